This design comes from an exercise in tuning for small area and a short achievable clock period on the open sky130 flow, not from production work. The RTL was checked by simulation tests, not by an equivalence proof against the original design. The runs stand in the order in which they began. Some may have run side by side, so a run need not build on the results above it, and the first need not be the original design. Some runs may be left out. An edit can pass the tests and still lose a function that they never use. Power figures rest on the tool's default switching activity, not on a simulated workload.

==> flow/design.v <==
package multi_rf_renamer_pkg;
  localparam int DEF_NUM_RF      = 2;
  localparam int DEF_ARCH_REGS   = 32;
  localparam int DEF_PHYS_REGS   = 64;
  localparam int DEF_READ_PORTS  = 3;
  localparam int DEF_INUSE_DEPTH = 32;
  localparam int PHYS_ADDR_W = $clog2(DEF_PHYS_REGS);
  localparam int ARCH_ADDR_W = $clog2(DEF_ARCH_REGS);
  localparam int RF_IDX_W    = (DEF_NUM_RF > 1) ? $clog2(DEF_NUM_RF) : 1;
  typedef logic [PHYS_ADDR_W-1:0] phys_addr_t;
  typedef enum logic {ST_INIT, ST_RUN} init_state_e;
  typedef struct packed {
    logic [RF_IDX_W-1:0]    rf;
    logic [ARCH_ADDR_W-1:0] rd;
    phys_addr_t             old_phys;
    phys_addr_t             new_phys;
  } renamer_inuse_entry_t;
  function automatic int next_idx(input int idx, input int depth);
    next_idx = (idx == depth - 1) ? 0 : idx + 1;
  endfunction
endpackage
module multi_rf_renamer_free_list #(
  parameter int DEPTH = 32,
  parameter int PA_W  = 6
) (
  input  logic            clk,
  input  logic            rst,
  input  logic            push,
  input  logic [PA_W-1:0] push_phys,
  input  logic            pop,
  input  logic            rollback,
  output logic [PA_W-1:0] head,
  output logic            empty
);
  localparam int PTR_W = (DEPTH > 1) ? $clog2(DEPTH) : 1;
  localparam int CNT_W = $clog2(DEPTH + 1);
  logic [PA_W-1:0]  mem [DEPTH];
  logic [PTR_W-1:0] rd_ptr;
  logic [PTR_W-1:0] wr_ptr;
  logic [CNT_W-1:0] count;
  always_ff @(posedge clk) begin
    if (push) mem[wr_ptr] <= push_phys;
  end
  always_ff @(posedge clk or negedge rst) begin
    if (!rst) begin
      rd_ptr <= '0;
      wr_ptr <= '0;
      count  <= '0;
    end else begin
      if (push) wr_ptr <= PTR_W'(multi_rf_renamer_pkg::next_idx(int'(wr_ptr), DEPTH));
      if (pop)
        rd_ptr <= PTR_W'(multi_rf_renamer_pkg::next_idx(int'(rd_ptr), DEPTH));
      else if (rollback)
        rd_ptr <= (rd_ptr == '0) ? PTR_W'(DEPTH - 1) : rd_ptr - 1'b1;
      count <= count + CNT_W'(push) + CNT_W'(rollback) - CNT_W'(pop);
    end
  end
  assign head  = mem[rd_ptr];
  assign empty = (count == '0);
endmodule
module multi_rf_renamer #(
  parameter int              NUM_RF        = multi_rf_renamer_pkg::DEF_NUM_RF,
  parameter int              ARCH_REGS     = multi_rf_renamer_pkg::DEF_ARCH_REGS,
  parameter int              PHYS_REGS     = multi_rf_renamer_pkg::DEF_PHYS_REGS,
  parameter int              READ_PORTS    = multi_rf_renamer_pkg::DEF_READ_PORTS,
  parameter int              INUSE_DEPTH   = multi_rf_renamer_pkg::DEF_INUSE_DEPTH,
  parameter logic [NUM_RF-1:0] ZERO_REG_MASK = 2'b01,
  localparam int PA_W = $clog2(PHYS_REGS),
  localparam int AA_W = $clog2(ARCH_REGS),
  localparam int RF_W = (NUM_RF > 1) ? $clog2(NUM_RF) : 1
) (
  input  logic                       clk,
  input  logic                       rst,
  output logic                       init_done,
  input  logic                       rename_req,
  input  logic [RF_W-1:0]            rename_rf,
  input  logic [AA_W-1:0]            rename_rd,
  output logic                       rename_ready,
  output logic [PA_W-1:0]            rename_phys_rd,
  input  logic [READ_PORTS*RF_W-1:0] rs_rf,
  input  logic [READ_PORTS*AA_W-1:0] rs_addr,
  output logic [READ_PORTS*PA_W-1:0] rs_phys,
  input  logic                       issue_commit,
  input  logic                       rollback,
  input  logic                       retire_valid,
  input  logic                       retire_discard,
  output logic                       inuse_full
);
  localparam int FL_DEPTH    = PHYS_REGS - ARCH_REGS;
  localparam int INIT_CYCLES = (ARCH_REGS > FL_DEPTH) ? ARCH_REGS : FL_DEPTH;
  localparam int INIT_W      = $clog2(INIT_CYCLES);
  localparam int IU_PTR_W    = (INUSE_DEPTH > 1) ? $clog2(INUSE_DEPTH) : 1;
  localparam int IU_CNT_W    = $clog2(INUSE_DEPTH + 1);
  localparam int IU_ENTRY_W  = multi_rf_renamer_pkg::RF_IDX_W + multi_rf_renamer_pkg::ARCH_ADDR_W
                             + 2 * multi_rf_renamer_pkg::PHYS_ADDR_W;
  multi_rf_renamer_pkg::init_state_e          state, state_next;
  logic [INIT_W-1:0]    init_cnt;
  logic                 run;
  logic [PA_W-1:0]      spec_table [NUM_RF][ARCH_REGS];
  logic [NUM_RF-1:0]    tbl_we;
  logic [AA_W-1:0]      tbl_waddr;
  logic [PA_W-1:0]      tbl_wdata;
  logic [NUM_RF-1:0]    fl_push, fl_pop, fl_unpop, fl_empty;
  logic [PA_W-1:0]      fl_push_phys;
  logic [PA_W-1:0]      fl_head [NUM_RF];
  multi_rf_renamer_pkg::renamer_inuse_entry_t prev_r;
  logic [IU_ENTRY_W-1:0] iu_mem [INUSE_DEPTH];
  multi_rf_renamer_pkg::renamer_inuse_entry_t iu_head;
  logic [IU_PTR_W-1:0]  iu_rd_ptr, iu_wr_ptr;
  logic [IU_CNT_W-1:0]  iu_count;
  logic init_tbl, init_fl;
  logic rename_zero, prev_zero, rename_fire;
  logic rollback_fire, retire_fire, discard_fire, iu_push;
  logic [PA_W-1:0] rename_old_phys;
  function automatic logic is_zero(input logic [RF_W-1:0] rf, input logic [AA_W-1:0] rd);
    is_zero = (rd == '0) && ZERO_REG_MASK[rf];
  endfunction
  always_ff @(posedge clk or negedge rst) begin
    if (!rst) state <= multi_rf_renamer_pkg::ST_INIT;
    else      state <= state_next;
  end
  always_comb begin
    state_next = state;
    if (state == multi_rf_renamer_pkg::ST_INIT && int'(init_cnt) == INIT_CYCLES - 1) state_next = multi_rf_renamer_pkg::ST_RUN;
  end
  always_comb begin
    run       = (state == multi_rf_renamer_pkg::ST_RUN);
    init_done = run;
  end
  always_ff @(posedge clk or negedge rst) begin
    if (!rst)                 init_cnt <= '0;
    else if (state == multi_rf_renamer_pkg::ST_INIT) init_cnt <= init_cnt + 1'b1;
  end
  assign init_tbl = (state == multi_rf_renamer_pkg::ST_INIT) && (int'(init_cnt) < ARCH_REGS);
  assign init_fl  = (state == multi_rf_renamer_pkg::ST_INIT) && (int'(init_cnt) < FL_DEPTH);
  assign iu_head         = iu_mem[iu_rd_ptr];
  assign inuse_full      = (int'(iu_count) == INUSE_DEPTH);
  assign rename_zero     = is_zero(rename_rf, rename_rd);
  assign prev_zero       = is_zero(prev_r.rf, prev_r.rd);
  assign rename_old_phys = spec_table[rename_rf][rename_rd];
  assign rename_ready    = run & ~rollback & ~(retire_valid & retire_discard)
                         & (rename_zero | ~fl_empty[rename_rf]);
  assign rename_phys_rd  = rename_zero ? '0 : fl_head[rename_rf];
  assign rename_fire     = rename_req & rename_ready;
  assign rollback_fire   = run & rollback & ~prev_zero;
  assign retire_fire     = run & retire_valid & (iu_count != '0);
  assign discard_fire    = retire_fire & retire_discard;
  assign iu_push         = run & issue_commit & ~prev_zero & ~inuse_full;
  always_comb begin
    fl_push      = '0;
    fl_pop       = '0;
    fl_unpop     = '0;
    fl_push_phys = iu_head.old_phys;
    if (init_fl) begin
      fl_push      = '1;
      fl_push_phys = PA_W'(ARCH_REGS) + PA_W'(init_cnt);
    end else begin
      if (retire_fire) begin
        fl_push[iu_head.rf] = 1'b1;
        fl_push_phys        = retire_discard ? iu_head.new_phys : iu_head.old_phys;
      end
      if (rename_fire && !rename_zero) fl_pop[rename_rf] = 1'b1;
      if (rollback_fire)               fl_unpop[prev_r.rf] = 1'b1;
    end
  end
  for (genvar r = 0; r < NUM_RF; r++) begin : g_fl
    multi_rf_renamer_free_list #(.DEPTH(FL_DEPTH), .PA_W(PA_W)) u_fl (
      .clk       (clk),
      .rst       (rst),
      .push      (fl_push[r]),
      .push_phys (fl_push_phys),
      .pop       (fl_pop[r]),
      .rollback  (fl_unpop[r]),
      .head      (fl_head[r]),
      .empty     (fl_empty[r])
    );
  end
  always_comb begin
    tbl_we    = '0;
    tbl_waddr = rename_rd;
    tbl_wdata = rename_phys_rd;
    if (init_tbl) begin
      tbl_we    = '1;
      tbl_waddr = init_cnt[AA_W-1:0];
      tbl_wdata = PA_W'(init_cnt);
    end else if (rollback_fire) begin
      tbl_we[prev_r.rf] = 1'b1;
      tbl_waddr         = prev_r.rd;
      tbl_wdata         = prev_r.old_phys;
    end else if (discard_fire) begin
      tbl_we[iu_head.rf] = 1'b1;
      tbl_waddr          = iu_head.rd;
      tbl_wdata          = iu_head.old_phys;
    end else if (rename_fire && !rename_zero) begin
      tbl_we[rename_rf] = 1'b1;
    end
  end
  always_ff @(posedge clk) begin
    for (int r = 0; r < NUM_RF; r++)
      if (tbl_we[r]) spec_table[r][tbl_waddr] <= tbl_wdata;
  end
  always_comb begin
    rs_phys = '0;
    for (int p = 0; p < READ_PORTS; p++)
      if (!is_zero(rs_rf[p*RF_W +: RF_W], rs_addr[p*AA_W +: AA_W]))
        rs_phys[p*PA_W +: PA_W] = spec_table[rs_rf[p*RF_W +: RF_W]][rs_addr[p*AA_W +: AA_W]];
  end
  always_ff @(posedge clk or negedge rst) begin
    if (!rst)             prev_r <= '0;
    else if (rename_fire) prev_r <= {rename_rf, rename_rd, rename_old_phys, rename_phys_rd};
  end
  always_ff @(posedge clk) begin
    if (iu_push) iu_mem[iu_wr_ptr] <= prev_r;
  end
  always_ff @(posedge clk or negedge rst) begin
    if (!rst) begin
      iu_rd_ptr <= '0;
      iu_wr_ptr <= '0;
      iu_count  <= '0;
    end else begin
      if (iu_push)     iu_wr_ptr <= IU_PTR_W'(multi_rf_renamer_pkg::next_idx(int'(iu_wr_ptr), INUSE_DEPTH));
      if (retire_fire) iu_rd_ptr <= IU_PTR_W'(multi_rf_renamer_pkg::next_idx(int'(iu_rd_ptr), INUSE_DEPTH));
      iu_count <= iu_count + IU_CNT_W'(iu_push) - IU_CNT_W'(retire_fire);
    end
  end
endmodule
==> flow/run.sh <==
#!/bin/bash
# synth_recipe.tcl (not shown) runs the flow's synth.tcl, then flattens the netlist and writes it again
# the make line also repeats each setting of config.mk as NAME=value (left out here)
make -C /OpenROAD-flow-scripts/flow DESIGN_CONFIG=/design/flow/config.mk WORK_HOME=/design/flow/orfs CLKGATE_MAP_FILE= SYNTH_SCRIPT=/design/flow/synth_recipe.tcl finish
==> flow/config.mk <==
export PLATFORM = sky130hd
export DESIGN_NAME = multi_rf_renamer
export DESIGN_NICKNAME = multi_rf_renamer
export VERILOG_FILES = /design/flow/design.v
export SDC_FILE = /design/flow/constraint.sdc
export NUM_CORES = 4
export LEC_CHECK = 0
export CAP_MARGIN = 20
export CORE_MARGIN = 2
export CORE_UTILIZATION = 40
export SLEW_MARGIN = 20
==> flow/constraint.sdc <==
create_clock -name core_clock -period 5.2 [get_ports {clk}]
set_input_delay 1.0400 -clock core_clock [delete_from_list [all_inputs] [get_ports {clk}]]
set_output_delay 1.0400 -clock core_clock [all_outputs]
set_load 0.01 [all_outputs]
==> flow_summary.rst, run 1 <==
.. list-table::
   :header-rows: 1

   * - Metric
     - Value
   * - Run status
     - finished clean
   * - Number of enable flip-flop cells after synthesis
     - roughly 1300
   * - Fraction of layout instances using a drive strength above 1
     - a little over a third
   * - Wire length of the first global-routing pass
     - between 200 and 300 mm
   * - Met3 wire length
     - 13.9 mm
   * - Clock skew after layout
     - ~0.054 ns
   * - Core area
     - 0.165 sq mm
   * - Die H
     - a little over 400 microns
   * - Routed length on met2
     - just under 90 mm
   * - Final hold viol count
     - 0
   * - Warnings from Yosys
     - 3
   * - Average footprint of a synthesized cell
     - a little under 20 sq um
   * - Max-Cap Viols
     - 0
   * - Routed WL per cell
     - roughly 31 microns
   * - Maximum fanout count along the critical path
     - 14
   * - Metal1 wirelength
     - between 70 and 80 mm
   * - HP Class
     - in -> async
   * - Count of boundary I/O pins
     - 58
   * - Number of iterations in the first detailed-routing pass
     - 5
   * - Kind of launch point of the worst setup path
     - primary input
   * - Detail Placement HPWL
     - approximately 120 mm
   * - Vias in the first global route
     - 36400
   * - Tightest Pin Transition
     - ~1.2 ns
   * - DR vias/cell
     - about 6.2
   * - Setup_tns
     - 0 ns
   * - Worst Slack Setup Final
     - roughly 0.037 ns
   * - Dpl ws
     - ~0.064 ns
   * - Launch instance of the worst register-to-register path
     - iu_rd_ptr[1]
   * - Primary flip-flop cell chosen by synthesis mapping
     - edfxtp_1
   * - Hold_ws
     - ~0.29 ns
   * - Synth-to-Final Area Change
     - 15.1%
   * - Number of storage elements in the synthesis netlist
     - roughly 1400
   * - Minimum clock period after layout
     - between 5 and 6 ns
   * - Arrival time of data at the critical path endpoint
     - between 4 and 5 ns
   * - RSZ-0062 raised after global routing
     - no
   * - Maximum number of buffers from clock root to sink
     - 3
   * - DIE WIDTH
     - 411 microns
   * - Post-Syn Area
     - ~0.066 sq mm
   * - Hold bufs inserted after CTS
     - 0
   * - Count of standard-cell rows
     - around 150
   * - TritonCTS clock tree
     - done
   * - Slew HR
     - 19.8%
   * - Element type at the critical path end
     - primary output
   * - Class of the most critical setup path
     - in -> out
   * - Insertion delay to the later sink of the worst-skew pair
     - between 0.8 and 0.9 ns
   * - Cell count after synthesis
     - about 3300
   * - Uppermost signal routing layer after detailed routing
     - met5
   * - Vias after detailed routing
     - around 36000
   * - Data required, critical path
     - about 4.2 ns
   * - GR Overflow Total
     - 0
   * - Final Setup Violations
     - 0
   * - CTS sink cnt
     - 1416
   * - Post-synthesis sequential area ratio
     - a little under two thirds
   * - Port bufs
     - 57
   * - Final GP Congestion
     - about 0.87
   * - Clock tree root driver cell
     - clkbuf_16
   * - Cells after DPL
     - roughly 5600
   * - Maximum number of pins on one net before global-route repair
     - 86
   * - Count of nets left with antenna violations after detail routing
     - 0
   * - Clock H-tree levels
     - 4
   * - Leakage power
     - between 20 and 25 nW
   * - Nets@finish
     - 3672
   * - Number of distinct library cell variants in the gate-level netlist after synthesis
     - between 80 and 90
   * - DRC violations left
     - 0
   * - Initial antenna violation count
     - 4
   * - Non-Filler Instances
     - about 6000
   * - Die area
     - 0.169 sq mm
   * - CTS Buf Count
     - 155
   * - Period Utilization, post-route
     - ~99%
   * - First DRT Iteration DRCs
     - between 4000 and 5000
   * - Effective utilization at floorplan
     - approximately 40%
   * - Critical R2R Capture
     - spec_table[46][1]
   * - Fmax
     - 0.194 GHz
   * - Final-report max-slew violation count
     - 0
   * - Async SR Flop Fraction
     - between 5 and 6%
   * - Final routed wirelength across all metal layers
     - between 150 and 200 mm
   * - Leading cell types in the layout, fill and taps excluded
     - 1344 x edfxtp_1, 697 x mux4_2, 240 x buf_4
   * - Tot GR Track Use
     - a little over a fifth
   * - Path depth of the worst reg2reg path
     - 10
   * - Commonest non-fill, non-tap cell in the layout
     - edfxtp_1
   * - Post-synthesis net count
     - approximately 3400
   * - Reg clk slew, reported paths
     - about 0.06 ns
   * - Pwr Density
     - 492 mW/mm^2
   * - Worst-case register-to-register setup slack
     - approximately 0.76 ns
   * - Worst supply voltage drop on vdd
     - 0.430 mV
   * - Filler Cells Inserted
     - roughly 14000
cells by family after synthesis:
| kind of cell | share of synthesized area, % |
|---|---|
| mux | 26.8 |
| xor+xnor | 0.225 |
| simple gates | 3.09 |
| fa+ha+maj | 1.10 |
| compound gates | 2.81 |
| flops | 63.8 |
| buf+inv | 2.21 |
registers in the layout, indices dropped and copies added (netlist names):
signal,cells
g_fl.u_fl.count,12
g_fl.u_fl.mem,384
g_fl.u_fl.rd_ptr,10
g_fl.u_fl.wr_ptr,10
init_cnt,5
iu_count,6
iu_mem,576
iu_rd_ptr,5
iu_wr_ptr,5
prev_r,18
spec_table,384
state,1
worst max path at each step:
stage,start,endpoint,slack [ns],depth (start not counted)
6_report,rs_addr[2],rs_phys[0],0.04,10
5_1_grt,g_fl[1].u_fl.rd_ptr[0],rename_phys_rd[4],0.03,7
4_1_cts,g_fl[1].u_fl.rd_ptr[0],rename_phys_rd[4],0.05,7
3_5_place_dp,rs_addr[2],rs_phys[0],0.06,10
3_3_place_gp,rs_addr[1],rs_phys[0],0.05,8
2_1_floorplan,iu_rd_ptr[1],g_fl[0].u_fl.mem[0][2],0.64,13
layout make-up:
type,count,area [sq um],share of cell area (%)
clock buffers,198,4160,5.47
repair buffers,328,3020,3.97
inverters,61,229,0.301
clock inverters,86,1040,1.36
diodes,2,5.00,0.00658
flip-flops and latches,1416,42200,55.5
multi-input cells,1624,22700,29.8
well taps,2189,2740,3.60
worst max-delay path, stage by stage:
cell,delay (ns)
buf_2,0.42
nand2b_1,0.54
buf_4,0.24
o221ai_1,0.12
o22ai_1,0.22
nor3_1,0.11
a211oi_1,0.61
nor3_1,0.13
buf_4,0.19
clkdlybuf4s50_1,0.46
cells in the mapped netlist (7+ instances only):
master	n	area share, %
a21oi_1	47	0.36
a221oi_1	12	0.16
a22o_1	9	0.12
a31oi_1	9	0.085
and3_1	11	0.10
buf_1	36	0.20
buf_2	59	0.45
buf_4	21	0.24
buf_6	11	0.19
clkbuf_1	107	0.61
dfrtp_1	72	2.7
edfxtp_1	1344	61
ha_1	50	0.95
inv_1	58	0.33
mux2_2	45	0.77
mux2i_1	96	1.5
mux4_1	20	0.79
mux4_2	697	24
nand2_1	87	0.49
nand3_1	19	0.14
nand3b_1	14	0.16
nor2_1	160	0.91
nor2b_1	21	0.20
nor3_1	90	0.68
o21a_1	7	0.079
o21ai_0	35	0.27
o221ai_1	27	0.36
o22ai_1	25	0.24
xnor2_1	11	0.15
repair_timing:
| item | in CTS | in global routing |
|---|---|---|
| endpoints found under the setup margin | 6 | 0 |
| gates resized for setup | 6 | 0 |
| setup buffers | 3 | 0 |
per-stage QoR:
step / total power (W) / utilization [%] / area, sq um
final: 0.0374 / 46.2 / 76100
after global routing: 0.0389 / 46.2 / 76100
after CTS: 0.0378 / 46.2 / 76000
after detailed placement: 0.0265 / 43.0 / 70800
after global placement: 0.0263 / 43.0 / 70700
after floorplan: 0.0223 / - / 66100
per-layer routing:
layer	global-route usage [%]	vias to the layer above
li1	-	14800
met1	30.9	19500
met2	34.1	1671
met3	3.99	312
met4	7.23	2
met5	0	-
where the power goes:
part	switching, W	internal, W	total (W)	leakage (nW)
Combinational	0.00614	0.00408	0.0102	9.09
Sequential	0.000998	0.0151	0.0161	13.0
Clock	0.00472	0.00639	0.0111	2.52
Total	0.0119	0.0256	0.0374	24.6
==> run 2: changes to the inputs <==
==> flow/design.v (replaced) <==
package multi_rf_renamer_pkg;
  localparam int DEF_NUM_RF      = 2;
  localparam int DEF_ARCH_REGS   = 32;
  localparam int DEF_PHYS_REGS   = 64;
  localparam int DEF_READ_PORTS  = 3;
  localparam int DEF_INUSE_DEPTH = 32;
endpackage
module multi_rf_renamer_free_list (
  input  logic       clk,
  input  logic       rst,
  input  logic       init,        
  input  logic [4:0] init_idx,
  input  logic       push,        
  input  logic       push_keep,   
  input  logic [5:0] push_phys,
  input  logic       pop,
  input  logic       rollback,
  input  logic [5:0] rollback_phys,   
  output logic [5:0] head,
  output logic       empty
);
  logic [5:0] mem [32];
  logic [4:0] rd_nxt;
  logic [4:0] wr_ptr;
  logic [5:0] used;    
  logic       we;
  logic [4:0] waddr;
  logic [5:0] wdata;
  assign we    = init | (push & ~push_keep);
  assign waddr = init ? init_idx : wr_ptr;
  assign wdata = init ? {1'b1, init_idx} : push_phys;
  always_ff @(posedge clk) begin
    for (int i = 0; i < 32; i++)
      if (we && waddr == 5'(i)) mem[i] <= wdata;
  end
  always_ff @(posedge clk or negedge rst) begin
    if (!rst) begin
      rd_nxt <= 5'd1;
      wr_ptr <= '0;
      used   <= '0;
    end else begin
      if (push) wr_ptr <= wr_ptr + 1'b1;
      if (pop)           rd_nxt <= rd_nxt + 1'b1;
      else if (rollback) rd_nxt <= rd_nxt - 1'b1;
      used <= used + 6'(pop) - 6'(push) - 6'(rollback);
    end
  end
  always_ff @(posedge clk) begin
    if (init)
      head <= 6'd32;
    else if (pop)
      head <= (push && !push_keep && used == 6'd31) ? push_phys : mem[rd_nxt];
    else if (rollback)
      head <= rollback_phys;
    else if (push && !push_keep && used[5])
      head <= push_phys;
  end
  assign empty = used[5];
endmodule
module multi_rf_renamer (
  input  logic        clk,
  input  logic        rst,
  output logic        init_done,
  input  logic        rename_req,
  input  logic [0:0]  rename_rf,
  input  logic [4:0]  rename_rd,
  output logic        rename_ready,
  output logic [5:0]  rename_phys_rd,
  input  logic [2:0]  rs_rf,
  input  logic [14:0] rs_addr,
  output logic [17:0] rs_phys,
  input  logic        issue_commit,
  input  logic        rollback,
  input  logic        retire_valid,
  input  logic        retire_discard,
  output logic        inuse_full
);
  logic       run;
  logic [4:0] init_cnt;
  always_ff @(posedge clk or negedge rst) begin
    if (!rst) begin
      run      <= 1'b0;
      init_cnt <= '0;
    end else if (!run) begin
      init_cnt <= init_cnt + 1'b1;
      if (init_cnt == 5'd31) run <= 1'b1;
    end
  end
  assign init_done = run;
  logic [5:0] tbl [64];
  function automatic logic [5:0] tbl_rd(input logic [5:0] idx);
    logic [5:0] lv [64];
    lv[0] = '0;
    for (int i = 1; i < 64; i++) lv[i] = tbl[i];
    for (int b = 0; b < 6; b++)
      for (int i = 0; i < (64 >> (b + 1)); i++)
        lv[i] = idx[b] ? lv[2*i + 1] : lv[2*i];
    tbl_rd = lv[0];
  endfunction
  logic       prev_nz;    
  logic       prev_rf;
  logic [4:0] prev_rd;
  logic [5:0] prev_old;
  logic [5:0] prev_new;   
  logic [11:0] iu_mem [32];    
  logic [4:0]  iu_rd_nxt, iu_wr_ptr;    
  logic [5:0]  iu_count;
  logic        h_rf;                   
  logic [4:0]  h_rd;
  logic [5:0]  h_old;
  assign inuse_full = iu_count[5];
  logic [1:0] fl_push, fl_pop, fl_unpop, fl_empty;
  logic [5:0] fl_head [2];
  logic rename_zero, rename_fire, ren_write;
  logic rollback_fire, retire_fire, discard_fire, iu_push;
  assign rename_zero    = (rename_rd == 5'd0) & ~rename_rf[0];
  assign rename_ready   = run & ~rollback & ~(retire_valid & retire_discard)
                        & (rename_zero | ~fl_empty[rename_rf]);
  assign rename_phys_rd = rename_zero ? 6'd0 : fl_head[rename_rf];
  assign rename_fire    = rename_req & rename_ready;
  assign ren_write      = rename_fire & ~rename_zero;
  assign rollback_fire  = run & rollback & prev_nz;
  assign retire_fire    = run & retire_valid & (iu_count != 6'd0);
  assign discard_fire   = retire_fire & retire_discard;
  assign iu_push        = run & issue_commit & prev_nz & ~inuse_full;
  always_comb begin
    fl_push  = '0;
    fl_pop   = '0;
    fl_unpop = '0;
    fl_push[h_rf]       = retire_fire;
    fl_pop[rename_rf]   = ren_write;
    fl_unpop[prev_rf]   = rollback_fire;
  end
  for (genvar r = 0; r < 2; r++) begin : g_fl
    multi_rf_renamer_free_list u_fl (
      .clk       (clk),
      .rst       (rst),
      .init      (~run),
      .init_idx  (init_cnt),
      .push      (fl_push[r]),
      .push_keep (retire_discard),
      .push_phys (h_old),
      .pop       (fl_pop[r]),
      .rollback  (fl_unpop[r]),
      .rollback_phys (prev_new),
      .head      (fl_head[r]),
      .empty     (fl_empty[r])
    );
  end
  logic       tw_en;
  logic       tw_rf;
  logic [4:0] tw_rd;
  logic [5:0] tw_data;
  always_comb begin
    tw_en   = ren_write;
    tw_rf   = rename_rf;
    tw_rd   = rename_rd;
    tw_data = rename_phys_rd;
    if (rollback_fire) begin
      tw_en   = 1'b1;
      tw_rf   = prev_rf;
      tw_rd   = prev_rd;
      tw_data = prev_old;
    end else if (discard_fire) begin
      tw_en   = 1'b1;
      tw_rf   = h_rf;
      tw_rd   = h_rd;
      tw_data = h_old;
    end
    if (!run) begin
      tw_rd   = init_cnt;
      tw_data = {1'b0, init_cnt};
    end
  end
  always_ff @(posedge clk) begin
    for (int i = 1; i < 64; i++)
      if (tw_rd == 5'(i) && (!run || (tw_en && tw_rf == (i >= 32)))) tbl[i] <= tw_data;
  end
  always_comb begin
    for (int p = 0; p < 3; p++)
      rs_phys[6*p +: 6] = tbl_rd({rs_rf[p], rs_addr[5*p +: 5]});
  end
  always_ff @(posedge clk or negedge rst) begin
    if (!rst)             prev_nz <= 1'b0;
    else if (rename_fire) prev_nz <= ~rename_zero;
  end
  always_ff @(posedge clk) begin
    if (rename_fire) begin
      prev_rf  <= rename_rf;
      prev_rd  <= rename_rd;
      prev_old <= tbl_rd({rename_rf, rename_rd});
      prev_new <= rename_phys_rd;
    end
  end
  always_ff @(posedge clk) begin
    for (int i = 0; i < 32; i++)
      if (iu_push && iu_wr_ptr == 5'(i)) iu_mem[i] <= {prev_rf, prev_rd, prev_old};
  end
  always_ff @(posedge clk) begin
    if (retire_fire)
      {h_rf, h_rd, h_old} <= (iu_push && iu_count == 6'd1) ? {prev_rf, prev_rd, prev_old}
                                                           : iu_mem[iu_rd_nxt];
    else if (iu_push && iu_count == 6'd0)
      {h_rf, h_rd, h_old} <= {prev_rf, prev_rd, prev_old};
  end
  always_ff @(posedge clk or negedge rst) begin
    if (!rst) begin
      iu_rd_nxt <= 5'd1;
      iu_wr_ptr <= '0;
      iu_count  <= '0;
    end else begin
      if (iu_push)     iu_wr_ptr <= iu_wr_ptr + 1'b1;
      if (retire_fire) iu_rd_nxt <= iu_rd_nxt + 1'b1;
      iu_count <= iu_count + 6'(iu_push) - 6'(retire_fire);
    end
  end
endmodule
--- a/flow/config.mk
+++ b/flow/config.mk
@@ -10,2 +10,3 @@
 export CORE_UTILIZATION = 40
+export SETUP_SLACK_MARGIN = 1.6
 export SLEW_MARGIN = 20
==> flow_summary.rst, run 2 <==
.. list-table::
   :header-rows: 1

   * - Metric
     - Value
   * - Top Registers
     - g_fl.u_fl.mem x384, iu_mem x384, tbl x378
   * - Worst-case register-to-register setup slack
     - 1.67 ns (+0.91 ns)
   * - Dpl ws
     - 0.339 ns (+0.276 ns)
   * - Die H
     - 391 microns (-4.9%)
   * - Post-synthesis sequential area ratio
     - 61.8% (-2.0 points)
   * - Element type at the critical path end
     - primary output
   * - Count of standard-cell rows
     - 141 (-5.4%)
   * - Dominant cells by area after synthesis
     - edfxtp_1 59%, mux4_2 17%, dfrtp_1 2.2%
   * - Count of nets left with antenna violations after detail routing
     - 0 (unchanged)
   * - Count of boundary I/O pins
     - 58 (unchanged)
   * - Wire length of the first global-routing pass
     - 281 mm (+5.9%)
   * - Commonest non-fill, non-tap cell in the layout
     - edfxtp_1
   * - CTS sink cnt
     - 1243 (-12%)
   * - Primary flip-flop cell chosen by synthesis mapping
     - edfxtp_1
   * - First DRT Iteration DRCs
     - 6009 (+37%)
   * - Cell count after synthesis
     - 3640 (+8.9%)
   * - Fmax
     - 0.245 GHz (+26%)
   * - Average footprint of a synthesized cell
     - 16.4 sq um (-17%)
   * - DRC violations left
     - 0 (unchanged)
   * - Async SR Flop Fraction
     - 4.42% (-0.66 points)
   * - Vias after detailed routing
     - 39300 (+8.2%)
   * - Maximum number of pins on one net before global-route repair
     - 105 (+22%)
   * - Pwr Density
     - 442 mW/mm^2 (-10%)
   * - Fraction of layout instances using a drive strength above 1
     - 31.2% (-5.1 points)
   * - Run status
     - finished clean
   * - Period Utilization, post-route
     - 78.6% (-21 points)
   * - DIE WIDTH
     - 391 microns (-4.9%)
   * - Number of iterations in the first detailed-routing pass
     - 6 (+1)
   * - Number of distinct library cell variants in the gate-level netlist after synthesis
     - 92 (+14%)
   * - RSZ-0062 raised after global routing
     - yes
   * - Port bufs
     - 57 (unchanged)
   * - Kind of launch point of the worst setup path
     - primary input
   * - Cells after DPL
     - 5601 (-0.23%)
   * - Hold bufs inserted after CTS
     - 0 (unchanged)
   * - Initial antenna violation count
     - 3 (-1)
   * - Largest area contributor in the netlist
     - edfxtp_1
   * - Minimum clock period after layout
     - 4.09 ns (-1.07 ns)
   * - Die area
     - 0.153 sq mm (-9.5%)
   * - Detail Placement HPWL
     - 126 mm (+6.0%)
   * - Final standard cell area without fillers
     - 0.0705 sq mm (-7.4%)
   * - Number of storage elements in the synthesis netlist
     - 1243 (-12%)
   * - Launch instance of the worst register-to-register path
     - iu_rd_nxt[0]
   * - Worst Slack Setup Final
     - 1.11 ns (+1.07 ns)
   * - Final-report max-slew violation count
     - 0 (unchanged)
   * - Synth-to-Final Area Change
     - 17.9%
   * - Setup_tns
     - 0 ns (unchanged)
   * - DR vias/cell
     - 6.61 (+7.5%)
   * - Number of enable flip-flop cells after synthesis
     - 1176 (-13%)
   * - Vias in the first global route
     - 37900 (+4.1%)
   * - Maximum fanout count along the critical path
     - 5 (-9)
   * - Leakage power
     - 23.0 nW (-6.5%)
   * - Core area
     - 0.148 sq mm (-10%)
   * - Final routed wirelength across all metal layers
     - 197 mm (+7.6%)
   * - HP Class
     - in -> async
   * - Post-Syn Area
     - 0.0598 sq mm (-9.6%)
   * - Insertion delay to the later sink of the worst-skew pair
     - 0.77 ns (-0.04 ns)
   * - Critical Path Sink
     - rs_phys[8]
   * - GR Overflow Total
     - 0 (unchanged)
   * - Tightest Pin Transition
     - 1.21 ns (+0.00349 ns)
   * - Maximum number of buffers from clock root to sink
     - 3 (unchanged)
   * - Arrival time of data at the critical path endpoint
     - 3.05 ns (-1.07 ns)
   * - Path depth of the worst reg2reg path
     - 9 (-1)
   * - Non-Filler Instances
     - 5944 (+0.68%)
   * - Warnings from Yosys
     - 16 (+13)
   * - Tot GR Track Use
     - 25.6% (+3.8 points)
   * - CTS Buf Count
     - 138 (-11%)
   * - Filler Cells Inserted
     - 12400 (-9.9%)
   * - Critical R2R Capture
     - h_old[3]
   * - Class of the most critical setup path
     - in -> out
   * - Most frequent cells after synthesis
     - 1176 x edfxtp_1, 463 x mux4_2, 220 x nor2_1
   * - Post-place instance area
     - 0.0638 sq mm (-9.8%)
   * - Max-Cap Viols
     - 0 (unchanged)
   * - Data required, critical path
     - 4.16 ns (about the same)
   * - Worst setup startpoint
     - rs_addr[5]
   * - Nets@finish
     - 4000 (+8.9%)
   * - Slew HR
     - 19.2% (-0.61 points)
   * - Leading cell types in the layout, fill and taps excluded
     - 1176 x edfxtp_1, 463 x mux4_2, 247 x buf_4
   * - TritonCTS clock tree
     - done
   * - Share of the synthesized area in the top cell type
     - 59.1% (-2.0 points)
   * - Final hold viol count
     - 0 (unchanged)
   * - Clock skew after layout
     - 0.0316 ns (-0.0220 ns)
   * - Final Setup Violations
     - 0 (unchanged)
   * - Routed WL per cell
     - 33.1 microns (+6.9%)
   * - Most common cell in the netlist
     - edfxtp_1
   * - Clock H-tree levels
     - 4 (unchanged)
   * - Clock tree root driver cell
     - clkbuf_16
   * - Effective utilization at floorplan
     - 40.4% (+0.23 points)
   * - Final GP Congestion
     - 0.946 (+9.0%)
   * - Worst supply voltage drop on vdd
     - 0.315 mV (-27%)
   * - Reg clk slew, reported paths
     - 0.06 ns (about the same)
   * - Post-synthesis net count
     - 3730 (+8.8%)
run 2: logic make-up (layout without fill, tap and decap cells):
kind of cell	after synthesis	in the layout	share of synthesized area (%)
and+or+nand+nor	761	761	6.55
buffers and inverters	335	705	2.37
other	0	4	0
DFF	1243	1243	61.8
xor gates and xnor gates	35	35	0.513
adders and majority gates	59	59	1.30
muxes	616	616	20.2
AOI/OAI and AO/OA	591	591	7.32
run 2: critical path, cell delays in order:
cell and delay [ns]:
buf_16 0.15, buf_12 0.14, buf_8 0.12, mux4_2 0.49, mux4_2 0.58, o22ai_4 0.21, buf_6 0.16, nor2_4 0.04
buf_6 0.12
run 2: layer usage:
| metal | track usage (%) | vias to the layer above | routed length (microns) |
|---|---|---|---|
| met5 | 0 | - | 13 |
| met4 | 9.98 | 2 | 8430 |
| met3 | 5.94 | 488 | 22500 |
| met2 | 39.1 | 2702 | 90200 |
| met1 | 35.7 | 20300 | 75800 |
| li1 | - | 15800 | - |
run 2: worst min path at each step:
stage | start | to | slack (ns) | depth (start not counted)
global route | rst | iu_rd_nxt[1] | 0.50 | 2
global placement | g_fl[1].u_fl.wr_ptr[4] | g_fl[1].u_fl.wr_ptr[4] | 0.48 | 1
CTS | rst | iu_rd_nxt[3] | 0.46 | 2
finish | rst | iu_rd_nxt[3] | 0.44 | 2
detailed placement | g_fl[1].u_fl.wr_ptr[4] | g_fl[1].u_fl.wr_ptr[4] | 0.49 | 1
floorplan | g_fl[1].u_fl.head[5] | g_fl[1].u_fl.head[5] | 0.46 | 2
run 2: final cells by class:
cell class,instances,area (sq um),area share (%)
Sequential cell,1243,36900,52.4
Multi-Input combinational cell,2062,22200,31.5
Timing Repair Buffer,396,4250,6.03
Clock buffer,173,3720,5.28
Tap cell,1930,2410,3.43
Clock inverter,67,632,0.897
Inverter,69,275,0.391
Antenna cell,4,10.0,0.0142
run 2: per-stage QoR:
| stage | utilization, % | hold slack (ns) | total power (W) |
|---|---|---|---|
| final | 47.6 | 0.440 | 0.0311 |
| after global routing | 47.6 | 0.496 | 0.0321 |
| after CTS | 47.4 | 0.462 | 0.0310 |
| after detailed placement | 43.1 | 0.491 | 0.0212 |
| after global placement | 43.1 | 0.484 | 0.0211 |
| after floorplan | - | 0.461 | 0.0177 |
run 2: power by group:
group / total [W] / internal, W / switching [W]
Combinational: 0.00885 / 0.00302 / 0.00583
Sequential: 0.0127 / 0.0121 / 0.000555
Clock: 0.00960 / 0.00556 / 0.00403
run 2: timing repair:
action,4_1_cts,5_1_grt
setup buffers,62,20
gates resized for setup,285,46
cloned,17,0
pin swaps,43,12
setup endpoints to repair,120,129
==> run 3: changes to the inputs <==
--- a/flow/config.mk
+++ b/flow/config.mk
@@ -9,3 +9,3 @@
 export CORE_MARGIN = 2
-export CORE_UTILIZATION = 40
+export CORE_UTILIZATION = 55
 export SETUP_SLACK_MARGIN = 1.6
==> flow_summary.rst, run 3 <==
.. list-table::
   :header-rows: 1

   * - Metric
     - Value
   * - Path depth of the worst reg2reg path
     - 8 (-1)
   * - Kind of launch point of the worst setup path
     - primary input
   * - Fraction of layout instances using a drive strength above 1
     - 30.2% (-0.98 points)
   * - Element type at the critical path end
     - primary output
   * - Data required, critical path
     - 4.16 ns (about the same)
   * - Maximum number of buffers from clock root to sink
     - 3 (unchanged)
   * - Insertion delay to the later sink of the worst-skew pair
     - 0.76 ns (about the same)
   * - Count of boundary I/O pins
     - 58 (unchanged)
   * - RSZ-0062 raised after global routing
     - yes
   * - Maximum fanout count along the critical path
     - 6 (+1)
   * - Clock H-tree levels
     - 4 (unchanged)
   * - Core area
     - 0.108 sq mm (-27%)
   * - Async SR Flop Fraction
     - 4.42% (unchanged)
   * - DR vias/cell
     - 7.36 (+11%)
   * - Dominant cells by area after synthesis
     - edfxtp_1 59%, mux4_2 17%, dfrtp_1 2.2%
   * - Share of the synthesized area in the top cell type
     - 59.1% (unchanged)
   * - Clock tree root driver cell
     - clkbuf_16
   * - TritonCTS clock tree
     - done
   * - Final GP Congestion
     - 0.981 (+3.6%)
   * - Vias in the first global route
     - 38700 (+2.0%)
   * - Most common cell in the netlist
     - edfxtp_1
   * - Max-Cap Viols
     - 0 (unchanged)
   * - CTS sink cnt
     - 1243 (unchanged)
   * - Leakage power
     - 22.7 nW (-1.2%)
   * - Initial antenna violation count
     - 2 (-1)
   * - Nets@finish
     - 3947 (-1.3%)
   * - Overall power after layout
     - 0.0310 W (-0.31%)
   * - Detail Placement HPWL
     - 128 mm (+2.1%)
   * - Leading cell types in the layout, fill and taps excluded
     - 1176 x edfxtp_1, 463 x mux4_2, 204 x buf_4
   * - Post-synthesis sequential area ratio
     - 61.8% (unchanged)
   * - Tot GR Track Use
     - 35.6% (+10 points)
   * - Cells after DPL
     - 5043 (-10%)
   * - Routed WL per cell
     - 36.8 microns (+11%)
   * - Maximum number of pins on one net before global-route repair
     - 65 (-38%)
   * - Wire length of the first global-routing pass
     - 283 mm (+0.66%)
   * - Hold bufs inserted after CTS
     - 0 (unchanged)
   * - Fmax
     - 0.245 GHz (+0.33%)
   * - CTS Buf Count
     - 132 (-4.3%)
   * - Vias after detailed routing
     - 39500 (+0.48%)
   * - Setup_tns
     - 0 ns (unchanged)
   * - Number of enable flip-flop cells after synthesis
     - 1176 (unchanged)
   * - Class of the most critical setup path
     - in -> out
   * - Count of nets left with antenna violations after detail routing
     - 0 (unchanged)
   * - Number of iterations in the first detailed-routing pass
     - 9 (+3)
   * - Die area
     - 0.111 sq mm (-27%)
   * - Clock skew after layout
     - 0.0392 ns (+0.00763 ns)
   * - Count of standard-cell rows
     - 120 (-15%)
   * - Worst supply voltage drop on vdd
     - 0.356 mV (+13%)
   * - Largest area contributor in the netlist
     - edfxtp_1
   * - Pwr Density
     - 447 mW/mm^2 (+1.3%)
   * - First DRT Iteration DRCs
     - 6419 (+6.8%)
   * - Final Setup Violations
     - 0 (unchanged)
   * - Arrival time of data at the critical path endpoint
     - 3.04 ns (about the same)
   * - Reg clk slew, reported paths
     - 0.06 ns (about the same)
   * - Number of storage elements in the synthesis netlist
     - 1243 (unchanged)
   * - Final-report max-slew violation count
     - 0 (unchanged)
   * - Slew HR
     - 17.7% (-1.5 points)
   * - Post-synthesis net count
     - 3730 (unchanged)
   * - Die H
     - 334 microns (-15%)
   * - Minimum clock period after layout
     - 4.08 ns (-0.0133 ns)
   * - Post-Syn Area
     - 0.0598 sq mm (unchanged)
   * - Warnings from Yosys
     - 16 (unchanged)
   * - Effective utilization at floorplan
     - 55.6% (+15 points)
   * - Commonest non-fill, non-tap cell in the layout
     - edfxtp_1
   * - Port bufs
     - 57 (unchanged)
   * - Cell count after synthesis
     - 3640 (unchanged)
   * - Final hold viol count
     - 0 (unchanged)
   * - Primary flip-flop cell chosen by synthesis mapping
     - edfxtp_1
   * - Synth-to-Final Area Change
     - 16.0%
   * - Top Registers
     - g_fl.u_fl.mem x384, iu_mem x384, tbl x378
   * - HP Class
     - in -> async
   * - Average footprint of a synthesized cell
     - 16.4 sq um (unchanged)
   * - DIE WIDTH
     - 334 microns (-15%)
   * - Tightest Pin Transition
     - 1.22 ns (+0.0107 ns)
   * - DRC violations left
     - 0 (unchanged)
   * - Final routed wirelength across all metal layers
     - 198 mm (+0.31%)
   * - Non-Filler Instances
     - 5365 (-9.7%)
   * - Most frequent cells after synthesis
     - 1176 x edfxtp_1, 463 x mux4_2, 220 x nor2_1
   * - Run status
     - finished clean
   * - GR Overflow Total
     - 0 (unchanged)
   * - Number of distinct library cell variants in the gate-level netlist after synthesis
     - 92 (unchanged)
   * - Antenna Cells
     - 0 (-4)
   * - Filler Cells Inserted
     - 7590 (-39%)
   * - Period Utilization, post-route
     - 78.4% (-0.26 points)
run 3: cell counts after synthesis:
Identical to the previous run, type by type.
run 3: final timing paths:
check,start,to,slack (ns)
setup / recovery,rs_addr[0],rs_phys[2],1.12
min in group core_clock,g_fl[0].u_fl.wr_ptr[4],g_fl[0].u_fl.wr_ptr[4],0.50
hold / removal,rst,g_fl[0].u_fl.rd_nxt[3],0.43
hold reg to reg,g_fl[0].u_fl.wr_ptr[4],g_fl[0].u_fl.wr_ptr[4],0.50
max in group asynchronous,rst,iu_rd_nxt[2],4.10
setup reg to reg,g_fl[1].u_fl.rd_nxt[0],g_fl[1].u_fl.head[3],1.60
run 3: cell families (layout without fill, tap and decap cells):
logic type                 Yosys count  count (layout)  synth area share [%]
DFF                               1243            1243                  61.8
and+or+nand+nor                    761             761                  6.55
muxes                              616             616                  20.2
AOI/OAI and AO/OA                  591             591                  7.32
buffers and inverters              335             657                  2.37
adders and majority gates           59              59                  1.30
xor gates and xnor gates            35              35                 0.513
run 3: routing by layer:
metal	share of wire [%]	wire, microns	vias to the layer above	track usage [%]
li1	-	-	15700	-
met2	46	90300	3037	53.8
met4	5.2	10300	2	16.0
met3	12	24400	589	9.28
met1	37	72600	20200	49.2
met5	0.0091	18	-	0
run 3: worst max-delay path, cell delays in order:
cell     delay [ns]
buf_16         0.16
buf_12         0.14
buf_6          0.11
mux4_2         0.50
mux4_2         0.54
o22ai_2        0.28
nor2_1         0.11
buf_2          0.16
run 3: metrics by stage:
step                      setup WS, ns  hold WS, ns  util (%)  cell area, sq um
after detailed placement         0.260        0.491      58.6             63000
after global routing              1.12        0.490      64.5             69300
final                             1.12        0.426      64.5             69300
after floorplan                   1.39        0.461         -             60200
after CTS                         1.15        0.460      64.0             68800
after global placement           0.256        0.490      58.6             62900
run 3: where the power goes:
| group | switching, W | internal (W) | total [W] |
|---|---|---|---|
| clock network | 0.00401 | 0.00537 | 0.00939 |
| registers | 0.000649 | 0.0121 | 0.0128 |
| logic | 0.00585 | 0.00302 | 0.00887 |
| total | 0.0105 | 0.0205 | 0.0310 |
run 3: repair_timing:
| action | 4_1_cts | 5_1_grt |
|---|---|---|
| resized for setup | 264 | 49 |
| setup buffers | 40 | 24 |
| gates cloned | 15 | 3 |
| pin swaps | 37 | 20 |
| setup endpoints to repair | 64 | 295 |
run 3: layout make-up:
cell class	instances	area (sq um)	share of cell area, %
Clock buffer	170	3550	5.12
Inverter	69	269	0.388
Sequential cell	1243	37000	53.3
Multi-Input combinational cell	2062	22200	32.0
Tap cell	1403	1760	2.53
Clock inverter	69	723	1.04
Timing Repair Buffer	349	3870	5.58
==> run 4: changes to the inputs <==
--- a/flow/design.v
+++ b/flow/design.v
@@ -25,2 +25,10 @@
   logic [5:0] used;    
+  function automatic logic [5:0] mem_rd(input logic [4:0] idx);
+    logic [5:0] lv [32];
+    for (int i = 0; i < 32; i++) lv[i] = mem[i];
+    for (int b = 0; b < 5; b++)
+      for (int i = 0; i < (32 >> (b + 1)); i++)
+        lv[i] = idx[b] ? lv[2*i + 1] : lv[2*i];
+    mem_rd = lv[0];
+  endfunction
   logic       we;
@@ -51,3 +59,3 @@
     else if (pop)
-      head <= (push && !push_keep && used == 6'd31) ? push_phys : mem[rd_nxt];
+      head <= (push && !push_keep && used == 6'd31) ? push_phys : mem_rd(rd_nxt);
     else if (rollback)
@@ -107,2 +115,10 @@
   logic [5:0]  iu_count;
+  function automatic logic [11:0] iu_rd(input logic [4:0] idx);
+    logic [11:0] lv [32];
+    for (int i = 0; i < 32; i++) lv[i] = iu_mem[i];
+    for (int b = 0; b < 5; b++)
+      for (int i = 0; i < (32 >> (b + 1)); i++)
+        lv[i] = idx[b] ? lv[2*i + 1] : lv[2*i];
+    iu_rd = lv[0];
+  endfunction
   logic        h_rf;                   
@@ -201,3 +217,3 @@
       {h_rf, h_rd, h_old} <= (iu_push && iu_count == 6'd1) ? {prev_rf, prev_rd, prev_old}
-                                                           : iu_mem[iu_rd_nxt];
+                                                           : iu_rd(iu_rd_nxt);
     else if (iu_push && iu_count == 6'd0)
--- a/flow/config.mk
+++ b/flow/config.mk
@@ -9,3 +9,4 @@
 export CORE_MARGIN = 2
-export CORE_UTILIZATION = 55
+export CORE_UTILIZATION = 40
+export CTS_BUF_LIST = sky130_fd_sc_hd__clkbuf_4 sky130_fd_sc_hd__clkbuf_8
 export SETUP_SLACK_MARGIN = 1.6
==> flow_summary.rst, run 4 <==
.. list-table::
   :header-rows: 1

   * - Metric
     - Value
   * - Combined area of the multi-input logic cells
     - 0.0214 sq mm (-3.9%)
   * - Dominant cells by area after synthesis
     - edfxtp_1 60%, mux4_2 25%, dfrtp_1 2.2%
   * - Final Setup Violations
     - 0 (unchanged)
   * - Number of iterations in the first detailed-routing pass
     - 5 (-4)
   * - Element type at the critical path end
     - primary output
   * - DIE WIDTH
     - 388 microns (+16%)
   * - Detail Placement HPWL
     - 107 mm (-17%)
   * - GR Overflow Total
     - 0 (unchanged)
   * - Routed WL per cell
     - 30.1 microns (-18%)
   * - Number of distinct library cell variants in the gate-level netlist after synthesis
     - 68 (-26%)
   * - RSZ-0062 raised after global routing
     - yes
   * - Slew HR
     - 25.9% (+8.2 points)
   * - Vias in the first global route
     - 34300 (-11%)
   * - Commonest non-fill, non-tap cell in the layout
     - edfxtp_1
   * - Primary flip-flop cell chosen by synthesis mapping
     - edfxtp_1
   * - Nets@finish
     - 3530 (-11%)
   * - Fraction of layout instances using a drive strength above 1
     - 39.1% (+8.9 points)
   * - Fmax
     - 0.240 GHz (-2.1%)
   * - Port bufs
     - 57 (unchanged)
   * - Count of boundary I/O pins
     - 58 (unchanged)
   * - CTS Buf Count
     - 205 (+55%)
   * - CTS sink cnt
     - 1243 (unchanged)
   * - Worst supply voltage drop on vdd
     - 0.320 mV (-10%)
   * - Share of the core filled with cells
     - 47.0% (-17 points)
   * - Worst-case register-to-register setup slack
     - 1.75 ns (+0.15 ns)
   * - Count of nets left with antenna violations after detail routing
     - 0 (unchanged)
   * - Maximum number of pins on one net before global-route repair
     - 74 (+14%)
   * - Initial antenna violation count
     - 9 (+7)
   * - Dpl ws
     - 0.389 ns (+0.129 ns)
   * - Reg clk slew, reported paths
     - 0.06 ns (about the same)
   * - Run status
     - finished clean
   * - Die H
     - 388 microns (+16%)
   * - Pwr Density
     - 426 mW/mm^2 (-4.8%)
   * - Clock H-tree levels
     - 4 (unchanged)
   * - Clock tree root driver cell
     - clkbuf_8
   * - Leakage power
     - 22.5 nW (-0.75%)
   * - Maximum fanout count along the critical path
     - 9 (+3)
   * - HP Class
     - in -> async
   * - Top Registers
     - g_fl.u_fl.mem x384, iu_mem x384, tbl x378
   * - Tot GR Track Use
     - 22.1% (-13 points)
   * - Hold_ws
     - 0.174 ns (-0.252 ns)
   * - Warnings from Yosys
     - 19 (+3)
   * - Period Utilization, post-route
     - 80.1% (+1.7 points)
   * - Non-Filler Instances
     - 5540 (+3.3%)
   * - Minimum clock period after layout
     - 4.16 ns (+0.0880 ns)
   * - Largest area contributor in the netlist
     - edfxtp_1
   * - Kind of launch point of the worst setup path
     - primary input
   * - Number of storage elements in the synthesis netlist
     - 1243 (unchanged)
   * - Critical R2R Capture
     - tbl[3][4]
   * - Data required, critical path
     - 4.16 ns (about the same)
   * - Number of enable flip-flop cells after synthesis
     - 1176 (unchanged)
   * - Cell count after synthesis
     - 3125 (-14%)
   * - Hold bufs inserted after CTS
     - 0 (unchanged)
   * - Final routed wirelength across all metal layers
     - 167 mm (-16%)
   * - Leading cell types in the layout, fill and taps excluded
     - 1176 x edfxtp_1, 644 x mux4_2, 212 x buf_4
   * - Post-synthesis net count
     - 3204 (-14%)
   * - Clock skew after layout
     - 0.0538 ns (+0.0145 ns)
   * - Most common cell in the netlist
     - edfxtp_1
   * - Launch instance of the worst register-to-register path
     - iu_count[5]
   * - Post-Syn Area
     - 0.0591 sq mm (-1.2%)
   * - Cells after DPL
     - 5077 (+0.67%)
   * - Arrival time of data at the critical path endpoint
     - 3.12 ns (+0.08 ns)
   * - DRC violations left
     - 0 (unchanged)
   * - Insertion delay to the later sink of the worst-skew pair
     - 0.93 ns (+0.17 ns)
   * - Async SR Flop Fraction
     - 4.42% (unchanged)
   * - Post-synthesis sequential area ratio
     - 62.5% (+0.75 points)
   * - Final GP Congestion
     - 0.889 (-9.3%)
   * - Setup_tns
     - 0 ns (unchanged)
   * - Reg area
     - 0.0370 sq mm (about the same)
   * - First DRT Iteration DRCs
     - 4151 (-35%)
   * - DR vias/cell
     - 6.10 (-17%)
   * - Most frequent cells after synthesis
     - 1176 x edfxtp_1, 644 x mux4_2, 177 x nor2_1
   * - Max-Cap Viols
     - 0 (unchanged)
   * - TritonCTS clock tree
     - done
   * - Class of the most critical setup path
     - in -> out
   * - Worst Slack Setup Final
     - 1.04 ns (-0.0880 ns)
   * - Count of standard-cell rows
     - 140 (+17%)
   * - Final hold viol count
     - 0 (unchanged)
   * - Wire length of the first global-routing pass
     - 243 mm (-14%)
   * - Worst setup startpoint
     - rs_addr[0]
   * - Effective utilization at floorplan
     - 40.4% (-15 points)
   * - Filler Cells Inserted
     - 12300 (+62%)
   * - Synth-to-Final Area Change
     - 16.3%
   * - Maximum number of buffers from clock root to sink
     - 3 (unchanged)
   * - Share of the synthesized area in the top cell type
     - 59.8% (+0.72 points)
   * - Core area
     - 0.146 sq mm (+36%)
   * - Path depth of the worst reg2reg path
     - 8 (unchanged)
   * - Vias after detailed routing
     - 33800 (-14%)
   * - Average footprint of a synthesized cell
     - 18.9 sq um (+15%)
   * - Final-report max-slew violation count
     - 0 (unchanged)
   * - Die area
     - 0.151 sq mm (+35%)
   * - Tightest Pin Transition
     - 1.11 ns (-0.105 ns)
-- run 4: cell count changes after synthesis, moves of 21 or more --
cell      previous run  this run
nand3_1             95        12
a32oi_1             40         2
clkbuf_1           118        81
a221oi_1            25         2
o22ai_1             73        52
nand2_1            146        95
nor2_1             220       177
a22oi_1             94        33
nand4_1             52        13
mux2_2              59        29
mux4_2             463       644
-- run 4: critical path: stages --
cell	delay, ns
buf_16	0.14
buf_16	0.16
buf_8	0.16
mux4_2	0.52
mux4_2	0.56
o22ai_2	0.20
buf_6	0.16
nor2_4	0.04
buf_6	0.12
-- run 4: power breakdown --
| part | switching [W] | total, W | internal [W] | leakage, nW |
|---|---|---|---|---|
| sequential | 0.000887 | 0.0130 | 0.0121 | 11.4 |
| combinational | 0.00410 | 0.00752 | 0.00342 | 9.01 |
| clock | 0.00401 | 0.00872 | 0.00472 | 2.18 |
| total | 0.00899 | 0.0292 | 0.0202 | 22.5 |
-- run 4: final cells by class --
class                   count  area share [%]
diodes                      4          0.0146
clock buffers             273            4.89
clock inverters           102            1.15
inverters                  64           0.350
multi-input cells        1598            31.1
flip-flops and latches   1243            53.8
well taps                1917            3.49
repair buffers            339            5.22
-- run 4: kinds of logic after synthesis --
kind of cell    Yosys count  synth area share (%)
flops                  1243                  62.5
mux                     776                  26.9
simple gates            432                  3.36
compound gates          306                  3.47
buf+inv                 284                  2.12
fa+ha+maj                48                  1.11
xor+xnor                 36                 0.534
-- run 4: how the worst max path moves through the flow --
stage / cells past startpoint / slack [ns] / to
5_1_grt: 7 / 1.03 / rs_phys[2]
3_3_place_gp: 7 / 0.39 / rs_phys[6]
4_1_cts: 7 / 1.02 / rs_phys[2]
6_report: 9 / 1.04 / rs_phys[2]
2_1_floorplan: 7 / 1.55 / rs_phys[0]
3_5_place_dp: 7 / 0.39 / rs_phys[6]
-- run 4: what timing repair did --
item	CTS	global route
pin swaps	32	8
setup buffers	56	11
cloned	15	2
endpoints found under the setup margin	125	125
gates resized for setup	208	18
-- run 4: metal layers --
metal / track usage (%) / up-vias / routed length [microns]
met3: 5.67 / 333 / 15400
met4: 8.16 / 10 / 5600
li1: - / 13900 / -
met5: 0 / - / 76
met1: 30.9 / 17800 / 68500
met2: 33.7 / 1799 / 77200
-- run 4: through the flow --
step	total power [W]	cell area (sq um)
after floorplan	0.0179	59400
after global placement	0.0205	62800
after detailed placement	0.0206	62900
after CTS	0.0295	68400
after global routing	0.0305	68700
final	0.0292	68700
==> run 5: changes to the inputs <==
--- a/flow/design.v
+++ b/flow/design.v
@@ -99,9 +99,13 @@
   function automatic logic [5:0] tbl_rd(input logic [5:0] idx);
-    logic [5:0] lv [64];
-    lv[0] = '0;
-    for (int i = 1; i < 64; i++) lv[i] = tbl[i];
-    for (int b = 0; b < 6; b++)
-      for (int i = 0; i < (64 >> (b + 1)); i++)
-        lv[i] = idx[b] ? lv[2*i + 1] : lv[2*i];
-    tbl_rd = lv[0];
+    logic [5:0]  lv [2];
+    logic [31:0] sel;
+    sel    = 32'(1) << idx[5:1];
+    tbl_rd = '0;
+    for (int g = 0; g < 32; g++) begin
+      for (int k = 0; k < 2; k++) lv[k] = (g == 0 && k == 0) ? 6'd0 : tbl[2*g + k];
+      for (int b = 0; b < 1; b++)
+        for (int k = 0; k < (2 >> (b + 1)); k++)
+          lv[k] = idx[b] ? lv[2*k + 1] : lv[2*k];
+      tbl_rd = tbl_rd | ({6{sel[g]}} & lv[0]);
+    end
   endfunction
@@ -113,3 +117,3 @@
   logic [11:0] iu_mem [32];    
-  logic [4:0]  iu_rd_nxt, iu_wr_ptr;    
+  logic [4:0]  iu_rd_ptr, iu_wr_ptr;
   logic [5:0]  iu_count;
@@ -126,2 +130,3 @@
   logic [5:0]  h_old;
+  assign {h_rf, h_rd, h_old} = iu_rd(iu_rd_ptr);
   assign inuse_full = iu_count[5];
@@ -214,12 +219,5 @@
   end
-  always_ff @(posedge clk) begin
-    if (retire_fire)
-      {h_rf, h_rd, h_old} <= (iu_push && iu_count == 6'd1) ? {prev_rf, prev_rd, prev_old}
-                                                           : iu_rd(iu_rd_nxt);
-    else if (iu_push && iu_count == 6'd0)
-      {h_rf, h_rd, h_old} <= {prev_rf, prev_rd, prev_old};
-  end
   always_ff @(posedge clk or negedge rst) begin
     if (!rst) begin
-      iu_rd_nxt <= 5'd1;
+      iu_rd_ptr <= '0;
       iu_wr_ptr <= '0;
@@ -228,3 +226,3 @@
       if (iu_push)     iu_wr_ptr <= iu_wr_ptr + 1'b1;
-      if (retire_fire) iu_rd_nxt <= iu_rd_nxt + 1'b1;
+      if (retire_fire) iu_rd_ptr <= iu_rd_ptr + 1'b1;
       iu_count <= iu_count + 6'(iu_push) - 6'(retire_fire);
--- a/flow/config.mk
+++ b/flow/config.mk
@@ -9,5 +9,5 @@
 export CORE_MARGIN = 2
-export CORE_UTILIZATION = 40
+export CORE_UTILIZATION = 55
 export CTS_BUF_LIST = sky130_fd_sc_hd__clkbuf_4 sky130_fd_sc_hd__clkbuf_8
-export SETUP_SLACK_MARGIN = 1.6
+export SETUP_SLACK_MARGIN = 2.0
 export SLEW_MARGIN = 20
==> flow_summary.rst, run 5 <==
.. list-table::
   :header-rows: 1

   * - Metric
     - Value
   * - Run status
     - did not finish
   * - GR Overflow Total
     - roughly 60
   * - Maximum number of buffers from clock root to sink
     - 3 (unchanged)
   * - Exit stage
     - 5_1_grt
   * - Stop err
     - [ERROR GRT-0232] Routing congestion too high. Check the congestion heatmap in the GUI.
   * - Cell count after synthesis
     - 3971 (+27%)
   * - CTS sink cnt
     - 1231 (-0.97%)
   * - Post-Syn Area
     - 0.0566 sq mm (-4.1%)
   * - Post-synthesis net count
     - 4050 (+26%)
   * - CTS Buf Count
     - 196 (-4.4%)
   * - Clock tree root driver cell
     - clkbuf_8
   * - Count of standard-cell rows
     - 117 (-16%)
   * - Die H
     - 325 microns (-16%)
   * - DIE WIDTH
     - 325 microns (-16%)
   * - Maximum number of pins on one net before global-route repair
     - between 70 and 80
   * - Dpl ws
     - -0.257 ns (-0.646 ns)
   * - Largest area contributor in the netlist
     - edfxtp_1
   * - Tot GR Track Use
     - between 70% and 80%
   * - Final GP Congestion
     - 1.32 (+49%)
   * - Most frequent cells after synthesis
     - 1164 x edfxtp_1, 462 x a22oi_1, 325 x nand2_1
   * - Number of storage elements in the synthesis netlist
     - 1231 (-0.97%)
   * - Most common cell in the netlist
     - edfxtp_1
   * - Number of distinct library cell variants in the gate-level netlist after synthesis
     - 94 (+38%)
   * - Effective utilization at floorplan
     - 55.6% (+15 points)
   * - Post-synthesis sequential area ratio
     - 64.6% (+2.0 points)
   * - Primary flip-flop cell chosen by synthesis mapping
     - edfxtp_1
   * - Count of boundary I/O pins
     - 58 (unchanged)
   * - Share of the synthesized area in the top cell type
     - 61.7% (+1.9 points)
   * - Dominant cells by area after synthesis
     - edfxtp_1 62%, a22oi_1 6.1%, mux4_2 5.9%
   * - Hold bufs inserted after CTS
     - 0 (unchanged)
   * - Port bufs
     - 57 (unchanged)
   * - Average footprint of a synthesized cell
     - 14.3 sq um (-25%)
   * - Async SR Flop Fraction
     - 4.47% (+0.043 points)
   * - Number of enable flip-flop cells after synthesis
     - 1164 (-1.0%)
   * - Warnings from Yosys
     - 19 (unchanged)
   * - Detail Placement HPWL
     - 212 mm (+98%)
   * - Clock H-tree levels
     - 4 (unchanged)
## run 5: changes by cell type after synthesis, sizes merged, moves of 34 or more
cell,previous run,this run
nor2,178,247
buf,139,73
nand3,12,111
a222oi,0,91
nand4,13,89
a22oi,33,462
nor3,34,68
clkbuf,81,181
nand2,95,325
a21oi,51,111
mux4,644,155
## run 5: logic make-up after synthesis
kind of cell    synth area share, %
fa+ha+maj                      1.15
mux                            9.64
flops                          64.6
simple gates                   8.97
buf+inv                        2.34
compound gates                 12.8
xor+xnor                      0.557
## run 5: power by group through the flow
stage	Clock, W	Combinational (W)	Sequential [W]
after floorplan	0	0.00601	0.0134
after global placement	0	0.00841	0.0141
after detailed placement	0	0.00918	0.0142
after CTS	0.00887	0.0108	0.0139
## run 5: metal layers
metal / track usage, % / overflow
met3: 57.5 / 1
met2: 84.8 / 27
met4: 62.3 / 28
met5: 36.7 / 2
met1: 74.8 / 1
## run 5: worst max path at each step
stage               slack [ns]  cells past startpoint                   end          from
floorplan                 1.49                     19  g_fl[0].u_fl.used[5]  iu_rd_ptr[0]
global placement         -0.30                     12            rs_phys[2]      rs_rf[0]
detailed placement       -0.26                     10           rs_phys[13]      rs_rf[2]
CTS                       0.92                     12            rs_phys[2]    rs_addr[3]
## run 5: what timing repair did
action,4_1_cts
resized for setup,632
gates cloned,6
setup buffers,185
setup endpoints to repair,1699
pin swaps,153
## run 5: through the flow
step | power (W) | util, % | instance area, sq um | TNS [ns] | instances
2_1_floorplan | 0.0195 | - | 57300 | 0 | 3971
3_3_place_gp | 0.0225 | 61.8 | 63000 | -1.23 | 5669
3_5_place_dp | 0.0234 | 61.8 | 63000 | -1.11 | 5669
4_1_cts | 0.0336 | 69.6 | 70900 | 0 | 6228
==> run 6: changes to the inputs <==
--- a/flow/design.v
+++ b/flow/design.v
@@ -99,12 +99,11 @@
   function automatic logic [5:0] tbl_rd(input logic [5:0] idx);
-    logic [5:0]  lv [2];
-    logic [31:0] sel;
-    sel    = 32'(1) << idx[5:1];
+    logic [5:0]  q [4];
+    logic [5:0]  grp;
+    logic [15:0] sel;
+    sel    = 16'(1) << idx[5:2];
     tbl_rd = '0;
-    for (int g = 0; g < 32; g++) begin
-      for (int k = 0; k < 2; k++) lv[k] = (g == 0 && k == 0) ? 6'd0 : tbl[2*g + k];
-      for (int b = 0; b < 1; b++)
-        for (int k = 0; k < (2 >> (b + 1)); k++)
-          lv[k] = idx[b] ? lv[2*k + 1] : lv[2*k];
-      tbl_rd = tbl_rd | ({6{sel[g]}} & lv[0]);
+    for (int g = 0; g < 16; g++) begin
+      for (int k = 0; k < 4; k++) q[k] = (g == 0 && k == 0) ? 6'd0 : tbl[4*g + k];
+      grp = idx[1] ? (idx[0] ? q[3] : q[2]) : (idx[0] ? q[1] : q[0]);
+      tbl_rd = tbl_rd | ({6{sel[g]}} & grp);
     end
==> flow_summary.rst, run 6 <==
.. list-table::
   :header-rows: 1

   * - Metric
     - Value
   * - Net switching share of the total power
     - 36.9%
   * - Initial antenna violation count
     - 18
   * - Share of the core filled with cells
     - 70.5%
   * - CTS Buf Count
     - 192 (-2.0%)
   * - WP buf/inv
     - 4
   * - Post-Syn Area
     - 0.0596 sq mm (+5.2%)
   * - Worst Slack Setup Final
     - between 0.9 and 1 ns
   * - Maximum number of pins on one net before global-route repair
     - 65
   * - Arrival time of data at the critical path endpoint
     - 3.21 ns
   * - Worst path depth
     - 11
   * - Vias in the first global route
     - between 30000 and 40000
   * - First DRT Iteration DRCs
     - about 7700
   * - Final-report max-slew violation count
     - 0
   * - DR vias/cell
     - between 7 and 8
   * - Power share of the combinational group
     - a little over two fifths
   * - Warnings from Yosys
     - 19 (unchanged)
   * - DIE WIDTH
     - 333 microns (+2.5%)
   * - Internal cell power
     - 0.0246 W
   * - CTS sink cnt
     - 1231 (unchanged)
   * - Die H
     - 333 microns (+2.5%)
   * - Series of cell instances along the critical path
     - buf_16 -> buf_12 -> mux4_2 -> mux2i_4 -> nor2_1 -> nor2_1 -> a21oi_1 -> a31oi_1 -> buf_4 -> o211ai_1 -> buf_2
   * - Largest area contributor in the netlist
     - edfxtp_1
   * - Data required, critical path
     - approximately 4.2 ns
   * - Commonest non-fill, non-tap cell in the layout
     - edfxtp_1
   * - Crit-path most repeated cell
     - nor2_1
   * - Family with the most delay on the worst path
     - multiplexers
   * - Clock tree root driver cell
     - clkbuf_8
   * - Share of the synthesized area in the top cell type
     - 58.7% (-3.1 points)
   * - Post-synthesis net count
     - 3657 (-9.7%)
   * - Count of standard-cell rows
     - 120 (+2.6%)
   * - Final Setup Violations
     - 0
   * - Top Registers
     - g_fl.u_fl.mem x384, iu_mem x384, tbl x378
   * - Wire length of the first global-routing pass
     - 310 mm
   * - Worst supply voltage drop on vdd
     - 0.525 mV
   * - Dpl ws
     - -0.0554 ns (+0.202 ns)
   * - Critical Path Sink
     - rs_phys[16]
   * - Worst-case register-to-register setup slack
     - 1.36 ns
   * - Tightest Pin Transition
     - about 1.3 ns
   * - Path depth of the worst reg2reg path
     - 17
   * - Core area
     - about 0.11 sq mm
   * - GR Overflow Total
     - 0
   * - Number of distinct library cell variants in the gate-level netlist after synthesis
     - 88 (-6.4%)
   * - Worst setup startpoint
     - rs_addr[10]
   * - Number of iterations in the first detailed-routing pass
     - 8
   * - Leading cell types in the layout, fill and taps excluded
     - 1164 x edfxtp_1, 510 x mux4_2, 377 x buf_4
   * - Class of the most critical setup path
     - in -> out
   * - Number of storage elements in the synthesis netlist
     - 1231 (unchanged)
   * - HP Class
     - in -> async
   * - Max stage delay on crit path
     - 0.58 ns
   * - Fraction of power consumed by sequential logic
     - 35.0%
   * - Die area
     - between 0.1 and 0.15 sq mm
   * - Period Utilization, post-route
     - 81.7%
   * - Final routed wirelength across all metal layers
     - ~240 mm
   * - Filler Cells Inserted
     - about 6600
   * - Effective utilization at floorplan
     - 55.6% (about the same)
   * - Element type at the critical path end
     - primary output
   * - Detail Placement HPWL
     - 157 mm (-26%)
   * - Reg clk slew, reported paths
     - ~0.06 ns
   * - Nets@finish
     - ~4300
   * - Routed WL per cell
     - roughly 42 microns
   * - Insertion delay to the later sink of the worst-skew pair
     - a little over 0.9 ns
   * - Pwr Density
     - 516 mW/mm^2
   * - Reported net switching power
     - around 0.014 W
   * - Fmax
     - between 0.2 and 0.25 GHz
   * - Most common cell in the netlist
     - edfxtp_1
   * - Primary flip-flop cell chosen by synthesis mapping
     - edfxtp_1
   * - Most frequent cells after synthesis
     - 1164 x edfxtp_1, 510 x mux4_2, 251 x nor2_1
   * - Post-synthesis sequential area ratio
     - 61.4% (-3.2 points)
   * - Launch instance of the worst register-to-register path
     - iu_rd_ptr[1]
   * - Cell with the largest stage delay on the worst path
     - mux4_2
   * - Share of power burned in the clock network
     - between 20% and 30%
   * - Critical R2R Capture
     - g_fl[0].u_fl.used[5]
   * - Vias after detailed routing
     - approximately 43000
   * - Max-Cap Viols
     - 0
   * - Number of enable flip-flop cells after synthesis
     - 1164 (unchanged)
   * - Slew HR
     - 13.2%
   * - Synth-to-Final Area Change
     - 26.9%
   * - DRC violations left
     - 0
   * - RSZ-0062 raised after global routing
     - yes
   * - Clock skew after layout
     - between 0.07 and 0.08 ns
   * - Setup_tns
     - 0 ns
   * - Port bufs
     - 57 (unchanged)
   * - Fraction of layout instances using a drive strength above 1
     - between 40 and 50%
   * - Dominant cells by area after synthesis
     - edfxtp_1 59%, mux4_2 19%, mux2i_1 2.4%
   * - Async SR Flop Fraction
     - 4.47% (unchanged)
   * - Average footprint of a synthesized cell
     - 16.7 sq um (+17%)
   * - Cell count after synthesis
     - 3578 (-9.9%)
   * - Final hold viol count
     - 0
   * - Maximum fanout count along the critical path
     - 7
   * - Leakage power
     - 25.8 nW
   * - TritonCTS clock tree
     - done
   * - Count of boundary I/O pins
     - 58 (unchanged)
   * - Kind of launch point of the worst setup path
     - primary input
   * - Final GP Congestion
     - 1.06 (-20%)
   * - Tot GR Track Use
     - between 40% and 50%
   * - Count of nets left with antenna violations after detail routing
     - 0
   * - Maximum number of buffers from clock root to sink
     - 3 (unchanged)
   * - Minimum clock period after layout
     - between 4 and 5 ns
   * - Clock H-tree levels
     - 4 (unchanged)
   * - Run status
     - finished clean
## run 6: cell count changes after synthesis, moves of 17 or more
cell and change:
a211oi_1 -21, a22oi_1 -408, nor3_1 -28, a222oi_1 -85
nand4_1 -73, nand3_1 -47, buf_2 +28, nor2b_1 +33
clkbuf_1 -49, mux4_2 +362, o21ai_0 +17, nand2_1 -141
buf_1 +17, a32oi_1 +28
## run 6: power groups by stage
stage	clock network, W	logic (W)	registers, W
floorplan	0	0.00668	0.0135
global placement	0	0.00984	0.0141
detailed placement	0	0.0102	0.0141
CTS	0.00848	0.0112	0.0138
global route	0.00891	0.0171	0.0137
finish	0.00850	0.0169	0.0136
## run 6: repair_timing
item / 4_1_cts / 5_1_grt
hold buffers: 0 / 0
cloned: 14 / 57
resized for setup: 423 / 478
setup buffers: 177 / 136
pin swaps: 73 / 145
setup endpoints to repair: 1577 / 1576
## run 6: worst min path at each step
stage,end,cells past startpoint,start
detailed placement,g_fl[1].u_fl.wr_ptr[4],1,g_fl[1].u_fl.wr_ptr[4]
global route,g_fl[0].u_fl.used[0],2,rst
CTS,iu_wr_ptr[2],2,rst
finish,g_fl[0].u_fl.used[0],2,rst
global placement,g_fl[1].u_fl.wr_ptr[4],1,g_fl[1].u_fl.wr_ptr[4]
floorplan,g_fl[1].u_fl.wr_ptr[4],1,g_fl[1].u_fl.wr_ptr[4]
## run 6: cells by family after synthesis
| group | synth area share (%) |
|---|---|
| xor+xnor | 0.529 |
| mux | 22.7 |
| flops | 61.4 |
| compound gates | 6.51 |
| buf+inv | 2.20 |
| simple gates | 5.56 |
| fa+ha+maj | 1.10 |
## run 6: layout make-up
cell class              count  area (sq um)  area share (%)
flip-flops and latches   1231         36600            48.4
multi-input cells        2037         24500            32.3
repair buffers            723          8590            11.4
clock buffers             245          3060            4.04
well taps                1403          1760            2.32
clock inverters           111           886            1.17
inverters                  66           272           0.359
diodes                      9          22.5          0.0298
## run 6: per-stage QoR
step	power [W]	hold WS, ns	instance area (sq um)	instances
3_3_place_gp	0.0239	0.468	64000	5071
5_1_grt	0.0397	0.353	75600	5817
6_report	0.0390	0.330	75600	5825
3_5_place_dp	0.0243	0.471	64000	5072
4_1_cts	0.0335	0.288	71100	5619
2_1_floorplan	0.0202	0.446	61100	3578
## run 6: per-layer routing
metal,global-route usage [%],up-vias,share of wire (%)
li1,-,16300,-
met1,55.1,22000,34
met2,59.6,3956,44
met3,10.6,835,14
met4,23.0,22,7.8
met5,0,-,0.074
==> run 7: changes to the inputs <==
--- a/flow/design.v
+++ b/flow/design.v
@@ -99,12 +99,9 @@
   function automatic logic [5:0] tbl_rd(input logic [5:0] idx);
-    logic [5:0]  q [4];
-    logic [5:0]  grp;
-    logic [15:0] sel;
-    sel    = 16'(1) << idx[5:2];
-    tbl_rd = '0;
-    for (int g = 0; g < 16; g++) begin
-      for (int k = 0; k < 4; k++) q[k] = (g == 0 && k == 0) ? 6'd0 : tbl[4*g + k];
-      grp = idx[1] ? (idx[0] ? q[3] : q[2]) : (idx[0] ? q[1] : q[0]);
-      tbl_rd = tbl_rd | ({6{sel[g]}} & grp);
-    end
+    logic [5:0] lv [64];
+    lv[0] = '0;
+    for (int i = 1; i < 64; i++) lv[i] = tbl[i];
+    for (int b = 0; b < 6; b++)
+      for (int i = 0; i < (64 >> (b + 1)); i++)
+        lv[i] = idx[b] ? lv[2*i + 1] : lv[2*i];
+    tbl_rd = lv[0];
   endfunction
--- a/flow/config.mk
+++ b/flow/config.mk
@@ -11,3 +11,4 @@
 export CTS_BUF_LIST = sky130_fd_sc_hd__clkbuf_4 sky130_fd_sc_hd__clkbuf_8
-export SETUP_SLACK_MARGIN = 2.0
+export SETUP_SLACK_MARGIN = 1.6
 export SLEW_MARGIN = 20
+export TNS_END_PERCENT = 5
==> flow_summary.rst, run 7 <==
.. list-table::
   :header-rows: 1

   * - Metric
     - Value
   * - Run status
     - finished clean
   * - Cell count after synthesis
     - 3063 (-14%)
   * - Top Registers
     - g_fl.u_fl.mem x384, iu_mem x384, tbl x378
   * - Clock H-tree levels
     - 4 (unchanged)
   * - Detail Placement HPWL
     - 111 mm (-30%)
   * - Crit-path most repeated cell
     - mux4_2
   * - Max stage delay on crit path
     - 0.59 ns (about the same)
   * - Count of nets left with antenna violations after detail routing
     - 0 (unchanged)
   * - Worst-case register-to-register setup slack
     - 1.14 ns (-0.22 ns)
   * - Overall power after layout
     - 0.0322 W (-18%)
   * - Post-place instance area
     - 0.0621 sq mm (-3.0%)
   * - Worst path depth
     - 6 (-5)
   * - Most common cell in the netlist
     - edfxtp_1
   * - Async SR Flop Fraction
     - 4.47% (unchanged)
   * - Most frequent cells after synthesis
     - 1164 x edfxtp_1, 642 x mux4_2, 200 x nor2_1
   * - Average footprint of a synthesized cell
     - 19.2 sq um (+15%)
   * - Slew HR
     - 26.1% (+13 points)
   * - Die area
     - 0.109 sq mm (-1.4%)
   * - Reg clk slew, reported paths
     - 0.06 ns (about the same)
   * - Family with the most delay on the worst path
     - multiplexers
   * - WP buf/inv
     - 3 (-1)
   * - Period Utilization, post-route
     - 82.4% (+0.63 points)
   * - Combined area of the multi-input logic cells
     - 0.0214 sq mm (-12%)
   * - Tightest Pin Transition
     - 1.10 ns (-0.198 ns)
   * - Insertion delay to the later sink of the worst-skew pair
     - 0.89 ns (-0.04 ns)
   * - Number of storage elements in the synthesis netlist
     - 1231 (unchanged)
   * - Kind of launch point of the worst setup path
     - primary input
   * - Port bufs
     - 57 (unchanged)
   * - Largest area contributor in the netlist
     - edfxtp_1
   * - Maximum number of pins on one net before global-route repair
     - 100 (+54%)
   * - CTS sink cnt
     - 1231 (unchanged)
   * - Initial antenna violation count
     - 10 (-8)
   * - DIE WIDTH
     - 331 microns (-0.69%)
   * - Warnings from Yosys
     - 19 (unchanged)
   * - Share of the synthesized area in the top cell type
     - 59.5% (+0.83 points)
   * - Nets@finish
     - 3497 (-19%)
   * - Wire length of the first global-routing pass
     - 246 mm (-21%)
   * - Fmax
     - 0.234 GHz (-0.77%)
   * - Count of boundary I/O pins
     - 58 (unchanged)
   * - Worst supply voltage drop on vdd
     - 0.368 mV (-30%)
   * - Minimum clock period after layout
     - 4.28 ns (+0.0329 ns)
   * - Tot GR Track Use
     - 31.9% (-8.6 points)
   * - Synth-to-Final Area Change
     - 15.8%
   * - Final routed wirelength across all metal layers
     - 171 mm (-30%)
   * - Vias in the first global route
     - 34400 (-13%)
   * - Maximum fanout count along the critical path
     - 19 (+12)
   * - Data required, critical path
     - 4.16 ns (about the same)
   * - Final GP Congestion
     - 0.930 (-12%)
   * - Fraction of layout instances using a drive strength above 1
     - 40.9% (-4.0 points)
   * - Dominant cells by area after synthesis
     - edfxtp_1 59%, mux4_2 25%, dfrtp_1 2.3%
   * - Number of distinct library cell variants in the gate-level netlist after synthesis
     - 85 (-3.4%)
   * - First DRT Iteration DRCs
     - 4171 (-46%)
   * - Primary flip-flop cell chosen by synthesis mapping
     - edfxtp_1
   * - Count of standard-cell rows
     - 119 (-0.83%)
   * - Post-Syn Area
     - 0.0588 sq mm (-1.4%)
   * - Hold_ws
     - 0.148 ns (-0.182 ns)
   * - Element type at the critical path end
     - primary output
   * - Final standard cell area without fillers
     - 0.0680 sq mm (-10%)
   * - Setup_tns
     - 0 ns (unchanged)
   * - Final-report max-slew violation count
     - 0 (unchanged)
   * - HP Class
     - in -> async
   * - Hold bufs inserted after CTS
     - 0 (unchanged)
   * - Leading cell types in the layout, fill and taps excluded
     - 1164 x edfxtp_1, 645 x mux4_2, 218 x buf_4
   * - Die H
     - 331 microns (-0.69%)
   * - Post-synthesis net count
     - 3142 (-14%)
   * - Final Setup Violations
     - 0 (unchanged)
   * - Arrival time of data at the critical path endpoint
     - 3.24 ns (+0.03 ns)
   * - Effective utilization at floorplan
     - 55.7% (+0.073 points)
   * - Maximum number of buffers from clock root to sink
     - 3 (unchanged)
   * - Leakage power
     - 22.6 nW (-13%)
   * - Routed WL per cell
     - 34.3 microns (-18%)
   * - Final hold viol count
     - 0 (unchanged)
   * - RSZ-0062 raised after global routing
     - yes
   * - Filler Cells Inserted
     - 7226 (+9.9%)
   * - Pwr Density
     - 473 mW/mm^2 (-8.3%)
   * - Number of enable flip-flop cells after synthesis
     - 1164 (unchanged)
   * - Cell with the largest stage delay on the worst path
     - mux4_2
   * - Path depth of the worst reg2reg path
     - 15 (-2)
   * - Commonest non-fill, non-tap cell in the layout
     - edfxtp_1
   * - Clock tree root driver cell
     - clkbuf_8
   * - Core area
     - 0.106 sq mm (-1.5%)
   * - Class of the most critical setup path
     - in -> out
   * - GR Overflow Total
     - 0 (unchanged)
   * - Reg area
     - 0.0366 sq mm (about the same)
   * - Clock skew after layout
     - 0.0436 ns (-0.0336 ns)
   * - CTS Buf Count
     - 198 (+3.1%)
   * - DRC violations left
     - 0 (unchanged)
   * - Vias after detailed routing
     - 34300 (-20%)
   * - Number of iterations in the first detailed-routing pass
     - 6 (-2)
   * - DR vias/cell
     - 6.88 (-7.2%)
   * - Post-synthesis sequential area ratio
     - 62.2% (+0.87 points)
   * - Cells after DPL
     - 4512 (-11%)
   * - Series of cell instances along the critical path
     - buf_8 -> bufbuf_16 -> mux4_2 -> mux4_2 -> mux4_2 -> buf_6
   * - Non-Filler Instances
     - 4989 (-14%)
   * - Max-Cap Viols
     - 0 (unchanged)
   * - TritonCTS clock tree
     - done
run 7: cell count changes after synthesis, moves of 28 or more:
cell      before  now
mux2i_1      144   62
a22oi_1       54   13
mux4_2       510  642
clkbuf_1     131  103
a21oi_1       98   34
o21ai_0       86   38
nor2_1       251  200
nand3_1       63   14
nand2_1      184   95
run 7: kinds of logic after synthesis:
| family | after synthesis | synth area share [%] |
|---|---|---|
| flip-flops | 1231 | 62.2 |
| XOR/XNOR | 36 | 0.537 |
| AND/OR/NAND/NOR | 460 | 3.74 |
| buffers and inverters | 271 | 2.03 |
| AO/OA/AOI/OAI | 255 | 3.28 |
| adder cells (fa/ha/maj) | 48 | 1.11 |
| multiplexers | 762 | 27.1 |
run 7: layout make-up:
cell class              count  area share (%)
inverters                  57           0.318
repair buffers            369            6.01
clock inverters           105            1.02
well taps                1391            2.56
diodes                     10          0.0368
clock buffers             265            4.78
flip-flops and latches   1231            53.8
multi-input cells        1561            31.5
run 7: timing repair:
item,4_1_cts,5_1_grt
endpoints found under the setup margin,1371,1000
setup buffers,51,30
gates resized for setup,193,68
hold endpoints to repair,0,0
gates cloned,14,2
pin swaps,5,11
run 7: worst paths after layout:
kind / start / end
max: rs_addr[11] / rs_phys[17]
min: rst / iu_count[2]
max reg2reg: iu_rd_ptr[0] / g_fl[1].u_fl.used[5]
min reg2reg: g_fl[1].u_fl.wr_ptr[4] / g_fl[1].u_fl.wr_ptr[4]
max in group asynchronous: rst / g_fl[0].u_fl.rd_nxt[0]
min in group core_clock: g_fl[1].u_fl.wr_ptr[4] / g_fl[1].u_fl.wr_ptr[4]
run 7: worst reg2reg max path, stage by stage, from the launching register on:
cell and delay, ns:
dfrtp_4 0.50, buf_8 0.16, or3b_4 0.42, o32ai_2 0.17, nor3_2 0.10, buf_4 0.18, a22o_1 0.22, nor2_1 0.21
inv_1 0.12, fa_1 0.50, ha_1 0.20, ha_1 0.24, fa_1 0.44, a21o_1 0.19, a21oi_1 0.18, xnor2_1 0.14
run 7: through the flow:
| stage | setup slack (ns) | utilization (%) |
|---|---|---|
| final | 0.917 | 64.4 |
| after global routing | 0.906 | 64.4 |
| after CTS | 0.900 | 63.9 |
| after detailed placement | 0.185 | 58.8 |
| after global placement | 0.220 | 58.8 |
| after floorplan | 1.27 | - |
run 7: per-layer routing:
layer / up-vias / routed length [microns] / part of all wire [%] / global-route usage (%)
li1: 13800 / - / - / -
met1: 18100 / 65900 / 38 / 43.7
met2: 2045 / 83600 / 49 / 51.1
met3: 408 / 14800 / 8.6 / 6.20
met4: 8 / 6930 / 4.0 / 12.5
met5: - / 52 / 0.030 / 0
run 7: where the power goes:
group | switching, W | internal (W) | total [W] | leakage, nW
Combinational | 0.00611 | 0.00411 | 0.0102 | 9.21
Sequential | 0.000724 | 0.0129 | 0.0136 | 11.2
Clock | 0.00395 | 0.00437 | 0.00832 | 2.11
==> run 8: changes to the inputs <==
--- a/flow/config.mk
+++ b/flow/config.mk
@@ -10,5 +10,3 @@
 export CORE_UTILIZATION = 55
-export CTS_BUF_LIST = sky130_fd_sc_hd__clkbuf_4 sky130_fd_sc_hd__clkbuf_8
 export SETUP_SLACK_MARGIN = 1.6
 export SLEW_MARGIN = 20
-export TNS_END_PERCENT = 5
==> flow_summary.rst, run 8 <==
.. list-table::
   :header-rows: 1

   * - Metric
     - Value
   * - DRC violations left
     - 0 (unchanged)
   * - Hold bufs inserted after CTS
     - 0 (unchanged)
   * - Average footprint of a synthesized cell
     - 19.2 sq um (unchanged)
   * - Initial antenna violation count
     - 8 (-2)
   * - RSZ-0062 raised after global routing
     - yes
   * - Post-place instance area
     - 0.0625 sq mm (+0.58%)
   * - Hold_ws
     - 0.466 ns (+0.318 ns)
   * - Core area
     - 0.106 sq mm (unchanged)
   * - Post-synthesis net count
     - 3142 (unchanged)
   * - Max-Cap Viols
     - 0 (unchanged)
   * - Top Registers
     - g_fl.u_fl.mem x384, iu_mem x384, tbl x378
   * - Most common cell in the netlist
     - edfxtp_1
   * - Leakage power
     - 23.7 nW (+4.9%)
   * - Final hold viol count
     - 0 (unchanged)
   * - Vias after detailed routing
     - 35000 (+1.9%)
   * - Tot GR Track Use
     - 32.4% (+0.55 points)
   * - Class of the most critical setup path
     - in -> out
   * - Routed WL per cell
     - 35.3 microns (+2.8%)
   * - Final standard cell area without fillers
     - 0.0713 sq mm (+4.8%)
   * - Leading cell types in the layout, fill and taps excluded
     - 1164 x edfxtp_1, 648 x mux4_2, 191 x buf_4
   * - Warnings from Yosys
     - 19 (unchanged)
   * - GR Overflow Total
     - 0 (unchanged)
   * - Synth-to-Final Area Change
     - 21.4%
   * - Reg clk slew, reported paths
     - 0.06 ns (about the same)
   * - Pwr Density
     - 487 mW/mm^2 (+2.9%)
   * - Maximum number of pins on one net before global-route repair
     - 100 (unchanged)
   * - Final routed wirelength across all metal layers
     - 176 mm (+2.7%)
   * - Commonest non-fill, non-tap cell in the layout
     - edfxtp_1
   * - Dominant cells by area after synthesis
     - edfxtp_1 59%, mux4_2 25%, dfrtp_1 2.3%
   * - Wire length of the first global-routing pass
     - 249 mm (+1.2%)
   * - Final-report max-slew violation count
     - 0 (unchanged)
   * - Largest area contributor in the netlist
     - edfxtp_1
   * - CTS Buf Count
     - 131 (-34%)
   * - Vias in the first global route
     - 34800 (+1.1%)
   * - Primary flip-flop cell chosen by synthesis mapping
     - edfxtp_1
   * - Effective utilization at floorplan
     - 55.7% (unchanged)
   * - Period Utilization, post-route
     - 83.0% (+0.66 points)
   * - Filler Cells Inserted
     - 6771 (-6.3%)
   * - Worst supply voltage drop on vdd
     - 0.454 mV (+23%)
   * - Element type at the critical path end
     - primary output
   * - Post-synthesis sequential area ratio
     - 62.2% (unchanged)
   * - Nets@finish
     - 3564 (+1.9%)
   * - Clock skew after layout
     - 0.0317 ns (-0.0119 ns)
   * - Post-Syn Area
     - 0.0588 sq mm (unchanged)
   * - Clock tree root driver cell
     - clkbuf_16
   * - Die area
     - 0.109 sq mm (unchanged)
   * - DR vias/cell
     - 7.02 (+2.0%)
   * - Setup_tns
     - 0 ns (unchanged)
   * - Port bufs
     - 57 (unchanged)
   * - Count of boundary I/O pins
     - 58 (unchanged)
   * - DIE WIDTH
     - 331 microns (unchanged)
   * - Kind of launch point of the worst setup path
     - primary input
   * - Die H
     - 331 microns (unchanged)
   * - Slew HR
     - 31.1% (+5.0 points)
   * - Count of standard-cell rows
     - 119 (unchanged)
   * - Fmax
     - 0.232 GHz (-0.79%)
   * - Most frequent cells after synthesis
     - 1164 x edfxtp_1, 642 x mux4_2, 200 x nor2_1
   * - Run status
     - finished clean
   * - CTS sink cnt
     - 1231 (unchanged)
   * - Share of the synthesized area in the top cell type
     - 59.5% (unchanged)
   * - Tightest Pin Transition
     - 1.03 ns (-0.0754 ns)
   * - First DRT Iteration DRCs
     - 4572 (+9.6%)
   * - HP Class
     - in -> async
   * - Number of distinct library cell variants in the gate-level netlist after synthesis
     - 85 (unchanged)
   * - Maximum number of buffers from clock root to sink
     - 3 (unchanged)
   * - Clock H-tree levels
     - 4 (unchanged)
   * - Minimum clock period after layout
     - 4.32 ns (+0.0341 ns)
   * - Insertion delay to the later sink of the worst-skew pair
     - 0.76 ns (-0.13 ns)
   * - Async SR Flop Fraction
     - 4.47% (unchanged)
   * - Number of enable flip-flop cells after synthesis
     - 1164 (unchanged)
   * - Number of storage elements in the synthesis netlist
     - 1231 (unchanged)
   * - TritonCTS clock tree
     - done
   * - Cell count after synthesis
     - 3063 (unchanged)
   * - Overall power after layout
     - 0.0347 W (+7.9%)
   * - Final GP Congestion
     - 0.889 (-4.4%)
   * - Final Setup Violations
     - 0 (unchanged)
   * - Data required, critical path
     - 4.16 ns (about the same)
   * - Arrival time of data at the critical path endpoint
     - 3.28 ns (+0.04 ns)
   * - Number of iterations in the first detailed-routing pass
     - 7 (+1)
   * - Maximum fanout count along the critical path
     - 6 (-13)
   * - Detail Placement HPWL
     - 110 mm (-0.55%)
   * - Fraction of layout instances using a drive strength above 1
     - 44.6% (+3.7 points)
   * - Count of nets left with antenna violations after detail routing
     - 0 (unchanged)
==> run 8: changes by cell type in the layout (fill, tap and decap cells not counted), moves of 23 or more <==
| cell | before | now |
|---|---|---|
| nor2_4 | 3 | 62 |
| buf_8 | 11 | 52 |
| buf_6 | 47 | 146 |
| clkbuf_4 | 64 | 0 |
| clkinv_1 | 47 | 24 |
| clkbuf_8 | 202 | 2 |
| clkbuf_16 | 2 | 139 |
| nor2_1 | 190 | 114 |
| buf_4 | 218 | 191 |
==> run 8: repair_timing <==
item                                     CTS  global route
setup buffers                            136            43
pin swaps                                 62            70
gates cloned                              17             6
endpoints found under the setup margin  1236           766
resized for setup                        396           278
==> run 8: layer usage <==
layer / GRT usage [%] / wire, microns / up-vias / share of wire, %
met4: 13.4 / 8140 / 6 / 4.6
met2: 50.2 / 83400 / 2088 / 47
met5: 0 / 39 / - / 0.022
met3: 6.83 / 16900 / 425 / 9.6
met1: 45.5 / 67500 / 18500 / 38
li1: - / - / 13900 / -
==> run 8: logic make-up after synthesis <==
group	synth area share, %
flip-flops	62.2
multiplexers	27.1
AND/OR/NAND/NOR	3.74
buffers and inverters	2.03
AO/OA/AOI/OAI	3.28
adder cells (fa/ha/maj)	1.11
XOR/XNOR	0.537
==> run 8: stage by stage <==
stage	utilization (%)	setup slack, ns	std cells
after floorplan	-	1.27	3063
after global placement	59.2	0.230	4537
after detailed placement	59.2	0.219	4537
after CTS	65.9	0.928	4925
after global routing	67.5	0.897	4978
final	67.5	0.883	4981
==> run 8: area by class of cell <==
| class | instances | area, sq um | area share (%) |
|---|---|---|---|
| antenna | 3 | 7.51 | 0.0105 |
| clock buffer | 159 | 3490 | 4.89 |
| clock inverter | 76 | 696 | 0.976 |
| inverter | 57 | 223 | 0.312 |
| multi-input combinational | 1563 | 22500 | 31.5 |
| sequential | 1231 | 36600 | 51.3 |
| tap | 1391 | 1740 | 2.44 |
| timing repair buffer | 501 | 6090 | 8.54 |
==> run 8: worst max-delay path: stages <==
cell and delay (ns):
buf_16 0.13, buf_8 0.14, buf_16 0.13, mux4_2 0.52, mux4_2 0.57, mux4_2 0.57, buf_6 0.15
==> run 8: final timing paths <==
check | depth (start not counted) | from | to | slack, ns
worst max-delay path | 7 | rs_addr[5] | rs_phys[9] | 0.88
worst min-delay path | 2 | rst | iu_count[3] | 0.47
worst max register to register | 16 | iu_rd_ptr[0] | tbl[49][2] | 1.30
worst min register to register | 2 | g_fl[1].u_fl.head[2] | g_fl[1].u_fl.head[2] | 0.52
max in group asynchronous | 2 | rst | run | 4.10
min in group core_clock | 2 | g_fl[1].u_fl.head[2] | g_fl[1].u_fl.head[2] | 0.52
==> run 8: power by group <==
part	internal, W	switching (W)	leakage (nW)	total, W
logic	0.00508	0.00686	10.4	0.0119
clock network	0.00529	0.00391	2.05	0.00920
registers	0.0129	0.000664	11.2	0.0136
==> run 9: changes to the inputs <==
--- a/flow/design.v
+++ b/flow/design.v
@@ -25,10 +25,2 @@
   logic [5:0] used;    
-  function automatic logic [5:0] mem_rd(input logic [4:0] idx);
-    logic [5:0] lv [32];
-    for (int i = 0; i < 32; i++) lv[i] = mem[i];
-    for (int b = 0; b < 5; b++)
-      for (int i = 0; i < (32 >> (b + 1)); i++)
-        lv[i] = idx[b] ? lv[2*i + 1] : lv[2*i];
-    mem_rd = lv[0];
-  endfunction
   logic       we;
@@ -59,3 +51,3 @@
     else if (pop)
-      head <= (push && !push_keep && used == 6'd31) ? push_phys : mem_rd(rd_nxt);
+      head <= (push && !push_keep && used == 6'd31) ? push_phys : mem[rd_nxt];
     else if (rollback)
@@ -113,12 +105,4 @@
   logic [11:0] iu_mem [32];    
-  logic [4:0]  iu_rd_ptr, iu_wr_ptr;
+  logic [4:0]  iu_rd_nxt, iu_wr_ptr;    
   logic [5:0]  iu_count;
-  function automatic logic [11:0] iu_rd(input logic [4:0] idx);
-    logic [11:0] lv [32];
-    for (int i = 0; i < 32; i++) lv[i] = iu_mem[i];
-    for (int b = 0; b < 5; b++)
-      for (int i = 0; i < (32 >> (b + 1)); i++)
-        lv[i] = idx[b] ? lv[2*i + 1] : lv[2*i];
-    iu_rd = lv[0];
-  endfunction
   logic        h_rf;                   
@@ -126,3 +110,2 @@
   logic [5:0]  h_old;
-  assign {h_rf, h_rd, h_old} = iu_rd(iu_rd_ptr);
   assign inuse_full = iu_count[5];
@@ -215,5 +198,12 @@
   end
+  always_ff @(posedge clk) begin
+    if (retire_fire)
+      {h_rf, h_rd, h_old} <= (iu_push && iu_count == 6'd1) ? {prev_rf, prev_rd, prev_old}
+                                                           : iu_mem[iu_rd_nxt];
+    else if (iu_push && iu_count == 6'd0)
+      {h_rf, h_rd, h_old} <= {prev_rf, prev_rd, prev_old};
+  end
   always_ff @(posedge clk or negedge rst) begin
     if (!rst) begin
-      iu_rd_ptr <= '0;
+      iu_rd_nxt <= 5'd1;
       iu_wr_ptr <= '0;
@@ -222,3 +212,3 @@
       if (iu_push)     iu_wr_ptr <= iu_wr_ptr + 1'b1;
-      if (retire_fire) iu_rd_ptr <= iu_rd_ptr + 1'b1;
+      if (retire_fire) iu_rd_nxt <= iu_rd_nxt + 1'b1;
       iu_count <= iu_count + 6'(iu_push) - 6'(retire_fire);
--- a/flow/config.mk
+++ b/flow/config.mk
@@ -10,3 +10,4 @@
 export CORE_UTILIZATION = 55
-export SETUP_SLACK_MARGIN = 1.6
+export CTS_BUF_LIST = sky130_fd_sc_hd__clkbuf_4 sky130_fd_sc_hd__clkbuf_8
+export SETUP_SLACK_MARGIN = 1.2
 export SLEW_MARGIN = 20
==> flow_summary.rst, run 9 <==
.. list-table::
   :header-rows: 1

   * - Metric
     - Value
   * - Fraction of met2 tracks used by global routing
     - 54.7% (+4.5 points)
   * - First DRT Iteration DRCs
     - 6191 (+35%)
   * - Count of standard-cell rows
     - 120 (+0.84%)
   * - Max-Cap Viols
     - 0 (unchanged)
   * - Top Registers
     - g_fl.u_fl.mem x384, iu_mem x384, tbl x378
   * - CTS Buf Count
     - 204 (+56%)
   * - Path depth of the worst reg2reg path
     - 7 (-9)
   * - Element type at the critical path end
     - primary output
   * - DIE WIDTH
     - 334 microns (+0.85%)
   * - Initial antenna violation count
     - 11 (+3)
   * - Synth-to-Final Area Change
     - 15.3%
   * - Final hold viol count
     - 0 (unchanged)
   * - Post-place instance area
     - 0.0629 sq mm (+0.61%)
   * - Critical R2R Capture
     - h_rf
   * - Most frequent cells after synthesis
     - 1176 x edfxtp_1, 463 x mux4_2, 220 x nor2_1
   * - Fraction of layout instances using a drive strength above 1
     - 31.6% (-13 points)
   * - Reported net switching power
     - 0.0107 W (-6.5%)
   * - Met3 demand-to-capacity share in global routing
     - 9.41% (+2.6 points)
   * - Warnings from Yosys
     - 16 (-3)
   * - Clock skew after layout
     - 0.0602 ns (+0.0285 ns)
   * - Leakage power
     - 22.7 nW (-3.9%)
   * - Die H
     - 334 microns (+0.85%)
   * - Data required, critical path
     - 4.16 ns (about the same)
   * - Clock H-tree levels
     - 4 (unchanged)
   * - Final-report max-slew violation count
     - 0 (unchanged)
   * - Core area
     - 0.108 sq mm (+1.8%)
   * - Final Setup Violations
     - 0 (unchanged)
   * - Post-synthesis sequential area ratio
     - 61.8% (-0.45 points)
   * - Share of power burned in the clock network
     - 29.2% (+2.7 points)
   * - Leading cell types in the layout, fill and taps excluded
     - 1176 x edfxtp_1, 463 x mux4_2, 211 x clkbuf_8
   * - Vias in the first global route
     - 39500 (+14%)
   * - Minimum clock period after layout
     - 4.10 ns (-0.214 ns)
   * - RSZ-0062 raised after global routing
     - yes
   * - Insertion delay to the later sink of the worst-skew pair
     - 0.92 ns (+0.16 ns)
   * - Pwr Density
     - 443 mW/mm^2 (-9.0%)
   * - Final GP Congestion
     - 0.958 (+7.8%)
   * - Vias after detailed routing
     - 39900 (+14%)
   * - Tot GR Track Use
     - 36.2% (+3.8 points)
   * - Share of the synthesized area in the top cell type
     - 59.1% (-0.41 points)
   * - Die area
     - 0.111 sq mm (+1.7%)
   * - Setup_tns
     - 0 ns (unchanged)
   * - Primary flip-flop cell chosen by synthesis mapping
     - edfxtp_1
   * - Post-Syn Area
     - 0.0598 sq mm (+1.7%)
   * - Run status
     - finished clean
   * - Cell count after synthesis
     - 3640 (+19%)
   * - Number of distinct library cell variants in the gate-level netlist after synthesis
     - 92 (+8.2%)
   * - Post-synthesis net count
     - 3730 (+19%)
   * - Maximum number of buffers from clock root to sink
     - 3 (unchanged)
   * - Power share of the combinational group
     - 28.8% (-5.6 points)
   * - Count of nets left with antenna violations after detail routing
     - 0 (unchanged)
   * - GR met1 Demand/Resource
     - 49.9% (+4.5 points)
   * - Final routed wirelength across all metal layers
     - 200 mm (+14%)
   * - Final standard cell area without fillers
     - 0.0689 sq mm (-3.3%)
   * - Most utilized layer in the global route result
     - met2
   * - Async SR Flop Fraction
     - 4.42% (-0.043 points)
   * - Largest area contributor in the netlist
     - edfxtp_1
   * - Fmax
     - 0.244 GHz (+5.2%)
   * - Fraction of power consumed by sequential logic
     - 42.0% (+2.9 points)
   * - Effective utilization at floorplan
     - 55.6% (-0.057 points)
   * - Dominant cells by area after synthesis
     - edfxtp_1 59%, mux4_2 17%, dfrtp_1 2.2%
   * - Clock tree root driver cell
     - clkbuf_8
   * - Maximum fanout count along the critical path
     - 6 (unchanged)
   * - Number of enable flip-flop cells after synthesis
     - 1176 (+1.0%)
   * - Nets@finish
     - 4004 (+12%)
   * - Port bufs
     - 57 (unchanged)
   * - Most common cell in the netlist
     - edfxtp_1
   * - Number of iterations in the first detailed-routing pass
     - 6 (-1)
   * - Net switching share of the total power
     - 35.0% (+2.1 points)
   * - TritonCTS clock tree
     - done
   * - GR Overflow Total
     - 0 (unchanged)
   * - Wire length of the first global-routing pass
     - 287 mm (+15%)
   * - Internal cell power
     - 0.0198 W (-15%)
   * - Count of boundary I/O pins
     - 58 (unchanged)
   * - HP Class
     - in -> async
   * - Average footprint of a synthesized cell
     - 16.4 sq um (-14%)
   * - Launch instance of the worst register-to-register path
     - iu_rd_nxt[4]
   * - CTS sink cnt
     - 1243 (+0.97%)
   * - Worst-case register-to-register setup slack
     - 1.21 ns (-0.09 ns)
   * - Detail Placement HPWL
     - 129 mm (+17%)
   * - DRC violations left
     - 0 (unchanged)
   * - Class of the most critical setup path
     - in -> out
   * - Routed WL per cell
     - 36.4 microns (+3.2%)
   * - Number of storage elements in the synthesis netlist
     - 1243 (+0.97%)
   * - Maximum number of pins on one net before global-route repair
     - 104 (+4.0%)
   * - Reg clk slew, reported paths
     - 0.06 ns (about the same)
   * - Worst supply voltage drop on vdd
     - 0.256 mV (-44%)
   * - Period Utilization, post-route
     - 78.9% (-4.1 points)
   * - Slew HR
     - 22.0% (-9.1 points)
   * - Arrival time of data at the critical path endpoint
     - 3.06 ns (-0.22 ns)
   * - DR vias/cell
     - 7.26 (+3.4%)
   * - Commonest non-fill, non-tap cell in the layout
     - edfxtp_1
   * - Tightest Pin Transition
     - 1.17 ns (+0.137 ns)
   * - Kind of launch point of the worst setup path
     - primary input
==> run 9: cell types whose count changed after synthesis, moves of 25 or more <==
cell | previous run | this run
nand4_1 | 10 | 52
buf_2 | 34 | 86
nor3_1 | 8 | 33
mux4_2 | 642 | 463
nand3_1 | 14 | 95
a22oi_1 | 13 | 94
nand2_1 | 95 | 146
a32oi_1 | 8 | 40
mux2i_1 | 62 | 93
a21oi_1 | 34 | 64
o22ai_1 | 12 | 73
==> run 9: layout make-up <==
class                      count  area, sq um
inverter                      69          264
fill                        7681        38600
clock inverter               123          976
antenna                        9         22.5
timing repair buffer         334         3640
multi-input combinational   2062        22100
clock buffer                 256         3240
sequential                  1243        36900
tap                         1403         1760
==> run 9: power groups by stage <==
stage / clock (W) / sequential, W / combinational (W)
2_1_floorplan: 0 / 0.0126 / 0.00507
6_report: 0.00892 / 0.0128 / 0.00880
5_1_grt: 0.00941 / 0.0129 / 0.00918
4_1_cts: 0.00897 / 0.0128 / 0.00855
3_3_place_gp: 0 / 0.0130 / 0.00816
3_5_place_dp: 0 / 0.0130 / 0.00832
==> run 9: through the flow <==
| stage | cells | hold WS (ns) | setup slack [ns] | power, W | util [%] |
|---|---|---|---|---|---|
| 2_1_floorplan | 3640 | 0.461 | 1.20 | 0.0176 | - |
| 3_3_place_gp | 5035 | 0.486 | 0.259 | 0.0211 | 58.5 |
| 3_5_place_dp | 5036 | 0.486 | 0.217 | 0.0213 | 58.5 |
| 4_1_cts | 5484 | 0.256 | 1.11 | 0.0303 | 64.0 |
| 5_1_grt | 5492 | 0.318 | 1.09 | 0.0315 | 64.1 |
| 6_report | 5499 | 0.293 | 1.10 | 0.0305 | 64.1 |
==> run 9: kinds of logic after synthesis <==
group	share of synthesized area, %
compound gates	7.32
xor+xnor	0.513
flops	61.8
mux	20.2
fa+ha+maj	1.30
simple gates	6.55
buf+inv	2.37
==> run 9: worst max path at each step <==
stage | startpoint | end | slack, ns | cells after the start
after floorplan | rs_addr[10] | rs_phys[12] | 1.20 | 7
after global placement | rs_addr[10] | rs_phys[13] | 0.26 | 7
after detailed placement | rs_addr[10] | rs_phys[17] | 0.22 | 7
after CTS | rs_addr[10] | rs_phys[14] | 1.11 | 8
after global routing | rs_addr[0] | rs_phys[0] | 1.09 | 9
final | rs_addr[0] | rs_phys[0] | 1.10 | 9
==> run 9: worst max-delay path, cell delays in order <==
cell,delay (ns)
buf_16,0.14
buf_12,0.13
buf_16,0.11
buf_8,0.10
mux4_2,0.49
mux4_2,0.61
o22ai_4,0.22
nor2_2,0.07
buf_2,0.15
==> run 9: timing repair <==
item	CTS	global route
setup endpoints to repair	19	23
hold buffers	0	0
setup buffers	50	4
pin swaps	31	9
resized for setup	207	21
cloned	19	0
endpoints found under the hold margin	0	0
==> run 9: routing by layer <==
| metal | part of all wire (%) | wire length (microns) |
|---|---|---|
| met5 | 0.020 | 41 |
| met4 | 4.9 | 9800 |
| met1 | 37 | 74900 |
| met3 | 12 | 23900 |
| met2 | 46 | 91800 |
==> run 10: changes to the inputs <==
--- a/flow/config.mk
+++ b/flow/config.mk
@@ -11,3 +11,3 @@
 export CTS_BUF_LIST = sky130_fd_sc_hd__clkbuf_4 sky130_fd_sc_hd__clkbuf_8
-export SETUP_SLACK_MARGIN = 1.2
+export SETUP_SLACK_MARGIN = 1.4
 export SLEW_MARGIN = 20
==> flow_summary.rst, run 10 <==
.. list-table::
   :header-rows: 1

   * - Metric
     - Value
   * - Core area
     - 0.108 sq mm (unchanged)
   * - Most common cell in the netlist
     - edfxtp_1
   * - Maximum number of pins on one net before global-route repair
     - 72 (-31%)
   * - Maximum fanout count along the critical path
     - 3 (-3)
   * - Die area
     - 0.111 sq mm (unchanged)
   * - DR vias/cell
     - 7.27 (+0.15%)
   * - Series of cell instances along the critical path
     - buf_6 -> mux4_2 -> mux4_2 -> o22ai_4 -> nor2_2 -> buf_2
   * - Routed length on met2
     - 91.7 mm (about the same)
   * - Synth-to-Final Area Change
     - 15.3% (about the same)
   * - Element type at the critical path end
     - primary output
   * - Post-synthesis net count
     - 3730 (unchanged)
   * - Detail Placement HPWL
     - 129 mm (+0.55%)
   * - Number of iterations in the first detailed-routing pass
     - 6 (unchanged)
   * - Data required, critical path
     - 4.16 ns (about the same)
   * - Filler Cells Inserted
     - 7648 (-0.43%)
   * - Leading cell types in the layout, fill and taps excluded
     - 1176 x edfxtp_1, 463 x mux4_2, 213 x buf_4
   * - CTS Buf Count
     - 200 (-2.0%)
   * - GR Overflow Total
     - 0 (unchanged)
   * - Post-Syn Area
     - 0.0598 sq mm (unchanged)
   * - Share of the synthesized area in the top cell type
     - 59.1% (unchanged)
   * - Dominant cells by area after synthesis
     - edfxtp_1 59%, mux4_2 17%, dfrtp_1 2.2%
   * - Hold_ws
     - 0.269 ns (-0.0239 ns)
   * - Final GP Congestion
     - 0.967 (+0.94%)
   * - Leakage power
     - 22.7 nW (-0.16%)
   * - Commonest non-fill, non-tap cell in the layout
     - edfxtp_1
   * - Kind of launch point of the worst setup path
     - flip-flop
   * - Number of distinct library cell variants in the gate-level netlist after synthesis
     - 92 (unchanged)
   * - Primary flip-flop cell chosen by synthesis mapping
     - edfxtp_1
   * - Final Setup Violations
     - 0 (unchanged)
   * - Met3 wire length
     - 24.2 mm (+1.1%)
   * - Crit-path most repeated cell
     - mux4_2
   * - Final standard cell area without fillers
     - 0.0689 sq mm (about the same)
   * - Post-synthesis sequential area ratio
     - 61.8% (unchanged)
   * - Nets@finish
     - 4022 (+0.45%)
   * - Fmax
     - 0.247 GHz (+1.2%)
   * - Routed WL per cell
     - 36.4 microns (-0.10%)
   * - Cell count after synthesis
     - 3640 (unchanged)
   * - Max-Cap Viols
     - 0 (unchanged)
   * - Class of the most critical setup path
     - reg -> out
   * - Fraction of layout instances using a drive strength above 1
     - 31.8% (+0.20 points)
   * - HP Class
     - in -> async
   * - Run status
     - finished clean
   * - DIE WIDTH
     - 334 microns (unchanged)
   * - RSZ-0062 raised after global routing
     - yes
   * - DRC violations left
     - 0 (unchanged)
   * - Power share of the combinational group
     - 29.1% (+0.3 points)
   * - Count of boundary I/O pins
     - 58 (unchanged)
   * - Pwr Density
     - 435 mW/mm^2 (-1.8%)
   * - Effective utilization at floorplan
     - 55.6% (unchanged)
   * - Insertion delay to the later sink of the worst-skew pair
     - 0.91 ns (about the same)
   * - Top Registers
     - g_fl.u_fl.mem x384, iu_mem x384, tbl x378
   * - Fraction of power consumed by sequential logic
     - 43.0% (+1.0 points)
   * - Final-report max-slew violation count
     - 0 (unchanged)
   * - Launch instance of the worst register-to-register path
     - iu_rd_nxt[2]
   * - Wire length of the first global-routing pass
     - 286 mm (-0.36%)
   * - Vias after detailed routing
     - 40000 (+0.12%)
   * - Clock H-tree levels
     - 4 (unchanged)
   * - Number of enable flip-flop cells after synthesis
     - 1176 (unchanged)
   * - Port bufs
     - 57 (unchanged)
   * - Clock skew after layout
     - 0.0661 ns (+0.00590 ns)
   * - Reported net switching power
     - 0.0105 W (-1.5%)
   * - CTS sink cnt
     - 1243 (unchanged)
   * - Count of nets left with antenna violations after detail routing
     - 0 (unchanged)
   * - Worst-case register-to-register setup slack
     - 1.36 ns (+0.15 ns)
   * - Die H
     - 334 microns (unchanged)
   * - Average footprint of a synthesized cell
     - 16.4 sq um (unchanged)
   * - Cells after DPL
     - 5060 (+0.48%)
   * - Setup_tns
     - 0 ns (unchanged)
   * - Worst supply voltage drop on vdd
     - 0.314 mV (+23%)
   * - Final hold viol count
     - 0 (unchanged)
   * - Metal1 wirelength
     - 74.3 mm (-0.78%)
   * - Slew HR
     - 18.3% (-3.7 points)
   * - Tightest Pin Transition
     - 1.21 ns (+0.0423 ns)
   * - Tot GR Track Use
     - 36.1% (-0.14 points)
   * - Non-Filler Instances
     - 5497 (-0.036%)
   * - Reg clk slew, reported paths
     - 0.06 ns (about the same)
   * - Share of the core filled with cells
     - 64.1% (about the same)
   * - Cell with the largest stage delay on the worst path
     - mux4_2
   * - Share of power burned in the clock network
     - 27.9% (-1.3 points)
   * - Hold bufs inserted after CTS
     - 0 (unchanged)
   * - Minimum clock period after layout
     - 4.06 ns (-0.0470 ns)
   * - Largest area contributor in the netlist
     - edfxtp_1
   * - Internal cell power
     - 0.0194 W (-2.0%)
   * - Clock tree root driver cell
     - clkbuf_8
   * - TritonCTS clock tree
     - done
   * - Async SR Flop Fraction
     - 4.42% (unchanged)
   * - Warnings from Yosys
     - 16 (unchanged)
   * - Arrival time of data at the critical path endpoint
     - 3.02 ns (-0.04 ns)
   * - Most frequent cells after synthesis
     - 1176 x edfxtp_1, 463 x mux4_2, 220 x nor2_1
   * - Max stage delay on crit path
     - 0.53 ns (-0.08 ns)
   * - Maximum number of buffers from clock root to sink
     - 3 (unchanged)
   * - Initial antenna violation count
     - 5 (-6)
   * - Net switching share of the total power
     - 35.1% (+0.12 points)
   * - Post-place instance area
     - 0.0630 sq mm (+0.29%)
   * - First DRT Iteration DRCs
     - 6316 (+2.0%)
   * - Vias in the first global route
     - 39300 (-0.48%)
   * - Period Utilization, post-route
     - 78.0% (-0.90 points)
   * - Final routed wirelength across all metal layers
     - 200 mm (-0.14%)
   * - Number of storage elements in the synthesis netlist
     - 1243 (unchanged)
   * - Worst setup startpoint
     - tbl[22][4]
   * - Uppermost signal routing layer after detailed routing
     - met5
   * - Count of standard-cell rows
     - 120 (unchanged)
run 10: path summary, 6_finish.rpt:
path | cells after the start | to
setup reg to reg | 7 | h_old[5]
setup / recovery | 6 | rs_phys[10]
max in group asynchronous | 2 | iu_rd_nxt[4]
hold reg to reg | 1 | g_fl[1].u_fl.wr_ptr[4]
hold / removal | 2 | g_fl[0].u_fl.rd_nxt[4]
min in group core_clock | 1 | g_fl[1].u_fl.wr_ptr[4]
run 10: power by group through the flow:
| stage | registers, W | logic (W) | clock network [W] |
|---|---|---|---|
| detailed placement | 0.0131 | 0.00822 | 0 |
| floorplan | 0.0126 | 0.00510 | 0 |
| CTS | 0.0129 | 0.00843 | 0.00846 |
| finish | 0.0129 | 0.00872 | 0.00837 |
| global placement | 0.0130 | 0.00809 | 0 |
| global route | 0.0129 | 0.00909 | 0.00889 |
run 10: cell type report:
| type | count | area (sq um) | area share [%] |
|---|---|---|---|
| Timing Repair Buffer | 356 | 3860 | 5.61 |
| Multi-Input combinational cell | 2062 | 22100 | 32.1 |
| Sequential cell | 1243 | 37000 | 53.6 |
| Inverter | 69 | 267 | 0.387 |
| Clock buffer | 268 | 3300 | 4.79 |
| Antenna cell | 1 | 2.50 | 0.00363 |
| Clock inverter | 95 | 642 | 0.931 |
| Tap cell | 1403 | 1760 | 2.55 |
run 10: what timing repair did:
item                                    CTS  global route
cloned                                   15             2
setup buffers                            45             9
pin swaps                                34            22
gates resized for setup                 242            44
endpoints found under the setup margin   40            60
run 10: per-stage QoR:
| stage | power, W | setup slack [ns] |
|---|---|---|
| floorplan | 0.0177 | 1.36 |
| global placement | 0.0211 | 0.285 |
| detailed placement | 0.0213 | 0.246 |
| CTS | 0.0298 | 1.11 |
| global route | 0.0309 | 1.11 |
| finish | 0.0300 | 1.14 |
run 10: critical path: cells and delay by family (launching register included):
kind	cells	cell delay [ns]
multiplexers	2	0.98
flip-flops	1	0.50
buffers and inverters	2	0.32
AO/OA/AOI/OAI	1	0.24
AND/OR/NAND/NOR	1	0.08
run 10: layer usage:
layer	track usage [%]	vias to the layer above
li1	-	15800
met1	50.0	20400
met2	54.8	3118
met3	8.90	572
met4	16.1	4
met5	0	-
run 10: kinds of logic (layout without fill, tap and decap cells):
group	count (synthesis)	count (layout)	share of synthesized area, %
xor gates and xnor gates	35	35	0.513
adders and majority gates	59	59	1.30
buffers and inverters	335	788	2.37
DFF	1243	1243	61.8
other	0	1	0
AOI/OAI and AO/OA	591	591	7.32
and+or+nand+nor	761	761	6.55
muxes	616	616	20.2
==> run 11: changes to the inputs <==
--- a/flow/design.v
+++ b/flow/design.v
@@ -25,2 +25,10 @@
   logic [5:0] used;    
+  function automatic logic [5:0] mem_rd(input logic [4:0] idx);
+    logic [5:0] lv [32];
+    for (int i = 0; i < 32; i++) lv[i] = mem[i];
+    for (int b = 0; b < 5; b++)
+      for (int i = 0; i < (32 >> (b + 1)); i++)
+        lv[i] = idx[b] ? lv[2*i + 1] : lv[2*i];
+    mem_rd = lv[0];
+  endfunction
   logic       we;
@@ -51,3 +59,3 @@
     else if (pop)
-      head <= (push && !push_keep && used == 6'd31) ? push_phys : mem[rd_nxt];
+      head <= (push && !push_keep && used == 6'd31) ? push_phys : mem_rd(rd_nxt);
     else if (rollback)
@@ -107,2 +115,10 @@
   logic [5:0]  iu_count;
+  function automatic logic [11:0] iu_rd(input logic [4:0] idx);
+    logic [11:0] lv [32];
+    for (int i = 0; i < 32; i++) lv[i] = iu_mem[i];
+    for (int b = 0; b < 5; b++)
+      for (int i = 0; i < (32 >> (b + 1)); i++)
+        lv[i] = idx[b] ? lv[2*i + 1] : lv[2*i];
+    iu_rd = lv[0];
+  endfunction
   logic        h_rf;                   
@@ -201,3 +217,3 @@
       {h_rf, h_rd, h_old} <= (iu_push && iu_count == 6'd1) ? {prev_rf, prev_rd, prev_old}
-                                                           : iu_mem[iu_rd_nxt];
+                                                           : iu_rd(iu_rd_nxt);
     else if (iu_push && iu_count == 6'd0)
--- a/flow/config.mk
+++ b/flow/config.mk
@@ -11,3 +11,3 @@
 export CTS_BUF_LIST = sky130_fd_sc_hd__clkbuf_4 sky130_fd_sc_hd__clkbuf_8
-export SETUP_SLACK_MARGIN = 1.4
+export SETUP_SLACK_MARGIN = 1.2
 export SLEW_MARGIN = 20
==> flow_summary.rst, run 11 <==
.. list-table::
   :header-rows: 1

   * - Metric
     - Value
   * - Launch instance of the worst register-to-register path
     - run
   * - HP Class
     - in -> async
   * - Maximum fanout count along the critical path
     - 8 (+5)
   * - Effective utilization at floorplan
     - 55.3% (-0.28 points)
   * - Clock tree root driver cell
     - clkbuf_8
   * - Leakage power
     - 22.2 nW (-2.0%)
   * - Largest area contributor in the netlist
     - edfxtp_1
   * - Most common cell in the netlist
     - edfxtp_1
   * - Port bufs
     - 57 (unchanged)
   * - Share of the synthesized area in the top cell type
     - 59.8% (+0.72 points)
   * - Detail Placement HPWL
     - 106 mm (-18%)
   * - DRC violations left
     - 0 (unchanged)
   * - Series of cell instances along the critical path
     - buf_16 -> buf_12 -> buf_16 -> mux4_2 -> mux4_2 -> o22ai_2 -> nor2_2 -> dlygate4sd2_1
   * - Power share of the combinational group
     - 26.4% (-2.7 points)
   * - Most frequent cells after synthesis
     - 1176 x edfxtp_1, 644 x mux4_2, 177 x nor2_1
   * - Worst Slack Setup Final
     - 1.05 ns (-0.0908 ns)
   * - Final Setup Violations
     - 0 (unchanged)
   * - DIE WIDTH
     - 332 microns (-0.60%)
   * - Internal cell power
     - 0.0201 W (+3.3%)
   * - Final routed wirelength across all metal layers
     - 168 mm (-16%)
   * - DR vias/cell
     - 6.88 (-5.3%)
   * - Clock skew after layout
     - 0.0459 ns (-0.0202 ns)
   * - Reg clk slew, reported paths
     - 0.06 ns (about the same)
   * - Nets@finish
     - 3475 (-14%)
   * - Final hold viol count
     - 0 (unchanged)
   * - Tightest Pin Transition
     - 1.24 ns (+0.0284 ns)
   * - Family with the most delay on the worst path
     - multiplexers
   * - Worst supply voltage drop on vdd
     - 0.295 mV (-6.0%)
   * - Run status
     - finished clean
   * - Core area
     - 0.107 sq mm (-0.70%)
   * - Dominant cells by area after synthesis
     - edfxtp_1 60%, mux4_2 25%, dfrtp_1 2.2%
   * - Final-report max-slew violation count
     - 0 (unchanged)
   * - Maximum number of pins on one net before global-route repair
     - 73 (+1.4%)
   * - Slew HR
     - 17.6% (-0.74 points)
   * - Number of storage elements in the synthesis netlist
     - 1243 (unchanged)
   * - Kind of launch point of the worst setup path
     - primary input
   * - Fmax
     - 0.241 GHz (-2.2%)
   * - Die H
     - 332 microns (-0.60%)
   * - Fraction of layout instances using a drive strength above 1
     - 38.4% (+6.6 points)
   * - Max stage delay on crit path
     - 0.55 ns (+0.02 ns)
   * - Data required, critical path
     - 4.16 ns (about the same)
   * - Cells after DPL
     - 4532 (-10%)
   * - Cell count after synthesis
     - 3125 (-14%)
   * - Routed WL per cell
     - 33.8 microns (-7.2%)
   * - Commonest non-fill, non-tap cell in the layout
     - edfxtp_1
   * - Insertion delay to the later sink of the worst-skew pair
     - 0.89 ns (-0.02 ns)
   * - Wire length of the first global-routing pass
     - 241 mm (-16%)
   * - Vias in the first global route
     - 34300 (-13%)
   * - Hold bufs inserted after CTS
     - 0 (unchanged)
   * - Net switching share of the total power
     - 30.8% (-4.3 points)
   * - Initial antenna violation count
     - 5 (unchanged)
   * - Average footprint of a synthesized cell
     - 18.9 sq um (+15%)
   * - Post-Syn Area
     - 0.0591 sq mm (-1.2%)
   * - Post-synthesis sequential area ratio
     - 62.5% (+0.75 points)
   * - TritonCTS clock tree
     - done
   * - Number of enable flip-flop cells after synthesis
     - 1176 (unchanged)
   * - Max-Cap Viols
     - 0 (unchanged)
   * - Vias after detailed routing
     - 34100 (-15%)
   * - Arrival time of data at the critical path endpoint
     - 3.11 ns (+0.09 ns)
   * - CTS sink cnt
     - 1243 (unchanged)
   * - Element type at the critical path end
     - primary output
   * - Filler Cells Inserted
     - 7355 (-3.8%)
   * - Final GP Congestion
     - 0.892 (-7.7%)
   * - Setup_tns
     - 0 ns (unchanged)
   * - Cell with the largest stage delay on the worst path
     - mux4_2
   * - Count of nets left with antenna violations after detail routing
     - 0 (unchanged)
   * - Primary flip-flop cell chosen by synthesis mapping
     - edfxtp_1
   * - Share of power burned in the clock network
     - 29.2% (+1.3 points)
   * - Maximum number of buffers from clock root to sink
     - 3 (unchanged)
   * - Synth-to-Final Area Change
     - 14.8%
   * - Pwr Density
     - 429 mW/mm^2 (-1.5%)
   * - Non-Filler Instances
     - 4957 (-9.8%)
   * - Leading cell types in the layout, fill and taps excluded
     - 1176 x edfxtp_1, 644 x mux4_2, 204 x clkbuf_8
   * - Worst setup startpoint
     - rs_addr[5]
   * - GR Overflow Total
     - 0 (unchanged)
   * - Count of boundary I/O pins
     - 58 (unchanged)
   * - Class of the most critical setup path
     - in -> out
   * - Clock H-tree levels
     - 4 (unchanged)
   * - Dpl ws
     - 0.193 ns (-0.0528 ns)
   * - Die area
     - 0.110 sq mm (-1.2%)
   * - Post-synthesis net count
     - 3204 (-14%)
   * - RSZ-0062 raised after global routing
     - yes
   * - Top Registers
     - g_fl.u_fl.mem x384, iu_mem x384, tbl x378
   * - Count of standard-cell rows
     - 120 (unchanged)
   * - Fraction of power consumed by sequential logic
     - 44.4% (+1.4 points)
   * - CTS Buf Count
     - 199 (-0.50%)
   * - Number of distinct library cell variants in the gate-level netlist after synthesis
     - 68 (-26%)
   * - Tot GR Track Use
     - 30.6% (-5.5 points)
   * - First DRT Iteration DRCs
     - 4094 (-35%)
   * - Warnings from Yosys
     - 19 (+3)
   * - Minimum clock period after layout
     - 4.15 ns (+0.0908 ns)
   * - Async SR Flop Fraction
     - 4.42% (unchanged)
   * - Reported net switching power
     - 0.00895 W (-15%)
   * - Number of iterations in the first detailed-routing pass
     - 5 (-1)
   * - Period Utilization, post-route
     - 79.7% (+1.7 points)
   * - WP buf/inv
     - 4 (+2)
[run 11: cell types whose count changed in the layout (fill, tap and decap cells not counted), moves of 39 or more]
cell,change
nand3_1,-83
nand2_1,-50
nand4_1,-39
buf_4,-61
mux4_2,+181
a22oi_1,-61
nor2_1,-55
[run 11: per-layer routing]
layer / part of all wire (%) / vias to the layer above / global-route usage (%)
met5: 0.0048 / - / 0
li1: - / 13800 / -
met2: 47 / 2055 / 46.4
met3: 10 / 363 / 7.33
met1: 40 / 17900 / 44.0
met4: 3.5 / 2 / 11.0
[run 11: final timing paths]
kind	to	slack [ns]	depth (start not counted)
min reg2reg	g_fl[1].u_fl.head[3]	0.46	2
max reg2reg	tbl[59][4]	1.35	5
max	rs_phys[8]	1.05	8
min	iu_wr_ptr[4]	0.34	2
min in group core_clock	g_fl[1].u_fl.head[3]	0.46	2
max in group asynchronous	g_fl[1].u_fl.rd_nxt[3]	4.19	2
[run 11: kinds of logic (layout without fill, tap and decap cells)]
group | count (synthesis) | in the layout | synth area share, %
AO/OA/AOI/OAI | 306 | 306 | 3.47
buffers and inverters | 284 | 709 | 2.12
other | 0 | 4 | 0
multiplexers | 776 | 776 | 26.9
AND/OR/NAND/NOR | 432 | 432 | 3.36
flip-flops | 1243 | 1243 | 62.5
XOR/XNOR | 36 | 36 | 0.534
adder cells (fa/ha/maj) | 48 | 48 | 1.11
[run 11: metrics by stage]
stage / util [%] / hold WS (ns) / power, W / cell area (sq um)
finish: 63.5 / 0.345 / 0.0290 / 67800
floorplan: - / 0.431 / 0.0179 / 59100
detailed placement: 58.1 / 0.450 / 0.0205 / 62000
global placement: 58.0 / 0.451 / 0.0203 / 61900
global route: 63.5 / 0.352 / 0.0302 / 67800
CTS: 63.2 / 0.281 / 0.0291 / 67400
[run 11: cell type report]
class                           instances  area [sq um]  share of cell area [%]
Clock buffer                          268          3290                    4.85
Antenna cell                            4          10.0                  0.0148
Sequential cell                      1243         36900                    54.5
Timing Repair Buffer                  290          3390                    5.00
Clock inverter                         87           709                    1.05
Multi-Input combinational cell       1598         21400                    31.6
Inverter                               64           240                   0.355
Tap cell                             1403          1760                    2.59
[run 11: timing repair]
action                     CTS  global route
gates resized for setup    186            43
setup endpoints to repair   25           130
setup buffers               34             9
pin swaps                   25            12
cloned                      18             3
[run 11: power groups by stage]
stage | clock network, W | logic, W | registers [W]
detailed placement | 0 | 0.00736 | 0.0132
finish | 0.00848 | 0.00766 | 0.0129
global route | 0.00905 | 0.00812 | 0.0130
CTS | 0.00862 | 0.00755 | 0.0129
global placement | 0 | 0.00718 | 0.0131
floorplan | 0 | 0.00533 | 0.0125
==> run 12: changes to the inputs <==
--- a/flow/design.v
+++ b/flow/design.v
@@ -25,10 +25,2 @@
   logic [5:0] used;    
-  function automatic logic [5:0] mem_rd(input logic [4:0] idx);
-    logic [5:0] lv [32];
-    for (int i = 0; i < 32; i++) lv[i] = mem[i];
-    for (int b = 0; b < 5; b++)
-      for (int i = 0; i < (32 >> (b + 1)); i++)
-        lv[i] = idx[b] ? lv[2*i + 1] : lv[2*i];
-    mem_rd = lv[0];
-  endfunction
   logic       we;
@@ -59,3 +51,3 @@
     else if (pop)
-      head <= (push && !push_keep && used == 6'd31) ? push_phys : mem_rd(rd_nxt);
+      head <= (push && !push_keep && used == 6'd31) ? push_phys : mem[rd_nxt];
     else if (rollback)
@@ -115,10 +107,2 @@
   logic [5:0]  iu_count;
-  function automatic logic [11:0] iu_rd(input logic [4:0] idx);
-    logic [11:0] lv [32];
-    for (int i = 0; i < 32; i++) lv[i] = iu_mem[i];
-    for (int b = 0; b < 5; b++)
-      for (int i = 0; i < (32 >> (b + 1)); i++)
-        lv[i] = idx[b] ? lv[2*i + 1] : lv[2*i];
-    iu_rd = lv[0];
-  endfunction
   logic        h_rf;                   
@@ -217,3 +201,3 @@
       {h_rf, h_rd, h_old} <= (iu_push && iu_count == 6'd1) ? {prev_rf, prev_rd, prev_old}
-                                                           : iu_rd(iu_rd_nxt);
+                                                           : iu_mem[iu_rd_nxt];
     else if (iu_push && iu_count == 6'd0)
--- a/flow/config.mk
+++ b/flow/config.mk
@@ -9,5 +9,5 @@
 export CORE_MARGIN = 2
-export CORE_UTILIZATION = 55
+export CORE_UTILIZATION = 65
 export CTS_BUF_LIST = sky130_fd_sc_hd__clkbuf_4 sky130_fd_sc_hd__clkbuf_8
-export SETUP_SLACK_MARGIN = 1.2
+export SETUP_SLACK_MARGIN = 1.4
 export SLEW_MARGIN = 20
==> flow_summary.rst, run 12 <==
.. list-table::
   :header-rows: 1

   * - Metric
     - Value
   * - Count of nets left with antenna violations after detail routing
     - 0 (unchanged)
   * - Worst-case register-to-register setup slack
     - 1.39 ns (+0.04 ns)
   * - Clock tree root driver cell
     - clkbuf_8
   * - Tightest Pin Transition
     - 1.20 ns (-0.0383 ns)
   * - Commonest non-fill, non-tap cell in the layout
     - edfxtp_1
   * - Data required, critical path
     - 4.16 ns (about the same)
   * - Count of boundary I/O pins
     - 58 (unchanged)
   * - Final GP Congestion
     - 0.993 (+11%)
   * - Final Setup Violations
     - 0 (unchanged)
   * - Critical R2R Capture
     - h_old[3]
   * - Met3 wire length
     - 28.5 mm (+67%)
   * - Launch instance of the worst register-to-register path
     - iu_rd_nxt[0]
   * - Uppermost signal routing layer after detailed routing
     - met5
   * - Kind of launch point of the worst setup path
     - primary input
   * - Nets@finish
     - 4029 (+16%)
   * - Post-synthesis sequential area ratio
     - 61.8% (-0.75 points)
   * - Number of storage elements in the synthesis netlist
     - 1243 (unchanged)
   * - Clock H-tree levels
     - 4 (unchanged)
   * - Average footprint of a synthesized cell
     - 16.4 sq um (-13%)
   * - Run status
     - finished clean
   * - Power share of the combinational group
     - 29.2% (+2.8 points)
   * - Primary flip-flop cell chosen by synthesis mapping
     - edfxtp_1
   * - Element type at the critical path end
     - primary output
   * - Dominant cells by area after synthesis
     - edfxtp_1 59%, mux4_2 17%, dfrtp_1 2.2%
   * - Async SR Flop Fraction
     - 4.42% (unchanged)
   * - Critical Path Sink
     - rs_phys[10]
   * - Reg clk slew, reported paths
     - 0.06 ns (about the same)
   * - Largest area contributor in the netlist
     - edfxtp_1
   * - Wire length of the first global-routing pass
     - 277 mm (+15%)
   * - Internal cell power
     - 0.0198 W (-1.3%)
   * - Most frequent cells after synthesis
     - 1176 x edfxtp_1, 463 x mux4_2, 220 x nor2_1
   * - Share of power burned in the clock network
     - 28.7% (-0.5 points)
   * - HP Class
     - in -> async
   * - Net switching share of the total power
     - 34.3% (+3.5 points)
   * - Initial antenna violation count
     - 5 (unchanged)
   * - Top Registers
     - g_fl.u_fl.mem x384, iu_mem x384, tbl x378
   * - Count of standard-cell rows
     - 111 (-7.5%)
   * - Die area
     - 0.0944 sq mm (-14%)
   * - Maximum fanout count along the critical path
     - 16 (+8)
   * - Filler Cells Inserted
     - 5434 (-26%)
   * - Pwr Density
     - 438 mW/mm^2 (+2.1%)
   * - Final routed wirelength across all metal layers
     - 193 mm (+15%)
   * - DRC violations left
     - 0 (unchanged)
   * - Metal1 wirelength
     - 66.4 mm (-0.15%)
   * - Cells after DPL
     - 4819 (+6.3%)
   * - Overall power after layout
     - 0.0302 W (+3.9%)
   * - Detail Placement HPWL
     - 120 mm (+13%)
   * - Tot GR Track Use
     - 41.5% (+11 points)
   * - Post-synthesis net count
     - 3730 (+16%)
   * - RSZ-0062 raised after global routing
     - yes
   * - Share of the synthesized area in the top cell type
     - 59.1% (-0.72 points)
   * - Period Utilization, post-route
     - 79.2% (-0.57 points)
   * - Path depth of the worst reg2reg path
     - 10 (+5)
   * - Maximum number of pins on one net before global-route repair
     - 105 (+44%)
   * - DR vias/cell
     - 7.68 (+12%)
   * - Minimum clock period after layout
     - 4.12 ns (-0.0296 ns)
   * - Synth-to-Final Area Change
     - 15.4%
   * - Core area
     - 0.0914 sq mm (-14%)
   * - Non-Filler Instances
     - 5293 (+6.8%)
   * - Most common cell in the netlist
     - edfxtp_1
   * - Class of the most critical setup path
     - in -> out
   * - Warnings from Yosys
     - 16 (-3)
   * - Fmax
     - 0.243 GHz (+0.72%)
   * - Setup_tns
     - 0 ns (unchanged)
   * - Fraction of power consumed by sequential logic
     - 42.1% (-2.3 points)
   * - Routed WL per cell
     - 36.5 microns (+8.1%)
   * - Slew HR
     - 19.8% (+2.2 points)
   * - TritonCTS clock tree
     - done
   * - Worst supply voltage drop on vdd
     - 0.361 mV (+22%)
   * - Insertion delay to the later sink of the worst-skew pair
     - 0.90 ns (about the same)
   * - CTS sink cnt
     - 1243 (unchanged)
   * - Port bufs
     - 57 (unchanged)
   * - Post-Syn Area
     - 0.0598 sq mm (+1.2%)
   * - Leading cell types in the layout, fill and taps excluded
     - 1176 x edfxtp_1, 463 x mux4_2, 224 x buf_4
   * - Final-report max-slew violation count
     - 0 (unchanged)
   * - Max-Cap Viols
     - 0 (unchanged)
   * - Routed length on met2
     - 87.4 mm (+12%)
   * - Final hold viol count
     - 0 (unchanged)
   * - Reported net switching power
     - 0.0104 W (+16%)
   * - First DRT Iteration DRCs
     - 7295 (+78%)
   * - Clock skew after layout
     - 0.0222 ns (-0.0237 ns)
   * - Number of enable flip-flop cells after synthesis
     - 1176 (unchanged)
   * - Leakage power
     - 22.9 nW (+3.0%)
   * - Die H
     - 307 microns (-7.4%)
   * - GR Overflow Total
     - 0 (unchanged)
   * - Number of distinct library cell variants in the gate-level netlist after synthesis
     - 92 (+35%)
   * - Worst setup startpoint
     - rs_addr[6]
   * - CTS Buf Count
     - 197 (-1.0%)
   * - Arrival time of data at the critical path endpoint
     - 3.08 ns (-0.03 ns)
   * - Reg area
     - 0.0370 sq mm (about the same)
   * - Combined area of the multi-input logic cells
     - 0.0221 sq mm (+3.0%)
   * - Effective utilization at floorplan
     - 65.4% (+10 points)
   * - Number of iterations in the first detailed-routing pass
     - 7 (+2)
   * - DIE WIDTH
     - 307 microns (-7.4%)
   * - Vias after detailed routing
     - 40700 (+19%)
   * - Maximum number of buffers from clock root to sink
     - 3 (unchanged)
   * - Cell count after synthesis
     - 3640 (+16%)
   * - Vias in the first global route
     - 39700 (+16%)
   * - Fraction of layout instances using a drive strength above 1
     - 32.3% (-6.1 points)
run 12: cell types whose count changed in the layout (fill, tap and decap cells not counted), moves of 50 or more:
cell / delta
nand3_1: +82
nand2_1: +50
buf_4: +72
mux4_2: -181
a22oi_1: +61
nor2_1: +50
run 12: worst max-delay path, stage by stage:
cell,delay (ns)
buf_8,0.23
bufbuf_16,0.37
mux4_2,0.33
mux4_2,0.57
o22ai_4,0.26
nor2_2,0.09
buf_2,0.15
run 12: layer usage:
layer,track usage (%),up-vias
met2,61.1,3769
met1,56.2,20300
met4,21.6,2
met5,0,-
li1,-,15900
met3,13.1,676
run 12: worst min-delay path by stage:
stage	startpoint	end	slack [ns]	cells past startpoint
floorplan	g_fl[1].u_fl.head[5]	g_fl[1].u_fl.head[5]	0.46	2
global placement	g_fl[1].u_fl.used[0]	g_fl[1].u_fl.used[0]	0.49	1
detailed placement	g_fl[1].u_fl.used[0]	g_fl[1].u_fl.used[0]	0.50	1
CTS	rst	g_fl[1].u_fl.rd_nxt[1]	0.27	2
global route	rst	iu_count[2]	0.36	2
finish	rst	g_fl[1].u_fl.rd_nxt[2]	0.30	2
run 12: per-stage QoR:
| step | setup slack, ns | hold WS [ns] | area, sq um | util, % |
|---|---|---|---|---|
| 2_1_floorplan | 1.36 | 0.461 | 60000 | - |
| 3_3_place_gp | 0.346 | 0.490 | 62600 | 68.5 |
| 5_1_grt | 1.11 | 0.364 | 69000 | 75.5 |
| 6_report | 1.08 | 0.303 | 69000 | 75.5 |
| 3_5_place_dp | 0.336 | 0.504 | 62600 | 68.5 |
| 4_1_cts | 1.15 | 0.272 | 68600 | 75.1 |
run 12: cell type report:
cell class                      count  area share (%)
Sequential cell                  1243            53.6
Multi-Input combinational cell   2062            32.0
Timing Repair Buffer              366            5.90
Clock buffer                      279            5.01
Tap cell                         1186            2.15
Clock inverter                     85           0.962
Inverter                           69           0.386
Antenna cell                        3          0.0109
run 12: power groups by stage:
| stage | combinational (W) | clock [W] | sequential [W] |
|---|---|---|---|
| 5_1_grt | 0.00916 | 0.00912 | 0.0127 |
| 4_1_cts | 0.00846 | 0.00870 | 0.0127 |
| 2_1_floorplan | 0.00510 | 0 | 0.0126 |
| 3_5_place_dp | 0.00820 | 0 | 0.0129 |
| 6_report | 0.00881 | 0.00867 | 0.0127 |
| 3_3_place_gp | 0.00802 | 0 | 0.0128 |
run 12: kinds of logic after synthesis:
logic type / count (synthesis) / synth area share (%)
compound gates: 591 / 7.32
fa+ha+maj: 59 / 1.30
simple gates: 761 / 6.55
buf+inv: 335 / 2.37
xor+xnor: 35 / 0.513
mux: 616 / 20.2
flops: 1243 / 61.8
run 12: repair_timing:
item	CTS	global route
pin swaps	45	12
cloned	22	1
hold buffers	0	0
setup buffers	68	16
gates resized for setup	233	37
setup endpoints to repair	29	42
==> run 13: changes to the inputs <==
--- a/flow/design.v
+++ b/flow/design.v
@@ -25,2 +25,10 @@
   logic [5:0] used;    
+  function automatic logic [5:0] mem_rd(input logic [4:0] idx);
+    logic [5:0] lv [32];
+    for (int i = 0; i < 32; i++) lv[i] = mem[i];
+    for (int b = 0; b < 5; b++)
+      for (int i = 0; i < (32 >> (b + 1)); i++)
+        lv[i] = idx[b] ? lv[2*i + 1] : lv[2*i];
+    mem_rd = lv[0];
+  endfunction
   logic       we;
@@ -51,3 +59,3 @@
     else if (pop)
-      head <= (push && !push_keep && used == 6'd31) ? push_phys : mem[rd_nxt];
+      head <= (push && !push_keep && used == 6'd31) ? push_phys : mem_rd(rd_nxt);
     else if (rollback)
@@ -107,2 +115,10 @@
   logic [5:0]  iu_count;
+  function automatic logic [11:0] iu_rd(input logic [4:0] idx);
+    logic [11:0] lv [32];
+    for (int i = 0; i < 32; i++) lv[i] = iu_mem[i];
+    for (int b = 0; b < 5; b++)
+      for (int i = 0; i < (32 >> (b + 1)); i++)
+        lv[i] = idx[b] ? lv[2*i + 1] : lv[2*i];
+    iu_rd = lv[0];
+  endfunction
   logic        h_rf;                   
@@ -201,3 +217,3 @@
       {h_rf, h_rd, h_old} <= (iu_push && iu_count == 6'd1) ? {prev_rf, prev_rd, prev_old}
-                                                           : iu_mem[iu_rd_nxt];
+                                                           : iu_rd(iu_rd_nxt);
     else if (iu_push && iu_count == 6'd0)
==> flow_summary.rst, run 13 <==
.. list-table::
   :header-rows: 1

   * - Metric
     - Value
   * - Wire length of the first global-routing pass
     - 234 mm (-16%)
   * - Fraction of layout instances using a drive strength above 1
     - 37.9% (+5.6 points)
   * - First DRT Iteration DRCs
     - 5114 (-30%)
   * - Element type at the critical path end
     - primary output
   * - Vias after detailed routing
     - 34300 (-16%)
   * - Die area
     - 0.0933 sq mm (-1.2%)
   * - Commonest non-fill, non-tap cell in the layout
     - edfxtp_1
   * - Async SR Flop Fraction
     - 4.42% (unchanged)
   * - Fraction of met2 tracks used by global routing
     - 52.1% (-9.0 points)
   * - Most common cell in the netlist
     - edfxtp_1
   * - Worst Slack Setup Final
     - 1.10 ns (+0.0143 ns)
   * - Fraction of synthesized cell area in xor and xnor cells
     - 0.534% (+0.021 points)
   * - Run status
     - finished clean
   * - Slew HR
     - 25.9% (+6.1 points)
   * - CTS sink cnt
     - 1243 (unchanged)
   * - Final-report max-slew violation count
     - 0 (unchanged)
   * - Warnings from Yosys
     - 19 (+3)
   * - DR vias/cell
     - 7.24 (-5.7%)
   * - Reg clk slew, reported paths
     - 0.06 ns (about the same)
   * - Vias in the first global route
     - 34900 (-12%)
   * - Cell count after synthesis
     - 3125 (-14%)
   * - Adder-cell area share of the yosys netlist
     - 1.11% (-0.19 points)
   * - Non-Filler Instances
     - 4738 (-10%)
   * - Dpl ws
     - 0.313 ns (-0.0230 ns)
   * - Combinational family with the most area after synthesis
     - multiplexers
   * - Data required, critical path
     - 4.16 ns (about the same)
   * - Share of the core filled with cells
     - 74.7% (-0.74 points)
   * - Worst-case register-to-register setup slack
     - 1.63 ns (+0.24 ns)
   * - TritonCTS clock tree
     - done
   * - CTS Buf Count
     - 193 (-2.0%)
   * - Share of cell area taken by muxes after synthesis
     - 26.9% (+6.7 points)
   * - RSZ-0062 raised after global routing
     - yes
   * - Port bufs
     - 57 (unchanged)
   * - Primary flip-flop cell chosen by synthesis mapping
     - edfxtp_1
   * - Clock H-tree levels
     - 4 (unchanged)
   * - DRC violations left
     - 0 (unchanged)
   * - Insertion delay to the later sink of the worst-skew pair
     - 0.89 ns (about the same)
   * - GR Overflow Total
     - 0 (unchanged)
   * - Detail Placement HPWL
     - 101 mm (-16%)
   * - Simple-gate portion of the synthesized area
     - 3.36% (-3.2 points)
   * - Maximum number of buffers from clock root to sink
     - 3 (unchanged)
   * - Count of nets left with antenna violations after detail routing
     - 0 (unchanged)
   * - Final Setup Violations
     - 0 (unchanged)
   * - Routed WL per cell
     - 33.4 microns (-8.6%)
   * - Cells after DPL
     - 4314 (-10%)
   * - Share of the synthesized area in the top cell type
     - 59.8% (+0.72 points)
   * - Effective utilization at floorplan
     - 65.6% (+0.20 points)
   * - Leading cell types in the layout, fill and taps excluded
     - 1176 x edfxtp_1, 644 x mux4_2, 199 x clkbuf_8
   * - Max-Cap Viols
     - 0 (unchanged)
   * - Post-Syn Area
     - 0.0591 sq mm (-1.2%)
   * - HP Class
     - in -> async
   * - Initial antenna violation count
     - 2 (-3)
   * - Class of the most critical setup path
     - in -> out
   * - Setup_tns
     - 0 ns (unchanged)
   * - Kind of launch point of the worst setup path
     - primary input
   * - Fmax
     - 0.244 GHz (+0.35%)
   * - Leakage power
     - 22.2 nW (-3.2%)
   * - Critical R2R Capture
     - g_fl[1].u_fl.used[5]
   * - Number of iterations in the first detailed-routing pass
     - 8 (+1)
   * - Tot GR Track Use
     - 34.9% (-6.6 points)
   * - Final routed wirelength across all metal layers
     - 158 mm (-18%)
   * - Final GP Congestion
     - 0.976 (-1.7%)
   * - Most frequent cells after synthesis
     - 1176 x edfxtp_1, 644 x mux4_2, 177 x nor2_1
   * - Clock skew after layout
     - 0.0377 ns (+0.0155 ns)
   * - Number of enable flip-flop cells after synthesis
     - 1176 (unchanged)
   * - Nets@finish
     - 3485 (-14%)
   * - Count of boundary I/O pins
     - 58 (unchanged)
   * - Core area
     - 0.0900 sq mm (-1.5%)
   * - Post-synthesis sequential area ratio
     - 62.5% (+0.75 points)
   * - Hold_ws
     - 0.127 ns (-0.176 ns)
   * - Largest area contributor in the netlist
     - edfxtp_1
   * - Most utilized layer in the global route result
     - met2
   * - Die H
     - 305 microns (-0.60%)
   * - GR met1 Demand/Resource
     - 49.3% (-6.9 points)
   * - Maximum fanout count along the critical path
     - 6 (-10)
   * - Minimum clock period after layout
     - 4.10 ns (-0.0143 ns)
   * - Path depth of the worst reg2reg path
     - 15 (+5)
   * - Count of standard-cell rows
     - 110 (-0.90%)
   * - DIE WIDTH
     - 305 microns (-0.60%)
   * - Maximum number of pins on one net before global-route repair
     - 101 (-3.8%)
   * - Average footprint of a synthesized cell
     - 18.9 sq um (+15%)
   * - Worst supply voltage drop on vdd
     - 0.373 mV (+3.3%)
   * - Pwr Density
     - 427 mW/mm^2 (-2.5%)
   * - Dominant cells by area after synthesis
     - edfxtp_1 60%, mux4_2 25%, dfrtp_1 2.2%
   * - Tightest Pin Transition
     - 1.11 ns (-0.0917 ns)
   * - Clock tree root driver cell
     - clkbuf_8
   * - Met3 demand-to-capacity share in global routing
     - 9.66% (-3.5 points)
   * - Post-synthesis net count
     - 3204 (-14%)
   * - Arrival time of data at the critical path endpoint
     - 3.06 ns (-0.02 ns)
   * - Compound-Gate Fraction of Synth Area
     - 3.47% (-3.8 points)
   * - Synth-to-Final Area Change
     - 13.9%
   * - Final hold viol count
     - 0 (unchanged)
   * - Number of distinct library cell variants in the gate-level netlist after synthesis
     - 68 (-26%)
   * - Period Utilization, post-route
     - 78.9% (-0.27 points)
   * - Top Registers
     - g_fl.u_fl.mem x384, iu_mem x384, tbl x378
   * - Filler Cells Inserted
     - 5139 (-5.4%)
   * - Launch instance of the worst register-to-register path
     - run
   * - Number of storage elements in the synthesis netlist
     - 1243 (unchanged)
   * - Worst setup startpoint
     - rs_addr[10]
## run 13: logic make-up (layout without fill, tap and decap cells)
group                    Yosys count  in the layout
flip-flops                      1243           1243
multiplexers                     776            776
AND/OR/NAND/NOR                  432            432
AO/OA/AOI/OAI                    306            306
buffers and inverters            284            719
adder cells (fa/ha/maj)           48             48
XOR/XNOR                          36             36
other                              0              2
## run 13: critical path: stages
cell and delay [ns]:
buf_16 0.14, buf_12 0.14, buf_4 0.14, mux4_2 0.49, mux4_2 0.62, o22ai_4 0.25, nor2_1 0.08, buf_2 0.15
## run 13: worst max-delay path by stage
| stage | end | slack [ns] | cells after the start |
|---|---|---|---|
| final | rs_phys[12] | 1.10 | 8 |
| after global routing | rs_phys[12] | 1.07 | 6 |
| after CTS | rs_phys[12] | 1.09 | 6 |
| after detailed placement | rs_phys[11] | 0.31 | 7 |
| after global placement | rs_phys[10] | 0.32 | 7 |
| after floorplan | g_fl[0].u_fl.used[5] | 1.41 | 12 |
## run 13: routing by layer
metal,vias to the layer above,part of all wire [%]
li1,13800,-
met1,17600,37
met5,-,0
met2,2422,47
met4,0,4.5
met3,459,12
## run 13: layout make-up
type | count | area, sq um | share of cell area [%]
antenna | 2 | 5.00 | 0.00744
clock buffer | 253 | 3140 | 4.67
clock inverter | 96 | 714 | 1.06
inverter | 64 | 244 | 0.363
multi-input combinational | 1598 | 21400 | 31.7
sequential | 1243 | 37000 | 54.9
tap | 1176 | 1470 | 2.19
timing repair buffer | 306 | 3380 | 5.02
## run 13: stage by stage
step | power (W) | instance area (sq um)
after global routing | 0.0298 | 67300
after global placement | 0.0202 | 61600
after detailed placement | 0.0204 | 61600
after CTS | 0.0287 | 67000
final | 0.0287 | 67300
after floorplan | 0.0179 | 59100
## run 13: what timing repair did
item | in CTS | in global routing
hold buffers | 0 | 0
endpoints found under the setup margin | 38 | 58
pin swaps | 24 | 16
gates cloned | 16 | 1
hold endpoints to repair | 0 | 0
resized for setup | 207 | 22
setup buffers | 45 | 7
## run 13: power by group
group / switching [W] / total [W] / internal (W)
sequential: 0.000791 / 0.0129 / 0.0121
clock: 0.00386 / 0.00822 / 0.00436
combinational: 0.00418 / 0.00760 / 0.00342

static timing again, ports no longer ideal:
The flow's constraints put no driver on any port. The routed layouts listed below were extracted and timed again, unchanged, in two steps. Step 1: set_driving_cell puts a clkbuf_16 on clk and a buf_2 on each other input, an assumption about the parent block. Step 2 times the ports against the registers' clock, not the clock port: input delays grow and output delays shrink by t, the midpoint of the rising clock arrivals with the driver on. Three values: no drivers, after step 1, after step 2; two values: the first two.
run	t, ns	setup WS [ns]	hold slack, ns
run 1	0.863	0.037 / 0.008 / 0.008	0.289 / 0.232 / 0.522
run 2	0.831	1.111 / 0.888 / 0.877	0.440 / 0.382 / 0.500
run 3	0.817	1.124 / 0.869 / 0.758	0.426 / 0.379 / 0.499
run 4	0.992	1.036 / 0.937 / 0.749	0.174 / 0.159 / 0.459
run 6	0.958	0.950 / 0.703 / 0.557	0.330 / 0.284 / 0.496
run 7	0.940	0.917 / 0.684 / 0.314	0.148 / 0.160 / 0.506
run 8	0.816	0.883 / 0.651 / 0.651	0.466 / 0.417 / 0.522
run 9	0.958	1.097 / 0.889 / 0.474	0.293 / 0.261 / 0.500
run 10	0.939	1.144 / 0.816 / 0.564	0.269 / 0.227 / 0.509
run 11	0.932	1.053 / 0.803 / 0.393	0.345 / 0.305 / 0.462
run 12	0.949	1.083 / 0.842 / 0.594	0.303 / 0.279 / 0.514
run 13	0.943	1.097 / 0.835 / 0.645	0.127 / 0.092 / 0.483
After both steps every run listed still meets setup and hold. The setup slack of run 11, which loses most, moves by -0.250 ns with the drivers and by -0.660 ns with both steps.
